From an optimization exercise on the open Yosys and OpenROAD flow, aimed at a short achievable clock period; shortcuts taken in it are not production practice.
Where RTL was checked, it was by simulation tests only, not by an equivalence proof against the original.
Runs are listed by start time; runs that overlapped did not see each other's results, and the first one shown may already differ from the original design.
The series may have gaps, and a smaller design here may also do less where the tests do not look.
Only the layout flow was run in runs 3 to 5; the RTL was not checked for function there.
In runs 4 to 15 the design's own scripts or RTL, not TritonCTS, make the clock network.
The flow treats the clock pin as an ideal source. Dropping or thinning the clock tree relies on that and would not hold on a real chip.
No activity file was given, so power comes from the tool's default toggle rates.

<file path="run.sh">
#!/bin/bash
# synth_recipe.tcl (not shown) runs the flow's synth.tcl, then flattens the netlist and writes it again
# the make line also repeats each setting of config.mk as NAME=value (left out here)
make -C /OpenROAD-flow-scripts/flow DESIGN_CONFIG=/design/flow/config.mk WORK_HOME=/design/flow/orfs CLKGATE_MAP_FILE= SYNTH_SCRIPT=/design/flow/synth_recipe.tcl finish
</file>
<file path="config.mk">
export PLATFORM = sky130hd
export DESIGN_NAME = tofpet_readout
export DESIGN_NICKNAME = tofpet_readout
export VERILOG_FILES = /design/flow/design.v
export SDC_FILE = /design/flow/constraint.sdc
export NUM_CORES = 4
export LEC_CHECK = 0
export CAP_MARGIN = 20
export CORE_MARGIN = 2
export CORE_UTILIZATION = 40
export SLEW_MARGIN = 20
</file>
<file path="constraint.sdc">
create_clock -name core_clock -period 4.0 [get_ports {clkin_parallel}]
set_input_delay 0.8000 -clock core_clock [delete_from_list [all_inputs] [get_ports {clkin_parallel}]]
set_output_delay 0.8000 -clock core_clock [all_outputs]
set_load 0.01 [all_outputs]
</file>
<file path="design.v">
`timescale 1ns/1ns
`default_nettype none
package tofpet_pkg;
	typedef enum logic [1:0] {
		OP_READ   = 2'd0,	 
		OP_STATUS = 2'd1	 
	} opcode_e;		 
	typedef struct packed {
		opcode_e    opcode;	 
		logic [2:0] channel;	 
		logic [3:0] count;	 
	} cmd_t;
	typedef struct packed {
		logic [32-1:0] data;	 
	} hit_t;
	typedef enum logic [1:0] {
		KIND_DATA   = 2'd0,	 
		KIND_STATUS = 2'd1,	 
		KIND_ERROR  = 2'd2	 
	} kind_e;
	typedef struct packed {
		logic                      last;	 
		kind_e                     kind;	 
		logic [2:0]                channel;	 
		logic [32-1:0] data;	 
	} result_t;
	typedef struct packed {
		logic [6-1:0] empty;	 
		logic [6-1:0] full;	 
		logic [6-1:0] overflow;	 
	} chan_flags_t;
endpackage
`default_nettype wire
`timescale 1ns/1ns
`default_nettype none
module channel_fifo #(
	parameter int  WIDTH     = 8,			 
	parameter int  DEPTH     = 4			 
) (
	input  logic                          clkin_parallel,
	input  logic                          cpu_resetn,
	input  logic                          push,
	input  logic [WIDTH-1:0]              push_data,
	input  logic                          pop,
	output logic [WIDTH-1:0]              pop_data,
	output logic                          empty,
	output logic                          full,
	output logic [$clog2(DEPTH+1)-1:0]    count
);
	localparam int PTR_W = (DEPTH > 1) ? $clog2(DEPTH) : 1;	 
	localparam int CNT_W = $clog2(DEPTH + 1);			 
	logic [WIDTH-1:0] mem [DEPTH];	 
	logic [PTR_W-1:0] wr_ptr;		 
	logic [PTR_W-1:0] rd_ptr;		 
	logic             do_push;		 
	logic             do_pop;		 
	function automatic logic [PTR_W-1:0] next_ptr(input logic [PTR_W-1:0] ptr);
		next_ptr = (ptr == PTR_W'(DEPTH - 1)) ? '0 : ptr + 1'b1;
	endfunction
	assign do_push  = push && !full;		 
	assign do_pop   = pop && !empty;		 
	assign empty    = (count == '0);
	assign full     = (count == CNT_W'(DEPTH));
	assign pop_data = mem[rd_ptr];		 
	always_ff @(posedge clkin_parallel)
	begin
		if (do_push)
			mem[wr_ptr] <= push_data;	 
	end
	always_ff @(posedge clkin_parallel)
	begin
		if (!cpu_resetn)
		begin
			wr_ptr <= '0;
			rd_ptr <= '0;
			count  <= '0;		 
		end
		else
		begin
			if (do_push)
				wr_ptr <= next_ptr(wr_ptr);
			if (do_pop)
				rd_ptr <= next_ptr(rd_ptr);
			case ({do_push, do_pop})
				2'b10:   count <= count + 1'b1;	 
				2'b01:   count <= count - 1'b1;	 
				default: count <= count;		 
			endcase
		end
	end
endmodule
`default_nettype wire
`timescale 1ns/1ns
`default_nettype none
module command_decode (
	input  logic              clkin_parallel,
	input  logic              cpu_resetn,
	input  logic              cmd_valid,
	input  tofpet_pkg::cmd_t  cmd,
	output logic              cmd_credit,
	output logic              exec_valid,
	output tofpet_pkg::cmd_t  exec_cmd,
	input  logic              exec_ready
);
	tofpet_pkg::cmd_t checked_cmd;	 
	logic cmd_empty;	 
	logic take;		 
	always_comb
	begin
		checked_cmd = cmd;
		if (cmd.opcode == tofpet_pkg::OP_READ && cmd.channel >= 6)
			checked_cmd.opcode = tofpet_pkg::opcode_e'(2'd3);	 
	end
	channel_fifo #(
		.WIDTH     (9),
		.DEPTH     (4)
	) cmd_fifo_i (
		.clkin_parallel (clkin_parallel),
		.cpu_resetn     (cpu_resetn),
		.push           (cmd_valid),		 
		.push_data      (checked_cmd),
		.pop            (take),
		.pop_data       (exec_cmd),		 
		.empty          (cmd_empty),
		.full           (),				 
		.count          ()
	);
	assign exec_valid = !cmd_empty;		 
	assign take       = exec_valid && exec_ready;
	assign cmd_credit = take;			 
endmodule
`default_nettype wire
`timescale 1ns/1ns
`default_nettype none
module readout_execute (
	input  logic                         clkin_parallel,
	input  logic                         cpu_resetn,
	input  logic [6-1:0]  hit_valid,
	input  logic [6-1:0][32-1:0] hit_data,
	input  logic                         exec_valid,
	input  tofpet_pkg::cmd_t             exec_cmd,
	output logic                         exec_ready,
	output logic                         word_valid,
	output tofpet_pkg::result_t          word,
	input  logic                         word_ready
);
	localparam int CH    = 6;
	localparam int CNT_W = $clog2(8 + 1);	 
	typedef enum logic [1:0] {ST_IDLE, ST_READ, ST_SINGLE} state_e;
	state_e           state;			 
	logic [2:0]       cur_chan;			 
	logic [3:0]       remaining;		 
	tofpet_pkg::kind_e reply_kind;	 
	logic [CH-1:0]    overflow;			 
	logic [CH-1:0]    hit_empty;
	logic [CH-1:0]    hit_full;
	logic [CH-1:0]    hit_pop;
	logic [CH-1:0][32-1:0] hit_head;	 
	logic [CH-1:0][CNT_W-1:0] hit_count;	 
	tofpet_pkg::chan_flags_t flags;	 
	logic [3:0]       read_len;			 
	logic             accept;			 
	logic             send;				 
	logic             clear_ovf;		 
	for (genvar i = 0; i < CH; i++)
	begin : g_chan
		channel_fifo #(
			.WIDTH     (32),
			.DEPTH     (8)
		) hit_fifo_i (
			.clkin_parallel (clkin_parallel),
			.cpu_resetn     (cpu_resetn),
			.push           (hit_valid[i]),	 
			.push_data      (hit_data[i]),
			.pop            (hit_pop[i]),
			.pop_data       (hit_head[i]),
			.empty          (hit_empty[i]),
			.full           (hit_full[i]),
			.count          (hit_count[i])
		);
	end
	always_comb
	begin
		flags.empty    = hit_empty;
		flags.full     = hit_full;
		flags.overflow = overflow;
	end
	assign exec_ready = (state == ST_IDLE);
	assign word_valid = (state != ST_IDLE);
	assign accept     = exec_valid && exec_ready;
	assign send       = word_valid && word_ready;
	assign clear_ovf  = send && state == ST_SINGLE && reply_kind == tofpet_pkg::KIND_STATUS;
	assign read_len   = (exec_cmd.count < hit_count[exec_cmd.channel]) ? exec_cmd.count
		: 4'(hit_count[exec_cmd.channel]);	 
	always_comb
	begin
		word         = '0;
		word.kind    = reply_kind;
		word.channel = cur_chan;
		hit_pop      = '0;
		case (state)
			ST_READ:
			begin
				word.last         = (remaining == 4'd1);	 
				word.data         = hit_head[cur_chan];
				hit_pop[cur_chan] = word_ready;			 
			end
			ST_SINGLE:
			begin
				word.last = 1'b1;
				if (reply_kind == tofpet_pkg::KIND_STATUS)
					word.data[3*CH-1:0] = flags;	 
				else if (reply_kind == tofpet_pkg::KIND_ERROR)
					word.data = 32'hbad0c0de;
			end
			default:
				word.last = 1'b0;
		endcase
	end
	always_ff @(posedge clkin_parallel)
	begin
		if (!cpu_resetn)
		begin
			state      <= ST_IDLE;
			cur_chan   <= '0;
			remaining  <= '0;
			reply_kind <= tofpet_pkg::KIND_DATA;
			overflow   <= '0;
		end
		else
		begin
			overflow <= (overflow & ~{CH{clear_ovf}}) | (hit_valid & hit_full);
			case (state)
				ST_IDLE:
					if (accept)
					begin
						cur_chan <= exec_cmd.channel;
						case (exec_cmd.opcode)
							tofpet_pkg::OP_READ:
							begin
								reply_kind <= tofpet_pkg::KIND_DATA;
								remaining  <= read_len;
								state      <= (read_len == 4'd0) ? ST_SINGLE : ST_READ;
							end
							tofpet_pkg::OP_STATUS:
							begin
								reply_kind <= tofpet_pkg::KIND_STATUS;
								state      <= ST_SINGLE;
							end
							default:
							begin
								reply_kind <= tofpet_pkg::KIND_ERROR;	 
								state      <= ST_SINGLE;
							end
						endcase
					end
				ST_READ:
					if (send)
					begin
						remaining <= remaining - 1'b1;
						if (remaining == 4'd1)
							state <= ST_IDLE;	 
					end
				ST_SINGLE:
					if (send)
						state <= ST_IDLE;
				default:
					state <= ST_IDLE;
			endcase
		end
	end
endmodule
`default_nettype wire
`timescale 1ns/1ns
`default_nettype none
module result_sender (
	input  logic                 clkin_parallel,
	input  logic                 cpu_resetn,
	input  logic                 word_valid,
	input  tofpet_pkg::result_t  word,
	output logic                 word_ready,
	output logic                 res_valid,
	output tofpet_pkg::result_t  res,
	input  logic                 res_credit
);
	localparam int CR_W = $clog2(4 + 1);	 
	logic [CR_W-1:0] credits;		 
	logic            buf_empty;
	logic            buf_full;
	logic            have_credit;
	logic            send;			 
	channel_fifo #(
		.WIDTH     (32 + 6),
		.DEPTH     (4)
	) res_fifo_i (
		.clkin_parallel (clkin_parallel),
		.cpu_resetn     (cpu_resetn),
		.push           (word_valid),	 
		.push_data      (word),
		.pop            (send),
		.pop_data       (res),			 
		.empty          (buf_empty),
		.full           (buf_full),
		.count          ()
	);
	assign word_ready  = !buf_full;		 
	assign have_credit = (credits != '0);
	assign send        = !buf_empty && have_credit;
	assign res_valid   = send;			 
	always_ff @(posedge clkin_parallel)
	begin
		if (!cpu_resetn)
			credits <= CR_W'(4);	 
		else
		begin
			case ({send, res_credit})
				2'b10:   credits <= credits - 1'b1;	 
				2'b01:   credits <= credits + 1'b1;	 
				default: credits <= credits;		 
			endcase
		end
	end
endmodule
`default_nettype wire
`timescale 1ns/1ns
`default_nettype none
module tofpet_readout (
	input  logic                         clkin_parallel,
	input  logic                         cpu_resetn,
	input  logic [6-1:0]  hit_valid,
	input  logic [6*32-1:0] hit_data,	 
	input  logic                         cmd_valid,
	input  logic [8:0]                   cmd,		 
	output logic                         cmd_credit,
	output logic                         res_valid,
	output logic [32+5:0]    res,		 
	input  logic                         res_credit
);
	logic    exec_valid;	 
	tofpet_pkg::cmd_t    exec_cmd;
	logic    exec_ready;
	logic    word_valid;	 
	tofpet_pkg::result_t word;
	logic    word_ready;
	command_decode command_decode_i (
		.clkin_parallel (clkin_parallel),
		.cpu_resetn     (cpu_resetn),
		.cmd_valid      (cmd_valid),
		.cmd            (cmd),
		.cmd_credit     (cmd_credit),
		.exec_valid     (exec_valid),
		.exec_cmd       (exec_cmd),
		.exec_ready     (exec_ready)
	);
	readout_execute readout_execute_i (
		.clkin_parallel (clkin_parallel),
		.cpu_resetn     (cpu_resetn),
		.hit_valid      (hit_valid),		 
		.hit_data       (hit_data),
		.exec_valid     (exec_valid),
		.exec_cmd       (exec_cmd),
		.exec_ready     (exec_ready),
		.word_valid     (word_valid),
		.word           (word),
		.word_ready     (word_ready)
	);
	result_sender result_sender_i (
		.clkin_parallel (clkin_parallel),
		.cpu_resetn     (cpu_resetn),
		.word_valid     (word_valid),
		.word           (word),
		.word_ready     (word_ready),
		.res_valid      (res_valid),		 
		.res            (res),
		.res_credit     (res_credit)
	);
endmodule
`default_nettype wire
</file>
==> results of run 1 <==
state kept, by name (all words and copies together) (netlist names), 4 cells and up, named ones only:
register and flops:
readout_execute_i.g_chan.hit_fifo_i.rd_ptr 18, command_decode_i.cmd_fifo_i.mem 36, readout_execute_i.overflow 6, result_sender_i.res_fifo_i.mem 152, readout_execute_i.remaining 4, readout_execute_i.g_chan.hit_fifo_i.wr_ptr 18, readout_execute_i.g_chan.hit_fifo_i.count 24, readout_execute_i.g_chan.hit_fifo_i.mem 1536
final cells by class:
cell class	count	area (um2)	area share [%]
Sequential cell	1840	54100	63.9
Timing Repair Buffer	400	3880	4.58
Inverter	32	121	0.143
Tap cell	2355	2950	3.48
Multi-Input combinational cell	1381	17300	20.4
Clock buffer	244	5060	5.97
Antenna cell	9	22.5	0.0266
Clock inverter	109	1230	1.46
how the worst max path moves through the flow:
stage	slack, ps	from	cells after the start	to
6_report	180	flip-flop	3	res[13]
2_1_floorplan	60	readout_execute_i.cur_chan[0]$_SDFFE_PN0P_	15	readout_execute_i.g_chan[0].hit_fifo_i.count[2]$_SDFFE_PN0P_
3_5_place_dp	540	flip-flop	13	readout_execute_i.state[1]$_SDFFE_PN0P_
5_1_grt	40	flip-flop	3	res[13]
3_3_place_gp	580	readout_execute_i.cur_chan[1]$_SDFFE_PN0P_	14	readout_execute_i.g_chan[2].hit_fifo_i.count[2]$_SDFFE_PN0P_
4_1_cts	50	flip-flop	3	res[13]
per-stage QoR:
step	worst slack (ps)	hold WS (ps)	util, %	power [uW]	instances
after global routing	39.8	522	47.5	46500	6366
final	178	495	47.5	45000	6370
after detailed placement	538	480	43.9	27800	6008
after CTS	46.6	497	47.5	45500	6361
after global placement	583	488	43.9	27800	6008
after floorplan	58.7	449	-	25200	3416
cells by family (layout without fill, tap and decap cells):
| family | count (synthesis) | count (layout) | share of synthesized area, % |
|---|---|---|---|
| AND/OR/NAND/NOR | 386 | 386 | 2.64 |
| adder cells (fa/ha/maj) | 68 | 68 | 1.21 |
| flip-flops | 1840 | 1840 | 75.2 |
| XOR/XNOR | 26 | 26 | 0.317 |
| other | 0 | 9 | 0 |
| buffers and inverters | 195 | 785 | 1.15 |
| multiplexers | 669 | 669 | 17.4 |
| AO/OA/AOI/OAI | 232 | 232 | 2.01 |
per-layer routing:
| layer | global-route usage (%) | up-vias | part of all wire (%) |
|---|---|---|---|
| met3 | 3.82 | 295 | 6.0 |
| met2 | 31.9 | 973 | 51 |
| met1 | 24.4 | 18400 | 40 |
| li1 | - | 15100 | - |
| met4 | 5.29 | 38 | 2.5 |
| met5 | 0 | - | 0.14 |
worst min-delay path, delay by kind of cell (launching register included):
kind	cells	cell delay (ps)
AO/OA/AOI/OAI	1	50
flip-flops	1	330
AND/OR/NAND/NOR	1	60
report_power, final:
part,total [uW],internal (uW),switching [uW]
clock,17700,10200,7450
combinational,5170,2140,3040
sequential,22200,21800,360
cells in the mapped netlist, drive strengths merged, types with 31 or more instances:
cell type | count | area (um2)
a211oi | 31 | 233
nor3 | 54 | 270
ha | 65 | 813
dfxtp | 116 | 2320
nor2 | 100 | 375
nand2 | 86 | 323
o21ai | 42 | 214
mux4 | 464 | 10500
edfxtp | 1724 | 51800
clkbuf | 87 | 328
buf | 76 | 379
mux2i | 192 | 1920
a21oi | 94 | 470
==> results.py, run 1 <==
metrics = {
    "floorplan": {
        "num_io_pins": 251,
        "fp.dieW_um": 428,
        "row_count": 155,
        "coreArea_um2": 178000,
        "initial_utilization_pct": 40.3,
        "dieArea_um2": 183000,
        "die_y_um": 428,
    },
    "cells_and_area": {
        "most-common-layout-cells": "edfxtp_1, mux4_2, clkdlybuf4s50_1",
        "nFillCells": 14700,
        "nets": 4122,
        "area_delta_synth_final_pct": 17.8,
        "layout_commonest_cell": "edfxtp_1",
        "layout-drive-gt1-share_pct": 24.5,
        "fin_area_um2": 84700,
    },
    "routing": {
        "via_per_inst": 5.46,
        "ant_nets": 0,
        "dr.pass1.iters": 6,
        "via_count": 34800,
        "wl_mm": 173,
        "drtIter0Drc": 3075,
        "drc_errors": 0,
        "wl_per_cell_um": 27.2,
    },
    "grt": {
        "grt_overflow": 0,
        "antenna_found_initial": 53,
        "grt_pass1_vias": 34700,
        "grt_usage_pct": 18.7,
        "grt_max_degree": 65,
        "grt_pass1_wl_mm": 248,
    },
    "synthesis": {
        "postSynthCellCount": 3416,
        "synth_seq_area_share_pct": 75.2,
        "ys_ff_latch": 1840,
        "ys_warn_count": 6,
        "synth_ff_type": "edfxtp_1",
        "syn_area_um2": 71900,
        "synth.avg_cell_area_um2": 21.0,
        "async_flop_share_pct": 0,
        "synth-edff-count": 1724,
        "syn_nets": 3695,
        "yosysUniqueCellTypes": 63,
    },
    "clock_network": {
        "cts_root_buf": "clkbuf_16",
        "cts_max_level": 4,
        "clk_pin_slew_ps": 60,
        "postCtsSetupBuffers": 0,
        "cts_sinks": 1840,
        "clk_latency_ps": 840,
        "cts_resized": 0,
        "postCtsHoldBufs": 0,
        "cts_tree": "built",
        "clockBufferDepth": 3,
        "numCtsBuffers": 188,
    },
    "pwr": {
        "vdd_drop_max_v": 0.000450,
        "leakagePower_uw": 0.0264,
        "power_density_nw_per_um2": 531,
    },
    "min_path": {
        "hold_start": "command_decode_i.cmd_fifo_i.wr_ptr[1]$_SDFFE_PN0P_",
        "holdPathStages": 2,
        "min_path_type": "flip-flop to flip-flop",
        "hold_end": "command_decode_i.cmd_fifo_i.wr_ptr[1]$_SDFFE_PN0P_",
    },
    "worst_setup_path": {
        "crit_chain": "buf_4 > mux4_2 > clkdlybuf4s50_1",
        "r2r_end": "readout_execute_i.g_chan[2].hit_fifo_i.count[2]$_SDFFE_PN0P_",
        "critPathMaxFanout": 14,
        "worstPathRequired_ps": 3200,
        "worstSetupEndpointType": "output pin",
        "path_buf_inv": 2,
        "slowest_stage": "dfxtp_2",
        "critPathKind": "flip-flop to output pin",
        "cpLargestDelayFamily": "buffers and inverters",
        "reg2reg_slack_ps": 510,
        "arrival_ps": 3020,
        "r2r_start": "readout_execute_i.cur_chan[1]$_SDFFE_PN0P_",
        "slowest_delay_ps": 720,
        "reg2regPathDepth": 14,
        "cp-start-kind": "flip-flop",
    },
    "placed_design": {
        "routabilityCongestion": 0.804,
        "place_area_um2": 78400,
        "dp.final_hpwl_mm": 109,
        "io_buffer_count": 250,
    },
    "status": {
        "status": "finished clean",
    },
    "job": {
        "maxCapViolCount": 0,
    },
    "sta": {
        "drv_slew": 0,
        "worst_pin_slew_ps": 932,
        "finalCritPeriodShare_pct": 95.5,
        "fin_crit_ps": 3820,
        "final.setup_skew_ps": 52.9,
        "slew_headroom_pct": 37.7,
        "fmax_mhz": 262,
        "setup_viol": 0,
        "rsz0062_at_grt": "false",
        "hold_violations": 0,
        "setup_tns_ps": 0,
    },
}
==> run 2: changes to the inputs <==
==> design.v (replaced) <==
`timescale 1ns/1ns
`default_nettype none
package tofpet_pkg;
	typedef enum logic [1:0] {
		OP_READ   = 2'd0,	 
		OP_STATUS = 2'd1	 
	} opcode_e;		 
	typedef struct packed {
		opcode_e    opcode;	 
		logic [2:0] channel;	 
		logic [3:0] count;	 
	} cmd_t;
	typedef struct packed {
		logic [32-1:0] data;	 
	} hit_t;
	typedef enum logic [1:0] {
		KIND_DATA   = 2'd0,	 
		KIND_STATUS = 2'd1,	 
		KIND_ERROR  = 2'd2	 
	} kind_e;
	typedef struct packed {
		logic                      last;	 
		kind_e                     kind;	 
		logic [2:0]                channel;	 
		logic [32-1:0] data;	 
	} result_t;
	typedef struct packed {
		logic [6-1:0] empty;	 
		logic [6-1:0] full;	 
		logic [6-1:0] overflow;	 
	} chan_flags_t;
endpackage
`default_nettype wire
`timescale 1ns/1ns
`default_nettype none
module tofpet_readout (
	input  logic                         clkin_parallel,
	input  logic                         cpu_resetn,
	input  logic [6-1:0]  hit_valid,
	input  logic [6*32-1:0] hit_data,	 
	input  logic                         cmd_valid,
	input  logic [8:0]                   cmd,		 
	output logic                         cmd_credit,
	output logic                         res_valid,
	output logic [32+5:0]    res,		 
	input  logic                         res_credit
);
	localparam int CH = 6;
	localparam int W  = 32;
	localparam int HD = 8;
	localparam int CD = 4;
	localparam int RD = 4;
	localparam int RW = W + 6;
	localparam int CW = 3 + CH + HD + 2;	 
	logic              acc;			 
	logic              busy;		 
	logic              st_single;	 
	logic [CH-1:0]     rd_oh;		 
	logic [HD-1:0]     rem;			 
	logic [2:0]        chan_q;		 
	logic [1:0]        kind_q;		 
	logic              status_q;	 
	logic              err_q;		 
	logic              rpush;		 
	logic              rpop;		 
	logic [RD-1:0]     rth;			 
	logic [RW-1:0]     word;		 
	logic [CH-1:0]         h_empty;
	logic [CH-1:0]         h_full;
	logic [CH-1:0]         ovf;
	logic [CH-1:0][HD-1:0] h_th;
	logic [CH-1:0][W-1:0]  h_head;
	logic [CH-1:0]         h_pop;
	logic                  clr_ovf;
	logic [CH*HD*W-1:0]    hmem;	 
	assign clr_ovf = rpush & status_q;
	for (genvar i = 0; i < CH; i++)
	begin : g_ch
		logic [HD-1:0]        th;	 
		logic [W-1:0]         din;
		logic                 push;
		logic                 pop;
		assign din  = hit_data[i*W +: W];
		assign push = hit_valid[i] & ~th[HD-1];
		assign pop  = h_pop[i];
		for (genvar k = 0; k < HD; k++)
		begin : g_e
			logic at;		 
			logic top;		 
			if (k == 0) begin : g_lo
				assign at = ~th[0];
			end else begin : g_mid
				assign at = th[k-1] & ~th[k];
			end
			if (k == HD-1) begin : g_last
				assign top = th[k];
				always_ff @(posedge clkin_parallel)
					if (pop ? top : at)
						hmem[(i*HD+k)*W +: W] <= din;
			end else begin : g_body
				assign top = th[k] & ~th[k+1];
				always_ff @(posedge clkin_parallel)
					if (pop ? top : at)
						hmem[(i*HD+k)*W +: W] <= din;	 
					else if (pop)
						hmem[(i*HD+k)*W +: W] <= hmem[(i*HD+k+1)*W +: W];
			end
		end
		always_ff @(posedge clkin_parallel)
		begin
			if (!cpu_resetn)
			begin
				th     <= '0;
				ovf[i] <= 1'b0;
			end
			else
			begin
				if (push && !pop)
					th <= {th[HD-2:0], 1'b1};
				else if (pop && !push)
					th <= {1'b0, th[HD-1:1]};
				ovf[i] <= (ovf[i] & ~clr_ovf) | (hit_valid[i] & th[HD-1]);
			end
		end
		assign h_th[i]    = th;
		assign h_head[i]  = hmem[i*HD*W +: W];
		assign h_empty[i] = ~th[0];
		assign h_full[i]  = th[HD-1];
	end
	assign h_pop = rd_oh & {CH{~rth[RD-1]}};
	logic [1:0]    c_op;
	logic [2:0]    c_ch;
	logic [3:0]    c_cnt;
	logic          c_read_ok;
	logic [CW-1:0] cin;
	logic [CD*CW-1:0] ce;
	logic [CD-1:0] cth;
	logic          cpush;
	assign {c_op, c_ch, c_cnt} = cmd;
	assign c_read_ok = (c_op == 2'd0) && (c_ch < 3'(CH));
	always_comb
	begin
		cin = '0;
		cin[2:0] = c_ch;
		for (int i = 0; i < CH; i++)
			cin[3+i] = c_read_ok && (c_ch == 3'(i));
		for (int k = 0; k < HD; k++)
			cin[3+CH+k] = (c_cnt > 4'(k));
		cin[3+CH+HD]   = (c_op == 2'd1);					 
		cin[3+CH+HD+1] = c_op[1] || ((c_op == 2'd0) && !c_read_ok);	 
	end
	assign cpush = cmd_valid & ~cth[CD-1];
	for (genvar k = 0; k < CD; k++)
	begin : g_c
		logic at;
		logic top;
		if (k == 0) begin : g_lo
			assign at = ~cth[0];
		end else begin : g_mid
			assign at = cth[k-1] & ~cth[k];
		end
		if (k == CD-1) begin : g_last
			assign top = cth[k];
			always_ff @(posedge clkin_parallel)
				if (acc ? top : at)
					ce[k*CW +: CW] <= cin;
		end else begin : g_body
			assign top = cth[k] & ~cth[k+1];
			always_ff @(posedge clkin_parallel)
				if (acc ? top : at)
					ce[k*CW +: CW] <= cin;
				else if (acc)
					ce[k*CW +: CW] <= ce[(k+1)*CW +: CW];
		end
	end
	logic [2:0]    h_ch;
	logic [CH-1:0] h_oh;
	logic [HD-1:0] h_cth;
	logic          h_status;
	logic          h_err;
	assign {h_err, h_status, h_cth, h_oh, h_ch} = ce[CW-1:0];
	logic [HD-1:0] sel_th;		 
	logic [CH-1:0] go_oh;		 
	logic          done;		 
	logic          busy_nx;
	logic          cne_nx;		 
	always_comb
	begin
		sel_th = '0;
		for (int i = 0; i < CH; i++)
			sel_th = sel_th | (h_th[i] & {HD{h_oh[i]}});
		for (int i = 0; i < CH; i++)
			go_oh[i] = h_oh[i] & h_cth[0] & h_th[i][0];
	end
	assign rpush   = busy & ~rth[RD-1];
	assign done    = rpush & (st_single | ~rem[1]);
	assign busy_nx = acc | (busy & ~done);
	assign cne_nx  = cpush | cth[1] | (cth[0] & ~acc);
	always_ff @(posedge clkin_parallel)
	begin
		if (!cpu_resetn)
		begin
			acc       <= 1'b0;
			busy      <= 1'b0;
			st_single <= 1'b0;
			rd_oh     <= '0;
			cth       <= '0;
		end
		else
		begin
			acc  <= ~busy_nx & cne_nx;
			busy <= busy_nx;
			if (acc)
			begin
				st_single <= ~|go_oh;
				rd_oh     <= go_oh;
			end
			else if (done)
			begin
				st_single <= 1'b0;
				rd_oh     <= '0;
			end
			if (cpush && !acc)
				cth <= {cth[CD-2:0], 1'b1};
			else if (acc && !cpush)
				cth <= {1'b0, cth[CD-1:1]};
		end
	end
	always_ff @(posedge clkin_parallel)
	begin
		if (acc)
		begin
			rem      <= h_cth & sel_th;		 
			chan_q   <= h_ch;
			kind_q   <= {h_err, h_status};
			status_q <= h_status;
			err_q    <= h_err;
		end
		else if (rpush)
			rem <= {1'b0, rem[HD-1:1]};
	end
	logic [W-1:0] wdata;
	always_comb
	begin
		wdata = '0;
		for (int i = 0; i < CH; i++)
			wdata = wdata | (h_head[i] & {W{rd_oh[i]}});
		wdata = wdata | (32'hbad0c0de & {W{err_q}});
		wdata[3*CH-1:0] = wdata[3*CH-1:0] | ({h_empty, h_full, ovf} & {(3*CH){status_q}});
	end
	assign word = {st_single | ~rem[1], kind_q, chan_q, wdata};
	logic [RD*RW-1:0]      re;
	logic [2:0]            credits;
	logic [RD-1:0]         rth_nx;
	logic [2:0]            cr_dec;	 
	assign rpop = res_valid;
	for (genvar k = 0; k < RD; k++)
	begin : g_r
		logic at;
		logic top;
		if (k == 0) begin : g_lo
			assign at = ~rth[0];
		end else begin : g_mid
			assign at = rth[k-1] & ~rth[k];
		end
		if (k == RD-1) begin : g_last
			assign top = rth[k];
			always_ff @(posedge clkin_parallel)
				if (rpop ? top : at)
					re[k*RW +: RW] <= word;
		end else begin : g_body
			assign top = rth[k] & ~rth[k+1];
			always_ff @(posedge clkin_parallel)
				if (rpop ? top : at)
					re[k*RW +: RW] <= word;
				else if (rpop)
					re[k*RW +: RW] <= re[(k+1)*RW +: RW];
		end
	end
	always_comb
	begin
		if (rpush && !rpop)
			rth_nx = {rth[RD-2:0], 1'b1};
		else if (rpop && !rpush)
			rth_nx = {1'b0, rth[RD-1:1]};
		else
			rth_nx = rth;
	end
	assign cr_dec = credits - {2'b0, rpop};
	always_ff @(posedge clkin_parallel)
	begin
		if (!cpu_resetn)
		begin
			rth       <= '0;
			credits   <= 3'(RD);
			res_valid <= 1'b0;
		end
		else
		begin
			rth       <= rth_nx;
			credits   <= cr_dec + {2'b0, res_credit};
			res_valid <= rth_nx[0] & (res_credit ? (cr_dec != 3'd7) : (cr_dec != 3'd0));
		end
	end
	assign res        = re[RW-1:0];
	assign cmd_credit = acc;
endmodule
`default_nettype wire
==> run 2 against run 1 <==
Cell area increased by 7.1%. Hold slack got worse by 76 ps. Clock-buffer cell count increased by 11. Wire length increased by 10%. Clock skew increased by 20 ps. Maximum frequency increased by 17%. Via count increased by 14%. Critical path depth decreased by 1. Synthesized cell count increased by 26%. Critical endpoint is now cmd_credit. Non-clock buffer count decreased by 26. Combinational power increased by 15%.
==> results.py, run 2 <==
metrics = {
    "placed_design": {
        "io_buffer_count": 250,
        "dp.final_hpwl_mm": 124,
        "routabilityCongestion": 0.918,
        "place_area_um2": 84200,
        "pre_cts_ws_ps": 839,
        "place_inst": 6954,
    },
    "worst_setup_path": {
        "reg2regPathDepth": 5,
        "critPathMaxFanout": 14,
        "slowest_stage": "clkdlybuf4s50_1",
        "reg2reg_slack_ps": 790,
        "crit_chain": "buf_4 > clkdlybuf4s50_1",
        "r2r_start": "rth[3]$_SDFFE_PN0P_",
        "r2r_end": "hmem[1359]$_DFFE_PP_",
        "worstSetupEndpointType": "output pin",
        "critPathKind": "flip-flop to output pin",
        "slowest_delay_ps": 700,
        "worstPathRequired_ps": 3200,
        "cp-start-kind": "flip-flop",
        "arrival_ps": 2470,
    },
    "grt": {
        "grt_overflow": 0,
        "grt_pass1_wl_mm": 280,
        "grt_pass1_vias": 39900,
        "antenna_found_initial": 20,
        "grt_max_degree": 39,
        "grt_usage_pct": 19.0,
    },
    "clock_network": {
        "cts_max_level": 4,
        "cts_root_buf": "clkbuf_16",
        "cts_resized": 0,
        "numCtsBuffers": 197,
        "cts_sinks": 1851,
        "clockBufferDepth": 3,
        "postCtsHoldBufs": 0,
        "cts_tree": "built",
        "clk_latency_ps": 850,
        "clk_pin_slew_ps": 60,
        "postCtsSetupBuffers": 0,
    },
    "pwr": {
        "vdd_drop_max_v": 0.000438,
        "switching_share_pct": 24.6,
        "power.switching_uw": 12000,
        "seqPwrFrac_pct": 50.9,
        "power_density_nw_per_um2": 537,
        "leakagePower_uw": 0.0301,
        "internal_power_uw": 36800,
        "combPwrFrac_pct": 12.2,
        "pwr-share-clk_pct": 36.9,
    },
    "min_path": {
        "min_path_type": "flip-flop to flip-flop",
        "hold_end": "kind_q[0]$_DFFE_PP_",
        "hold_start": "ce[17]$_DFFE_PP_",
        "holdPathStages": 0,
    },
    "routing": {
        "ant_nets": 0,
        "dr.pass1.iters": 9,
        "via_count": 39800,
        "via_per_inst": 5.43,
        "wl_per_cell_um": 26.1,
        "drc_errors": 0,
        "wl_mm": 191,
        "drtIter0Drc": 3492,
    },
    "cells_and_area": {
        "most-common-layout-cells": "edfxtp_1, mux2_2, clkdlybuf4s50_1",
        "final_cells": 7326,
        "largest_reg_flops": 1536,
        "area_delta_synth_final_pct": 16.0,
        "layout_commonest_cell": "edfxtp_1",
        "register_area_um2": 54800,
        "multi_input_area_um2": 22400,
        "fin_area_um2": 90700,
        "largestRegisters": "hmem (1536), re (152), ce (76)",
        "nets": 4839,
        "nFillCells": 16500,
        "layout-drive-gt1-share_pct": 39.8,
        "regMostFlops": "hmem",
    },
    "synthesis": {
        "syn_area_um2": 78200,
        "ys_warn_count": 1,
        "synth_ff_type": "edfxtp_1",
        "synth.top_cell.area_share_pct": 68.2,
        "netlist.top_cell.by_area": "edfxtp_1",
        "async_flop_share_pct": 0,
        "synth.avg_cell_area_um2": 18.2,
        "synthTopCellsByCount": "edfxtp_1, mux2_2, mux2_1",
        "synth-edff-count": 1776,
        "ys_ff_latch": 1851,
        "synth_seq_area_share_pct": 70.1,
        "yosysMostFrequentCell": "edfxtp_1",
        "postSynthCellCount": 4305,
        "yosysUniqueCellTypes": 58,
        "synth_area_leaders": "edfxtp_1, mux2_2, dfxtp_1",
        "syn_nets": 4529,
    },
    "sta": {
        "fmax_mhz": 305,
        "hold_violations": 0,
        "rsz0062_at_grt": "false",
        "setup_viol": 0,
        "drv_slew": 0,
        "slew_headroom_pct": 16.0,
        "worst_slack_ps": 726,
        "setup_tns_ps": 0,
        "final.setup_skew_ps": 72.9,
        "fin_crit_ps": 3270,
        "finalCritPeriodShare_pct": 81.8,
        "worst_pin_slew_ps": 1260,
    },
    "floorplan": {
        "initial_utilization_pct": 40.2,
        "row_count": 162,
        "fp.dieW_um": 446,
        "die_y_um": 446,
        "coreArea_um2": 195000,
        "num_io_pins": 251,
        "dieArea_um2": 199000,
    },
    "job": {
        "maxCapViolCount": 0,
    },
    "status": {
        "status": "finished clean",
    },
}
[run 2: cell count changes after synthesis, moves of 52 or more]
cell / previous run / this run
mux2_2: 12 / 1367
nor2_1: 100 / 19
a21oi_1: 94 / 32
ha_1: 65 / 13
mux4_2: 460 / 0
mux2_1: 1 / 97
a22oi_1: 6 / 86
buf_4: 3 / 96
mux2i_1: 192 / 14
edfxtp_1: 1724 / 1776
[run 2: worst max path at each step]
stage | slack (ps) | from | end
6_report | 730 | acc$_SDFF_PN0_ | cmd_credit
5_1_grt | 640 | acc$_SDFF_PN0_ | cmd_credit
4_1_cts | 670 | acc$_SDFF_PN0_ | cmd_credit
3_5_place_dp | 840 | rth[3]$_SDFFE_PN0P_ | hmem[1185]$_DFFE_PP_
3_3_place_gp | 960 | rth[3]$_SDFFE_PN0P_ | hmem[1186]$_DFFE_PP_
2_1_floorplan | 170 | rth[3]$_SDFFE_PN0P_ | re[114]$_DFFE_PP_
[run 2: kinds of logic after synthesis]
family,count (synthesis),share of synthesized area [%]
flops,1851,70.1
mux,1560,22.8
buf+inv,310,2.19
compound gates,299,2.74
simple gates,270,1.93
fa+ha+maj,13,0.208
xor+xnor,2,0.0224
[run 2: area by class of cell]
cell class	count	share of cell area, %
diodes	4	0.0110
repair buffers	374	4.10
clock buffers	255	5.78
inverters	47	0.194
flip-flops and latches	1851	60.4
clock inverters	109	1.25
multi-input cells	2144	24.7
well taps	2542	3.51
[run 2: power groups by stage]
stage / logic (uW) / registers, uW / clock network [uW]
after floorplan: 4040 / 24500 / 0
after global placement: 5810 / 25200 / 0
after detailed placement: 5970 / 25200 / 0
after CTS: 6010 / 24800 / 18400
after global routing: 6360 / 24900 / 19100
final: 5950 / 24800 / 18000
[run 2: per-stage QoR]
| stage | util [%] | power, uW | hold WS (ps) |
|---|---|---|---|
| 2_1_floorplan | - | 28600 | 400 |
| 3_3_place_gp | 43.1 | 31000 | 402 |
| 3_5_place_dp | 43.3 | 31100 | 405 |
| 4_1_cts | 46.6 | 49200 | 418 |
| 5_1_grt | 46.6 | 50400 | 427 |
| 6_report | 46.6 | 48700 | 419 |
[run 2: worst max-delay path, delay by kind of cell, from the launching register on]
kind / cells / cell delay (ps)
buffers and inverters: 2 / 1040
DFF: 1 / 600
[run 2: layer usage]
layer	global-route usage [%]	vias to the layer above	share of wire (%)	wire length, um
met5	0	-	0.0052	10
met4	8.77	2	4.6	8740
met3	3.69	346	5.6	10600
met2	29.3	1090	46	87900
met1	26.0	20600	44	83700
li1	-	17700	-	-
==> run 3: changes to the inputs <==
--- a/design.v
+++ b/design.v
@@ -53,6 +53,10 @@
 	localparam int RW = W + 6;
 	localparam int CW = 3 + CH + HD + 2;	 
 	logic              acc;			 
+	logic              acc_n;		 
+	logic              rv_n;		 
+	logic [CH-1:0]     pop_q;		 
+	logic [RW-1:0]     res_q;		 
 	logic              busy;		 
 	logic              st_single;	 
 	logic [CH-1:0]     rd_oh;		 
@@ -64,6 +68,7 @@
 	logic              rpush;		 
 	logic              rpop;		 
 	logic [RD-1:0]     rth;			 
+	logic [RD-1:0]     rth_nx;
 	logic [RW-1:0]     word;		 
 	logic [CH-1:0]         h_empty;
 	logic [CH-1:0]         h_full;
@@ -127,7 +132,7 @@
 		assign h_empty[i] = ~th[0];
 		assign h_full[i]  = th[HD-1];
 	end
-	assign h_pop = rd_oh & {CH{~rth[RD-1]}};
+	assign h_pop = pop_q;
 	logic [1:0]    c_op;
 	logic [2:0]    c_ch;
 	logic [3:0]    c_cnt;
@@ -196,30 +201,46 @@
 	assign done    = rpush & (st_single | ~rem[1]);
 	assign busy_nx = acc | (busy & ~done);
 	assign cne_nx  = cpush | cth[1] | (cth[0] & ~acc);
+	logic          st_single_nx;
+	logic [CH-1:0] rd_oh_nx;
+	logic          acc_nx;
+	always_comb
+	begin
+		st_single_nx = st_single;
+		rd_oh_nx     = rd_oh;
+		if (acc)
+		begin
+			st_single_nx = ~|go_oh;
+			rd_oh_nx     = go_oh;
+		end
+		else if (done)
+		begin
+			st_single_nx = 1'b0;
+			rd_oh_nx     = '0;
+		end
+	end
+	assign acc_nx = ~busy_nx & cne_nx;
+	assign acc    = ~acc_n;
 	always_ff @(posedge clkin_parallel)
 	begin
 		if (!cpu_resetn)
 		begin
-			acc       <= 1'b0;
-			busy      <= 1'b0;
-			st_single <= 1'b0;
-			rd_oh     <= '0;
-			cth       <= '0;
+			acc_n      <= 1'b1;
+			cmd_credit <= 1'b0;
+			busy       <= 1'b0;
+			st_single  <= 1'b0;
+			rd_oh      <= '0;
+			pop_q      <= '0;
+			cth        <= '0;
 		end
 		else
 		begin
-			acc  <= ~busy_nx & cne_nx;
-			busy <= busy_nx;
-			if (acc)
-			begin
-				st_single <= ~|go_oh;
-				rd_oh     <= go_oh;
-			end
-			else if (done)
-			begin
-				st_single <= 1'b0;
-				rd_oh     <= '0;
-			end
+			acc_n      <= ~acc_nx;
+			cmd_credit <= acc_nx;
+			busy       <= busy_nx;
+			st_single  <= st_single_nx;
+			rd_oh      <= rd_oh_nx;
+			pop_q      <= rd_oh_nx & {CH{~rth_nx[RD-1]}};	 
 			if (cpush && !acc)
 				cth <= {cth[CD-2:0], 1'b1};
 			else if (acc && !cpush)
@@ -251,9 +272,9 @@
 	assign word = {st_single | ~rem[1], kind_q, chan_q, wdata};
 	logic [RD*RW-1:0]      re;
 	logic [2:0]            credits;
-	logic [RD-1:0]         rth_nx;
 	logic [2:0]            cr_dec;	 
-	assign rpop = res_valid;
+	logic                  rv_nx;
+	assign rpop = ~rv_n;
 	for (genvar k = 0; k < RD; k++)
 	begin : g_r
 		logic at;
@@ -287,6 +308,12 @@
 			rth_nx = rth;
 	end
 	assign cr_dec = credits - {2'b0, rpop};
+	assign rv_nx  = rth_nx[0] & (res_credit ? (cr_dec != 3'd7) : (cr_dec != 3'd0));
+	always_ff @(posedge clkin_parallel)
+		if (rpop)
+			res_q <= rth[1] ? re[RW +: RW] : word;
+		else
+			res_q <= rth[0] ? re[RW-1:0] : word;
 	always_ff @(posedge clkin_parallel)
 	begin
 		if (!cpu_resetn)
@@ -294,15 +321,16 @@
 			rth       <= '0;
 			credits   <= 3'(RD);
 			res_valid <= 1'b0;
+			rv_n      <= 1'b1;
 		end
 		else
 		begin
 			rth       <= rth_nx;
 			credits   <= cr_dec + {2'b0, res_credit};
-			res_valid <= rth_nx[0] & (res_credit ? (cr_dec != 3'd7) : (cr_dec != 3'd0));
+			res_valid <= rv_nx;
+			rv_n      <= ~rv_nx;
 		end
 	end
-	assign res        = re[RW-1:0];
-	assign cmd_credit = acc;
+	assign res = res_q;
 endmodule
 `default_nettype wire
--- a/config.mk
+++ b/config.mk
@@ -8,4 +8,6 @@
 export CAP_MARGIN = 20
 export CORE_MARGIN = 2
 export CORE_UTILIZATION = 40
+export SETUP_SLACK_MARGIN = 2.5
 export SLEW_MARGIN = 20
+export TNS_END_PERCENT = 100
==> run 3 against run 2 <==
Die area grew 0.99%. Clock-buffer cell count rose by 14. Sequential share of layout area is 11 points lower. Non-clock buffer count up 810. Hold slack better by 4.4 ps. Synthesized cell count grew 4.3%. Wire length up 35%. Flip-flop and latch count is 46 higher. Clock power up 3%. Cell area increased by 26%. Global-route usage rose by 4.4 points. Worst setup slack improved by 970 ps. Still clean.
==> results.py, run 3 <==
metrics = {
    "cells_and_area": {
        "most-common-layout-cells": "edfxtp_1, mux2_4, buf_6",
        "largestRegisters": "hmem (1536), re (152), ce (76)",
        "layout_commonest_cell": "edfxtp_1",
        "final_cells": 8550,
        "layout-drive-gt1-share_pct": 56.6,
        "nets": 5953,
        "final_util_pct": 58.0,
        "largest_reg_flops": 1536,
        "regMostFlops": "hmem",
        "area_delta_synth_final_pct": 44.5,
    },
    "clock_network": {
        "cts_max_level": 4,
        "cts_root_buf": "clkbuf_16",
        "numCtsBuffers": 202,
        "cts_sinks": 1897,
        "clk_latency_ps": 850,
        "clk_pin_slew_ps": 70,
        "cts_tree": "built",
        "clockBufferDepth": 3,
    },
    "placed_design": {
        "dp.final_hpwl_mm": 128,
        "place_inst": 7218,
        "routabilityCongestion": 0.877,
        "io_buffer_count": 250,
    },
    "sta": {
        "fin_crit_ps": 2300,
        "rsz0062_at_grt": "true",
        "finalCritPeriodShare_pct": 57.5,
        "setup_tns_ps": 0,
        "slew_headroom_pct": 44.1,
        "final.setup_skew_ps": 44.4,
        "worst_pin_slew_ps": 838,
        "fmax_mhz": 435,
        "setup_viol": 0,
        "drv_slew": 0,
        "hold_violations": 0,
        "hold_slack_ps": 423,
    },
    "worst_setup_path": {
        "worstSetupEndpoint": "re[58]$_DFFE_PP_",
        "critPathKind": "flip-flop to flip-flop",
        "r2r_end": "re[58]$_DFFE_PP_",
        "startpoint": "rd_oh[3]$_SDFF_PN0_",
        "reg2regPathDepth": 6,
        "crit_chain": "buf_12 > buf_6 > a222oi_1 > nand3_1 > buf_6 > mux2_4",
        "worstPathRequired_ps": 4600,
        "cp-start-kind": "flip-flop",
        "reg2reg_slack_ps": 1700,
        "arrival_ps": 2900,
        "critPathMaxFanout": 5,
        "slowest_stage": "a222oi_1",
        "slowest_delay_ps": 710,
        "r2r_start": "rd_oh[3]$_SDFF_PN0_",
        "crit_path_frequent_cell": "buf_6",
        "worstSetupEndpointType": "flip-flop",
    },
    "routing": {
        "via_per_inst": 5.62,
        "ant_nets": 0,
        "drtIter0Drc": 5322,
        "wl_per_cell_um": 30.1,
        "dr.pass1.iters": 9,
        "wl_mm": 257,
        "drc_errors": 0,
        "via_count": 48100,
    },
    "synthesis": {
        "synth-edff-count": 1776,
        "yosysUniqueCellTypes": 51,
        "netlist.top_cell.by_area": "edfxtp_1",
        "synth.avg_cell_area_um2": 17.6,
        "synthTopCellsByCount": "edfxtp_1, mux2_2, mux2_1",
        "yosysMostFrequentCell": "edfxtp_1",
        "syn_area_um2": 79000,
        "synth_seq_area_share_pct": 70.6,
        "postSynthCellCount": 4491,
        "synth.top_cell.area_share_pct": 67.5,
        "synth_area_leaders": "edfxtp_1, mux2_2, mux2_1",
        "ys_warn_count": 1,
        "ys_ff_latch": 1897,
        "synth_ff_type": "edfxtp_1",
        "async_flop_share_pct": 0,
        "syn_nets": 4715,
    },
    "floorplan": {
        "die_y_um": 448,
        "row_count": 163,
        "num_io_pins": 251,
        "coreArea_um2": 197000,
        "initial_utilization_pct": 40.1,
        "dieArea_um2": 201000,
        "fp.dieW_um": 448,
    },
    "grt": {
        "grt_usage_pct": 23.4,
        "grt_max_degree": 39,
        "antenna_found_initial": 16,
        "grt_pass1_wl_mm": 341,
        "grt_overflow": 0,
        "grt_pass1_vias": 46800,
    },
    "job": {
        "maxCapViolCount": 0,
    },
    "pwr": {
        "leakagePower_uw": 0.0460,
        "power_density_nw_per_um2": 408,
        "vdd_drop_max_v": 0.000498,
    },
    "status": {
        "status": "finished clean",
    },
    "min_path": {
        "min_path_type": "flip-flop to flip-flop",
    },
}
## run 3: cell count changes in the layout (fill, tap and decap cells not counted), sizes merged, moves of 27 or more
cell,before,now
clkbuf,255,296
a21oi,38,117
mux2i,50,77
buf,124,946
dfxtp,75,121
nor2,19,168
a211oi,65,12
clkdlybuf4s50,250,203
or2,5,50
a22oi,86,125
nand2,50,142
nor2b,76,39
## run 3: worst min-delay path by stage
stage	depth (start not counted)	end	slack, ps	startpoint
floorplan	0	chan_q[0]$_DFFE_PN_	400	ce[0]$_DFFE_PP_
global placement	0	err_q$_DFFE_PN_	410	ce[18]$_DFFE_PP_
detailed placement	0	err_q$_DFFE_PN_	420	ce[18]$_DFFE_PP_
CTS	2	credits[2]$_SDFF_PN1_	420	cpu_resetn
global route	0	chan_q[0]$_DFFE_PN_	430	ce[0]$_DFFE_PP_
finish	0	chan_q[0]$_DFFE_PN_	420	ce[0]$_DFFE_PP_
## run 3: logic make-up (layout without fill, tap and decap cells)
logic type,after synthesis,in the layout,share of synthesized area (%)
compound gates,318,326,2.76
other cells,0,7,0
xor+xnor,2,2,0.0222
simple gates,429,486,2.46
fa+ha+maj,13,13,0.206
mux,1563,1580,22.2
buf+inv,269,1599,1.70
flops,1897,1897,70.6
## run 3: report_power, final
| group | internal [uW] | switching [uW] | total, uW |
|---|---|---|---|
| combinational | 2540 | 2340 | 4880 |
| clock | 10400 | 8120 | 18500 |
| sequential | 22600 | 606 | 23200 |
| total | 35500 | 11100 | 46600 |
## run 3: layout make-up
| cell class | count | area, um2 |
|---|---|---|
| flip-flops and latches | 1897 | 56100 |
| clock buffers | 269 | 5580 |
| fillers | 14100 | 82700 |
| multi-input cells | 2407 | 31400 |
| repair buffers | 1184 | 16500 |
| diodes | 7 | 17.5 |
| inverters | 35 | 233 |
| well taps | 2640 | 3300 |
| clock inverters | 109 | 933 |
| repair inverters | 2 | 17.5 |
## run 3: worst max-delay path: cells and delay by family (launching register included)
family | cells | cell delay (ps)
mux | 1 | 260
simple gates | 1 | 250
flops | 1 | 370
buf+inv | 3 | 460
compound gates | 1 | 710
## run 3: layer usage
layer | GRT usage, % | wire length, um | vias up
li1 | - | - | 20200
met1 | 31.0 | 104000 | 25000
met2 | 37.7 | 120000 | 2246
met3 | 4.61 | 19400 | 641
met4 | 9.56 | 13600 | 14
met5 | 0 | 105 | -
## run 3: per-stage QoR
| step | power (uW) | instance area [um2] | worst slack (ps) |
|---|---|---|---|
| 2_1_floorplan | 25100 | 83700 | 2220 |
| 3_3_place_gp | 26500 | 87800 | 1240 |
| 3_5_place_dp | 26500 | 87900 | 1220 |
| 4_1_cts | 46100 | 108000 | 1780 |
| 5_1_grt | 47800 | 114000 | 1800 |
| 6_report | 46600 | 114000 | 1700 |
## run 3: what timing repair did
| action | CTS | global route |
|---|---|---|
| setup endpoints to repair | 3432 | 2542 |
| gates resized for setup | 1622 | 755 |
| pin swaps | 146 | 145 |
| setup buffers | 506 | 207 |
| gates cloned | 170 | 64 |
| hold buffers | 0 | 0 |
==> run 4: changes to the inputs <==
--- a/design.v
+++ b/design.v
@@ -57,6 +57,8 @@
 	logic              rv_n;		 
 	logic [CH-1:0]     pop_q;		 
 	logic [RW-1:0]     res_q;		 
+	logic [CH-1:0]     rd_oh_nx;
+	logic [CH-1:0]     pop_nx;		 
 	logic              busy;		 
 	logic              st_single;	 
 	logic [CH-1:0]     rd_oh;		 
@@ -74,7 +76,7 @@
 	logic [CH-1:0]         h_full;
 	logic [CH-1:0]         ovf;
 	logic [CH-1:0][HD-1:0] h_th;
-	logic [CH-1:0][W-1:0]  h_head;
+	logic [CH-1:0][W-1:0]  h_head;	 
 	logic [CH-1:0]         h_pop;
 	logic                  clr_ovf;
 	logic [CH*HD*W-1:0]    hmem;	 
@@ -82,32 +84,46 @@
 	for (genvar i = 0; i < CH; i++)
 	begin : g_ch
 		logic [HD-1:0]        th;	 
+		logic [HD-1:0]        th_nx;
 		logic [W-1:0]         din;
 		logic                 push;
 		logic                 pop;
+		logic [HD-1:0]        ld;		 
+		logic [HD-1:0]        sh;		 
+		logic [HD-1:0]        ld_nx;
+		logic [HD-1:0]        sh_nx;
 		assign din  = hit_data[i*W +: W];
 		assign push = hit_valid[i] & ~th[HD-1];
 		assign pop  = h_pop[i];
+		always_comb
+		begin
+			if (push && !pop)
+				th_nx = {th[HD-2:0], 1'b1};
+			else if (pop && !push)
+				th_nx = {1'b0, th[HD-1:1]};
+			else
+				th_nx = th;
+			for (int k = 0; k < HD; k++)
+			begin
+				logic at_nx;
+				logic top_nx;
+				at_nx  = ((k == 0) ? 1'b1 : th_nx[(k == 0) ? 0 : k-1]) & ~th_nx[k];
+				top_nx = th_nx[k] & ((k == HD-1) ? 1'b1 : ~th_nx[(k == HD-1) ? k : k+1]);
+				ld_nx[k] = pop_nx[i] ? top_nx : at_nx;
+				sh_nx[k] = pop_nx[i] & ~top_nx & (k != HD-1);
+			end
+		end
 		for (genvar k = 0; k < HD; k++)
 		begin : g_e
-			logic at;		 
-			logic top;		 
-			if (k == 0) begin : g_lo
-				assign at = ~th[0];
-			end else begin : g_mid
-				assign at = th[k-1] & ~th[k];
-			end
 			if (k == HD-1) begin : g_last
-				assign top = th[k];
 				always_ff @(posedge clkin_parallel)
-					if (pop ? top : at)
+					if (ld[k])
 						hmem[(i*HD+k)*W +: W] <= din;
 			end else begin : g_body
-				assign top = th[k] & ~th[k+1];
 				always_ff @(posedge clkin_parallel)
-					if (pop ? top : at)
+					if (ld[k])
 						hmem[(i*HD+k)*W +: W] <= din;	 
-					else if (pop)
+					else if (sh[k])
 						hmem[(i*HD+k)*W +: W] <= hmem[(i*HD+k+1)*W +: W];
 			end
 		end
@@ -116,19 +132,31 @@
 			if (!cpu_resetn)
 			begin
 				th     <= '0;
+				ld     <= HD'(1);
+				sh     <= '0;
 				ovf[i] <= 1'b0;
 			end
 			else
 			begin
-				if (push && !pop)
-					th <= {th[HD-2:0], 1'b1};
-				else if (pop && !push)
-					th <= {1'b0, th[HD-1:1]};
+				th     <= th_nx;
+				ld     <= ld_nx;
+				sh     <= sh_nx;
 				ovf[i] <= (ovf[i] & ~clr_ovf) | (hit_valid[i] & th[HD-1]);
 			end
 		end
 		assign h_th[i]    = th;
-		assign h_head[i]  = hmem[i*HD*W +: W];
+		logic [W-1:0] head_nx;
+		logic [W-1:0] hg;
+		always_comb
+			if (ld[0])
+				head_nx = din;
+			else if (sh[0])
+				head_nx = hmem[(i*HD+1)*W +: W];
+			else
+				head_nx = hmem[i*HD*W +: W];
+		always_ff @(posedge clkin_parallel)
+			hg <= head_nx & {W{rd_oh_nx[i]}};
+		assign h_head[i]  = hg;
 		assign h_empty[i] = ~th[0];
 		assign h_full[i]  = th[HD-1];
 	end
@@ -202,7 +230,6 @@
 	assign busy_nx = acc | (busy & ~done);
 	assign cne_nx  = cpush | cth[1] | (cth[0] & ~acc);
 	logic          st_single_nx;
-	logic [CH-1:0] rd_oh_nx;
 	logic          acc_nx;
 	always_comb
 	begin
@@ -220,6 +247,7 @@
 		end
 	end
 	assign acc_nx = ~busy_nx & cne_nx;
+	assign pop_nx = rd_oh_nx & {CH{~rth_nx[RD-1]}};	 
 	assign acc    = ~acc_n;
 	always_ff @(posedge clkin_parallel)
 	begin
@@ -240,7 +268,7 @@
 			busy       <= busy_nx;
 			st_single  <= st_single_nx;
 			rd_oh      <= rd_oh_nx;
-			pop_q      <= rd_oh_nx & {CH{~rth_nx[RD-1]}};	 
+			pop_q      <= pop_nx;
 			if (cpush && !acc)
 				cth <= {cth[CD-2:0], 1'b1};
 			else if (acc && !cpush)
@@ -265,7 +293,7 @@
 	begin
 		wdata = '0;
 		for (int i = 0; i < CH; i++)
-			wdata = wdata | (h_head[i] & {W{rd_oh[i]}});
+			wdata = wdata | h_head[i];
 		wdata = wdata | (32'hbad0c0de & {W{err_q}});
 		wdata[3*CH-1:0] = wdata[3*CH-1:0] | ({h_empty, h_full, ovf} & {(3*CH){status_q}});
 	end
==> flow/run.sh (new file) <==
#!/bin/bash
set -euo pipefail
export PRE_CTS_TCL="$(pwd)/flow/pre_cts.tcl"
bash standard.sh > flow.log 2>&1
==> flow/pre_cts.tcl (new file) <==
# Hook run by ORFS's cts.tcl before clock_tree_synthesis: build a shallow, balanced
# clock tree (port -> 4 root buffers -> leaf buffers -> flip-flops) and turn the
# TritonCTS call that follows into a no-op. Everything after it in cts.tcl
# (legalisation, setup and hold repair) runs as usual.
source [file join [file dirname [info script]] tree.tcl]
build_clock_tree 10 8 2 2 sky130_fd_sc_hd__clkbuf_16 sky130_fd_sc_hd__clkbuf_16
global_connect
rename clock_tree_synthesis tritoncts_unused
proc clock_tree_synthesis {args} {
  puts "clock tree built by pre_cts.tcl; TritonCTS skipped"
}
==> flow/tree.tcl (new file) <==
# Two-level clock tree: the clock port drives a few root buffers, each root drives
# the leaf buffers of one region, each leaf drives one cluster of flip-flops.
proc bt_ctr {it} {
  set b [[$it getInst] getBBox]
  return [list [expr {([$b xMin]+[$b xMax])/2}] [expr {([$b yMin]+[$b yMax])/2}]]
}
proc bt_place {inst x y} {
  set m [$inst getMaster]
  $inst setLocation [expr {int($x - [$m getWidth]/2)}] [expr {int($y - [$m getHeight]/2)}]
  $inst setPlacementStatus PLACED
}
proc build_clock_tree {cols rows rcols rrows leafcell rootcell} {
  set db [ord::get_db]
  set block [ord::get_db_block]
  set clk [$block findNet clkin_parallel]
  set leafm [$db findMaster $leafcell]
  set rootm [$db findMaster $rootcell]
  set sinks {}
  foreach it [$clk getITerms] {
    lassign [bt_ctr $it] x y
    lappend sinks [list $it $x $y]
  }
  set n [llength $sinks]
  puts "clock tree: $n sinks, $cols x $rows leaves, $rcols x $rrows roots"
  set sx [lsort -integer -index 1 $sinks]
  set leaves {}
  for {set c 0} {$c < $cols} {incr c} {
    set col [lrange $sx [expr {$c*$n/$cols}] [expr {($c+1)*$n/$cols - 1}]]
    set col [lsort -integer -index 2 $col]
    set m [llength $col]
    for {set r 0} {$r < $rows} {incr r} {
      set grp [lrange $col [expr {$r*$m/$rows}] [expr {($r+1)*$m/$rows - 1}]]
      set sx2 0; set sy2 0
      foreach s $grp { set sx2 [expr {$sx2 + [lindex $s 1]}]; set sy2 [expr {$sy2 + [lindex $s 2]}] }
      set k [llength $grp]
      set name "ctl_${c}_${r}"
      set inst [odb::dbInst_create $block $leafm $name]
      set net [odb::dbNet_create $block "${name}_net"]
      $net setSigType CLOCK
      foreach s $grp {
        set it [lindex $s 0]
        $it disconnect
        $it connect $net
      }
      [$inst findITerm X] connect $net
      bt_place $inst [expr {$sx2/$k}] [expr {$sy2/$k}]
      lappend leaves [list $inst [expr {$c*$rcols/$cols}] [expr {$r*$rrows/$rows}] [expr {$sx2/$k}] [expr {$sy2/$k}]]
    }
  }
  for {set a 0} {$a < $rcols} {incr a} {
    for {set b 0} {$b < $rrows} {incr b} {
      set name "ctr_${a}_${b}"
      set inst [odb::dbInst_create $block $rootm $name]
      set net [odb::dbNet_create $block "${name}_net"]
      $net setSigType CLOCK
      set sx2 0; set sy2 0; set k 0
      foreach l $leaves {
        if {[lindex $l 1] == $a && [lindex $l 2] == $b} {
          [[lindex $l 0] findITerm A] connect $net
          set sx2 [expr {$sx2 + [lindex $l 3]}]; set sy2 [expr {$sy2 + [lindex $l 4]}]; incr k
        }
      }
      [$inst findITerm X] connect $net
      [$inst findITerm A] connect $clk
      bt_place $inst [expr {$sx2/$k}] [expr {$sy2/$k}]
    }
  }
  $clk setSigType CLOCK
}
==> standard.sh (new file) <==
#!/bin/bash
# synth_recipe.tcl (not shown) runs the flow's synth.tcl, then flattens the netlist and writes it again
# the make line also repeats each setting of config.mk as NAME=value (left out here)
make -C /OpenROAD-flow-scripts/flow DESIGN_CONFIG=/design/flow/config.mk WORK_HOME=/design/flow/orfs CLKGATE_MAP_FILE= SYNTH_SCRIPT=/design/flow/synth_recipe.tcl "${@:-finish}"
removed: run.sh
==> run 4 against run 3 <==
First-iteration DRC count is 2.5% lower. Cell area is 7.3% lower. Largest cell class unchanged. Sequential share of layout area is 7.3 points higher. Utilization is 9.2 points lower. Maximum frequency is 11% higher. Final cell count is 9.2% higher. Still clean on timing, DRC and antenna. Wire length is 6.5% lower.
==> results.py, run 4 <==
metrics = {
    "grt": {
        "grt_pass1_vias": 49300,
        "grt_usage_pct": 20.0,
        "grt_max_degree": 59,
        "antenna_found_initial": 34,
        "grt_pass1_wl_mm": 339,
        "grt_overflow": 0,
    },
    "sta": {
        "setup_tns_ps": 0,
        "rsz0062_at_grt": "true",
        "hold_slack_ps": 430,
        "hold_violations": 0,
        "worst_pin_slew_ps": 686,
        "finalCritPeriodShare_pct": 52.0,
        "fin_crit_ps": 2080,
        "final.setup_skew_ps": 34.1,
        "setup_viol": 0,
        "slew_headroom_pct": 54.3,
        "fmax_mhz": 481,
        "drv_slew": 0,
    },
    "placed_design": {
        "place_area_um2": 93400,
        "dp.final_hpwl_mm": 139,
        "routabilityCongestion": 0.861,
        "place_inst": 8717,
        "io_buffer_count": 250,
    },
    "floorplan": {
        "initial_utilization_pct": 40.2,
        "dieArea_um2": 222000,
        "num_io_pins": 251,
        "fp.dieW_um": 471,
        "die_y_um": 471,
        "coreArea_um2": 217000,
        "row_count": 171,
    },
    "routing": {
        "drtIter0Drc": 5189,
        "ant_nets": 0,
        "drc_errors": 0,
        "wl_mm": 240,
        "via_per_inst": 5.48,
        "wl_per_cell_um": 25.7,
        "dr.pass1.iters": 6,
        "via_count": 51200,
    },
    "cells_and_area": {
        "final_util_pct": 48.8,
        "final_cells": 9337,
        "nFillCells": 18200,
        "fin_area_um2": 106000,
        "multi_input_area_um2": 30500,
        "layout-drive-gt1-share_pct": 46.9,
        "area_delta_synth_final_pct": 21.4,
        "layout_commonest_cell": "edfxtp_1",
        "regMostFlops": "hmem",
        "largest_reg_flops": 1536,
        "nets": 6700,
        "register_area_um2": 59800,
        "most-common-layout-cells": "edfxtp_1, mux2_2, dfxtp_1",
        "largestRegisters": "hmem (1536), g_ch.hg (192), re (152)",
    },
    "pwr": {
        "power_density_nw_per_um2": 400,
        "leakagePower_uw": 0.0359,
        "vdd_drop_max_v": 0.000496,
    },
    "clock_network": {
        "clk_pin_slew_ps": 110,
        "clk_latency_ps": 600,
        "postCtsHoldBufs": 0,
    },
    "synthesis": {
        "netlist.top_cell.by_area": "edfxtp_1",
        "postSynthCellCount": 5878,
        "syn_area_um2": 87200,
        "synth_area_leaders": "edfxtp_1, mux2_2, dfxtp_1",
        "synth_seq_area_share_pct": 68.2,
        "synthTopCellsByCount": "edfxtp_1, mux2_2, dfxtp_1",
        "synth-edff-count": 1584,
        "synth.avg_cell_area_um2": 14.8,
        "ys_warn_count": 1,
        "yosysUniqueCellTypes": 71,
        "synth_ff_type": "edfxtp_1",
        "yosysMostFrequentCell": "edfxtp_1",
        "synth.top_cell.area_share_pct": 54.6,
        "syn_nets": 6096,
        "async_flop_share_pct": 0,
        "ys_ff_latch": 2179,
    },
    "worst_setup_path": {
        "crit_chain": "nand2b_4 > inv_8 > ha_4 > and3b_2 > a21oi_4 > nand2_8 > or2_4 > clkinv_4 > and2_4",
        "path_buf_inv": 2,
        "cpLargestDelayFamily": "simple AND/OR/NAND/NOR gates",
        "cp-start-kind": "flip-flop",
        "worstSetupEndpointType": "flip-flop",
        "critPathKind": "flip-flop to flip-flop",
        "worstPathRequired_ps": 4530,
        "slowest_delay_ps": 350,
        "arrival_ps": 2610,
        "slowest_stage": "dfxtp_2",
        "critPathMaxFanout": 8,
    },
    "job": {
        "maxCapViolCount": 0,
    },
    "min_path": {
        "min_path_type": "input pin to flip-flop",
    },
    "status": {
        "status": "finished clean",
    },
}
==> run 4: cell count changes in the layout (fill, tap and decap cells not counted), moves of 111 or more <==
cell / delta
a21oi_2: +111
buf_6: -123
clkbuf_16: -126
clkdlybuf4s50_1: -203
dfxtp_1: +467
edfxtp_1: -192
mux2_2: +1130
mux2_4: -1435
mux2i_1: +217
nand2_1: +364
==> run 4: area by class of cell <==
class / count / share of cell area (%)
Tap cell: 2854 / 3.37
Buffer: 84 / 1.99
Inverter: 74 / 0.359
Multi-Input combinational cell: 3313 / 28.8
Antenna cell: 3 / 0.00709
Timing Repair Buffer: 828 / 8.93
Timing Repair inverter: 2 / 0.0236
Sequential cell: 2179 / 56.5
==> run 4: repair_timing <==
| item | in CTS | in global routing |
|---|---|---|
| setup endpoints to repair | 3489 | 1339 |
| gates cloned | 69 | 39 |
| setup buffers | 268 | 157 |
| gates resized for setup | 2209 | 595 |
| pin swaps | 259 | 162 |
| hold endpoints to repair | 0 | 0 |
==> run 4: through the flow <==
step	worst slack [ps]	power (uW)
3_3_place_gp	1070	30600
6_report	1920	42300
5_1_grt	1900	43600
4_1_cts	1930	39300
3_5_place_dp	1040	30700
2_1_floorplan	1860	29000
==> run 4: kinds of logic after synthesis <==
group	share of synthesized area, %
AOI/OAI and AO/OA	5.71
adders and majority gates	0.100
buffers and inverters	2.03
DFF	68.2
muxes	18.5
xor gates and xnor gates	0.171
and+or+nand+nor	5.27
==> run 4: metal layers <==
layer	GRT usage, %	vias to the layer above	share of wire [%]
li1	-	22900	-
met1	28.6	26300	44
met2	31.0	1557	45
met3	2.85	373	6.3
met4	7.21	36	4.7
met5	0	-	0.087
==> run 4: final timing paths <==
| kind | start | end | slack [ps] | depth (start not counted) |
|---|---|---|---|---|
| worst max-delay path | rth[3]$_SDFF_PN0_ | g_ch[3].sh[5]$_SDFF_PN0_ | 1920 | 9 |
| worst min-delay path | res_credit | res_valid$_SDFF_PN0_ | 430 | 2 |
| worst max register to register | rth[3]$_SDFF_PN0_ | g_ch[3].sh[5]$_SDFF_PN0_ | 1920 | 9 |
| worst min register to register | ce[18]$_DFFE_PP_ | err_q$_DFFE_PN_ | 430 | 0 |
==> run 4: report_power, final <==
group          leakage [uW]  total (uW)  switching [uW]  internal [uW]
Clock               0.00104       10200            6490           3730
Sequential           0.0195       26300             669          25600
Combinational        0.0154        5780            3110           2670
Total                0.0359       42300           10300          32000
==> run 5: changes to the inputs <==
--- a/design.v
+++ b/design.v
@@ -80,80 +80,73 @@
 	logic [CH-1:0]         h_pop;
 	logic                  clr_ovf;
 	logic [CH*HD*W-1:0]    hmem;	 
+	logic [CH-1:0]         empty_nx;	 
+	logic [CH-1:0]         full_nx;
+	logic [CH-1:0]         ovf_nx;
 	assign clr_ovf = rpush & status_q;
 	for (genvar i = 0; i < CH; i++)
 	begin : g_ch
 		logic [HD-1:0]        th;	 
 		logic [HD-1:0]        th_nx;
+		logic [HD-1:0]        wr;	 
+		logic [HD-1:0]        rd;	 
+		logic [HD-1:0]        rd_nx;
+		logic [HD-1:0]        rsel;	 
 		logic [W-1:0]         din;
 		logic                 push;
 		logic                 pop;
-		logic [HD-1:0]        ld;		 
-		logic [HD-1:0]        sh;		 
-		logic [HD-1:0]        ld_nx;
-		logic [HD-1:0]        sh_nx;
 		assign din  = hit_data[i*W +: W];
 		assign push = hit_valid[i] & ~th[HD-1];
 		assign pop  = h_pop[i];
-		always_comb
-		begin
-			if (push && !pop)
-				th_nx = {th[HD-2:0], 1'b1};
-			else if (pop && !push)
-				th_nx = {1'b0, th[HD-1:1]};
-			else
-				th_nx = th;
-			for (int k = 0; k < HD; k++)
-			begin
-				logic at_nx;
-				logic top_nx;
-				at_nx  = ((k == 0) ? 1'b1 : th_nx[(k == 0) ? 0 : k-1]) & ~th_nx[k];
-				top_nx = th_nx[k] & ((k == HD-1) ? 1'b1 : ~th_nx[(k == HD-1) ? k : k+1]);
-				ld_nx[k] = pop_nx[i] ? top_nx : at_nx;
-				sh_nx[k] = pop_nx[i] & ~top_nx & (k != HD-1);
-			end
-		end
 		for (genvar k = 0; k < HD; k++)
 		begin : g_e
-			if (k == HD-1) begin : g_last
-				always_ff @(posedge clkin_parallel)
-					if (ld[k])
-						hmem[(i*HD+k)*W +: W] <= din;
-			end else begin : g_body
-				always_ff @(posedge clkin_parallel)
-					if (ld[k])
-						hmem[(i*HD+k)*W +: W] <= din;	 
-					else if (sh[k])
-						hmem[(i*HD+k)*W +: W] <= hmem[(i*HD+k+1)*W +: W];
-			end
+			always_ff @(posedge clkin_parallel)
+				if (wr[k] && !th[HD-1])
+					hmem[(i*HD+k)*W +: W] <= din;
 		end
 		always_ff @(posedge clkin_parallel)
 		begin
 			if (!cpu_resetn)
 			begin
 				th     <= '0;
-				ld     <= HD'(1);
-				sh     <= '0;
+				wr     <= HD'(1);
+				rd     <= HD'(1);
 				ovf[i] <= 1'b0;
 			end
 			else
 			begin
 				th     <= th_nx;
-				ld     <= ld_nx;
-				sh     <= sh_nx;
-				ovf[i] <= (ovf[i] & ~clr_ovf) | (hit_valid[i] & th[HD-1]);
+				if (push)
+					wr <= {wr[HD-2:0], wr[HD-1]};
+				rd     <= rd_nx;
+				ovf[i] <= ovf_nx[i];
 			end
 		end
-		assign h_th[i]    = th;
-		logic [W-1:0] head_nx;
-		logic [W-1:0] hg;
 		always_comb
-			if (ld[0])
-				head_nx = din;
-			else if (sh[0])
-				head_nx = hmem[(i*HD+1)*W +: W];
+			if (push && !pop)
+				th_nx = {th[HD-2:0], 1'b1};
+			else if (pop && !push)
+				th_nx = {1'b0, th[HD-1:1]};
 			else
-				head_nx = hmem[i*HD*W +: W];
+				th_nx = th;
+		assign empty_nx[i] = ~th_nx[0];
+		assign full_nx[i]  = th_nx[HD-1];
+		assign ovf_nx[i]   = (ovf[i] & ~clr_ovf) | (hit_valid[i] & th[HD-1]);
+		assign h_th[i]    = th;
+		logic [W-1:0]  head_nx;
+		logic [W-1:0]  hg;
+		assign rd_nx = pop ? {rd[HD-2:0], rd[HD-1]} : rd;
+		always_ff @(posedge clkin_parallel)
+			if (!cpu_resetn)
+				rsel <= HD'(1);
+			else
+				rsel <= pop_nx[i] ? {rd_nx[HD-2:0], rd_nx[HD-1]} : rd_nx;
+		always_comb
+		begin
+			head_nx = '0;
+			for (int k = 0; k < HD; k++)
+				head_nx = head_nx | (hmem[(i*HD+k)*W +: W] & {W{rsel[k]}});
+		end
 		always_ff @(posedge clkin_parallel)
 			hg <= head_nx & {W{rd_oh_nx[i]}};
 		assign h_head[i]  = hg;
@@ -289,13 +282,20 @@
 			rem <= {1'b0, rem[HD-1:1]};
 	end
 	logic [W-1:0] wdata;
+	logic [W-1:0] ws;		 
+	logic         status_nx;
+	logic         err_nx;
+	assign status_nx = acc ? h_status : status_q;
+	assign err_nx    = acc ? h_err : err_q;
+	always_ff @(posedge clkin_parallel)
+		ws <= (32'hbad0c0de & {W{err_nx}})
+			| {{(W-3*CH){1'b0}}, {empty_nx, full_nx, ovf_nx} & {(3*CH){status_nx}}};
 	always_comb
 	begin
 		wdata = '0;
 		for (int i = 0; i < CH; i++)
 			wdata = wdata | h_head[i];
-		wdata = wdata | (32'hbad0c0de & {W{err_q}});
-		wdata[3*CH-1:0] = wdata[3*CH-1:0] | ({h_empty, h_full, ovf} & {(3*CH){status_q}});
+		wdata = wdata | ws;
 	end
 	assign word = {st_single | ~rem[1], kind_q, chan_q, wdata};
 	logic [RD*RW-1:0]      re;
@@ -303,26 +303,21 @@
 	logic [2:0]            cr_dec;	 
 	logic                  rv_nx;
 	assign rpop = ~rv_n;
+	logic [RD-1:0] rld;		 
+	logic [RD-1:0] rsh;		 
+	logic [RD-1:0] rld_nx;
+	logic [RD-1:0] rsh_nx;
 	for (genvar k = 0; k < RD; k++)
 	begin : g_r
-		logic at;
-		logic top;
-		if (k == 0) begin : g_lo
-			assign at = ~rth[0];
-		end else begin : g_mid
-			assign at = rth[k-1] & ~rth[k];
-		end
 		if (k == RD-1) begin : g_last
-			assign top = rth[k];
 			always_ff @(posedge clkin_parallel)
-				if (rpop ? top : at)
+				if (rld[k])
 					re[k*RW +: RW] <= word;
 		end else begin : g_body
-			assign top = rth[k] & ~rth[k+1];
 			always_ff @(posedge clkin_parallel)
-				if (rpop ? top : at)
+				if (rld[k])
 					re[k*RW +: RW] <= word;
-				else if (rpop)
+				else if (rsh[k])
 					re[k*RW +: RW] <= re[(k+1)*RW +: RW];
 		end
 	end
@@ -337,16 +332,36 @@
 	end
 	assign cr_dec = credits - {2'b0, rpop};
 	assign rv_nx  = rth_nx[0] & (res_credit ? (cr_dec != 3'd7) : (cr_dec != 3'd0));
+	always_comb
+	begin
+		for (int k = 0; k < RD; k++)
+		begin
+			logic at_nx;
+			logic top_nx;
+			at_nx  = ((k == 0) ? 1'b1 : rth_nx[(k == 0) ? 0 : k-1]) & ~rth_nx[k];
+			top_nx = rth_nx[k] & ((k == RD-1) ? 1'b1 : ~rth_nx[(k == RD-1) ? k : k+1]);
+			rld_nx[k] = rv_nx ? top_nx : at_nx;
+			rsh_nx[k] = rv_nx & ~top_nx & (k != RD-1);
+		end
+	end
+	logic rq_wn;
+	logic rq_sn;
 	always_ff @(posedge clkin_parallel)
-		if (rpop)
-			res_q <= rth[1] ? re[RW +: RW] : word;
+		if (!rq_wn)
+			res_q <= word;
+		else if (!rq_sn)
+			res_q <= re[RW +: RW];
 		else
-			res_q <= rth[0] ? re[RW-1:0] : word;
+			res_q <= re[RW-1:0];
 	always_ff @(posedge clkin_parallel)
 	begin
 		if (!cpu_resetn)
 		begin
 			rth       <= '0;
+			rld       <= RD'(1);
+			rsh       <= '0;
+			rq_wn     <= 1'b0;
+			rq_sn     <= 1'b1;
 			credits   <= 3'(RD);
 			res_valid <= 1'b0;
 			rv_n      <= 1'b1;
@@ -354,6 +369,10 @@
 		else
 		begin
 			rth       <= rth_nx;
+			rld       <= rld_nx;
+			rsh       <= rsh_nx;
+			rq_wn     <= ~rld_nx[0];
+			rq_sn     <= ~rsh_nx[0];
 			credits   <= cr_dec + {2'b0, res_credit};
 			res_valid <= rv_nx;
 			rv_n      <= ~rv_nx;
==> flow/run.sh (replaced) <==
#!/bin/bash
set -euo pipefail
export PRE_CTS_TCL="$(pwd)/flow/pre_cts.tcl"
export BUFFER_PORTS_ARGS="-buffer_cell sky130_fd_sc_hd__buf_8"
bash standard.sh > flow.log 2>&1
--- a/flow/pre_cts.tcl
+++ b/flow/pre_cts.tcl
@@ -3,9 +3,11 @@
 # TritonCTS call that follows into a no-op. Everything after it in cts.tcl
 # (legalisation, setup and hold repair) runs as usual.
 source [file join [file dirname [info script]] tree.tcl]
-build_clock_tree 10 8 2 2 sky130_fd_sc_hd__clkbuf_16 sky130_fd_sc_hd__clkbuf_16
+pull_output_flops
+build_clock_tree 10 10 2 2 sky130_fd_sc_hd__clkbuf_16 sky130_fd_sc_hd__buf_16
 global_connect
 rename clock_tree_synthesis tritoncts_unused
 proc clock_tree_synthesis {args} {
   puts "clock tree built by pre_cts.tcl; TritonCTS skipped"
+  set_propagated_clock [all_clocks]
 }
--- a/flow/tree.tcl
+++ b/flow/tree.tcl
@@ -42,28 +42,65 @@
         $it disconnect
         $it connect $net
       }
-      [$inst findITerm X] connect $net
+      [$inst findITerm [bt_out $inst]] connect $net
       bt_place $inst [expr {$sx2/$k}] [expr {$sy2/$k}]
       lappend leaves [list $inst [expr {$c*$rcols/$cols}] [expr {$r*$rrows/$rows}] [expr {$sx2/$k}] [expr {$sy2/$k}]]
     }
   }
+  # Roots: split the leaves into rcols column bands, then each band into rrows
+  # groups of equal size by y
+  set leaves [lsort -integer -index 3 $leaves]
+  set nl [llength $leaves]
   for {set a 0} {$a < $rcols} {incr a} {
+    set band [lrange $leaves [expr {$a*$nl/$rcols}] [expr {($a+1)*$nl/$rcols - 1}]]
+    set band [lsort -integer -index 4 $band]
+    set nb [llength $band]
     for {set b 0} {$b < $rrows} {incr b} {
+      set grp [lrange $band [expr {$b*$nb/$rrows}] [expr {($b+1)*$nb/$rrows - 1}]]
       set name "ctr_${a}_${b}"
       set inst [odb::dbInst_create $block $rootm $name]
       set net [odb::dbNet_create $block "${name}_net"]
       $net setSigType CLOCK
       set sx2 0; set sy2 0; set k 0
-      foreach l $leaves {
-        if {[lindex $l 1] == $a && [lindex $l 2] == $b} {
-          [[lindex $l 0] findITerm A] connect $net
-          set sx2 [expr {$sx2 + [lindex $l 3]}]; set sy2 [expr {$sy2 + [lindex $l 4]}]; incr k
-        }
+      foreach l $grp {
+        [[lindex $l 0] findITerm A] connect $net
+        set sx2 [expr {$sx2 + [lindex $l 3]}]; set sy2 [expr {$sy2 + [lindex $l 4]}]; incr k
       }
-      [$inst findITerm X] connect $net
+      [$inst findITerm [bt_out $inst]] connect $net
       [$inst findITerm A] connect $clk
       bt_place $inst [expr {$sx2/$k}] [expr {$sy2/$k}]
     }
   }
   $clk setSigType CLOCK
 }
+proc bt_out {inst} {
+  foreach mt [[$inst getMaster] getMTerms] {
+    if {[$mt getIoType] eq "OUTPUT"} { return [$mt getName] }
+  }
+}
+proc bt_driver {net} {
+  foreach it [$net getITerms] {
+    if {[[$it getMTerm] getIoType] eq "OUTPUT"} { return [$it getInst] }
+  }
+  return ""
+}
+# Move each flip-flop that feeds an output port's buffer next to that buffer.
+proc pull_output_flops {} {
+  set block [ord::get_db_block]
+  set n 0
+  foreach bt [$block getBTerms] {
+    if {[$bt getIoType] ne "OUTPUT"} { continue }
+    set net [$bt getNet]
+    if {$net eq "NULL"} { continue }
+    set buf [bt_driver $net]
+    if {$buf eq ""} { continue }
+    set a [$buf findITerm A]
+    if {$a eq "NULL"} { continue }
+    set ff [bt_driver [$a getNet]]
+    if {$ff eq "" || ![string match "*df*" [[$ff getMaster] getName]]} { continue }
+    set b [$buf getBBox]
+    bt_place $ff [expr {([$b xMin]+[$b xMax])/2}] [expr {([$b yMin]+[$b yMax])/2}]
+    incr n
+  }
+  puts "pulled $n output flip-flops next to their port buffers"
+}
==> run 5 against run 4 <==
Cell area decreased by 5.3%. Clock skew is 1.1 ps higher. Synthesized area shrank 7.9%. Wire length fell by 2.1%. Die area is 7.8% lower. Via count decreased by 6.6%. Final cell count fell by 12%. Global-route usage rose by 2.0 points. Utilization up 1.4 points. Critical endpoint is now rld[2]$_SDFF_PN0_.
==> results.py, run 5 <==
metrics = {
    "status": {
        "status": "finished clean",
    },
    "cells_and_area": {
        "largest_reg_flops": 1536,
        "regMostFlops": "hmem",
        "nets": 5810,
        "fin_area_um2": 100000,
        "area_delta_synth_final_pct": 24.8,
        "most-common-layout-cells": "edfxtp_1, a22oi_1, dfxtp_1",
        "layout_commonest_cell": "edfxtp_1",
        "largestRegisters": "hmem (1536), g_ch.hg (192), re (152)",
        "layout-drive-gt1-share_pct": 30.0,
    },
    "synthesis": {
        "synth_ff_type": "edfxtp_1",
        "synth_area_leaders": "edfxtp_1, dfxtp_1, a22oi_1",
        "synth-edff-count": 1776,
        "synth_xor_area_share_pct": 0.0218,
        "yosysMostFrequentCell": "edfxtp_1",
        "synth_comb_area_leader": "compound AO/OA/AOI/OAI gates",
        "synthSimpleGateAreaFrac_pct": 4.69,
        "postSynthCellCount": 5007,
        "ys_warn_count": 1,
        "synth_compound_area_share_pct": 13.0,
        "syn_nets": 5235,
        "async_flop_share_pct": 0,
        "synth-adder-area-share_pct": 0.265,
        "ys_ff_latch": 2262,
        "syn_area_um2": 80300,
        "synth_seq_area_share_pct": 78.5,
        "synthTopCellsByCount": "edfxtp_1, dfxtp_1, a22oi_1",
        "synth.avg_cell_area_um2": 16.0,
        "yosysUniqueCellTypes": 59,
        "synth_mux_area_share_pct": 1.81,
        "synth.top_cell.area_share_pct": 66.4,
        "netlist.top_cell.by_area": "edfxtp_1",
    },
    "pwr": {
        "seqPwrFrac_pct": 62.2,
        "power_density_nw_per_um2": 437,
        "pwr-share-clk_pct": 25.9,
        "combPwrFrac_pct": 11.8,
        "leakagePower_uw": 0.0328,
        "switching_share_pct": 23.2,
        "vdd_drop_max_v": 0.000479,
        "power.switching_uw": 10200,
        "internal_power_uw": 33600,
    },
    "routing": {
        "wl_met2_mm": 112,
        "drc_errors": 0,
        "wl_met3_mm": 15.7,
        "wl_mm": 235,
        "drt-met1-wl_mm": 99.3,
        "dr.max_layer_used": "met5",
        "ant_nets": 0,
        "via_per_inst": 5.80,
        "drtIter0Drc": 5071,
        "wl_per_cell_um": 28.6,
        "via_count": 47800,
        "dr.pass1.iters": 5,
    },
    "grt": {
        "antenna_found_initial": 8,
        "grt_pass1_vias": 45500,
        "grt_overflow": 0,
        "grt_usage_pct": 22.0,
        "grt_pass1_wl_mm": 332,
        "grt_max_degree": 94,
    },
    "placed_design": {
        "io_buffer_count": 250,
        "place_area_um2": 88500,
        "routabilityCongestion": 0.826,
        "dp.final_hpwl_mm": 137,
    },
    "min_path": {
        "holdPathStages": 1,
        "hold_start": "hit_data[83]",
        "min_path_type": "input pin to flip-flop",
        "hold_end": "hmem[755]$_DFFE_PP_",
    },
    "worst_setup_path": {
        "arrival_ps": 2460,
        "cpLargestDelayFamily": "simple AND/OR/NAND/NOR gates",
        "reg2regPathDepth": 5,
        "slowest_stage": "nor3_1",
        "slowest_delay_ps": 500,
        "worstPathRequired_ps": 4510,
        "critPathMaxFanout": 5,
        "r2r_start": "busy$_SDFF_PN0_",
        "path_buf_inv": 0,
        "r2r_end": "rld[2]$_SDFF_PN0_",
        "worstSetupEndpointType": "flip-flop",
        "cp-start-kind": "flip-flop",
        "reg2reg_slack_ps": 2060,
        "crit_chain": "or2b_4 > o32ai_1 > nor3_1 > or3b_4 > a21oi_2",
        "critPathKind": "flip-flop to flip-flop",
        "startpoint": "busy$_SDFF_PN0_",
    },
    "sta": {
        "fmax_mhz": 514,
        "fin_crit_ps": 1940,
        "setup_viol": 0,
        "setup_tns_ps": 0,
        "slew_headroom_pct": 48.6,
        "worst_pin_slew_ps": 771,
        "final.setup_skew_ps": 35.3,
        "drv_slew": 0,
        "rsz0062_at_grt": "true",
        "hold_violations": 0,
        "finalCritPeriodShare_pct": 48.6,
    },
    "clock_network": {
        "postCtsHoldBufs": 0,
        "clk_pin_slew_ps": 100,
        "clk_latency_ps": 610,
    },
    "floorplan": {
        "row_count": 164,
        "dieArea_um2": 204000,
        "initial_utilization_pct": 40.2,
        "num_io_pins": 251,
        "coreArea_um2": 200000,
        "die_y_um": 452,
        "fp.dieW_um": 452,
    },
    "job": {
        "maxCapViolCount": 0,
    },
}
## run 5: power by group through the flow
stage                     Sequential (uW)  Clock [uW]  Combinational (uW)
after floorplan                     27500           0                1810
after global placement              27900           0                3460
after detailed placement            27900           0                3530
after CTS                           27200       11500                4860
after global routing                27300       12300                5440
final                               27200       11400                5180
## run 5: worst max path at each step
| stage | to | slack, ps | depth (start not counted) |
|---|---|---|---|
| after global routing | rld[2]$_SDFF_PN0_ | 1940 | 5 |
| after detailed placement | g_ch[4].hg[10]$_DFF_P_ | 1520 | 5 |
| after floorplan | g_ch[2].th[0]$_SDFF_PN0_ | 2150 | 7 |
| final | rld[2]$_SDFF_PN0_ | 2060 | 5 |
| after CTS | res[6] | 2110 | 1 |
| after global placement | g_ch[3].hg[21]$_DFF_P_ | 1530 | 5 |
## run 5: metrics by stage
step | hold slack (ps) | setup slack, ps | cells | total power [uW] | utilization, %
3_3_place_gp | 406 | 1530 | 7743 | 31300 | 44.3
4_1_cts | 362 | 2110 | 8172 | 43600 | 49.0
6_report | 390 | 2060 | 8238 | 43800 | 50.2
5_1_grt | 370 | 1940 | 8237 | 45100 | 50.2
2_1_floorplan | 400 | 2150 | 5007 | 29300 | -
3_5_place_dp | 411 | 1520 | 7743 | 31400 | 44.3
## run 5: cell families (layout without fill, tap and decap cells)
family	count (synthesis)	in the layout
xor gates and xnor gates	2	2
adders and majority gates	17	17
muxes	138	141
and+or+nand+nor	777	798
other	0	2
buffers and inverters	362	910
DFF	2262	2262
AOI/OAI and AO/OA	1449	1450
## run 5: routing by layer
layer	up-vias	GRT usage (%)
met2	1804	35.6
met5	-	0
met4	4	6.41
met1	24800	31.4
met3	278	2.39
li1	20900	-
## run 5: worst register-to-register path, cell delays in order, from the launching register on
cell,delay (ps)
dfxtp_4,370
or2b_4,250
o32ai_1,120
nor3_1,500
or3b_4,460
a21oi_2,140
## run 5: area by class of cell
| class | count | area, um2 |
|---|---|---|
| fillers | 16200 | 99400 |
| flip-flops and latches | 2262 | 63400 |
| multi-input cells | 2408 | 21200 |
| repair buffers | 738 | 9350 |
| well taps | 2656 | 3320 |
| plain buffers | 104 | 2610 |
| inverters | 68 | 372 |
| diodes | 2 | 5.00 |
## run 5: timing repair
item | 4_1_cts | 5_1_grt
pin swaps | 159 | 114
cloned | 44 | 5
endpoints found under the setup margin | 2229 | 731
setup buffers | 281 | 59
gates resized for setup | 785 | 299
==> run 6: changes to the inputs <==
--- a/design.v
+++ b/design.v
@@ -299,8 +299,8 @@
 	end
 	assign word = {st_single | ~rem[1], kind_q, chan_q, wdata};
 	logic [RD*RW-1:0]      re;
-	logic [2:0]            credits;
-	logic [2:0]            cr_dec;	 
+	logic [6:0]            ct;		 
+	logic [6:0]            ct_nx;
 	logic                  rv_nx;
 	assign rpop = ~rv_n;
 	logic [RD-1:0] rld;		 
@@ -330,8 +330,14 @@
 		else
 			rth_nx = rth;
 	end
-	assign cr_dec = credits - {2'b0, rpop};
-	assign rv_nx  = rth_nx[0] & (res_credit ? (cr_dec != 3'd7) : (cr_dec != 3'd0));
+	always_comb
+		if (rpop && !res_credit)
+			ct_nx = {1'b0, ct[6:1]};
+		else if (res_credit && !rpop)
+			ct_nx = ct[6] ? 7'd0 : {ct[5:0], 1'b1};
+		else
+			ct_nx = ct;
+	assign rv_nx = rth_nx[0] & (res_credit ? (rpop | ~ct[6]) : (rpop ? ct[1] : ct[0]));
 	always_comb
 	begin
 		for (int k = 0; k < RD; k++)
@@ -362,7 +368,7 @@
 			rsh       <= '0;
 			rq_wn     <= 1'b0;
 			rq_sn     <= 1'b1;
-			credits   <= 3'(RD);
+			ct        <= 7'b0001111;
 			res_valid <= 1'b0;
 			rv_n      <= 1'b1;
 		end
@@ -373,7 +379,7 @@
 			rsh       <= rsh_nx;
 			rq_wn     <= ~rld_nx[0];
 			rq_sn     <= ~rsh_nx[0];
-			credits   <= cr_dec + {2'b0, res_credit};
+			ct        <= ct_nx;
 			res_valid <= rv_nx;
 			rv_n      <= ~rv_nx;
 		end
==> run 6 against run 5 <==
Utilization rose by 0.32 points. Critical path depth rose by 2. Hold slack improved by 5.2 ps. Largest cell class unchanged.
==> results.py, run 6 <==
metrics = {
    "pwr": {
        "power_density_nw_per_um2": 427,
        "leakagePower_uw": 0.0331,
        "vdd_drop_max_v": 0.000530,
    },
    "synthesis": {
        "syn_area_um2": 80800,
        "netlist.top_cell.by_area": "edfxtp_1",
        "synth_seq_area_share_pct": 78.2,
        "postSynthCellCount": 5034,
        "synth_ff_type": "edfxtp_1",
        "yosysMostFrequentCell": "edfxtp_1",
        "synth.avg_cell_area_um2": 16.0,
        "ys_ff_latch": 2266,
        "yosysUniqueCellTypes": 59,
        "synth.top_cell.area_share_pct": 66.0,
        "synthTopCellsByCount": "edfxtp_1, dfxtp_1, a22oi_1",
        "synth-edff-count": 1776,
        "async_flop_share_pct": 0,
        "ys_warn_count": 1,
        "synth_area_leaders": "edfxtp_1, dfxtp_1, a22oi_1",
        "syn_nets": 5260,
    },
    "routing": {
        "ant_nets": 0,
        "wl_per_cell_um": 28.8,
        "dr.pass1.iters": 6,
        "drtIter0Drc": 5598,
        "via_per_inst": 5.83,
        "drc_errors": 0,
        "wl_mm": 238,
        "via_count": 48200,
    },
    "worst_setup_path": {
        "crit_cells": 7,
        "reg2regPathDepth": 7,
        "worstSetupEndpointType": "flip-flop",
        "cp-start-kind": "flip-flop",
        "crit_path_frequent_cell": "buf_12",
        "critPathKind": "flip-flop to flip-flop",
        "slowest_delay_ps": 420,
        "path_buf_inv": 3,
        "cpLargestDelayFamily": "simple AND/OR/NAND/NOR gates",
        "critPathMaxFanout": 6,
        "worstPathRequired_ps": 4490,
        "slowest_stage": "edfxtp_1",
        "arrival_ps": 2350,
        "crit_chain": "nor2b_4 > and3_4 > nor2_4 > buf_12 > buf_6 > buf_12 > a31oi_4",
    },
    "clock_network": {
        "postCtsHoldBufs": 0,
        "clk_pin_slew_ps": 90,
        "clk_latency_ps": 600,
    },
    "cells_and_area": {
        "register_area_um2": 63500,
        "final_util_pct": 50.5,
        "area_delta_synth_final_pct": 25.3,
        "regMostFlops": "hmem",
        "layout_commonest_cell": "edfxtp_1",
        "multi_input_area_um2": 21800,
        "nFillCells": 16100,
        "nets": 5837,
        "most-common-layout-cells": "edfxtp_1, a22oi_1, dfxtp_1",
        "largestRegisters": "hmem (1536), g_ch.hg (192), re (152)",
        "layout-drive-gt1-share_pct": 31.3,
        "largest_reg_flops": 1536,
    },
    "grt": {
        "grt_usage_pct": 22.0,
        "grt_overflow": 0,
        "grt_max_degree": 72,
        "grt_pass1_wl_mm": 333,
        "antenna_found_initial": 12,
        "grt_pass1_vias": 45500,
    },
    "placed_design": {
        "routabilityCongestion": 0.813,
        "io_buffer_count": 250,
        "dp.final_hpwl_mm": 135,
    },
    "floorplan": {
        "num_io_pins": 251,
        "row_count": 164,
        "initial_utilization_pct": 40.3,
        "dieArea_um2": 206000,
        "die_y_um": 453,
        "coreArea_um2": 200000,
        "fp.dieW_um": 453,
    },
    "sta": {
        "finalCritPeriodShare_pct": 46.6,
        "fin_crit_ps": 1860,
        "setup_tns_ps": 0,
        "worst_pin_slew_ps": 999,
        "hold_violations": 0,
        "drv_slew": 0,
        "setup_viol": 0,
        "rsz0062_at_grt": "true",
        "slew_headroom_pct": 33.4,
        "fmax_mhz": 536,
        "final.setup_skew_ps": 26.9,
    },
    "status": {
        "status": "finished clean",
    },
    "min_path": {
        "min_path_type": "input pin to flip-flop",
        "holdPathStages": 1,
    },
    "job": {
        "maxCapViolCount": 0,
    },
}
==> run 6: cell count changes after synthesis, sizes merged, moves of 4 or more <==
cell / before / now
nor2: 257 / 265
dfxtp: 486 / 490
nand2: 217 / 223
buf: 32 / 51
clkbuf: 262 / 248
==> run 6: worst register-to-register path, stage by stage, from the launching register on <==
cell and delay (ps):
edfxtp_1 420, nor2b_4 280, and3_4 310, nor2_4 70
buf_12 150, buf_6 120, buf_12 140, a31oi_4 270
==> run 6: path summary, 6_finish.rpt <==
| kind | startpoint | endpoint | slack, ps |
|---|---|---|---|
| worst min register to register | ce[0]$_DFFE_PP_ | chan_q[0]$_DFFE_PN_ | 430 |
| worst max-delay path | ce[9]$_DFFE_PP_ | g_ch[3].hg[13]$_DFF_P_ | 2140 |
| worst min-delay path | hit_data[129] | hmem[1025]$_DFFE_PP_ | 390 |
| worst max register to register | ce[9]$_DFFE_PP_ | g_ch[3].hg[13]$_DFF_P_ | 2140 |
==> run 6: power by group <==
group          leakage (uW)  switching (uW)  internal [uW]
registers            0.0204             532          26400
clock network       0.00128            6730           4610
logic                0.0114            2610           2270
total                0.0331            9880          33300
==> run 6: logic make-up (layout without fill, tap and decap cells) <==
family / Yosys count / count (layout) / synth area share [%]
AO/OA/AOI/OAI: 1459 / 1461 / 13.0
XOR/XNOR: 2 / 2 / 0.0217
adder cells (fa/ha/maj): 15 / 15 / 0.232
buffers and inverters: 363 / 912 / 1.78
flip-flops: 2266 / 2266 / 78.2
multiplexers: 138 / 141 / 1.84
other: 0 / 3 / 0
AND/OR/NAND/NOR: 791 / 812 / 4.91
==> run 6: cell type report <==
cell class | count | area share [%]
Multi-Input combinational cell | 2431 | 21.6
Antenna cell | 3 | 0.00742
Inverter | 64 | 0.362
Buffer | 104 | 2.58
Tap cell | 2656 | 3.28
Timing Repair Buffer | 744 | 9.46
Sequential cell | 2266 | 62.7
==> run 6: what timing repair did <==
| item | 4_1_cts | 5_1_grt |
|---|---|---|
| pin swaps | 183 | 144 |
| setup buffers | 268 | 87 |
| cloned | 53 | 5 |
| endpoints found under the setup margin | 2304 | 964 |
| resized for setup | 794 | 395 |
==> run 6: through the flow <==
| step | hold WS [ps] | area (um2) | std cells | setup slack [ps] | power, uW |
|---|---|---|---|---|---|
| after floorplan | 400 | 82200 | 5034 | 2120 | 28800 |
| after global placement | 409 | 88600 | 7748 | 1580 | 30700 |
| after detailed placement | 413 | 88600 | 7748 | 1560 | 30700 |
| after CTS | 361 | 98100 | 8173 | 2120 | 42900 |
| after global routing | 372 | 101000 | 8266 | 2060 | 44400 |
| final | 395 | 101000 | 8268 | 2140 | 43200 |
==> run 6: layer usage <==
metal	vias to the layer above	GRT usage [%]	wire length, um
met5	-	0	57
met4	8	6.80	9410
met3	331	2.23	16500
met2	1946	35.5	112000
met1	24900	31.6	99500
li1	21000	-	-
==> run 7: changes to the inputs <==
--- a/design.v
+++ b/design.v
@@ -53,6 +53,7 @@
 	localparam int RW = W + 6;
 	localparam int CW = 3 + CH + HD + 2;	 
 	logic              acc;			 
+	logic              acc_nx;
 	logic              acc_n;		 
 	logic              rv_n;		 
 	logic [CH-1:0]     pop_q;		 
@@ -176,29 +177,43 @@
 		cin[3+CH+HD+1] = c_op[1] || ((c_op == 2'd0) && !c_read_ok);	 
 	end
 	assign cpush = cmd_valid & ~cth[CD-1];
+	logic [CD-1:0] cld;		 
+	logic [CD-1:0] csh;		 
+	logic [CD-1:0] cth_nx;
+	logic [CD-1:0] cld_nx;
+	logic [CD-1:0] csh_nx;
 	for (genvar k = 0; k < CD; k++)
 	begin : g_c
-		logic at;
-		logic top;
-		if (k == 0) begin : g_lo
-			assign at = ~cth[0];
-		end else begin : g_mid
-			assign at = cth[k-1] & ~cth[k];
-		end
 		if (k == CD-1) begin : g_last
-			assign top = cth[k];
 			always_ff @(posedge clkin_parallel)
-				if (acc ? top : at)
+				if (cld[k])
 					ce[k*CW +: CW] <= cin;
 		end else begin : g_body
-			assign top = cth[k] & ~cth[k+1];
 			always_ff @(posedge clkin_parallel)
-				if (acc ? top : at)
+				if (cld[k])
 					ce[k*CW +: CW] <= cin;
-				else if (acc)
+				else if (csh[k])
 					ce[k*CW +: CW] <= ce[(k+1)*CW +: CW];
 		end
 	end
+	always_comb
+	begin
+		if (cpush && !acc)
+			cth_nx = {cth[CD-2:0], 1'b1};
+		else if (acc && !cpush)
+			cth_nx = {1'b0, cth[CD-1:1]};
+		else
+			cth_nx = cth;
+		for (int k = 0; k < CD; k++)
+		begin
+			logic at_nx;
+			logic top_nx;
+			at_nx  = ((k == 0) ? 1'b1 : cth_nx[(k == 0) ? 0 : k-1]) & ~cth_nx[k];
+			top_nx = cth_nx[k] & ((k == CD-1) ? 1'b1 : ~cth_nx[(k == CD-1) ? k : k+1]);
+			cld_nx[k] = acc_nx ? top_nx : at_nx;
+			csh_nx[k] = acc_nx & ~top_nx & (k != CD-1);
+		end
+	end
 	logic [2:0]    h_ch;
 	logic [CH-1:0] h_oh;
 	logic [HD-1:0] h_cth;
@@ -218,54 +233,57 @@
 		for (int i = 0; i < CH; i++)
 			go_oh[i] = h_oh[i] & h_cth[0] & h_th[i][0];
 	end
-	assign rpush   = busy & ~rth[RD-1];
 	assign done    = rpush & (st_single | ~rem[1]);
 	assign busy_nx = acc | (busy & ~done);
 	assign cne_nx  = cpush | cth[1] | (cth[0] & ~acc);
 	logic          st_single_nx;
-	logic          acc_nx;
 	always_comb
 	begin
 		st_single_nx = st_single;
-		rd_oh_nx     = rd_oh;
 		if (acc)
-		begin
 			st_single_nx = ~|go_oh;
-			rd_oh_nx     = go_oh;
-		end
 		else if (done)
-		begin
 			st_single_nx = 1'b0;
-			rd_oh_nx     = '0;
-		end
 	end
+	logic rd_done;
+	logic rd_keep;
+	assign rd_done = ~rth[RD-1] & ~rem[1];
+	assign rd_keep = ~rpop & rth[RD-2];
+	always_comb
+		for (int i = 0; i < CH; i++)
+		begin
+			rd_oh_nx[i] = acc ? go_oh[i] : (rd_oh[i] & ~rd_done);
+			pop_nx[i]   = acc ? (go_oh[i] & (rpop | ~rth[RD-1])) : (rd_oh[i] & ~rd_done & ~rd_keep);
+		end
 	assign acc_nx = ~busy_nx & cne_nx;
-	assign pop_nx = rd_oh_nx & {CH{~rth_nx[RD-1]}};	 
 	assign acc    = ~acc_n;
 	always_ff @(posedge clkin_parallel)
 	begin
 		if (!cpu_resetn)
 		begin
 			acc_n      <= 1'b1;
+			rpush      <= 1'b0;
 			cmd_credit <= 1'b0;
 			busy       <= 1'b0;
 			st_single  <= 1'b0;
 			rd_oh      <= '0;
 			pop_q      <= '0;
 			cth        <= '0;
+			cld        <= CD'(1);
+			csh        <= '0;
 		end
 		else
 		begin
 			acc_n      <= ~acc_nx;
+			rpush      <= busy_nx & ~rth_nx[RD-1];
 			cmd_credit <= acc_nx;
 			busy       <= busy_nx;
 			st_single  <= st_single_nx;
 			rd_oh      <= rd_oh_nx;
 			pop_q      <= pop_nx;
-			if (cpush && !acc)
-				cth <= {cth[CD-2:0], 1'b1};
-			else if (acc && !cpush)
-				cth <= {1'b0, cth[CD-1:1]};
+			cth        <= cth_nx;
+			cld        <= cld_nx;
+			csh        <= csh_nx;
 		end
 	end
 	always_ff @(posedge clkin_parallel)
==> run 7 against run 6 <==
Combinational power grew 43%. Worst setup slack better by 11 ps. Clock power is essentially flat. First-iteration DRC count is 8.3% lower. Sequential share of layout area shrank 0.22 points. Highest routed layer unchanged. Still clean on timing, DRC and antenna. Via count grew 1.7%. Global-route usage rose by 0.080 points. Synthesized cell count up 2.1%. Power rose by 7.4%. Maximum frequency increased by 0.61%. Critical path depth fell by 6.
==> results.py, run 7 <==
metrics = {
    "status": {
        "status": "finished clean",
    },
    "routing": {
        "via_per_inst": 5.86,
        "ant_nets": 0,
        "wl_mm": 242,
        "dr.max_layer_used": "met5",
        "drtIter0Drc": 5133,
        "drt-met1-wl_mm": 99.9,
        "wl_per_cell_um": 29.0,
        "drc_errors": 0,
        "dr.pass1.iters": 6,
        "via_count": 49000,
        "wl_met3_mm": 18.4,
        "wl_met2_mm": 114,
    },
    "worst_setup_path": {
        "cp-start-kind": "flip-flop",
        "path_buf_inv": 1,
        "worstSetupEndpointType": "output pin",
        "startpoint": "res_q[34]$_DFF_P_",
        "arrival_ps": 1050,
        "r2r_start": "rem[1]$_DFFE_PP_",
        "critPathMaxFanout": 1,
        "cpLargestDelayFamily": "flip-flops",
        "slowest_delay_ps": 340,
        "crit_chain": "buf_8",
        "reg2reg_slack_ps": 2230,
        "slowest_stage": "dfxtp_2",
        "critPathKind": "flip-flop to output pin",
        "worstPathRequired_ps": 3200,
    },
    "synthesis": {
        "synth-adder-area-share_pct": 0.215,
        "syn_nets": 5363,
        "synth_mux_area_share_pct": 2.01,
        "yosysMostFrequentCell": "edfxtp_1",
        "synth_area_leaders": "edfxtp_1, dfxtp_1, a22oi_1",
        "async_flop_share_pct": 0,
        "yosysUniqueCellTypes": 61,
        "netlist.top_cell.by_area": "edfxtp_1",
        "synth_ff_type": "edfxtp_1",
        "synth_xor_area_share_pct": 0.0108,
        "synthSimpleGateAreaFrac_pct": 5.50,
        "ys_ff_latch": 2274,
        "synth.avg_cell_area_um2": 15.8,
        "synth-edff-count": 1776,
        "synth_compound_area_share_pct": 12.6,
        "postSynthCellCount": 5138,
        "syn_area_um2": 81300,
        "synth.top_cell.area_share_pct": 65.6,
        "synthTopCellsByCount": "edfxtp_1, dfxtp_1, a22oi_1",
        "synth_comb_area_leader": "compound AO/OA/AOI/OAI gates",
        "synth_seq_area_share_pct": 77.8,
        "ys_warn_count": 1,
    },
    "grt": {
        "grt_pass1_vias": 46000,
        "grt_pass1_wl_mm": 336,
        "grt_usage_pct": 22.1,
        "grt_overflow": 0,
        "antenna_found_initial": 15,
        "grt_max_degree": 63,
    },
    "cells_and_area": {
        "final_cells": 8367,
        "nFillCells": 16300,
        "multi_input_area_um2": 22100,
        "layout_commonest_cell": "edfxtp_1",
        "largestRegisters": "hmem (1536), g_ch.hg (192), re (152)",
        "area_delta_synth_final_pct": 25.2,
        "layout-drive-gt1-share_pct": 31.3,
        "largest_reg_flops": 1536,
        "register_area_um2": 63600,
        "regMostFlops": "hmem",
        "fin_area_um2": 102000,
        "most-common-layout-cells": "edfxtp_1, a22oi_1, dfxtp_1",
        "nets": 5915,
    },
    "sta": {
        "worst_pin_slew_ps": 948,
        "fin_crit_ps": 1850,
        "setup_viol": 0,
        "fmax_mhz": 540,
        "hold_slack_ps": 392,
        "hold_violations": 0,
        "drv_slew": 0,
        "worst_slack_ps": 2150,
        "setup_tns_ps": 0,
        "final.setup_skew_ps": 31.4,
        "rsz0062_at_grt": "true",
        "slew_headroom_pct": 36.7,
        "finalCritPeriodShare_pct": 46.3,
    },
    "placed_design": {
        "place_inst": 7858,
        "io_buffer_count": 250,
        "dp.final_hpwl_mm": 137,
        "pre_cts_ws_ps": 1420,
        "place_area_um2": 89200,
        "routabilityCongestion": 0.835,
    },
    "pwr": {
        "power_density_nw_per_um2": 456,
        "leakagePower_uw": 0.0336,
        "vdd_drop_max_v": 0.000511,
    },
    "floorplan": {
        "coreArea_um2": 202000,
        "die_y_um": 455,
        "num_io_pins": 251,
        "row_count": 165,
        "fp.dieW_um": 455,
        "dieArea_um2": 207000,
        "initial_utilization_pct": 40.2,
    },
    "clock_network": {
        "clk_pin_slew_ps": 100,
        "postCtsHoldBufs": 0,
        "clk_latency_ps": 600,
    },
    "min_path": {
        "hold_start": "hit_data[160]",
        "min_path_type": "input pin to flip-flop",
    },
    "job": {
        "maxCapViolCount": 0,
    },
}
-- run 7: worst paths after layout --
kind                                         endpoint  cells after the start
worst max-delay path                          res[34]                      1
worst min-delay path             hmem[1376]$_DFFE_PP_                      1
worst max register to register  g_ch[4].hg[2]$_DFF_P_                      8
worst min register to register    chan_q[2]$_DFFE_PN_                      0
-- run 7: logic make-up after synthesis --
logic type      after synthesis
fa+ha+maj                    14
flops                      2274
compound gates             1425
xor+xnor                      1
buf+inv                     382
simple gates                885
mux                         157
-- run 7: repair_timing --
| item | 4_1_cts | 5_1_grt |
|---|---|---|
| pin swaps | 179 | 127 |
| endpoints found under the hold margin | 0 | 0 |
| setup buffers | 271 | 74 |
| gates cloned | 35 | 18 |
| resized for setup | 762 | 456 |
| setup endpoints to repair | 2327 | 879 |
-- run 7: per-layer routing --
metal,track usage [%],vias to the layer above
li1,-,21400
met1,31.3,25200
met2,35.0,2102
met3,2.90,315
met4,8.13,4
met5,0,-
-- run 7: cell type report --
class / count / share of cell area, %
inverter: 71 / 0.386
buffer: 104 / 2.57
multi-input combinational: 2503 / 21.7
sequential: 2274 / 62.5
antenna: 7 / 0.0172
timing repair buffer: 736 / 9.54
tap: 2672 / 3.28
-- run 7: power breakdown --
group	switching, uW	internal [uW]	leakage, uW
clock	6730	4610	0.00128
sequential	844	27200	0.0205
combinational	3910	3070	0.0118
total	11500	34900	0.0336
-- run 7: worst register-to-register path, delay by kind of cell (launching register included) --
kind | cells | cell delay, ps
flops | 1 | 440
compound gates | 3 | 470
buf+inv | 5 | 710
-- run 7: through the flow --
| stage | utilization (%) | total power [uW] |
|---|---|---|
| global placement | 44.2 | 33200 |
| floorplan | - | 30700 |
| detailed placement | 44.2 | 33300 |
| global route | 50.4 | 47700 |
| CTS | 48.5 | 45900 |
| finish | 50.4 | 46400 |
==> run 8: changes to the inputs <==
--- a/flow/pre_cts.tcl
+++ b/flow/pre_cts.tcl
@@ -4,7 +4,7 @@
 # (legalisation, setup and hold repair) runs as usual.
 source [file join [file dirname [info script]] tree.tcl]
 pull_output_flops
-build_clock_tree 10 10 2 2 sky130_fd_sc_hd__clkbuf_16 sky130_fd_sc_hd__buf_16
+build_clock_tree 10 8 2 2 sky130_fd_sc_hd__clkbuf_16 sky130_fd_sc_hd__buf_16
 global_connect
 rename clock_tree_synthesis tritoncts_unused
 proc clock_tree_synthesis {args} {
--- a/config.mk
+++ b/config.mk
@@ -7,7 +7,8 @@
 export LEC_CHECK = 0
 export CAP_MARGIN = 20
 export CORE_MARGIN = 2
-export CORE_UTILIZATION = 40
+export CORE_UTILIZATION = 50
+export PLACE_DENSITY = 0.65
 export SETUP_SLACK_MARGIN = 2.5
 export SLEW_MARGIN = 20
 export TNS_END_PERCENT = 100
==> run 8 against run 7 <==
Combinational power decreased by 2%. Wire length decreased by 3.3%. Flip-flop and latch count unchanged. Via count increased by 1.1%. First-iteration DRC count increased by 13%. Global-route usage increased by 4.3 points. Critical path depth unchanged. Power decreased by 2.5%. Clock power decreased by 9%. Largest cell class unchanged. Largest power group unchanged. Highest routed layer unchanged.
==> results.py, run 8 <==
metrics = {
    "floorplan": {
        "num_io_pins": 251,
        "dieArea_um2": 166000,
        "die_y_um": 407,
        "coreArea_um2": 162000,
        "fp.dieW_um": 407,
        "initial_utilization_pct": 50.1,
        "row_count": 148,
    },
    "job": {
        "maxCapViolCount": 0,
    },
    "pwr": {
        "power_density_nw_per_um2": 453,
        "seqPwrFrac_pct": 62.2,
        "leakagePower_uw": 0.0331,
        "pwr-share-clk_pct": 22.7,
        "combPwrFrac_pct": 15.1,
        "internal_power_uw": 34100,
        "power.switching_uw": 11200,
        "switching_share_pct": 24.7,
        "vdd_drop_max_v": 0.000423,
    },
    "synthesis": {
        "ys_ff_latch": 2274,
        "netlist.top_cell.by_area": "edfxtp_1",
        "synth.top_cell.area_share_pct": 65.6,
        "yosysUniqueCellTypes": 61,
        "ys_warn_count": 1,
        "synth_area_leaders": "edfxtp_1, dfxtp_1, a22oi_1",
        "synth_seq_area_share_pct": 77.8,
        "syn_nets": 5363,
        "async_flop_share_pct": 0,
        "synthTopCellsByCount": "edfxtp_1, dfxtp_1, a22oi_1",
        "synth.avg_cell_area_um2": 15.8,
        "postSynthCellCount": 5138,
        "syn_area_um2": 81300,
        "synth_ff_type": "edfxtp_1",
        "yosysMostFrequentCell": "edfxtp_1",
        "synth-edff-count": 1776,
    },
    "sta": {
        "fin_crit_ps": 1820,
        "setup_viol": 0,
        "hold_violations": 0,
        "worst_pin_slew_ps": 897,
        "setup_tns_ps": 0,
        "final.setup_skew_ps": 28.4,
        "fmax_mhz": 549,
        "hold_slack_ps": 428,
        "rsz0062_at_grt": "true",
        "drv_slew": 0,
        "finalCritPeriodShare_pct": 45.6,
        "slew_headroom_pct": 40.1,
    },
    "placed_design": {
        "routabilityCongestion": 0.841,
        "dp.final_hpwl_mm": 130,
        "io_buffer_count": 250,
        "place_area_um2": 88600,
    },
    "routing": {
        "dr.pass1.iters": 5,
        "ant_nets": 0,
        "drc_errors": 0,
        "via_count": 49600,
        "wl_mm": 234,
        "drtIter0Drc": 5780,
        "wl_per_cell_um": 29.8,
        "via_per_inst": 6.31,
    },
    "cells_and_area": {
        "fin_area_um2": 99800,
        "layout_commonest_cell": "edfxtp_1",
        "regMostFlops": "hmem",
        "layout-drive-gt1-share_pct": 29.5,
        "area_delta_synth_final_pct": 22.7,
        "largestRegisters": "hmem (1536), g_ch.hg (192), re (152)",
        "register_area_um2": 63600,
        "most-common-layout-cells": "edfxtp_1, a22oi_1, dfxtp_1",
        "multi_input_area_um2": 21300,
        "largest_reg_flops": 1536,
        "nets": 5912,
        "nFillCells": 11600,
    },
    "clock_network": {
        "clk_latency_ps": 560,
        "postCtsHoldBufs": 0,
        "clk_pin_slew_ps": 110,
    },
    "worst_setup_path": {
        "cpLargestDelayFamily": "flip-flops",
        "worstPathRequired_ps": 3200,
        "arrival_ps": 1020,
        "r2r_end": "g_ch[3].hg[7]$_DFF_P_",
        "worstSetupEndpointType": "output pin",
        "critPathKind": "flip-flop to output pin",
        "reg2reg_slack_ps": 2200,
        "r2r_start": "ce[9]$_DFFE_PP_",
        "slowest_delay_ps": 350,
        "critPathMaxFanout": 1,
        "cp-start-kind": "flip-flop",
        "path_buf_inv": 1,
        "slowest_stage": "dfxtp_2",
        "reg2regPathDepth": 9,
        "crit_chain": "buf_8",
    },
    "min_path": {
        "hold_start": "ce[0]$_DFFE_PP_",
        "holdPathStages": 0,
        "min_path_type": "flip-flop to flip-flop",
        "hold_end": "chan_q[0]$_DFFE_PN_",
    },
    "grt": {
        "grt_usage_pct": 26.4,
        "grt_pass1_vias": 45900,
        "grt_max_degree": 76,
        "grt_overflow": 0,
        "grt_pass1_wl_mm": 326,
        "antenna_found_initial": 8,
    },
    "status": {
        "status": "finished clean",
    },
}
[run 8: what timing repair did]
action,in CTS,in global routing
gates resized for setup,687,377
endpoints found under the setup margin,2366,784
pin swaps,190,135
gates cloned,39,21
hold endpoints to repair,0,0
setup buffers,278,74
[run 8: layout make-up]
cell class,instances,share of cell area (%)
sequential,2274,63.8
multi-input combinational,2511,21.3
timing repair buffer,745,9.66
tap,2175,2.73
buffer,84,2.12
inverter,71,0.387
antenna,2,0.00502
[run 8: layer usage]
metal / part of all wire, % / track usage, % / vias up
met1: 41 / 39.0 / 25400
met3: 8.8 / 3.15 / 334
li1: - / - / 21400
met4: 3.9 / 7.30 / 4
met2: 46 / 41.7 / 2435
met5: 0.011 / 0 / -
[run 8: power groups by stage]
| stage | logic (uW) | registers [uW] | clock network, uW |
|---|---|---|---|
| global placement | 4420 | 28700 | 0 |
| global route | 7150 | 28200 | 11100 |
| finish | 6830 | 28100 | 10300 |
| detailed placement | 4510 | 28800 | 0 |
| floorplan | 2530 | 28200 | 0 |
| CTS | 6200 | 28100 | 10400 |
[run 8: logic make-up (layout without fill, tap and decap cells)]
| logic type | count (synthesis) | after routing | synth area share (%) |
|---|---|---|---|
| flops | 2274 | 2274 | 77.8 |
| fa+ha+maj | 14 | 14 | 0.215 |
| xor+xnor | 1 | 1 | 0.0108 |
| compound gates | 1425 | 1425 | 12.6 |
| simple gates | 885 | 914 | 5.50 |
| buf+inv | 382 | 900 | 1.85 |
| other cells | 0 | 2 | 0 |
| mux | 157 | 157 | 2.01 |
[run 8: worst max path at each step]
stage	cells after the start	from	to	slack, ps
floorplan	5	cmd_valid	cld[0]$_SDFF_PN1_	2120
global placement	4	acc_n$_SDFF_PN1_	g_ch[2].hg[20]$_DFF_P_	1320
detailed placement	4	acc_n$_SDFF_PN1_	g_ch[2].hg[20]$_DFF_P_	1300
CTS	1	res_q[10]$_DFF_P_	res[10]	2150
global route	1	res_q[31]$_DFF_P_	res[31]	2140
finish	1	res_q[10]$_DFF_P_	res[10]	2180
[run 8: stage by stage]
step | util [%] | total power, uW | worst slack, ps | std cells
final | 61.5 | 45200 | 2180 | 7862
after global routing | 61.5 | 46500 | 2140 | 7861
after CTS | 59.3 | 44700 | 2150 | 7765
after detailed placement | 54.6 | 33300 | 1300 | 7364
after global placement | 54.6 | 33100 | 1320 | 7364
after floorplan | - | 30700 | 2120 | 5138
==> run 9: changes to the inputs <==
--- a/config.mk
+++ b/config.mk
@@ -7,8 +7,8 @@
 export LEC_CHECK = 0
 export CAP_MARGIN = 20
 export CORE_MARGIN = 2
-export CORE_UTILIZATION = 50
-export PLACE_DENSITY = 0.65
+export CORE_UTILIZATION = 60
+export PLACE_DENSITY = 0.72
 export SETUP_SLACK_MARGIN = 2.5
 export SLEW_MARGIN = 20
 export TNS_END_PERCENT = 100
==> run 9 against run 8 <==
Still clean on timing, DRC and antenna. Flip-flop and latch count is the same. Final cell count shrank 5.3%. Cell area shrank 0.80%. Global-route usage grew 5.5 points. Sequential power is essentially flat. Wire length shrank 0.77%. Critical endpoint is now g_ch[3].rsel[0]$_SDFF_PN1_. Largest cell class unchanged.
==> results.py, run 9 <==
metrics = {
    "worst_setup_path": {
        "arrival_ps": 2360,
        "slowest_delay_ps": 440,
        "crit_chain": "buf_6 > buf_12 > nand2b_4 > buf_8 > buf_6 > buf_6 > buf_6 > nor3_4 > o221ai_1 > and2_1",
        "slowest_stage": "edfxtp_1",
        "critPathKind": "flip-flop to flip-flop",
        "critPathMaxFanout": 3,
        "worstSetupEndpointType": "flip-flop",
        "cp-start-kind": "flip-flop",
        "reg2reg_slack_ps": 2080,
        "crit_path_frequent_cell": "buf_6",
        "worstPathRequired_ps": 4440,
    },
    "floorplan": {
        "coreArea_um2": 135000,
        "row_count": 135,
        "num_io_pins": 251,
        "fp.dieW_um": 372,
        "initial_utilization_pct": 60.3,
        "die_y_um": 372,
        "dieArea_um2": 139000,
    },
    "cells_and_area": {
        "largestRegisters": "hmem (1536), g_ch.hg (192), re (152)",
        "regMostFlops": "hmem",
        "most-common-layout-cells": "edfxtp_1, a22oi_1, dfxtp_1",
        "layout-drive-gt1-share_pct": 28.9,
        "layout_commonest_cell": "edfxtp_1",
        "nets": 5888,
        "area_delta_synth_final_pct": 21.7,
        "final_cells": 7445,
        "largest_reg_flops": 1536,
    },
    "sta": {
        "fin_crit_ps": 1920,
        "drv_slew": 0,
        "finalCritPeriodShare_pct": 48.0,
        "setup_viol": 0,
        "worst_pin_slew_ps": 1020,
        "final.setup_skew_ps": 34.8,
        "slew_headroom_pct": 32.3,
        "hold_slack_ps": 432,
        "fmax_mhz": 520,
        "hold_violations": 0,
        "worst_slack_ps": 2080,
        "rsz0062_at_grt": "true",
        "setup_tns_ps": 0,
    },
    "grt": {
        "grt_pass1_wl_mm": 324,
        "grt_usage_pct": 31.9,
        "antenna_found_initial": 9,
        "grt_max_degree": 75,
        "grt_overflow": 0,
        "grt_pass1_vias": 46700,
    },
    "synthesis": {
        "ys_ff_latch": 2274,
        "yosysMostFrequentCell": "edfxtp_1",
        "synth_area_leaders": "edfxtp_1, dfxtp_1, a22oi_1",
        "synth_compound_area_share_pct": 12.6,
        "postSynthCellCount": 5138,
        "synth-adder-area-share_pct": 0.215,
        "synth_seq_area_share_pct": 77.8,
        "syn_nets": 5363,
        "ys_warn_count": 1,
        "synth-edff-count": 1776,
        "synth.avg_cell_area_um2": 15.8,
        "synth_ff_type": "edfxtp_1",
        "netlist.top_cell.by_area": "edfxtp_1",
        "synth.top_cell.area_share_pct": 65.6,
        "synth_xor_area_share_pct": 0.0108,
        "synthTopCellsByCount": "edfxtp_1, dfxtp_1, a22oi_1",
        "yosysUniqueCellTypes": 61,
        "synthSimpleGateAreaFrac_pct": 5.50,
        "synth_mux_area_share_pct": 2.01,
        "synth_comb_area_leader": "compound AO/OA/AOI/OAI gates",
        "async_flop_share_pct": 0,
        "syn_area_um2": 81300,
    },
    "routing": {
        "via_per_inst": 6.79,
        "via_count": 50500,
        "wl_mm": 233,
        "drc_errors": 0,
        "drtIter0Drc": 7246,
        "ant_nets": 0,
        "wl_per_cell_um": 31.2,
        "dr.pass1.iters": 8,
    },
    "placed_design": {
        "pre_cts_ws_ps": 1680,
        "dp.final_hpwl_mm": 125,
        "place_inst": 6957,
        "io_buffer_count": 250,
        "routabilityCongestion": 0.856,
    },
    "min_path": {
        "min_path_type": "input pin to flip-flop",
    },
    "pwr": {
        "vdd_drop_max_v": 0.000590,
        "totalPowerFinal_uw": 45400,
        "leakagePower_uw": 0.0329,
        "power_density_nw_per_um2": 458,
    },
    "clock_network": {
        "postCtsHoldBufs": 0,
        "clk_pin_slew_ps": 110,
        "clk_latency_ps": 560,
    },
    "status": {
        "status": "finished clean",
    },
    "job": {
        "maxCapViolCount": 0,
    },
}
==> run 9: cell counts after synthesis <==
No cell type changed its count.
==> run 9: repair_timing <==
action	4_1_cts	5_1_grt
cloned	55	10
gates resized for setup	676	341
pin swaps	163	109
endpoints found under the setup margin	2390	768
setup buffers	257	79
==> run 9: worst max-delay path, delay by kind of cell (launching register included) <==
| family | cells | cell delay (ps) |
|---|---|---|
| DFF | 1 | 440 |
| and+or+nand+nor | 3 | 510 |
| buffers and inverters | 6 | 720 |
| AOI/OAI and AO/OA | 1 | 130 |
==> run 9: kinds of logic (layout without fill, tap and decap cells) <==
kind of cell             after synthesis  after routing
AND/OR/NAND/NOR                      885            916
AO/OA/AOI/OAI                       1425           1430
adder cells (fa/ha/maj)               14             14
other                                  0              3
flip-flops                          2274           2274
XOR/XNOR                               1              1
multiplexers                         157            157
buffers and inverters                382            869
==> run 9: area by class of cell <==
class / count / area (um2)
sequential: 2274 / 63600
timing repair buffer: 714 / 9040
tap: 1781 / 2230
antenna: 3 / 7.51
buffer: 84 / 2110
inverter: 71 / 409
multi-input combinational: 2518 / 21600
fill: 7860 / 36000
==> run 9: path summary, 6_finish.rpt <==
check / start / to / cells past startpoint
worst min-delay path: hit_data[0] / hmem[0]$_DFFE_PP_ / 1
worst max register to register: ce[9]$_DFFE_PP_ / g_ch[3].rsel[0]$_SDFF_PN1_ / 10
worst min register to register: ce[1]$_DFFE_PP_ / chan_q[1]$_DFFE_PN_ / 0
worst max-delay path: ce[9]$_DFFE_PP_ / g_ch[3].rsel[0]$_SDFF_PN1_ / 10
==> run 9: report_power, final <==
group / internal, uW / switching (uW) / leakage [uW] / total, uW
logic: 3120 / 3840 / 0.0114 / 6960
clock network: 3780 / 6450 / 0.00104 / 10200
registers: 27200 / 958 / 0.0205 / 28200
==> run 9: metrics by stage <==
step	cell area, um2	util (%)
finish	99000	73.3
CTS	96100	71.2
global route	99000	73.3
global placement	88000	65.2
floorplan	82900	-
detailed placement	88000	65.2
==> run 9: layer usage <==
metal	part of all wire, %	vias up	wire (um)	GRT usage, %
met1	38	25600	88300	46.7
met3	11	419	25400	4.75
met4	4.6	0	10600	10.9
met2	47	3219	108000	49.5
met5	0	-	0	0
li1	-	21300	-	-
==> run 10: changes to the inputs <==
--- a/design.v
+++ b/design.v
@@ -77,6 +77,7 @@
 	logic [CH-1:0]         h_full;
 	logic [CH-1:0]         ovf;
 	logic [CH-1:0][HD-1:0] h_th;
+	logic [CH-1:0][HD-1:0] h_th_nx;
 	logic [CH-1:0][W-1:0]  h_head;	 
 	logic [CH-1:0]         h_pop;
 	logic                  clr_ovf;
@@ -134,6 +135,7 @@
 		assign full_nx[i]  = th_nx[HD-1];
 		assign ovf_nx[i]   = (ovf[i] & ~clr_ovf) | (hit_valid[i] & th[HD-1]);
 		assign h_th[i]    = th;
+		assign h_th_nx[i] = th_nx;
 		logic [W-1:0]  head_nx;
 		logic [W-1:0]  hg;
 		assign rd_nx = pop ? {rd[HD-2:0], rd[HD-1]} : rd;
@@ -220,19 +222,34 @@
 	logic          h_status;
 	logic          h_err;
 	assign {h_err, h_status, h_cth, h_oh, h_ch} = ce[CW-1:0];
-	logic [HD-1:0] sel_th;		 
 	logic [CH-1:0] go_oh;		 
+	logic [HD-1:0] rs_q;		 
+	logic [CW-1:0] ce0_nx;		 
+	logic [CH-1:0] go_nx;
+	logic [HD-1:0] sel_th_nx;	 
 	logic          done;		 
 	logic          busy_nx;
 	logic          cne_nx;		 
+	assign ce0_nx = cld[0] ? cin : (csh[0] ? ce[CW +: CW] : ce[CW-1:0]);
 	always_comb
 	begin
-		sel_th = '0;
+		sel_th_nx = '0;
 		for (int i = 0; i < CH; i++)
-			sel_th = sel_th | (h_th[i] & {HD{h_oh[i]}});
+			sel_th_nx = sel_th_nx | (h_th_nx[i] & {HD{ce0_nx[3+i]}});
 		for (int i = 0; i < CH; i++)
-			go_oh[i] = h_oh[i] & h_cth[0] & h_th[i][0];
+			go_nx[i] = ce0_nx[3+i] & ce0_nx[3+CH] & h_th_nx[i][0];
 	end
+	always_ff @(posedge clkin_parallel)
+		if (!cpu_resetn)
+		begin
+			go_oh <= '0;
+			rs_q  <= '0;
+		end
+		else
+		begin
+			go_oh <= go_nx;
+			rs_q  <= ce0_nx[3+CH +: HD] & sel_th_nx;
+		end
 	assign done    = rpush & (st_single | ~rem[1]);
 	assign busy_nx = acc | (busy & ~done);
 	assign cne_nx  = cpush | cth[1] | (cth[0] & ~acc);
@@ -290,7 +307,7 @@
 	begin
 		if (acc)
 		begin
-			rem      <= h_cth & sel_th;		 
+			rem      <= rs_q;		 
 			chan_q   <= h_ch;
 			kind_q   <= {h_err, h_status};
 			status_q <= h_status;
--- a/config.mk
+++ b/config.mk
@@ -7,8 +7,8 @@
 export LEC_CHECK = 0
 export CAP_MARGIN = 20
 export CORE_MARGIN = 2
-export CORE_UTILIZATION = 60
-export PLACE_DENSITY = 0.72
+export CORE_UTILIZATION = 55
+export PLACE_DENSITY = 0.68
 export SETUP_SLACK_MARGIN = 2.5
 export SLEW_MARGIN = 20
 export TNS_END_PERCENT = 100
==> run 10 against run 9 <==
Global-route usage is 2.6 points lower. Hold slack better by 4.2 ps. Final cell count is 1.6% lower. Register-to-register slack better by 100 ps. Synthesized area is 1.3% lower. Die area is 7.6% higher. Sequential share of layout area is 1.1 points higher. Flip-flop and latch count is 13 higher. Clock skew is 11 ps lower. Wire length is 2.0% lower. Critical path depth is 4 lower. Synthesized cell count is 4.0% lower. Critical path type is now input pin to flip-flop. Highest routed layer is now met5.
==> results.py, run 10 <==
metrics = {
    "status": {
        "status": "finished clean",
    },
    "worst_setup_path": {
        "arrival_ps": 2350,
        "cpLargestDelayFamily": "simple AND/OR/NAND/NOR gates",
        "crit_chain": "buf_8 > or4b_4 > o22ai_4 > nand3_2 > and3_1 > a31oi_1",
        "critPathKind": "input pin to flip-flop",
        "r2r_end": "rs_q[5]$_SDFF_PN0_",
        "slowest_stage": "or4b_4",
        "worstPathRequired_ps": 4480,
        "reg2regPathDepth": 5,
        "r2r_start": "cld[0]$_SDFF_PN1_",
        "critPathMaxFanout": 6,
        "slowest_delay_ps": 650,
        "reg2reg_slack_ps": 2180,
        "worstSetupEndpointType": "flip-flop",
        "cp-start-kind": "input pin",
        "path_buf_inv": 1,
    },
    "grt": {
        "grt_pass1_wl_mm": 318,
        "grt_pass1_vias": 44800,
        "grt_max_degree": 88,
        "antenna_found_initial": 6,
        "grt_usage_pct": 29.3,
        "grt_overflow": 0,
    },
    "sta": {
        "hold_violations": 0,
        "hold_slack_ps": 436,
        "worst_pin_slew_ps": 1070,
        "finalCritPeriodShare_pct": 46.8,
        "slew_headroom_pct": 28.6,
        "final.setup_skew_ps": 23.5,
        "drv_slew": 0,
        "fmax_mhz": 534,
        "setup_viol": 0,
        "rsz0062_at_grt": "true",
        "setup_tns_ps": 0,
        "fin_crit_ps": 1870,
    },
    "clock_network": {
        "clk_latency_ps": 550,
        "clk_pin_slew_ps": 110,
    },
    "cells_and_area": {
        "nets": 5621,
        "multi_input_area_um2": 20500,
        "largest_reg_flops": 1536,
        "register_area_um2": 63800,
        "layout_commonest_cell": "edfxtp_1",
        "most-common-layout-cells": "edfxtp_1, a22oi_1, dfxtp_1",
        "layout-drive-gt1-share_pct": 28.4,
        "regMostFlops": "hmem",
        "fin_area_um2": 97500,
        "area_delta_synth_final_pct": 21.4,
        "nFillCells": 9537,
        "largestRegisters": "hmem (1536), g_ch.hg (192), re (152)",
    },
    "synthesis": {
        "yosysMostFrequentCell": "edfxtp_1",
        "syn_area_um2": 80300,
        "synth-edff-count": 1762,
        "synth_area_leaders": "edfxtp_1, dfxtp_1, a22oi_1",
        "yosysUniqueCellTypes": 59,
        "ys_ff_latch": 2287,
        "syn_nets": 5144,
        "ys_warn_count": 1,
        "synth.top_cell.area_share_pct": 65.9,
        "netlist.top_cell.by_area": "edfxtp_1",
        "synth.avg_cell_area_um2": 16.3,
        "synth_ff_type": "edfxtp_1",
        "async_flop_share_pct": 0,
        "postSynthCellCount": 4931,
        "synthTopCellsByCount": "edfxtp_1, dfxtp_1, a22oi_1",
        "synth_seq_area_share_pct": 79.0,
    },
    "routing": {
        "drtIter0Drc": 5930,
        "via_per_inst": 6.53,
        "via_count": 47800,
        "wl_per_cell_um": 31.1,
        "wl_mm": 228,
        "drc_errors": 0,
        "ant_nets": 0,
        "dr.pass1.iters": 6,
    },
    "placed_design": {
        "dp.final_hpwl_mm": 127,
        "routabilityCongestion": 0.881,
        "io_buffer_count": 250,
        "place_area_um2": 87200,
    },
    "min_path": {
        "hold_start": "hit_data[147]",
        "holdPathStages": 1,
        "hold_end": "hmem[1267]$_DFFE_PP_",
        "min_path_type": "input pin to flip-flop",
    },
    "pwr": {
        "vdd_drop_max_v": 0.000463,
        "power_density_nw_per_um2": 446,
        "leakagePower_uw": 0.0320,
    },
    "floorplan": {
        "row_count": 140,
        "dieArea_um2": 149000,
        "coreArea_um2": 145000,
        "initial_utilization_pct": 55.2,
        "fp.dieW_um": 386,
        "die_y_um": 386,
        "num_io_pins": 251,
    },
    "job": {
        "maxCapViolCount": 0,
    },
}
-- run 10: cell types whose count changed after synthesis, sizes merged, moves of 16 or more --
cell | before | now
dfxtp | 498 | 525
and2 | 19 | 40
o211ai | 39 | 3
nor2 | 299 | 240
a22o | 193 | 209
nand2 | 226 | 156
mux2i | 108 | 180
and3 | 89 | 27
nand3b | 39 | 1
o22ai | 36 | 5
nand3 | 30 | 13
-- run 10: worst max path at each step --
stage                                         to  depth (start not counted)        startpoint  slack (ps)
after floorplan               rs_q[4]$_SDFF_PN0_                          6            cmd[7]        1810
after CTS                     rs_q[4]$_SDFF_PN0_                          6            cmd[8]        2140
after global routing          rs_q[5]$_SDFF_PN0_                          7            cmd[7]        2120
final                         rs_q[5]$_SDFF_PN0_                          6            cmd[7]        2130
after global placement             ws[1]$_DFF_P_                          3  acc_n$_SDFF_PN1_        1340
after detailed placement  g_ch[5].hg[12]$_DFF_P_                          4  acc_n$_SDFF_PN1_        1440
-- run 10: layout make-up --
class                   count  share of cell area, %
flip-flops and latches   2287                   65.4
plain buffers              84                   2.17
repair buffers            649                   8.63
inverters                  74                  0.322
multi-input cells        2312                   21.0
well taps                1917                   2.46
diodes                      1                0.00257
-- run 10: per-stage QoR --
| step | setup WS (ps) | instances | utilization, % | power [uW] |
|---|---|---|---|---|
| 4_1_cts | 2140 | 7247 | 65.0 | 43000 |
| 3_5_place_dp | 1440 | 6914 | 60.0 | 32000 |
| 3_3_place_gp | 1340 | 6914 | 59.9 | 31800 |
| 6_report | 2130 | 7324 | 67.0 | 43400 |
| 2_1_floorplan | 1810 | 4931 | - | 29800 |
| 5_1_grt | 2120 | 7323 | 67.0 | 44600 |
-- run 10: logic make-up after synthesis --
family	Yosys count	synth area share, %
AND/OR/NAND/NOR	665	3.96
adder cells (fa/ha/maj)	2	0.0312
buffers and inverters	371	1.78
AO/OA/AOI/OAI	1374	12.3
flip-flops	2287	79.0
multiplexers	229	2.93
XOR/XNOR	3	0.0327
-- run 10: what timing repair did --
action | CTS | global route
cloned | 49 | 12
gates resized for setup | 697 | 303
hold buffers | 0 | 0
endpoints found under the hold margin | 0 | 0
setup buffers | 200 | 64
setup endpoints to repair | 2359 | 735
pin swaps | 212 | 108
-- run 10: per-layer routing --
metal / track usage (%) / wire length [um] / up-vias
li1: - / - / 20400
met1: 43.2 / 91400 / 24600
met2: 46.2 / 106000 / 2470
met3: 3.68 / 21600 / 296
met4: 8.63 / 8650 / 8
met5: 0 / 48 / -
-- run 10: worst register-to-register path, cell delays in order (launching register included) --
cell	delay [ps]
dfxtp_4	370
or4b_4	580
o22ai_4	340
nand3_2	150
and3_1	170
a31oi_1	150
-- run 10: report_power, final --
group	internal [uW]	total [uW]	leakage, uW	switching [uW]
Combinational	2490	5550	0.0104	3050
Sequential	27000	27600	0.0206	650
Clock	3780	10300	0.00104	6480
Total	33200	43400	0.0320	10200
==> run 11: changes to the inputs <==
--- a/config.mk
+++ b/config.mk
@@ -7,8 +7,8 @@
 export LEC_CHECK = 0
 export CAP_MARGIN = 20
 export CORE_MARGIN = 2
-export CORE_UTILIZATION = 55
-export PLACE_DENSITY = 0.68
-export SETUP_SLACK_MARGIN = 2.5
+export CORE_UTILIZATION = 50
+export PLACE_DENSITY = 0.65
+export SETUP_SLACK_MARGIN = 2.2
 export SLEW_MARGIN = 20
 export TNS_END_PERCENT = 100
==> run 11 against run 10 <==
Still clean. Critical path depth fell by 5. Global-route usage fell by 3.3 points. Cell area fell by 6.1%. Final cell count barely moved. Sequential share of layout area rose by 4.1 points. First-iteration DRC count fell by 8.4%. Critical endpoint is now res[1]. Highest routed layer unchanged.
==> results.py, run 11 <==
metrics = {
    "min_path": {
        "min_path_type": "input pin to flip-flop",
        "holdPathStages": 1,
    },
    "pwr": {
        "leakagePower_uw": 0.0304,
        "vdd_drop_max_v": 0.000561,
        "power_density_nw_per_um2": 461,
    },
    "cells_and_area": {
        "register_area_um2": 63600,
        "area_delta_synth_final_pct": 14.0,
        "layout-drive-gt1-share_pct": 18.3,
        "layout_commonest_cell": "edfxtp_1",
        "most-common-layout-cells": "edfxtp_1, dfxtp_1, a22oi_1",
        "fin_area_um2": 91600,
        "multi_input_area_um2": 17000,
        "largestRegisters": "hmem (1536), g_ch.hg (192), re (152)",
        "nFillCells": 12200,
        "nets": 5454,
        "largest_reg_flops": 1536,
        "regMostFlops": "hmem",
    },
    "floorplan": {
        "row_count": 147,
        "coreArea_um2": 160000,
        "fp.dieW_um": 405,
        "num_io_pins": 251,
        "die_y_um": 405,
        "initial_utilization_pct": 50.2,
        "dieArea_um2": 164000,
    },
    "sta": {
        "final.setup_skew_ps": 20.7,
        "setup_viol": 0,
        "fmax_mhz": 545,
        "slew_headroom_pct": 24.3,
        "setup_tns_ps": 0,
        "drv_slew": 0,
        "hold_violations": 0,
        "finalCritPeriodShare_pct": 45.9,
        "rsz0062_at_grt": "true",
        "fin_crit_ps": 1840,
        "worst_pin_slew_ps": 1140,
    },
    "placed_design": {
        "io_buffer_count": 250,
        "dp.final_hpwl_mm": 135,
        "routabilityCongestion": 0.844,
        "place_area_um2": 87200,
    },
    "worst_setup_path": {
        "worstSetupEndpointType": "output pin",
        "slowest_stage": "dfxtp_2",
        "crit_chain": "buf_8",
        "path_buf_inv": 1,
        "critPathKind": "flip-flop to output pin",
        "crit_cells": 1,
        "slowest_delay_ps": 370,
        "cp-start-kind": "flip-flop",
        "critPathMaxFanout": 1,
        "cpLargestDelayFamily": "flip-flops",
        "reg2regPathDepth": 4,
        "arrival_ps": 1040,
        "worstPathRequired_ps": 3200,
    },
    "clock_network": {
        "clk_latency_ps": 560,
        "postCtsHoldBufs": 0,
        "clk_pin_slew_ps": 110,
    },
    "synthesis": {
        "synth_comb_area_leader": "compound AO/OA/AOI/OAI gates",
        "synth.top_cell.area_share_pct": 65.9,
        "async_flop_share_pct": 0,
        "synth_xor_area_share_pct": 0.0327,
        "ys_warn_count": 1,
        "synth_seq_area_share_pct": 79.0,
        "syn_nets": 5144,
        "yosysUniqueCellTypes": 59,
        "synth-adder-area-share_pct": 0.0312,
        "synth.avg_cell_area_um2": 16.3,
        "synth_compound_area_share_pct": 12.3,
        "ys_ff_latch": 2287,
        "yosysMostFrequentCell": "edfxtp_1",
        "synth_area_leaders": "edfxtp_1, dfxtp_1, a22oi_1",
        "postSynthCellCount": 4931,
        "synth_ff_type": "edfxtp_1",
        "syn_area_um2": 80300,
        "synthSimpleGateAreaFrac_pct": 3.96,
        "netlist.top_cell.by_area": "edfxtp_1",
        "synthTopCellsByCount": "edfxtp_1, dfxtp_1, a22oi_1",
        "synth-edff-count": 1762,
        "synth_mux_area_share_pct": 2.93,
    },
    "routing": {
        "via_count": 45800,
        "drc_errors": 0,
        "drtIter0Drc": 5430,
        "wl_per_cell_um": 30.0,
        "via_per_inst": 6.25,
        "dr.pass1.iters": 5,
        "wl_mm": 220,
        "ant_nets": 0,
    },
    "grt": {
        "grt_pass1_vias": 43100,
        "grt_pass1_wl_mm": 312,
        "antenna_found_initial": 11,
        "grt_max_degree": 119,
        "grt_overflow": 0,
        "grt_usage_pct": 26.0,
    },
    "job": {
        "maxCapViolCount": 0,
    },
    "status": {
        "status": "finished clean",
    },
}
run 11: what timing repair did:
item,in CTS,in global routing
cloned,23,1
endpoints found under the setup margin,1727,306
resized for setup,207,63
setup buffers,64,40
pin swaps,9,25
run 11: metrics by stage:
step           hold WS (ps)  total power, uW  utilization (%)  instances  setup slack (ps)
6_report                428            42200             57.2       7327              2160
5_1_grt                 414            43400             57.2       7325              2110
4_1_cts                 405            42100             56.9       7284              1990
3_5_place_dp            464            31800             54.5       7113              1430
3_3_place_gp            454            31600             54.5       7113              1460
2_1_floorplan           400            29700                -       4931              1600
run 11: path summary, 6_finish.rpt:
kind | startpoint | end | slack, ps
setup reg to reg | g_ch[3].hg[10]$_DFF_P_ | re[86]$_DFFE_PP_ | 2170
hold reg to reg | g_ch[4].wr[1]$_SDFFE_PN0P_ | g_ch[4].wr[2]$_SDFFE_PN0P_ | 470
hold / removal | hit_data[10] | hmem[234]$_DFFE_PP_ | 430
setup / recovery | res_q[1]$_DFF_P_ | res[1] | 2160
run 11: per-layer routing:
layer  global-route usage [%]  wire length [um]
met1                     36.4             87400
met2                     43.6            108000
met3                     3.46             18000
met4                     6.29              6790
met5                        0                26
run 11: cells by family after synthesis:
| group | Yosys count |
|---|---|
| XOR/XNOR | 3 |
| AO/OA/AOI/OAI | 1374 |
| flip-flops | 2287 |
| buffers and inverters | 371 |
| multiplexers | 229 |
| adder cells (fa/ha/maj) | 2 |
| AND/OR/NAND/NOR | 665 |
run 11: area by class of cell:
type                            instances  area share (%)
Antenna cell                            2         0.00547
Buffer                                 84            2.31
Inverter                               74           0.309
Sequential cell                      2287            69.5
Tap cell                             2086            2.85
Multi-Input combinational cell       2297            18.6
Timing Repair Buffer                  497            6.45
run 11: power by group:
part	switching (uW)	internal, uW	leakage, uW	total, uW
logic	2400	1820	0.00878	4220
clock network	6520	3780	0.00104	10300
registers	641	27000	0.0206	27600
total	9560	32600	0.0304	42200
==> run 12: changes to the inputs <==
--- a/design.v
+++ b/design.v
@@ -77,7 +77,6 @@
 	logic [CH-1:0]         h_full;
 	logic [CH-1:0]         ovf;
 	logic [CH-1:0][HD-1:0] h_th;
-	logic [CH-1:0][HD-1:0] h_th_nx;
 	logic [CH-1:0][W-1:0]  h_head;	 
 	logic [CH-1:0]         h_pop;
 	logic                  clr_ovf;
@@ -135,7 +134,6 @@
 		assign full_nx[i]  = th_nx[HD-1];
 		assign ovf_nx[i]   = (ovf[i] & ~clr_ovf) | (hit_valid[i] & th[HD-1]);
 		assign h_th[i]    = th;
-		assign h_th_nx[i] = th_nx;
 		logic [W-1:0]  head_nx;
 		logic [W-1:0]  hg;
 		assign rd_nx = pop ? {rd[HD-2:0], rd[HD-1]} : rd;
@@ -222,34 +220,19 @@
 	logic          h_status;
 	logic          h_err;
 	assign {h_err, h_status, h_cth, h_oh, h_ch} = ce[CW-1:0];
+	logic [HD-1:0] sel_th;		 
 	logic [CH-1:0] go_oh;		 
-	logic [HD-1:0] rs_q;		 
-	logic [CW-1:0] ce0_nx;		 
-	logic [CH-1:0] go_nx;
-	logic [HD-1:0] sel_th_nx;	 
 	logic          done;		 
 	logic          busy_nx;
 	logic          cne_nx;		 
-	assign ce0_nx = cld[0] ? cin : (csh[0] ? ce[CW +: CW] : ce[CW-1:0]);
 	always_comb
 	begin
-		sel_th_nx = '0;
+		sel_th = '0;
 		for (int i = 0; i < CH; i++)
-			sel_th_nx = sel_th_nx | (h_th_nx[i] & {HD{ce0_nx[3+i]}});
+			sel_th = sel_th | (h_th[i] & {HD{h_oh[i]}});
 		for (int i = 0; i < CH; i++)
-			go_nx[i] = ce0_nx[3+i] & ce0_nx[3+CH] & h_th_nx[i][0];
+			go_oh[i] = h_oh[i] & h_cth[0] & h_th[i][0];
 	end
-	always_ff @(posedge clkin_parallel)
-		if (!cpu_resetn)
-		begin
-			go_oh <= '0;
-			rs_q  <= '0;
-		end
-		else
-		begin
-			go_oh <= go_nx;
-			rs_q  <= ce0_nx[3+CH +: HD] & sel_th_nx;
-		end
 	assign done    = rpush & (st_single | ~rem[1]);
 	assign busy_nx = acc | (busy & ~done);
 	assign cne_nx  = cpush | cth[1] | (cth[0] & ~acc);
@@ -307,7 +290,7 @@
 	begin
 		if (acc)
 		begin
-			rem      <= rs_q;		 
+			rem      <= h_cth & sel_th;		 
 			chan_q   <= h_ch;
 			kind_q   <= {h_err, h_status};
 			status_q <= h_status;
==> run 12 against run 11 <==
Clock skew up 13 ps. Worst setup slack worse by 23 ps. Still clean on timing, DRC and antenna. Die area up 1.3%.
==> results.py, run 12 <==
metrics = {
    "cells_and_area": {
        "regMostFlops": "hmem",
        "final_util_pct": 57.0,
        "largestRegisters": "hmem (1536), g_ch.hg (192), re (152)",
        "largest_reg_flops": 1536,
        "layout_commonest_cell": "edfxtp_1",
        "most-common-layout-cells": "edfxtp_1, a22oi_1, dfxtp_1",
        "layout-drive-gt1-share_pct": 17.2,
        "area_delta_synth_final_pct": 13.7,
        "nets": 5625,
    },
    "worst_setup_path": {
        "r2r_start": "rem[1]$_DFFE_PP_",
        "slowest_delay_ps": 420,
        "worstSetupEndpointType": "flip-flop",
        "reg2reg_slack_ps": 2140,
        "slowest_stage": "edfxtp_1",
        "r2r_end": "g_ch[2].hg[9]$_DFF_P_",
        "crit_path_frequent_cell": "buf_12",
        "cp-start-kind": "flip-flop",
        "worstPathRequired_ps": 4430,
        "reg2regPathDepth": 7,
        "crit_chain": "o21a_4 > clkbuf_16 > buf_12 > a21oi_4 > buf_12 > buf_12 > a31oi_4",
        "startpoint": "rem[1]$_DFFE_PP_",
        "critPathKind": "flip-flop to flip-flop",
        "critPathMaxFanout": 8,
        "arrival_ps": 2290,
    },
    "grt": {
        "grt_max_degree": 120,
        "grt_pass1_wl_mm": 314,
        "antenna_found_initial": 7,
        "grt_pass1_vias": 43900,
        "grt_usage_pct": 25.4,
        "grt_overflow": 0,
    },
    "clock_network": {
        "clk_pin_slew_ps": 110,
        "clk_latency_ps": 570,
        "postCtsHoldBufs": 0,
    },
    "synthesis": {
        "netlist.top_cell.by_area": "edfxtp_1",
        "ys_warn_count": 1,
        "async_flop_share_pct": 0,
        "synth_area_leaders": "edfxtp_1, dfxtp_1, a22oi_1",
        "syn_nets": 5363,
        "synthTopCellsByCount": "edfxtp_1, dfxtp_1, a22oi_1",
        "syn_area_um2": 81300,
        "synth.top_cell.area_share_pct": 65.6,
        "synth.avg_cell_area_um2": 15.8,
        "synth-edff-count": 1776,
        "synth_ff_type": "edfxtp_1",
        "synth_seq_area_share_pct": 77.8,
        "yosysMostFrequentCell": "edfxtp_1",
        "ys_ff_latch": 2274,
        "postSynthCellCount": 5138,
        "yosysUniqueCellTypes": 61,
    },
    "job": {
        "maxCapViolCount": 0,
    },
    "sta": {
        "rsz0062_at_grt": "true",
        "slew_headroom_pct": 29.6,
        "drv_slew": 0,
        "setup_tns_ps": 0,
        "finalCritPeriodShare_pct": 46.5,
        "final.setup_skew_ps": 34.0,
        "fin_crit_ps": 1860,
        "hold_violations": 0,
        "setup_viol": 0,
        "worst_pin_slew_ps": 1060,
        "fmax_mhz": 538,
    },
    "floorplan": {
        "row_count": 148,
        "initial_utilization_pct": 50.1,
        "num_io_pins": 251,
        "coreArea_um2": 162000,
        "die_y_um": 407,
        "dieArea_um2": 166000,
        "fp.dieW_um": 407,
    },
    "min_path": {
        "min_path_type": "input pin to flip-flop",
        "holdPathStages": 1,
        "hold_start": "hit_data[159]",
        "hold_end": "hmem[1087]$_DFFE_PP_",
    },
    "routing": {
        "via_count": 47200,
        "drtIter0Drc": 5370,
        "wl_per_cell_um": 29.0,
        "ant_nets": 0,
        "dr.pass1.iters": 6,
        "drc_errors": 0,
        "wl_mm": 220,
        "via_per_inst": 6.23,
    },
    "pwr": {
        "combPwrFrac_pct": 12.0,
        "pwr-share-clk_pct": 23.5,
        "leakagePower_uw": 0.0306,
        "switching_share_pct": 23.9,
        "internal_power_uw": 33200,
        "vdd_drop_max_v": 0.000457,
        "seqPwrFrac_pct": 64.5,
        "power.switching_uw": 10500,
        "power_density_nw_per_um2": 472,
    },
    "status": {
        "status": "finished clean",
    },
    "placed_design": {
        "routabilityCongestion": 0.837,
        "dp.final_hpwl_mm": 129,
        "io_buffer_count": 250,
    },
}
-- run 12: cell types whose count changed in the layout (fill, tap and decap cells not counted), moves of 14 or more --
cell and change:
and2_1 -22, dfxtp_2 -17, o211ai_1 +36, o22ai_1 +34, nand2_1 +69, edfxtp_1 +14
nor2_1 +62, buf_4 -35, mux2i_1 -71, nand3b_1 +38, and3_1 +59
-- run 12: routing by layer --
layer,vias up,wire [um],track usage [%]
met2,1937,102000,40.1
met1,24300,93300,37.8
met4,4,6610,5.86
met3,228,17700,3.43
met5,-,32,0
li1,20800,-,-
-- run 12: area by class of cell --
cell class / instances / area [um2]
Fill cell: 12500 / 69800
Sequential cell: 2274 / 63500
Multi-Input combinational cell: 2506 / 18100
Timing Repair Buffer: 463 / 5680
Tap cell: 2175 / 2720
Buffer: 84 / 2110
Inverter: 71 / 360
Antenna cell: 2 / 5.00
-- run 12: worst max path at each step --
stage	endpoint	depth (start not counted)
finish	g_ch[2].hg[9]$_DFF_P_	7
global route	hmem[333]$_DFFE_PP_	3
CTS	ws[13]$_DFF_P_	5
detailed placement	g_ch[3].hg[22]$_DFF_P_	5
global placement	g_ch[3].hg[22]$_DFF_P_	5
floorplan	hmem[1024]$_DFFE_PP_	2
-- run 12: power groups by stage --
stage / logic [uW] / registers, uW / clock network [uW]
3_5_place_dp: 4470 / 28700 / 0
2_1_floorplan: 2390 / 28200 / 0
3_3_place_gp: 4370 / 28700 / 0
6_report: 5240 / 28200 / 10300
4_1_cts: 5040 / 28200 / 10400
5_1_grt: 5570 / 28300 / 11100
-- run 12: critical path: cells and delay by family, from the launching register on --
kind	cells	cell delay [ps]
flip-flops	1	420
buffers and inverters	4	670
AO/OA/AOI/OAI	3	620
-- run 12: what timing repair did --
action	CTS	global route
hold endpoints to repair	0	0
resized for setup	189	70
setup endpoints to repair	1659	224
setup buffers	53	51
pin swaps	14	14
gates cloned	24	3
-- run 12: per-stage QoR --
stage,area (um2),worst slack (ps),std cells,hold WS (ps),power [uW]
floorplan,81700,1620,5138,400,30600
global placement,88000,1510,7358,451,33100
detailed placement,88000,1460,7358,446,33200
CTS,91500,2090,7519,408,43600
global route,92400,2110,7573,415,45000
finish,92400,2140,7575,429,43700
-- run 12: kinds of logic after synthesis --
family | synth area share [%]
simple gates | 5.50
fa+ha+maj | 0.215
flops | 77.8
compound gates | 12.6
xor+xnor | 0.0108
mux | 2.01
buf+inv | 1.85
==> run 13: changes to the inputs <==
--- a/config.mk
+++ b/config.mk
@@ -9,6 +9,6 @@
 export CORE_MARGIN = 2
 export CORE_UTILIZATION = 50
 export PLACE_DENSITY = 0.65
-export SETUP_SLACK_MARGIN = 2.2
+export SETUP_SLACK_MARGIN = 3.0
 export SLEW_MARGIN = 20
 export TNS_END_PERCENT = 100
==> run 13 against run 12 <==
Largest power group unchanged. Still clean. Critical endpoint is now res[35]. Critical path depth is 6 lower. Via count is 13% higher. Synthesized cell count stayed put. Sequential share of layout area is 11 points lower. Critical path type is now flip-flop to output pin.
==> results.py, run 13 <==
metrics = {
    "floorplan": {
        "die_y_um": 407,
        "initial_utilization_pct": 50.1,
        "coreArea_um2": 162000,
        "fp.dieW_um": 407,
        "dieArea_um2": 166000,
        "row_count": 148,
        "num_io_pins": 251,
    },
    "placed_design": {
        "routabilityCongestion": 0.829,
        "pre_cts_ws_ps": 1340,
        "dp.final_hpwl_mm": 128,
        "io_buffer_count": 250,
    },
    "grt": {
        "top_usage_layer": "met2",
        "grt_overflow": 0,
        "grt_pass1_vias": 49400,
        "met2_usage_pct": 46.5,
        "grt_max_degree": 84,
        "grt_usage_pct": 29.0,
        "grt_pass1_wl_mm": 354,
        "antenna_found_initial": 10,
        "use_met1_pct": 40.6,
        "grtUsageMet3_pct": 4.80,
    },
    "worst_setup_path": {
        "slowest_delay_ps": 350,
        "slowest_stage": "dfxtp_2",
        "worstSetupEndpointType": "output pin",
        "critPathMaxFanout": 1,
        "cpLargestDelayFamily": "flip-flops",
        "crit_chain": "buf_8",
        "cp-start-kind": "flip-flop",
        "critPathKind": "flip-flop to output pin",
        "path_buf_inv": 1,
        "worstPathRequired_ps": 3200,
        "arrival_ps": 1020,
    },
    "sta": {
        "hold_violations": 0,
        "rsz0062_at_grt": "true",
        "fmax_mhz": 549,
        "drv_slew": 0,
        "slew_headroom_pct": 35.8,
        "setup_tns_ps": 0,
        "final.setup_skew_ps": 32.0,
        "fin_crit_ps": 1820,
        "finalCritPeriodShare_pct": 45.6,
        "setup_viol": 0,
        "worst_pin_slew_ps": 963,
        "worst_slack_ps": 2180,
    },
    "synthesis": {
        "synth_seq_area_share_pct": 77.8,
        "synth_area_leaders": "edfxtp_1, dfxtp_1, a22oi_1",
        "postSynthCellCount": 5138,
        "synth_ff_type": "edfxtp_1",
        "yosysMostFrequentCell": "edfxtp_1",
        "yosysUniqueCellTypes": 61,
        "synthTopCellsByCount": "edfxtp_1, dfxtp_1, a22oi_1",
        "ys_ff_latch": 2274,
        "synth.avg_cell_area_um2": 15.8,
        "synth.top_cell.area_share_pct": 65.6,
        "syn_area_um2": 81300,
        "syn_nets": 5363,
        "async_flop_share_pct": 0,
        "synth-edff-count": 1776,
        "netlist.top_cell.by_area": "edfxtp_1",
        "ys_warn_count": 1,
    },
    "routing": {
        "wl_per_cell_um": 31.9,
        "dr.pass1.iters": 5,
        "wl_mm": 265,
        "via_count": 53400,
        "via_per_inst": 6.42,
        "ant_nets": 0,
        "drc_errors": 0,
        "drtIter0Drc": 6840,
    },
    "clock_network": {
        "clk_latency_ps": 570,
        "postCtsHoldBufs": 0,
        "clk_pin_slew_ps": 120,
    },
    "pwr": {
        "pwr-share-clk_pct": 21.8,
        "vdd_drop_max_v": 0.000483,
        "power.switching_uw": 12400,
        "seqPwrFrac_pct": 58.8,
        "internal_power_uw": 35600,
        "leakagePower_uw": 0.0377,
        "power_density_nw_per_um2": 432,
        "combPwrFrac_pct": 19.4,
        "switching_share_pct": 25.8,
    },
    "cells_and_area": {
        "area_delta_synth_final_pct": 36.5,
        "layout-drive-gt1-share_pct": 39.8,
        "regMostFlops": "hmem",
        "layout_commonest_cell": "edfxtp_1",
        "largestRegisters": "hmem (1536), g_ch.hg (192), re (152)",
        "nets": 6361,
        "most-common-layout-cells": "edfxtp_1, a22oi_1, buf_6",
        "largest_reg_flops": 1536,
    },
    "min_path": {
        "min_path_type": "input pin to flip-flop",
    },
    "status": {
        "status": "finished clean",
    },
    "job": {
        "maxCapViolCount": 0,
    },
}
## run 13: cell counts after synthesis
No cell type changed its count.
## run 13: final cells by class
type,count,area [um2]
timing repair buffer,1191,18600
fill,9966,51200
sequential,2274,63700
multi-input combinational,2511,23400
antenna,1,2.50
tap,2175,2720
inverter,71,457
buffer,84,2110
timing repair inverter,3,62.6
## run 13: power by group through the flow
stage               Combinational, uW  Clock (uW)  Sequential (uW)
floorplan                        3080           0            28200
global placement                 4800           0            28800
detailed placement               4890           0            28900
CTS                              8050       10400            28100
global route                     9610       11200            28300
finish                           9320       10400            28200
## run 13: layer usage
layer	routed length, um	part of all wire (%)	vias to the layer above
met5	43	0.016	-
met4	12400	4.7	6
met3	26000	9.8	489
met2	126000	47	3032
met1	101000	38	27500
li1	-	-	22400
## run 13: kinds of logic (layout without fill, tap and decap cells)
| kind of cell | after synthesis | count (layout) | share of synthesized area [%] |
|---|---|---|---|
| and+or+nand+nor | 885 | 910 | 5.50 |
| muxes | 157 | 157 | 2.01 |
| buffers and inverters | 382 | 1349 | 1.85 |
| DFF | 2274 | 2274 | 77.8 |
| adders and majority gates | 14 | 14 | 0.215 |
| xor gates and xnor gates | 1 | 1 | 0.0108 |
| other | 0 | 1 | 0 |
| AOI/OAI and AO/OA | 1425 | 1429 | 12.6 |
## run 13: stage by stage
stage	power (uW)	std cells	util (%)	hold WS [ps]	area (um2)
floorplan	31300	5138	-	400	84900
global placement	33600	7356	55.3	453	89800
detailed placement	33800	7357	55.3	453	89800
CTS	46600	8125	64.7	408	105000
global route	49100	8310	68.4	408	111000
finish	47900	8310	68.4	422	111000
## run 13: final timing paths
check	startpoint	end	slack, ps	depth (start not counted)
worst max-delay path	res_q[35]$_DFF_P_	res[35]	2180	1
worst min-delay path	hit_data[3]	hmem[67]$_DFFE_PP_	420	1
worst max register to register	g_ch[3].hg[17]$_DFF_P_	res_q[17]$_DFF_P_	2210	5
worst min register to register	ce[0]$_DFFE_PP_	chan_q[0]$_DFFE_PN_	470	0
## run 13: what timing repair did
action                     in CTS  in global routing
pin swaps                     247                201
setup endpoints to repair    2534               2470
setup buffers                 546                130
gates cloned                  138                 54
resized for setup            1241                684
==> run 14: changes to the inputs <==
--- a/design.v
+++ b/design.v
@@ -77,6 +77,7 @@
 	logic [CH-1:0]         h_full;
 	logic [CH-1:0]         ovf;
 	logic [CH-1:0][HD-1:0] h_th;
+	logic [CH-1:0][HD-1:0] h_th_nx;
 	logic [CH-1:0][W-1:0]  h_head;	 
 	logic [CH-1:0]         h_pop;
 	logic                  clr_ovf;
@@ -134,6 +135,7 @@
 		assign full_nx[i]  = th_nx[HD-1];
 		assign ovf_nx[i]   = (ovf[i] & ~clr_ovf) | (hit_valid[i] & th[HD-1]);
 		assign h_th[i]    = th;
+		assign h_th_nx[i] = th_nx;
 		logic [W-1:0]  head_nx;
 		logic [W-1:0]  hg;
 		assign rd_nx = pop ? {rd[HD-2:0], rd[HD-1]} : rd;
@@ -220,19 +222,34 @@
 	logic          h_status;
 	logic          h_err;
 	assign {h_err, h_status, h_cth, h_oh, h_ch} = ce[CW-1:0];
-	logic [HD-1:0] sel_th;		 
 	logic [CH-1:0] go_oh;		 
+	logic [HD-1:0] rs_q;		 
+	logic [CW-1:0] ce0_nx;		 
+	logic [CH-1:0] go_nx;
+	logic [HD-1:0] sel_th_nx;	 
 	logic          done;		 
 	logic          busy_nx;
 	logic          cne_nx;		 
+	assign ce0_nx = cld[0] ? cin : (csh[0] ? ce[CW +: CW] : ce[CW-1:0]);
 	always_comb
 	begin
-		sel_th = '0;
+		sel_th_nx = '0;
 		for (int i = 0; i < CH; i++)
-			sel_th = sel_th | (h_th[i] & {HD{h_oh[i]}});
+			sel_th_nx = sel_th_nx | (h_th_nx[i] & {HD{ce0_nx[3+i]}});
 		for (int i = 0; i < CH; i++)
-			go_oh[i] = h_oh[i] & h_cth[0] & h_th[i][0];
+			go_nx[i] = ce0_nx[3+i] & ce0_nx[3+CH] & h_th_nx[i][0];
 	end
+	always_ff @(posedge clkin_parallel)
+		if (!cpu_resetn)
+		begin
+			go_oh <= '0;
+			rs_q  <= '0;
+		end
+		else
+		begin
+			go_oh <= go_nx;
+			rs_q  <= ce0_nx[3+CH +: HD] & sel_th_nx;
+		end
 	assign done    = rpush & (st_single | ~rem[1]);
 	assign busy_nx = acc | (busy & ~done);
 	assign cne_nx  = cpush | cth[1] | (cth[0] & ~acc);
@@ -290,7 +307,7 @@
 	begin
 		if (acc)
 		begin
-			rem      <= h_cth & sel_th;		 
+			rem      <= rs_q;		 
 			chan_q   <= h_ch;
 			kind_q   <= {h_err, h_status};
 			status_q <= h_status;
==> run 14 against run 13 <==
Maximum frequency down 6.3%. Sequential share of layout area down 0.18 points. Cell area up 0.60%. Worst setup slack worse by 120 ps. Synthesized area down 1.3%. Sequential power down 2%. Die area down 1.2%. Power down 4.3%. Critical path depth up 9. First-iteration DRC count up 9.7%. Clock skew up 4.9 ps. Wire length up 3.0%. Largest cell class unchanged.
==> results.py, run 14 <==
metrics = {
    "status": {
        "status": "finished clean",
    },
    "sta": {
        "setup_viol": 0,
        "worst_pin_slew_ps": 620,
        "fin_crit_ps": 1940,
        "hold_slack_ps": 415,
        "finalCritPeriodShare_pct": 48.6,
        "final.setup_skew_ps": 36.9,
        "fmax_mhz": 514,
        "hold_violations": 0,
        "setup_tns_ps": 0,
        "drv_slew": 0,
        "slew_headroom_pct": 58.7,
        "rsz0062_at_grt": "true",
    },
    "synthesis": {
        "ys_ff_latch": 2287,
        "async_flop_share_pct": 0,
        "synth.top_cell.area_share_pct": 65.9,
        "postSynthCellCount": 4931,
        "synth_seq_area_share_pct": 79.0,
        "synth.avg_cell_area_um2": 16.3,
        "yosysMostFrequentCell": "edfxtp_1",
        "netlist.top_cell.by_area": "edfxtp_1",
        "syn_area_um2": 80300,
        "yosysUniqueCellTypes": 59,
        "synthTopCellsByCount": "edfxtp_1, dfxtp_1, a22oi_1",
        "syn_nets": 5144,
        "ys_warn_count": 1,
        "synth-edff-count": 1762,
        "synth_ff_type": "edfxtp_1",
        "synth_area_leaders": "edfxtp_1, dfxtp_1, a22oi_1",
    },
    "placed_design": {
        "place_area_um2": 88400,
        "dp.final_hpwl_mm": 129,
        "io_buffer_count": 250,
        "routabilityCongestion": 0.824,
    },
    "worst_setup_path": {
        "cp-start-kind": "flip-flop",
        "slowest_stage": "edfxtp_1",
        "critPathKind": "flip-flop to flip-flop",
        "worstSetupEndpointType": "flip-flop",
        "reg2reg_slack_ps": 2060,
        "r2r_end": "cld[2]$_SDFF_PN0_",
        "slowest_delay_ps": 400,
        "worstPathRequired_ps": 4450,
        "reg2regPathDepth": 10,
        "crit_chain": "buf_4 > buf_6 > buf_6 > nor2b_4 > inv_2 > a21boi_4 > nor3_4 > buf_4 > mux2i_1 > nor2_1",
        "arrival_ps": 2390,
        "critPathMaxFanout": 4,
        "r2r_start": "rem[1]$_DFFE_PP_",
    },
    "routing": {
        "wl_per_cell_um": 33.8,
        "wl_met2_mm": 129,
        "drtIter0Drc": 7505,
        "drt-met1-wl_mm": 102,
        "via_count": 52900,
        "drc_errors": 0,
        "dr.pass1.iters": 6,
        "via_per_inst": 6.55,
        "dr.max_layer_used": "met5",
        "ant_nets": 0,
        "wl_met3_mm": 27.6,
        "wl_mm": 273,
    },
    "pwr": {
        "power_density_nw_per_um2": 411,
        "leakagePower_uw": 0.0376,
        "vdd_drop_max_v": 0.000616,
        "totalPowerFinal_uw": 45900,
    },
    "grt": {
        "grt_usage_pct": 29.9,
        "grt_pass1_vias": 48600,
        "grt_max_degree": 60,
        "grt_pass1_wl_mm": 355,
        "grt_overflow": 0,
        "antenna_found_initial": 16,
    },
    "min_path": {
        "min_path_type": "input pin to flip-flop",
        "hold_start": "hit_data[64]",
        "holdPathStages": 1,
        "hold_end": "hmem[608]$_DFFE_PP_",
    },
    "floorplan": {
        "num_io_pins": 251,
        "dieArea_um2": 164000,
        "die_y_um": 405,
        "fp.dieW_um": 405,
        "initial_utilization_pct": 50.2,
        "coreArea_um2": 160000,
        "row_count": 147,
    },
    "clock_network": {
        "clk_latency_ps": 590,
        "clk_pin_slew_ps": 120,
        "postCtsHoldBufs": 0,
    },
    "cells_and_area": {
        "area_delta_synth_final_pct": 39.1,
        "most-common-layout-cells": "edfxtp_1, a22oi_1, buf_6",
        "regMostFlops": "hmem",
        "fin_area_um2": 112000,
        "largestRegisters": "hmem (1536), g_ch.hg (192), re (152)",
        "largest_reg_flops": 1536,
        "layout_commonest_cell": "edfxtp_1",
        "final_util_pct": 69.8,
        "layout-drive-gt1-share_pct": 43.0,
        "nets": 6212,
    },
    "job": {
        "maxCapViolCount": 0,
    },
}
run 14: stage by stage:
step / std cells / setup WS, ps
2_1_floorplan: 4931 / 1810
3_3_place_gp: 7083 / 1490
3_5_place_dp: 7083 / 1470
4_1_cts: 7896 / 2160
5_1_grt: 8083 / 2020
6_report: 8085 / 2060
run 14: per-layer routing:
metal,global-route usage [%],vias up
li1,-,21700
met4,10.3,8
met3,4.27,558
met2,47.6,3311
met1,42.6,27300
met5,0,-
run 14: repair_timing:
action                                  in CTS  in global routing
endpoints found under the setup margin    2530               2473
pin swaps                                  208                264
gates resized for setup                   1461                772
setup buffers                              584                148
cloned                                     145                 39
run 14: final cells by class:
cell class	count	area (um2)
plain buffers	84	2110
inverters	74	375
fillers	9221	48300
well taps	2086	2610
repair buffers	1240	19100
repair inverters	3	43.8
flip-flops and latches	2287	63900
diodes	2	5.00
multi-input cells	2309	23500
run 14: cell families after synthesis:
logic type      Yosys count  share of synthesized area, %
fa+ha+maj                 2                        0.0312
xor+xnor                  3                        0.0327
mux                     229                          2.93
simple gates            665                          3.96
flops                  2287                          79.0
compound gates         1374                          12.3
buf+inv                 371                          1.78
run 14: critical path: cells and delay by family (launching register included):
kind / cells / cell delay, ps
AO/OA/AOI/OAI: 1 / 130
buffers and inverters: 5 / 630
flip-flops: 1 / 400
multiplexers: 1 / 230
AND/OR/NAND/NOR: 3 / 440
run 14: report_power, final:
group          leakage [uW]  switching, uW  internal, uW
registers            0.0206            732         27000
clock network       0.00104           6720          3790
logic                0.0160           3910          3770
total                0.0376          11400         34500
run 14: how the worst max path moves through the flow:
stage / from / endpoint / slack [ps] / cells after the start
floorplan: cmd[7] / rs_q[4]$_SDFF_PN0_ / 1810 / 6
global placement: cmd[7] / rs_q[4]$_SDFF_PN0_ / 1490 / 6
detailed placement: hit_valid[4] / rs_q[1]$_SDFF_PN0_ / 1470 / 7
CTS: res_q[12]$_DFF_P_ / res[12] / 2160 / 1
global route: rem[1]$_DFFE_PP_ / cld[2]$_SDFF_PN0_ / 2020 / 10
finish: rem[1]$_DFFE_PP_ / cld[2]$_SDFF_PN0_ / 2060 / 10
==> run 15: changes to the inputs <==
--- a/design.v
+++ b/design.v
@@ -77,7 +77,6 @@
 	logic [CH-1:0]         h_full;
 	logic [CH-1:0]         ovf;
 	logic [CH-1:0][HD-1:0] h_th;
-	logic [CH-1:0][HD-1:0] h_th_nx;
 	logic [CH-1:0][W-1:0]  h_head;	 
 	logic [CH-1:0]         h_pop;
 	logic                  clr_ovf;
@@ -135,7 +134,6 @@
 		assign full_nx[i]  = th_nx[HD-1];
 		assign ovf_nx[i]   = (ovf[i] & ~clr_ovf) | (hit_valid[i] & th[HD-1]);
 		assign h_th[i]    = th;
-		assign h_th_nx[i] = th_nx;
 		logic [W-1:0]  head_nx;
 		logic [W-1:0]  hg;
 		assign rd_nx = pop ? {rd[HD-2:0], rd[HD-1]} : rd;
@@ -222,34 +220,19 @@
 	logic          h_status;
 	logic          h_err;
 	assign {h_err, h_status, h_cth, h_oh, h_ch} = ce[CW-1:0];
+	logic [HD-1:0] sel_th;		 
 	logic [CH-1:0] go_oh;		 
-	logic [HD-1:0] rs_q;		 
-	logic [CW-1:0] ce0_nx;		 
-	logic [CH-1:0] go_nx;
-	logic [HD-1:0] sel_th_nx;	 
 	logic          done;		 
 	logic          busy_nx;
 	logic          cne_nx;		 
-	assign ce0_nx = cld[0] ? cin : (csh[0] ? ce[CW +: CW] : ce[CW-1:0]);
 	always_comb
 	begin
-		sel_th_nx = '0;
+		sel_th = '0;
 		for (int i = 0; i < CH; i++)
-			sel_th_nx = sel_th_nx | (h_th_nx[i] & {HD{ce0_nx[3+i]}});
+			sel_th = sel_th | (h_th[i] & {HD{h_oh[i]}});
 		for (int i = 0; i < CH; i++)
-			go_nx[i] = ce0_nx[3+i] & ce0_nx[3+CH] & h_th_nx[i][0];
+			go_oh[i] = h_oh[i] & h_cth[0] & h_th[i][0];
 	end
-	always_ff @(posedge clkin_parallel)
-		if (!cpu_resetn)
-		begin
-			go_oh <= '0;
-			rs_q  <= '0;
-		end
-		else
-		begin
-			go_oh <= go_nx;
-			rs_q  <= ce0_nx[3+CH +: HD] & sel_th_nx;
-		end
 	assign done    = rpush & (st_single | ~rem[1]);
 	assign busy_nx = acc | (busy & ~done);
 	assign cne_nx  = cpush | cth[1] | (cth[0] & ~acc);
@@ -307,7 +290,7 @@
 	begin
 		if (acc)
 		begin
-			rem      <= rs_q;		 
+			rem      <= h_cth & sel_th;		 
 			chan_q   <= h_ch;
 			kind_q   <= {h_err, h_status};
 			status_q <= h_status;
--- a/config.mk
+++ b/config.mk
@@ -9,6 +9,6 @@
 export CORE_MARGIN = 2
 export CORE_UTILIZATION = 50
 export PLACE_DENSITY = 0.65
-export SETUP_SLACK_MARGIN = 3.0
+export SETUP_SLACK_MARGIN = 4.0
 export SLEW_MARGIN = 20
 export TNS_END_PERCENT = 100
==> run 15 against run 14 <==
Utilization fell by 0.65 points. Combinational power rose by about 30%. Power rose by 5.9%. Synthesized cell count rose by 4.2%. Largest power group unchanged. First-iteration DRC count fell by 1.8%.
==> results.py, run 15 <==
metrics = {
    "worst_setup_path": {
        "critPathKind": "flip-flop to flip-flop",
        "cp-start-kind": "flip-flop",
        "arrival_ps": 2270,
        "startpoint": "rem[1]$_DFFE_PP_",
        "r2r_start": "rem[1]$_DFFE_PP_",
        "critPathMaxFanout": 8,
        "worstPathRequired_ps": 4430,
        "worstSetupEndpointType": "flip-flop",
    },
    "routing": {
        "dr.pass1.iters": 5,
        "wl_mm": 271,
        "drtIter0Drc": 7373,
        "via_per_inst": 6.48,
        "ant_nets": 0,
        "drc_errors": 0,
        "wl_per_cell_um": 32.4,
        "via_count": 54300,
    },
    "placed_design": {
        "routabilityCongestion": 0.842,
        "pre_cts_ws_ps": 1490,
        "dp.final_hpwl_mm": 132,
        "io_buffer_count": 250,
    },
    "synthesis": {
        "synth_seq_area_share_pct": 77.8,
        "yosysUniqueCellTypes": 61,
        "postSynthCellCount": 5138,
        "ys_ff_latch": 2274,
        "async_flop_share_pct": 0,
        "synth.top_cell.area_share_pct": 65.6,
        "syn_area_um2": 81300,
        "ys_warn_count": 1,
        "yosysMostFrequentCell": "edfxtp_1",
        "synth.avg_cell_area_um2": 15.8,
        "synth-edff-count": 1776,
        "synthTopCellsByCount": "edfxtp_1, dfxtp_1, a22oi_1",
        "synth_ff_type": "edfxtp_1",
        "synth_area_leaders": "edfxtp_1, dfxtp_1, a22oi_1",
        "netlist.top_cell.by_area": "edfxtp_1",
        "syn_nets": 5363,
    },
    "cells_and_area": {
        "layout-drive-gt1-share_pct": 40.7,
        "regMostFlops": "hmem",
        "largestRegisters": "hmem (1536), g_ch.hg (192), re (152)",
        "nets": 6418,
        "largest_reg_flops": 1536,
        "most-common-layout-cells": "edfxtp_1, a22oi_1, buf_12",
        "layout_commonest_cell": "edfxtp_1",
        "area_delta_synth_final_pct": 37.9,
    },
    "floorplan": {
        "coreArea_um2": 162000,
        "dieArea_um2": 166000,
        "fp.dieW_um": 407,
        "num_io_pins": 251,
        "die_y_um": 407,
        "initial_utilization_pct": 50.1,
        "row_count": 148,
    },
    "sta": {
        "worst_pin_slew_ps": 1010,
        "finalCritPeriodShare_pct": 46.2,
        "slew_headroom_pct": 32.5,
        "final.setup_skew_ps": 44.4,
        "hold_slack_ps": 408,
        "setup_viol": 0,
        "hold_violations": 0,
        "setup_tns_ps": 0,
        "fmax_mhz": 541,
        "rsz0062_at_grt": "true",
        "drv_slew": 0,
        "worst_slack_ps": 2150,
        "fin_crit_ps": 1850,
    },
    "min_path": {
        "min_path_type": "input pin to flip-flop",
        "hold_start": "hit_data[45]",
    },
    "pwr": {
        "power_density_nw_per_um2": 433,
        "vdd_drop_max_v": 0.000552,
        "leakagePower_uw": 0.0385,
        "totalPowerFinal_uw": 48600,
    },
    "job": {
        "maxCapViolCount": 0,
    },
    "grt": {
        "grt_pass1_wl_mm": 367,
        "grt_pass1_vias": 50100,
        "antenna_found_initial": 11,
        "grt_usage_pct": 30.1,
        "grt_overflow": 0,
        "grt_max_degree": 84,
    },
    "clock_network": {
        "postCtsHoldBufs": 0,
        "clk_latency_ps": 580,
        "clk_pin_slew_ps": 120,
    },
    "status": {
        "status": "finished clean",
    },
}
==> run 15: changes by cell type after synthesis, sizes merged, moves of 31 or more <==
cell / delta
mux2i: -72
nand2: +70
and3: +62
nor2: +59
nand3b: +38
o211ai: +36
o22ai: +31
==> run 15: where the power goes <==
| group | switching, uW | internal (uW) |
|---|---|---|
| registers | 959 | 27200 |
| logic | 5070 | 4920 |
| clock network | 6630 | 3790 |
==> run 15: layout make-up <==
| type | count | area, um2 |
|---|---|---|
| Inverter | 71 | 468 |
| Multi-Input combinational cell | 2516 | 23100 |
| Timing Repair inverter | 3 | 56.3 |
| Timing Repair Buffer | 1243 | 20000 |
| Tap cell | 2175 | 2720 |
| Sequential cell | 2274 | 63700 |
| Antenna cell | 6 | 15.0 |
| Fill cell | 9922 | 50000 |
| Buffer | 84 | 2110 |
==> run 15: what timing repair did <==
item	4_1_cts	5_1_grt
endpoints found under the hold margin	0	0
resized for setup	1489	546
endpoints found under the setup margin	4090	4090
cloned	149	41
setup buffers	583	152
pin swaps	277	193
==> run 15: worst max-delay path, cell delays in order, from the launching register on <==
cell and delay [ps]:
edfxtp_1 410, buf_6 160, o21a_4 240, buf_12 140, buf_12 120, a21oi_4 130, buf_12 150, buf_6 110
buf_16 180, a31oi_4 40
==> run 15: metal layers <==
metal	vias to the layer above	track usage [%]	wire, um
met5	-	0	36
met3	554	3.99	27900
met1	27800	42.5	101000
li1	22500	-	-
met4	6	11.7	14900
met2	3357	47.9	127000
==> run 15: logic make-up after synthesis <==
kind of cell	Yosys count	share of synthesized area, %
multiplexers	157	2.01
adder cells (fa/ha/maj)	14	0.215
flip-flops	2274	77.8
AO/OA/AOI/OAI	1425	12.6
buffers and inverters	382	1.85
AND/OR/NAND/NOR	885	5.50
XOR/XNOR	1	0.0108
==> run 15: worst paths after layout <==
path | depth (start not counted) | endpoint | slack (ps)
setup / recovery | 9 | g_ch[2].hg[29]$_DFF_P_ | 2150
hold / removal | 1 | hmem[365]$_DFFE_PP_ | 410
setup reg to reg | 9 | g_ch[2].hg[29]$_DFF_P_ | 2150
hold reg to reg | 0 | chan_q[2]$_DFFE_PN_ | 450
==> run 15: metrics by stage <==
stage          cells  utilization (%)  instance area, um2
6_report        8372             69.2              112000
5_1_grt         8366             69.1              112000
4_1_cts         8173             66.0              107000
3_5_place_dp    7357             55.4               89800
3_3_place_gp    7357             55.4               89800
2_1_floorplan   5138                -               85000

==> re-timing with driven ports <==
Ports are ideal in the flow. The routed layouts listed here were re-timed in OpenROAD.
Step 1 (the two cells are an assumption about what drives the block):
set clk [get_ports {clkin_parallel}]
set_driving_cell -lib_cell sky130_fd_sc_hd__clkbuf_16 $clk
set_driving_cell -lib_cell sky130_fd_sc_hd__buf_2 [delete_from_list [all_inputs] $clk]
Step 2, shift: input delay + t, output delay - t, t = (earliest + latest rising clock arrival at the registers) / 2. This alone moves slack from input paths to output paths.
a / b / c = no drivers / after step 1 / after step 2; a / b = the first two.
run	t (ns)	slack for setup (ns)	hold slack, ns	worst register clock-pin slew, ns	pins driven straight from the clock port
run 1	0.893	0.178 / 0.099 / 0.508	0.495 / 0.495 / 0.495	0.07 / 0.07	1
run 2	0.908	0.726 / 0.634 / 0.792	0.419 / 0.419 / 0.419	0.07 / 0.07	1
run 3	0.922	1.700 / 1.700 / 1.278	0.423 / 0.385 / 0.423	0.07 / 0.07	1
run 4	0.756	1.922 / 1.787 / 1.746	0.430 / 0.310 / 0.435	0.12 / 0.12	4
run 5	0.792	2.056 / 1.943 / 1.853	0.390 / 0.248 / 0.431	0.10 / 0.10	4
run 6	0.775	2.135 / 1.967 / 1.781	0.395 / 0.255 / 0.434	0.10 / 0.10	4
run 7	0.782	2.147 / 1.950 / 1.784	0.392 / 0.253 / 0.446	0.10 / 0.10	4
run 8	0.738	2.177 / 1.986 / 1.826	0.428 / 0.296 / 0.428	0.12 / 0.12	4
run 9	0.734	2.079 / 1.991 / 1.623	0.432 / 0.291 / 0.435	0.12 / 0.12	4
run 10	0.731	2.127 / 2.000 / 1.483	0.436 / 0.299 / 0.436	0.12 / 0.12	4
run 11	0.734	2.164 / 1.981 / 1.568	0.428 / 0.299 / 0.475	0.11 / 0.11	4
run 12	0.742	2.141 / 1.987 / 1.653	0.429 / 0.288 / 0.469	0.12 / 0.12	4
run 13	0.749	2.177 / 1.984 / 1.691	0.422 / 0.282 / 0.475	0.12 / 0.12	4
run 14	0.760	2.056 / 1.978 / 1.527	0.415 / 0.281 / 0.472	0.13 / 0.13	4
run 15	0.757	2.153 / 1.963 / 1.912	0.408 / 0.272 / 0.455	0.12 / 0.12	4
After both steps every run listed still meets setup and hold. For run 10, which loses most, drivers alone change the setup slack by -0.127 ns; drivers and shift together by -0.644 ns.
